Background: an optimization exercise with open tools, aiming at small area, a short achievable clock period and few clock cycles per item. Do not read the settings as production practice. At most, simulation tests tie the RTL to the original design; equivalence was not proved. Runs are listed by start time; runs that overlapped did not see each other's results, and the first one shown may already differ from the original design. Some runs may be left out. An edit can pass the tests and still lose a function that they never use. No functional check of the RTL was part of run 6.

$ cat config.mk
export PLATFORM = sky130hd
export DESIGN_NAME = ex_stage
export DESIGN_NICKNAME = ex_stage
export VERILOG_FILES = /design/flow/design.v
export SDC_FILE = /design/flow/constraint.sdc
export NUM_CORES = 4
export LEC_CHECK = 0
export CAP_MARGIN = 20
export CORE_MARGIN = 2
export CORE_UTILIZATION = 40
export SLEW_MARGIN = 20
$ cat design.v
module ex_stage #(
    parameter int MUL_CYCLES = 4
) (
    input  logic        clk,
    input  logic        rst,
    input  logic        id_ex_valid,
    input  logic [31:0] id_ex_pc,
    input  logic [31:0] id_ex_rs1_data,
    input  logic [31:0] id_ex_rs2_data,
    input  logic [31:0] id_ex_imm,
    input  logic        id_ex_alu_src,
    input  logic [3:0]  id_ex_alu_op,
    input  logic        id_ex_branch,
    input  logic [2:0]  id_ex_funct3,
    input  logic [4:0]  id_ex_rd,
    input  logic        id_ex_reg_write,
    input  logic        id_ex_mem_read,
    input  logic        id_ex_mem_write,
    input  logic        id_ex_mem_to_reg,
    input  logic [1:0]  forwardA,
    input  logic [1:0]  forwardB,
    input  logic [31:0] mem_wb_fwd_data,
    input  logic        mem_stall,
    input  logic        flush,
    output logic        ex_busy,
    output logic        ex_mem_valid,
    output logic        ex_mem_reg_write,
    output logic        ex_mem_mem_read,
    output logic        ex_mem_mem_write,
    output logic        ex_mem_mem_to_reg,
    output logic [31:0] ex_mem_alu_result,
    output logic [31:0] ex_mem_store_data,
    output logic [4:0]  ex_mem_rd,
    output logic        ex_mem_branch_taken,
    output logic [31:0] ex_mem_branch_target
);
    localparam int SLICE = 32 / MUL_CYCLES;
    localparam int CNT_W = (MUL_CYCLES > 1) ? $clog2(MUL_CYCLES) : 1;
    localparam logic [3:0] OP_ADD   = 4'b0000;
    localparam logic [3:0] OP_SUB   = 4'b0001;
    localparam logic [3:0] OP_AND   = 4'b0010;
    localparam logic [3:0] OP_OR    = 4'b0011;
    localparam logic [3:0] OP_XOR   = 4'b0100;
    localparam logic [3:0] OP_SLL   = 4'b0101;
    localparam logic [3:0] OP_SRL   = 4'b0110;
    localparam logic [3:0] OP_SRA   = 4'b0111;
    localparam logic [3:0] OP_SLT   = 4'b1000;
    localparam logic [3:0] OP_SLTU  = 4'b1001;
    localparam logic [3:0] OP_MUL   = 4'b1010;
    localparam logic [3:0] OP_MULHU = 4'b1011;
    localparam logic [3:0] OP_PASSB = 4'b1100;
    typedef enum logic [1:0] {
        S_IDLE = 2'd0,
        S_RUN  = 2'd1,
        S_DONE = 2'd2
    } mul_state_t;
    mul_state_t        state_q, state_d;
    logic [CNT_W-1:0]  cnt_q, cnt_d;
    logic [63:0]       acc_q, acc_d;
    logic [63:0]       mcand_q, mcand_d;
    logic [31:0]       mplier_q, mplier_d;
    logic        valid_q, valid_d;
    logic        reg_write_q, reg_write_d;
    logic        mem_read_q, mem_read_d;
    logic        mem_write_q, mem_write_d;
    logic        mem_to_reg_q, mem_to_reg_d;
    logic [31:0] result_q, result_d;
    logic [31:0] store_q, store_d;
    logic [4:0]  rd_q, rd_d;
    logic        taken_q, taken_d;
    logic [31:0] target_q, target_d;
    logic signed [31:0] opa, fwdb, opb;
    logic [4:0]         shamt;
    logic [31:0]        alu_res;
    logic               is_mul;
    logic               br_cond;
    logic [63:0]        partial;
    always_comb begin
        case (forwardA)
            2'b01:   opa = ex_mem_alu_result;
            2'b10:   opa = mem_wb_fwd_data;
            default: opa = id_ex_rs1_data;
        endcase
        case (forwardB)
            2'b01:   fwdb = ex_mem_alu_result;
            2'b10:   fwdb = mem_wb_fwd_data;
            default: fwdb = id_ex_rs2_data;
        endcase
        opb = id_ex_alu_src ? id_ex_imm : fwdb;
    end
    assign shamt  = opb[4:0];
    assign is_mul = (id_ex_alu_op == OP_MUL) || (id_ex_alu_op == OP_MULHU);
    always_comb begin
        alu_res = 32'd0;
        case (id_ex_alu_op)
            OP_ADD:   alu_res = opa + opb;
            OP_SUB:   alu_res = opa - opb;
            OP_AND:   alu_res = opa & opb;
            OP_OR:    alu_res = opa | opb;
            OP_XOR:   alu_res = opa ^ opb;
            OP_SLL:   alu_res = opa << shamt;
            OP_SRL:   alu_res = $unsigned(opa) >> shamt;
            OP_SRA:   alu_res = opa >>> shamt;
            OP_SLT:   alu_res = {31'd0, (opa < opb)};
            OP_SLTU:  alu_res = {31'd0, ($unsigned(opa) < $unsigned(opb))};
            OP_PASSB: alu_res = opb;
            OP_MUL:   alu_res = (state_q == S_DONE) ? acc_q[31:0]  : 32'd0;
            OP_MULHU: alu_res = (state_q == S_DONE) ? acc_q[63:32] : 32'd0;
            default:  alu_res = 32'd0;
        endcase
    end
    always_comb begin
        br_cond = 1'b0;
        case (id_ex_funct3)
            3'b000:  br_cond = (opa == fwdb);
            3'b001:  br_cond = (opa != fwdb);
            3'b100:  br_cond = (opa <  fwdb);
            3'b101:  br_cond = (opa >= fwdb);
            3'b110:  br_cond = ($unsigned(opa) <  $unsigned(fwdb));
            3'b111:  br_cond = ($unsigned(opa) >= $unsigned(fwdb));
            default: br_cond = 1'b0;
        endcase
    end
    always_comb begin
        partial = 64'd0;
        for (int k = 0; k < SLICE; k++) begin
            if (mplier_q[k]) begin
                partial = partial + (mcand_q << k);
            end
        end
    end
    assign ex_busy = ((state_q == S_IDLE) && id_ex_valid && is_mul && !flush)
                   || (state_q == S_RUN);
    always_comb begin
        state_d      = state_q;
        cnt_d        = cnt_q;
        acc_d        = acc_q;
        mcand_d      = mcand_q;
        mplier_d     = mplier_q;
        valid_d      = valid_q;
        reg_write_d  = reg_write_q;
        mem_read_d   = mem_read_q;
        mem_write_d  = mem_write_q;
        mem_to_reg_d = mem_to_reg_q;
        result_d     = result_q;
        store_d      = store_q;
        rd_d         = rd_q;
        taken_d      = taken_q;
        target_d     = target_q;
        if (flush) begin
            state_d      = S_IDLE;
            valid_d      = 1'b0;
            reg_write_d  = 1'b0;
            mem_read_d   = 1'b0;
            mem_write_d  = 1'b0;
            mem_to_reg_d = 1'b0;
            result_d     = 32'd0;
            store_d      = 32'd0;
            rd_d         = 5'd0;
            taken_d      = 1'b0;
            target_d     = 32'd0;
        end else if (!mem_stall) begin
            case (state_q)
                S_IDLE: begin
                    if (id_ex_valid && is_mul) begin
                        state_d  = S_RUN;
                        cnt_d    = '0;
                        acc_d    = 64'd0;
                        mcand_d  = {32'd0, opa};
                        mplier_d = opb;
                    end
                end
                S_RUN: begin
                    acc_d    = acc_q + partial;
                    mcand_d  = mcand_q << SLICE;
                    mplier_d = mplier_q >> SLICE;
                    cnt_d    = cnt_q + CNT_W'(1);
                    if (cnt_q == CNT_W'(MUL_CYCLES - 1)) begin
                        state_d = S_DONE;
                    end
                end
                S_DONE: begin
                    state_d = S_IDLE;
                end
                default: begin
                    state_d = S_IDLE;
                end
            endcase
            if (ex_busy) begin
                valid_d      = 1'b0;
                reg_write_d  = 1'b0;
                mem_read_d   = 1'b0;
                mem_write_d  = 1'b0;
                mem_to_reg_d = 1'b0;
                result_d     = 32'd0;
                store_d      = 32'd0;
                rd_d         = 5'd0;
                taken_d      = 1'b0;
                target_d     = 32'd0;
            end else begin
                valid_d      = id_ex_valid;
                reg_write_d  = id_ex_valid & id_ex_reg_write;
                mem_read_d   = id_ex_valid & id_ex_mem_read;
                mem_write_d  = id_ex_valid & id_ex_mem_write;
                mem_to_reg_d = id_ex_valid & id_ex_mem_to_reg;
                result_d     = alu_res;
                store_d      = fwdb;
                rd_d         = id_ex_rd;
                taken_d      = id_ex_branch & id_ex_valid & br_cond;
                target_d     = id_ex_pc + id_ex_imm;
            end
        end
    end
    always_ff @(posedge clk) begin
        if (rst) begin
            state_q      <= S_IDLE;
            cnt_q        <= '0;
            acc_q        <= 64'd0;
            mcand_q      <= 64'd0;
            mplier_q     <= 32'd0;
            valid_q      <= 1'b0;
            reg_write_q  <= 1'b0;
            mem_read_q   <= 1'b0;
            mem_write_q  <= 1'b0;
            mem_to_reg_q <= 1'b0;
            result_q     <= 32'd0;
            store_q      <= 32'd0;
            rd_q         <= 5'd0;
            taken_q      <= 1'b0;
            target_q     <= 32'd0;
        end else begin
            state_q      <= state_d;
            cnt_q        <= cnt_d;
            acc_q        <= acc_d;
            mcand_q      <= mcand_d;
            mplier_q     <= mplier_d;
            valid_q      <= valid_d;
            reg_write_q  <= reg_write_d;
            mem_read_q   <= mem_read_d;
            mem_write_q  <= mem_write_d;
            mem_to_reg_q <= mem_to_reg_d;
            result_q     <= result_d;
            store_q      <= store_d;
            rd_q         <= rd_d;
            taken_q      <= taken_d;
            target_q     <= target_d;
        end
    end
    assign ex_mem_valid         = valid_q;
    assign ex_mem_reg_write     = reg_write_q;
    assign ex_mem_mem_read      = mem_read_q;
    assign ex_mem_mem_write     = mem_write_q;
    assign ex_mem_mem_to_reg    = mem_to_reg_q;
    assign ex_mem_alu_result    = result_q;
    assign ex_mem_store_data    = store_q;
    assign ex_mem_rd            = rd_q;
    assign ex_mem_branch_taken  = taken_q;
    assign ex_mem_branch_target = target_q;
endmodule
$ cat run.sh
#!/bin/bash
# synth_recipe.tcl (not shown) runs the flow's synth.tcl, then flattens the netlist and writes it again
# the make line also repeats each setting of config.mk as NAME=value (left out here)
make -C /OpenROAD-flow-scripts/flow DESIGN_CONFIG=/design/flow/config.mk WORK_HOME=/design/flow/orfs CLKGATE_MAP_FILE= SYNTH_SCRIPT=/design/flow/synth_recipe.tcl finish
$ cat constraint.sdc
create_clock -name core_clock -period 18.0 [get_ports {clk}]
set_input_delay 3.6000 -clock core_clock [delete_from_list [all_inputs] [get_ports {clk}]]
set_output_delay 3.6000 -clock core_clock [all_outputs]
set_load 0.01 [all_outputs]
==> results of run 1 <==
## metal layers
layer	share of wire (%)	GRT usage, %	vias up
li1	-	-	28655
met1	42	43.6	28836
met2	43	50.5	3154
met3	9.9	5.60	492
met4	5.4	15.3	2
met5	0.0055	0	-
## worst paths after layout
path | slack (ns) | cells past startpoint | to
max | 0.74 | 81 | acc_q[63]
min | 0.46 | 2 | mplier_q[23]
min reg2reg | 0.46 | 2 | mplier_q[23]
max reg2reg | 0.74 | 81 | acc_q[63]
## area by class of cell
type                       count  area (um^2)
fill                       13594        71300
inverter                     310         1160
sequential                   271         5440
clock buffer                  53         1070
timing repair buffer         526         4710
antenna                        2         5.00
multi-input combinational   6670        45400
clock inverter                13          180
tap                         1755         2200
## cells by family (layout without fill, tap and decap cells)
family                   after synthesis  after routing  share of synthesized area [%]
AO/OA/AOI/OAI                       2952           2952                           36.0
XOR/XNOR                             455            455                           7.57
adder cells (fa/ha/maj)              674            674                           16.1
buffers and inverters                734            902                           5.26
flip-flops                           271            271                           10.2
multiplexers                         226            226                           4.72
other                                  0              2                              0
AND/OR/NAND/NOR                     2363           2363                           20.2
## cell usage after synthesis, types with 43 or more instances
cell type | instances | area, um^2
a211oi_1 | 63 | 473
a21o_1 | 322 | 2420
a21oi_1 | 902 | 4510
a222oi_1 | 47 | 470
a22oi_1 | 220 | 1650
a31oi_1 | 95 | 594
and2_1 | 80 | 500
buf_1 | 43 | 161
clkbuf_1 | 367 | 1380
dfxtp_1 | 271 | 5430
ha_1 | 662 | 8280
inv_1 | 305 | 1140
mux2_2 | 174 | 1960
mux2i_1 | 49 | 490
nand2_1 | 712 | 2670
nand2b_1 | 88 | 551
nand3_1 | 154 | 771
nand4_1 | 78 | 488
nor2_1 | 825 | 3100
nor2b_1 | 75 | 469
nor3_1 | 145 | 726
o211ai_1 | 49 | 368
o21a_1 | 90 | 676
o21ai_0 | 537 | 2690
o21bai_1 | 113 | 848
o22ai_1 | 59 | 369
or3_1 | 45 | 282
xnor2_1 | 277 | 2430
xor2_1 | 176 | 1540
## per-stage QoR
step	utilization [%]	instances
after global placement	44.3	9514
final	45.8	9600
after detailed placement	44.3	9515
after floorplan	-	7675
after global routing	45.7	9598
after CTS	45.3	9581
## tightest hold or removal path, delay by kind of cell, from the launching register on
kind | cells | cell delay [ns]
simple gates | 1 | 0.05
flops | 1 | 0.31
compound gates | 1 | 0.05
## what timing repair did
| item | in CTS | in global routing |
|---|---|---|
| setup endpoints to repair | 1 | 16 |
| cloned | 0 | 1 |
| resized for setup | 6 | 135 |
| pin swaps | 0 | 28 |
| setup buffers | 0 | 16 |
| hold buffers | 0 | 0 |
## flip-flops by register name, summed over array words and instances (netlist names)
| name | count |
|---|---|
| mplier_q | 32 |
| mcand_q | 64 |
| rd_q | 5 |
| valid_q | 1 |
| target_q | 32 |
| taken_q | 1 |
| mem_read_q | 1 |
| acc_q | 64 |
| reg_write_q | 1 |
| result_q | 32 |
| mem_write_q | 1 |
| mem_to_reg_q | 1 |
| state_q | 2 |
| cnt_q | 2 |
| store_q | 32 |
==> flow_summary.yaml, run 1 <==
sta:
  drv_slew: 0
  fmaxAchievable_mhz: 57.9
  setup_violations: 0
  relSlewSlack_pct: 19.5
  final-hold-violation-count: 0
  worst_slew_pin_slew_ns: 1.20
  clock_skew_ns: 0.0508
  hold_slack_ns: 0.465
  layout_setup_ws_ns: 0.740
  timing.final.crit_share_pct: 95.9
  fin_tns_setup_ns: 0
  layout_min_cycle_time_ns: 17.26
setup_path:
  crit_path_start: "mplier_q[0]"
  worstReg2RegStart: "mplier_q[0]"
  path_max_fanout: 8
  worstPathRequired_ns: 18.46
  cp-start-kind: "register"
  cpPeakStageDelay_ns: 0.50
  path_class: "register to register"
  critPathBufInv: 3
  slowest_stage: "o31ai_2"
  cp.arrival_ns: 17.72
  crit_family: "compound AO/OA/AOI/OAI gates"
  end_kind: "register"
synth:
  syn_area_per_cell_um2: 6.90
  synthDistinctLibCells: 100
  synth_edf_count: 0
  ys_warn_count: 1
  async_reset_ff_share_pct: 0
  yosysSeqAreaShare_pct: 10.2
  syn_nets: 8535
  synth_area_um2: 53000
  postSynthCellCount: 7675
  synth_ff_type: "dfxtp_1"
  ys_ff_latch: 271
grt:
  grtUsageTotal_pct: 32.6
  antenna_found_initial: 5
  grt_pass1_vias: 56445
  grt_pass1_wl_um: 347000
  grt_max_degree: 88
  overflow: 0
hold_path:
  min_path_type: "register to register"
  min_from: "mplier_q[23]"
clock_tree:
  clock_latency_ns: 0.62
  cts.sink_count: 271
  htree_levels: 2
  cts_tree: "done"
  cts_buffers: 38
  path_clk_slew_ns: 0.06
  clock_path_buffers: 3
  cts_root_buf: "clkbuf_16"
placement:
  place_ws_ns: -0.467
  gp_congestion: 1.06
  hpwl_um: 183000
  numPortBuffers: 294
  place_area_um2: 58200
outcome:
  outcome: "timing/DRC/antenna clean"
layout:
  area_delta_synth_final_pct: 13.5
  design_area_um2: 60100
  mostFrequentLayoutCell: "a21oi_1"
  drive_above_1_share_pct: 8.54
  mostFrequentLayoutCells: "a21oi_1, nor2_1, nand2_1"
  nets: 8677
flow_run:
  cap_violations: 0
floorplanning:
  rows: 133
  coreArea_um2: 131000
  die_h_um: 368
  start_util_pct: 40.3
  die-area_um2: 135000
  die_w_um: 368
  ioPinCount: 295
detailed_routing:
  wire_per_inst_um: 24.4
  via_per_inst: 6.37
  ant_nets: 0
  vias: 61139
  drc_errors: 0
  drt_first_pass_iters: 10
  drt_wl_total_um: 234000
  drt_iter0_drc: 7281
Testbench counts, summed over its fixed seeds: cycles 31,923, instructions 16,000.
Power of run 1 is not shown: the default activity estimate is doubtful for this run.
==> run 2, diff against run 1 <==
==> design.v (replaced) <==
module ex_stage #(
    parameter int K = 8
) (
    input  logic        clk,
    input  logic        rst,
    input  logic        id_ex_valid,
    input  logic [31:0] id_ex_pc,
    input  logic [31:0] id_ex_rs1_data,
    input  logic [31:0] id_ex_rs2_data,
    input  logic [31:0] id_ex_imm,
    input  logic        id_ex_alu_src,
    input  logic [3:0]  id_ex_alu_op,
    input  logic        id_ex_branch,
    input  logic [2:0]  id_ex_funct3,
    input  logic [4:0]  id_ex_rd,
    input  logic        id_ex_reg_write,
    input  logic        id_ex_mem_read,
    input  logic        id_ex_mem_write,
    input  logic        id_ex_mem_to_reg,
    input  logic [1:0]  forwardA,
    input  logic [1:0]  forwardB,
    input  logic [31:0] mem_wb_fwd_data,
    input  logic        mem_stall,
    input  logic        flush,
    output logic        ex_busy,
    output logic        ex_mem_valid,
    output logic        ex_mem_reg_write,
    output logic        ex_mem_mem_read,
    output logic        ex_mem_mem_write,
    output logic        ex_mem_mem_to_reg,
    output logic [31:0] ex_mem_alu_result,
    output logic [31:0] ex_mem_store_data,
    output logic [4:0]  ex_mem_rd,
    output logic        ex_mem_branch_taken,
    output logic [31:0] ex_mem_branch_target
);
    localparam int NS    = (32 + K - 1) / K;      
    localparam int CW    = (NS > 1) ? $clog2(NS) : 1;
    localparam int LW    = K * (NS - 1);           
    localparam int LWR   = (LW > 0) ? LW : 1;
    localparam int BW    = K * NS;                 
    logic [31:0] opa, fwdb, opb;
    always_comb begin
        case (forwardA)
            2'b01:   opa = ex_mem_alu_result;
            2'b10:   opa = mem_wb_fwd_data;
            default: opa = id_ex_rs1_data;
        endcase
        case (forwardB)
            2'b01:   fwdb = ex_mem_alu_result;
            2'b10:   fwdb = mem_wb_fwd_data;
            default: fwdb = id_ex_rs2_data;
        endcase
        opb = id_ex_alu_src ? id_ex_imm : fwdb;
    end
    logic        is_sub;
    logic [32:0] sum;
    logic        ltu, lts;
    logic [31:0] sh_in, sh_out, sh_rev;
    logic        sh_left, sh_fill;
    logic [31:0] alu_res;
    assign is_sub = (id_ex_alu_op != 4'd0);
    assign sum    = {1'b0, opa} + {1'b0, is_sub ? ~opb : opb} + {32'd0, is_sub};
    assign ltu    = ~sum[32];
    assign lts    = (opa[31] ^ opb[31]) ? opa[31] : sum[31];
    assign sh_left = (id_ex_alu_op == 4'd5);
    assign sh_fill = (id_ex_alu_op == 4'd7) & opa[31];
    always_comb begin
        for (int i = 0; i < 32; i++) sh_rev[i] = opa[31-i];
    end
    assign sh_in  = sh_left ? sh_rev : opa;
    assign sh_out = $unsigned({{32{sh_fill}}, sh_in} >> opb[4:0]);
    logic [CW-1:0]   cnt_q;
    logic            last_q;
    logic [31:0]     hi_q;
    logic [LWR-1:0]  lo_q;
    logic [BW-1:0]   bpad;
    logic [K-1:0]    bsl;
    logic [32+K-1:0] t;
    logic [63:0]     prod;
    logic            is_mul;
    assign is_mul = id_ex_alu_op[3] & id_ex_alu_op[1];    
    assign bpad   = BW'(opb);
    assign bsl    = bpad[cnt_q*K +: K];
    assign t      = {{K{1'b0}}, hi_q} + opa * bsl;
    generate
        if (NS > 1) begin : g_prod
            assign prod = 64'({t, lo_q[LWR-1 -: LW]});
        end else begin : g_prod1
            assign prod = 64'(t);
        end
    endgenerate
    always_comb begin
        case (id_ex_alu_op)
            4'd0, 4'd1: alu_res = sum[31:0];
            4'd2:       alu_res = opa & opb;
            4'd3:       alu_res = opa | opb;
            4'd4:       alu_res = opa ^ opb;
            4'd5:       for (int i = 0; i < 32; i++) alu_res[i] = sh_out[31-i];
            4'd6, 4'd7: alu_res = sh_out;
            4'd8:       alu_res = {31'd0, lts};
            4'd9:       alu_res = {31'd0, ltu};
            4'd10:      alu_res = prod[31:0];
            4'd11:      alu_res = prod[63:32];
            default:    alu_res = opb;
        endcase
    end
    logic br_eq, br_ltu, br_lts, br_cond;
    assign br_eq  = (opa == fwdb);
    assign br_ltu = (opa < fwdb);
    assign br_lts = (opa[31] ^ fwdb[31]) ? opa[31] : br_ltu;
    always_comb begin
        case (id_ex_funct3[2:1])
            2'b00:   br_cond = br_eq;
            2'b10:   br_cond = br_lts;
            default: br_cond = br_ltu;
        endcase
        br_cond = br_cond ^ id_ex_funct3[0];
    end
    logic accept, mul_step;
    assign ex_busy  = is_mul & ~last_q;
    assign accept   = id_ex_valid & ~ex_busy & ~mem_stall & ~flush;
    assign mul_step = id_ex_valid & is_mul & ~last_q & ~flush;
    always_ff @(posedge clk) begin
        if (rst || flush || !id_ex_valid || accept) begin
            cnt_q  <= '0;
            last_q <= (NS == 1);
            hi_q   <= '0;
        end else if (mul_step) begin
            cnt_q  <= cnt_q + CW'(1);
            last_q <= (cnt_q == CW'(NS - 2));
            hi_q   <= t[32+K-1:K];
        end
    end
    generate
        if (NS > 2) begin : g_lo
            always_ff @(posedge clk) begin
                if (mul_step) lo_q <= {t[K-1:0], lo_q[LWR-1:K]};
            end
        end else if (NS == 2) begin : g_lo2
            always_ff @(posedge clk) begin
                if (mul_step) lo_q <= t[K-1:0];
            end
        end else begin : g_lo1
            assign lo_q = '0;
        end
    endgenerate
    logic        valid_q, rw_q, mr_q, mw_q, m2r_q, taken_q;
    logic [31:0] result_q, store_q, target_q;
    logic [4:0]  rd_q;
    always_ff @(posedge clk) begin
        if (rst || flush) begin
            valid_q <= 1'b0;
            rw_q    <= 1'b0;
            mr_q    <= 1'b0;
            mw_q    <= 1'b0;
            m2r_q   <= 1'b0;
            taken_q <= 1'b0;
        end else if (!mem_stall) begin
            valid_q <= accept;
            rw_q    <= accept & id_ex_reg_write;
            mr_q    <= accept & id_ex_mem_read;
            mw_q    <= accept & id_ex_mem_write;
            m2r_q   <= accept & id_ex_mem_to_reg;
            taken_q <= accept & id_ex_branch & br_cond;
        end
    end
    always_ff @(posedge clk) begin
        if (accept) begin
            result_q <= alu_res;
            store_q  <= fwdb;
            rd_q     <= id_ex_rd;
            target_q <= id_ex_pc + id_ex_imm;
        end
    end
    assign ex_mem_valid         = valid_q;
    assign ex_mem_reg_write     = rw_q;
    assign ex_mem_mem_read      = mr_q;
    assign ex_mem_mem_write     = mw_q;
    assign ex_mem_mem_to_reg    = m2r_q;
    assign ex_mem_alu_result    = result_q;
    assign ex_mem_store_data    = store_q;
    assign ex_mem_rd            = rd_q;
    assign ex_mem_branch_taken  = taken_q;
    assign ex_mem_branch_target = target_q;
endmodule
--- a/config.mk
+++ b/config.mk
@@ -9,3 +9,4 @@
 export CORE_MARGIN = 2
-export CORE_UTILIZATION = 40
+export CORE_UTILIZATION = 30
+export SETUP_SLACK_MARGIN = 5
 export SLEW_MARGIN = 20
==> run 2 against run 1 <==
Net effect: still clean on timing, DRC and antenna; maximum frequency grew 40%; critical path depth shrank 54; global-route usage down 6.1 points; sequential share of layout area increased by 6.2 points; hold slack worse by 0.0067 ns; area after synthesis down 53%; final area down 50%; clock skew is 0.041 ns lower; utilization down 9.3 points; flip-flop and latch count decreased by 105; critical endpoint is now result_q[26].
==> flow_summary.yaml, run 2 <==
layout:
  nets: 3866
  mostFrequentLayoutCell: "inv_1"
  mostFrequentLayoutCells: "inv_1, nor2_1, nand2_1"
  area_delta_synth_final_pct: 19.9
  drive_above_1_share_pct: 6.18
  design_area_um2: 30000
outcome:
  outcome: "timing/DRC/antenna clean"
detailed_routing:
  wire_per_inst_um: 26.5
  drc_errors: 0
  vias: 24499
  drt_wl_total_um: 115000
  ant_nets: 0
  drt_first_pass_iters: 7
  via_per_inst: 5.66
  drt_iter0_drc: 2779
clock_tree:
  clock_latency_ns: 0.52
  cts.sink_count: 166
  hold_buffers: 0
  htree_levels: 4
  cts_tree: "done"
  cts_root_buf: "clkbuf_16"
  clock_path_buffers: 2
  cts_buffers: 17
  path_clk_slew_ns: 0.07
setup_path:
  cp.arrival_ns: 12.62
  slowest_stage: "mux4_2"
  cpPeakStageDelay_ns: 0.86
  r2r_slack_ns: 9.51
  rr_worst_depth: 26
  rr_endpoint: "result_q[26]"
  worstReg2RegStart: "result_q[3]"
  cp-start-kind: "input port"
  crit_top_cell: "inv_1"
  crit_path_start: "forwardB[0]"
  end_kind: "register"
  worstPathRequired_ns: 18.25
  path_max_fanout: 67
  path_class: "input port to register"
synth:
  ys_ff_latch: 166
  yosysTopAreaCell: "fa_1"
  synth_top_area_share_pct: 17.1
  yosysSeqAreaShare_pct: 18.3
  yosysMostFrequentCell: "inv_1"
  ys_warn_count: 1
  synthTopCellsByCount: "inv_1, nor2_1, nand2_1, ha_1, fa_1"
  synthDistinctLibCells: 93
  syn_nets: 3613
  synth_ff_type: "edfxtp_1"
  synth_area_um2: 25000
  yosys-top-cells-area: "fa_1, edfxtp_1, ha_1"
  postSynthCellCount: 2989
  async_reset_ff_share_pct: 0
  syn_area_per_cell_um2: 8.36
  synth_edf_count: 125
placement:
  place_ws_ns: 4.96
  hpwl_um: 90600
  gp_congestion: 1.06
  place_area_um2: 29400
  numPortBuffers: 294
floorplanning:
  coreArea_um2: 82200
  die_h_um: 293
  start_util_pct: 30.4
  rows: 105
  ioPinCount: 295
  die_w_um: 293
  die-area_um2: 85600
sta:
  layout_min_cycle_time_ns: 12.37
  final-hold-violation-count: 0
  worst_slew_pin_slew_ns: 1.14
  timing.final.crit_share_pct: 68.7
  fmaxAchievable_mhz: 80.8
  clock_skew_ns: 0.0102
  setup_violations: 0
  drv_slew: 0
  hold_slack_ns: 0.458
  layout_setup_ws_ns: 5.63
  fin_tns_setup_ns: 0
  rsz0062_at_grt: "no"
  relSlewSlack_pct: 23.1
grt:
  grt_pass1_wl_um: 167000
  overflow: 0
  grt_pass1_vias: 23782
  grt_max_degree: 73
  grtUsageTotal_pct: 26.5
  antenna_found_initial: 1
flow_run:
  cap_violations: 0
hold_path:
  min_path_type: "register to register"
  min_from: "hi_q[4]"
  min_to: "hi_q[4]"
  worstHoldPathCells: 2
==> run 2: changes by cell type in the layout (fill, tap and decap cells not counted), moves of 180 or more <==
cell     delta
nand2_1   -407
ha_1      -421
nor2_1    -492
o21ai_0   -374
a21o_1    -265
fa_1      +203
a21oi_1   -702
dfxtp_1   -218
xnor2_1   -180
==> run 2: worst max-delay path: cells and delay by family <==
family / cells / cell delay (ns)
compound gates: 10 / 3.50
xor+xnor: 1 / 0.13
fa+ha+maj: 6 / 2.57
buf+inv: 7 / 1.39
mux: 1 / 0.86
simple gates: 2 / 0.40
==> run 2: cell type report <==
type                    instances  area, um^2
flip-flops and latches        166        4570
clock buffers                  19         443
multi-input cells            2269       18300
well taps                    1070        1340
fillers                      8525       52300
diodes                          2        5.00
repair buffers                387        3640
clock inverters                13         146
inverters                     401        1520
==> run 2: cells by family after synthesis <==
kind of cell	count (synthesis)	share of synthesized area [%]
AO/OA/AOI/OAI	756	20.3
XOR/XNOR	119	4.17
adder cells (fa/ha/maj)	437	28.3
buffers and inverters	554	8.73
flip-flops	166	18.3
multiplexers	119	5.59
AND/OR/NAND/NOR	838	14.6
==> run 2: worst max-delay path by stage <==
stage | to | slack [ns] | cells after the start
finish | result_q[26] | 5.63 | 27
global route | result_q[26] | 5.23 | 30
CTS | result_q[26] | 5.50 | 29
detailed placement | result_q[26] | 4.96 | 29
global placement | result_q[30] | 5.10 | 28
floorplan | result_q[24] | 7.12 | 29
==> run 2: timing repair <==
item                                    4_1_cts  5_1_grt
endpoints found under the setup margin        0        1
setup buffers                                 0        0
gates resized for setup                       0        1
==> run 2: metal layers <==
| layer | wire (um) | part of all wire (%) | up-vias | GRT usage (%) |
|---|---|---|---|---|
| met3 | 10300 | 9.0 | 273 | 5.06 |
| met1 | 45100 | 39 | 12082 | 33.0 |
| met4 | 8270 | 7.2 | 0 | 16.7 |
| met5 | 0 | 0 | - | 0 |
| li1 | - | - | 10832 | - |
| met2 | 51200 | 45 | 1312 | 42.1 |
==> run 2: stage by stage <==
stage / util, % / cells
final: 36.4 / 4327
after global routing: 36.4 / 4325
after CTS: 36.4 / 4325
after detailed placement: 35.7 / 4293
after global placement: 35.7 / 4293
after floorplan: - / 2989
Testbench counts for the RTL of run 2, summed over its fixed seeds: cycles 25,557, instructions 16,000.
Power of run 2 is not shown: the default activity estimate is doubtful for this run.
==> run 3, diff against run 2 <==
==> flow/run.sh (new file) <==
#!/bin/bash
# Standard synthesis, then the standard layout with timing repair aimed
# below the clock period (setup margin), so the achieved period shrinks.
set -euo pipefail
MARGIN=$(cat flow/margin.txt)
bash standard.sh synth > synth.log 2>&1
bash standard.sh SETUP_SLACK_MARGIN=$MARGIN finish > layout.log 2>&1
==> flow/margin.txt (new file) <==
9
==> standard.sh (new file) <==
#!/bin/bash
# synth_recipe.tcl (not shown) runs the flow's synth.tcl, then flattens the netlist and writes it again
# the make line also repeats each setting of config.mk as NAME=value (left out here)
make -C /OpenROAD-flow-scripts/flow DESIGN_CONFIG=/design/flow/config.mk WORK_HOME=/design/flow/orfs CLKGATE_MAP_FILE= SYNTH_SCRIPT=/design/flow/synth_recipe.tcl "${@:-finish}"
--- a/config.mk
+++ b/config.mk
@@ -10,3 +10,2 @@
 export CORE_UTILIZATION = 30
-export SETUP_SLACK_MARGIN = 5
 export SLEW_MARGIN = 20
removed: run.sh
==> run 3 against run 2 <==
Net effect: via count grew 9.7%; setup slack improved by 2.2 ns; clock-buffer cell count decreased by 1; still clean; cell count is 5.3% higher; critical path type unchanged; area after synthesis unchanged; hold slack got worse by 0.0098 ns; highest routed layer is now met5.
==> flow_summary.yaml, run 3 <==
synth:
  synthDistinctLibCells: 93
  syn_nets: 3613
  synthTopCellsByCount: "inv_1, nor2_1, nand2_1, ha_1, fa_1"
  synth_top_area_share_pct: 17.1
  synth_area_um2: 25000
  syn_area_per_cell_um2: 8.36
  synth_edf_count: 125
  yosysMostFrequentCell: "inv_1"
  synth_ff_type: "edfxtp_1"
  yosys-top-cells-area: "fa_1, edfxtp_1, ha_1"
  postSynthCellCount: 2989
  async_reset_ff_share_pct: 0
  yosysSeqAreaShare_pct: 18.3
  ys_ff_latch: 166
  yosysTopAreaCell: "fa_1"
  ys_warn_count: 1
sta:
  hold_slack_ns: 0.448
  worst_slew_pin_slew_ns: 1.22
  rsz0062_at_grt: "yes"
  layout_min_cycle_time_ns: 10.15
  final-hold-violation-count: 0
  clock_skew_ns: 0.0177
  timing.final.crit_share_pct: 56.4
  fin_tns_setup_ns: 0
  relSlewSlack_pct: 18.9
  drv_slew: 0
  fmaxAchievable_mhz: 98.5
  setup_violations: 0
setup_path:
  slowest_stage: "mux4_2"
  crit_top_cell: "fa_1"
  path_class: "input port to register"
  end_kind: "register"
  r2r_slack_ns: 10.91
  cp.arrival_ns: 10.43
  worstSetupEndpoint: "result_q[21]"
  cp-start-kind: "input port"
  worstReg2RegStart: "result_q[20]"
  worstPathRequired_ns: 18.29
  rr_endpoint: "result_q[15]"
  cpPeakStageDelay_ns: 0.54
  path_max_fanout: 7
  rr_worst_depth: 29
  crit_path_start: "forwardB[0]"
floorplanning:
  die-area_um2: 85600
  coreArea_um2: 82200
  rows: 105
  die_w_um: 293
  start_util_pct: 30.4
  ioPinCount: 295
  die_h_um: 293
placement:
  numPortBuffers: 294
  place_area_um2: 29500
  hpwl_um: 89000
  gp_congestion: 1.03
clock_tree:
  cts_tree: "done"
  cts.sink_count: 166
  clock_path_buffers: 2
  path_clk_slew_ns: 0.08
  htree_levels: 4
  clock_latency_ns: 0.53
  hold_buffers: 0
  cts_buffers: 17
  cts_root_buf: "clkbuf_16"
detailed_routing:
  via_per_inst: 5.90
  drt_first_pass_iters: 9
  drc_errors: 0
  ant_nets: 0
  drt_iter0_drc: 2896
  vias: 26887
  drt_wl_total_um: 133000
  wire_per_inst_um: 29.3
grt:
  grt_max_degree: 67
  grtUsageTotal_pct: 30.0
  grt_pass1_wl_um: 186000
  overflow: 0
  antenna_found_initial: 6
  grt_pass1_vias: 25841
layout:
  drive_above_1_share_pct: 23.4
  nets: 4091
  area_delta_synth_final_pct: 41.2
  mostFrequentLayoutCells: "inv_1, clkdlybuf4s50_1, nand2_1"
  mostFrequentLayoutCell: "inv_1"
  nFillCells: 7894
  design_area_um2: 35300
outcome:
  outcome: "timing/DRC/antenna clean"
flow_run:
  cap_violations: 0
hold_path:
  min_from: "lo_q[16]"
  min_path_type: "register to register"
-- run 3: cell count changes in the layout (fill, tap and decap cells not counted), moves of 30 or more --
cell,previous run,this run
inv_2,3,33
a21oi_2,1,44
nor2_1,322,257
a21oi_1,181,120
buf_6,0,35
o21ai_0,132,87
nor2_2,3,42
buf_4,93,215
buf_12,0,37
inv_1,382,336
ha_1,221,191
-- run 3: final cells by class --
class	count	area (um^2)	area share (%)
Tap cell	1070	1340	3.80
Timing Repair inverter	2	25.0	0.0709
Sequential cell	166	4580	13.0
Clock inverter	14	144	0.408
Multi-Input combinational cell	2280	20900	59.2
Clock buffer	18	429	1.22
Inverter	401	1640	4.64
Timing Repair Buffer	599	6220	17.6
Antenna cell	5	12.5	0.0355
-- run 3: critical path: cells and delay by family --
kind,cells,cell delay (ns)
and+or+nand+nor,4,0.49
xor gates and xnor gates,1,0.17
AOI/OAI and AO/OA,9,1.83
buffers and inverters,11,1.33
muxes,1,0.54
adders and majority gates,6,2.45
-- run 3: routing by layer --
layer,track usage [%],vias up,share of wire (%),wire length [um]
met5,0,-,0.0082,11
met4,21.5,2,8.8,11800
met1,36.2,13189,37,49000
met2,46.0,1849,43,57900
met3,8.37,512,11,14600
li1,-,11335,-,-
-- run 3: worst min path at each step --
stage | cells after the start | slack (ns) | to
floorplan | 0 | 0.43 | lo_q[7]
global placement | 0 | 0.43 | lo_q[8]
detailed placement | 0 | 0.43 | lo_q[8]
CTS | 0 | 0.45 | lo_q[8]
global route | 0 | 0.46 | lo_q[8]
finish | 0 | 0.45 | lo_q[8]
-- run 3: logic make-up after synthesis --
logic type	count (synthesis)	share of synthesized area, %
and+or+nand+nor	838	14.6
muxes	119	5.59
AOI/OAI and AO/OA	756	20.3
buffers and inverters	554	8.73
adders and majority gates	437	28.3
DFF	166	18.3
xor gates and xnor gates	119	4.17
-- run 3: metrics by stage --
stage,cells,util [%],setup slack (ns)
floorplan,2989,-,8.05
finish,4555,42.9,7.85
global route,4550,42.9,7.78
global placement,4267,35.9,5.27
CTS,4488,41.1,8.04
detailed placement,4267,35.9,5.23
-- run 3: timing repair --
| action | CTS | global route |
|---|---|---|
| gates cloned | 27 | 3 |
| pin swaps | 120 | 131 |
| setup buffers | 162 | 58 |
| gates resized for setup | 381 | 205 |
| hold endpoints to repair | 0 | 0 |
| setup endpoints to repair | 70 | 65 |
Power of run 3 is not shown: the default activity estimate is doubtful for this run.
==> run 4, diff against run 3 <==
--- a/design.v
+++ b/design.v
@@ -1,4 +1,2 @@
-module ex_stage #(
-    parameter int K = 8
-) (
+module ex_stage (
     input  logic        clk,
@@ -36,7 +34,2 @@
 );
-    localparam int NS    = (32 + K - 1) / K;      
-    localparam int CW    = (NS > 1) ? $clog2(NS) : 1;
-    localparam int LW    = K * (NS - 1);           
-    localparam int LWR   = (LW > 0) ? LW : 1;
-    localparam int BW    = K * NS;                 
     logic [31:0] opa, fwdb, opb;
@@ -72,22 +65,2 @@
     assign sh_out = $unsigned({{32{sh_fill}}, sh_in} >> opb[4:0]);
-    logic [CW-1:0]   cnt_q;
-    logic            last_q;
-    logic [31:0]     hi_q;
-    logic [LWR-1:0]  lo_q;
-    logic [BW-1:0]   bpad;
-    logic [K-1:0]    bsl;
-    logic [32+K-1:0] t;
-    logic [63:0]     prod;
-    logic            is_mul;
-    assign is_mul = id_ex_alu_op[3] & id_ex_alu_op[1];    
-    assign bpad   = BW'(opb);
-    assign bsl    = bpad[cnt_q*K +: K];
-    assign t      = {{K{1'b0}}, hi_q} + opa * bsl;
-    generate
-        if (NS > 1) begin : g_prod
-            assign prod = 64'({t, lo_q[LWR-1 -: LW]});
-        end else begin : g_prod1
-            assign prod = 64'(t);
-        end
-    endgenerate
     always_comb begin
@@ -102,7 +75,792 @@
             4'd9:       alu_res = {31'd0, ltu};
-            4'd10:      alu_res = prod[31:0];
-            4'd11:      alu_res = prod[63:32];
-            default:    alu_res = opb;
+            default:    alu_res = opb;    
         endcase
     end
+    logic [3:0]  sel_q;           
+    logic         cl_q;            
+    logic [31:0]  hh;              
+    logic [7:0]  bsl;
+    logic [39:0] xs, xc;          
+    logic [8:0]  lowsum;
+    logic         is_mul;
+    logic [23:0] lo_q;
+    logic [31:0] pp0;
+    logic [31:0] pp1;
+    logic [31:0] pp2;
+    logic [31:0] pp3;
+    logic [31:0] pp4;
+    logic [31:0] pp5;
+    logic [31:0] pp6;
+    logic [31:0] pp7;
+    logic fs0, fc0;
+    logic fs1, fc1;
+    logic fs2, fc2;
+    logic fs3, fc3;
+    logic fs4, fc4;
+    logic fs5, fc5;
+    logic fs6, fc6;
+    logic fs7, fc7;
+    logic fs8, fc8;
+    logic fs9, fc9;
+    logic fs10, fc10;
+    logic fs11, fc11;
+    logic fs12, fc12;
+    logic fs13, fc13;
+    logic fs14, fc14;
+    logic fs15, fc15;
+    logic fs16, fc16;
+    logic fs17, fc17;
+    logic fs18, fc18;
+    logic fs19, fc19;
+    logic fs20, fc20;
+    logic fs21, fc21;
+    logic fs22, fc22;
+    logic fs23, fc23;
+    logic fs24, fc24;
+    logic fs25, fc25;
+    logic fs26, fc26;
+    logic fs27, fc27;
+    logic fs28, fc28;
+    logic fs29, fc29;
+    logic fs30, fc30;
+    logic fs31, fc31;
+    logic fs32, fc32;
+    logic fs33, fc33;
+    logic fs34, fc34;
+    logic fs35, fc35;
+    logic fs36, fc36;
+    logic fs37, fc37;
+    logic fs38, fc38;
+    logic fs39, fc39;
+    logic fs40, fc40;
+    logic fs41, fc41;
+    logic fs42, fc42;
+    logic fs43, fc43;
+    logic fs44, fc44;
+    logic fs45, fc45;
+    logic fs46, fc46;
+    logic fs47, fc47;
+    logic fs48, fc48;
+    logic fs49, fc49;
+    logic fs50, fc50;
+    logic fs51, fc51;
+    logic fs52, fc52;
+    logic fs53, fc53;
+    logic fs54, fc54;
+    logic fs55, fc55;
+    logic fs56, fc56;
+    logic fs57, fc57;
+    logic fs58, fc58;
+    logic fs59, fc59;
+    logic fs60, fc60;
+    logic fs61, fc61;
+    logic fs62, fc62;
+    logic fs63, fc63;
+    logic fs64, fc64;
+    logic fs65, fc65;
+    logic fs66, fc66;
+    logic fs67, fc67;
+    logic fs68, fc68;
+    logic fs69, fc69;
+    logic fs70, fc70;
+    logic fs71, fc71;
+    logic fs72, fc72;
+    logic fs73, fc73;
+    logic fs74, fc74;
+    logic fs75, fc75;
+    logic fs76, fc76;
+    logic fs77, fc77;
+    logic fs78, fc78;
+    logic fs79, fc79;
+    logic fs80, fc80;
+    logic fs81, fc81;
+    logic fs82, fc82;
+    logic fs83, fc83;
+    logic fs84, fc84;
+    logic fs85, fc85;
+    logic fs86, fc86;
+    logic fs87, fc87;
+    logic fs88, fc88;
+    logic fs89, fc89;
+    logic fs90, fc90;
+    logic fs91, fc91;
+    logic fs92, fc92;
+    logic fs93, fc93;
+    logic fs94, fc94;
+    logic fs95, fc95;
+    logic fs96, fc96;
+    logic fs97, fc97;
+    logic fs98, fc98;
+    logic fs99, fc99;
+    logic fs100, fc100;
+    logic fs101, fc101;
+    logic fs102, fc102;
+    logic fs103, fc103;
+    logic fs104, fc104;
+    logic fs105, fc105;
+    logic fs106, fc106;
+    logic fs107, fc107;
+    logic fs108, fc108;
+    logic fs109, fc109;
+    logic fs110, fc110;
+    logic fs111, fc111;
+    logic fs112, fc112;
+    logic fs113, fc113;
+    logic fs114, fc114;
+    logic fs115, fc115;
+    logic fs116, fc116;
+    logic fs117, fc117;
+    logic fs118, fc118;
+    logic fs119, fc119;
+    logic fs120, fc120;
+    logic fs121, fc121;
+    logic fs122, fc122;
+    logic fs123, fc123;
+    logic fs124, fc124;
+    logic fs125, fc125;
+    logic fs126, fc126;
+    logic fs127, fc127;
+    logic fs128, fc128;
+    logic fs129, fc129;
+    logic fs130, fc130;
+    logic fs131, fc131;
+    logic fs132, fc132;
+    logic fs133, fc133;
+    logic fs134, fc134;
+    logic fs135, fc135;
+    logic fs136, fc136;
+    logic fs137, fc137;
+    logic fs138, fc138;
+    logic fs139, fc139;
+    logic fs140, fc140;
+    logic fs141, fc141;
+    logic fs142, fc142;
+    logic fs143, fc143;
+    logic fs144, fc144;
+    logic fs145, fc145;
+    logic fs146, fc146;
+    logic fs147, fc147;
+    logic fs148, fc148;
+    logic fs149, fc149;
+    logic fs150, fc150;
+    logic fs151, fc151;
+    logic fs152, fc152;
+    logic fs153, fc153;
+    logic fs154, fc154;
+    logic fs155, fc155;
+    logic fs156, fc156;
+    logic fs157, fc157;
+    logic fs158, fc158;
+    logic fs159, fc159;
+    logic fs160, fc160;
+    logic fs161, fc161;
+    logic fs162, fc162;
+    logic fs163, fc163;
+    logic fs164, fc164;
+    logic fs165, fc165;
+    logic fs166, fc166;
+    logic fs167, fc167;
+    logic fs168, fc168;
+    logic fs169, fc169;
+    logic fs170, fc170;
+    logic fs171, fc171;
+    logic fs172, fc172;
+    logic fs173, fc173;
+    logic fs174, fc174;
+    logic fs175, fc175;
+    logic fs176, fc176;
+    logic fs177, fc177;
+    logic fs178, fc178;
+    logic fs179, fc179;
+    logic fs180, fc180;
+    logic fs181, fc181;
+    logic fs182, fc182;
+    logic fs183, fc183;
+    logic fs184, fc184;
+    logic fs185, fc185;
+    logic fs186, fc186;
+    logic fs187, fc187;
+    logic fs188, fc188;
+    logic fs189, fc189;
+    logic fs190, fc190;
+    logic fs191, fc191;
+    logic fs192, fc192;
+    logic fs193, fc193;
+    logic fs194, fc194;
+    logic fs195, fc195;
+    logic fs196, fc196;
+    logic fs197, fc197;
+    logic fs198, fc198;
+    logic fs199, fc199;
+    logic fs200, fc200;
+    logic fs201, fc201;
+    logic fs202, fc202;
+    logic fs203, fc203;
+    logic fs204, fc204;
+    logic fs205, fc205;
+    logic fs206, fc206;
+    logic fs207, fc207;
+    logic fs208, fc208;
+    logic fs209, fc209;
+    logic hs0, hc0;
+    logic hs1, hc1;
+    logic hs2, hc2;
+    logic hs3, hc3;
+    logic hs4, hc4;
+    logic hs5, hc5;
+    logic hs6, hc6;
+    assign is_mul = id_ex_alu_op[3] & id_ex_alu_op[1];    
+    logic [31:0] b_rs2, b_mwb, b_exm, b_imm;
+    logic [3:0]  g_rs2, g_mwb, g_exm, g_imm;
+    logic         fb_exm, fb_mwb;
+    assign fb_exm = (forwardB == 2'b01);
+    assign fb_mwb = (forwardB == 2'b10);
+    assign g_rs2  = sel_q & {4{~id_ex_alu_src & ~fb_exm & ~fb_mwb}};
+    assign g_mwb  = sel_q & {4{~id_ex_alu_src & fb_mwb}};
+    assign g_exm  = sel_q & {4{~id_ex_alu_src & fb_exm}};
+    assign g_imm  = sel_q & {4{id_ex_alu_src}};
+    assign b_rs2  = 32'(id_ex_rs2_data);
+    assign b_mwb  = 32'(mem_wb_fwd_data);
+    assign b_exm  = 32'(ex_mem_alu_result);
+    assign b_imm  = 32'(id_ex_imm);
+    assign bsl    = (b_rs2[0 +: 8] & {8{g_rs2[0]}}) |
+                   (b_mwb[0 +: 8] & {8{g_mwb[0]}}) |
+                   (b_exm[0 +: 8] & {8{g_exm[0]}}) |
+                   (b_imm[0 +: 8] & {8{g_imm[0]}}) |
+                   (b_rs2[8 +: 8] & {8{g_rs2[1]}}) |
+                   (b_mwb[8 +: 8] & {8{g_mwb[1]}}) |
+                   (b_exm[8 +: 8] & {8{g_exm[1]}}) |
+                   (b_imm[8 +: 8] & {8{g_imm[1]}}) |
+                   (b_rs2[16 +: 8] & {8{g_rs2[2]}}) |
+                   (b_mwb[16 +: 8] & {8{g_mwb[2]}}) |
+                   (b_exm[16 +: 8] & {8{g_exm[2]}}) |
+                   (b_imm[16 +: 8] & {8{g_imm[2]}}) |
+                   (b_rs2[24 +: 8] & {8{g_rs2[3]}}) |
+                   (b_mwb[24 +: 8] & {8{g_mwb[3]}}) |
+                   (b_exm[24 +: 8] & {8{g_exm[3]}}) |
+                   (b_imm[24 +: 8] & {8{g_imm[3]}});
+    assign hh     = {32{~sel_q[0]}} & (target_q + store_q + {31'd0, cl_q});
+    assign pp0 = opa & {32{bsl[0]}};
+    assign pp1 = opa & {32{bsl[1]}};
+    assign pp2 = opa & {32{bsl[2]}};
+    assign pp3 = opa & {32{bsl[3]}};
+    assign pp4 = opa & {32{bsl[4]}};
+    assign pp5 = opa & {32{bsl[5]}};
+    assign pp6 = opa & {32{bsl[6]}};
+    assign pp7 = opa & {32{bsl[7]}};
+    assign hs0  = hh[5] ^ pp0[5];
+    assign hc0 = hh[5] & pp0[5];
+    assign fs0  = hh[6] ^ pp0[6] ^ pp1[5];
+    assign fc0 = (hh[6] & pp0[6]) | (hh[6] & pp1[5]) | (pp0[6] & pp1[5]);
+    assign hs1  = pp2[4] ^ pp3[3];
+    assign hc1 = pp2[4] & pp3[3];
+    assign fs1  = hh[7] ^ pp0[7] ^ pp1[6];
+    assign fc1 = (hh[7] & pp0[7]) | (hh[7] & pp1[6]) | (pp0[7] & pp1[6]);
+    assign fs2  = pp2[5] ^ pp3[4] ^ pp4[3];
+    assign fc2 = (pp2[5] & pp3[4]) | (pp2[5] & pp4[3]) | (pp3[4] & pp4[3]);
+    assign hs2  = pp5[2] ^ pp6[1];
+    assign hc2 = pp5[2] & pp6[1];
+    assign fs3  = hh[8] ^ pp0[8] ^ pp1[7];
+    assign fc3 = (hh[8] & pp0[8]) | (hh[8] & pp1[7]) | (pp0[8] & pp1[7]);
+    assign fs4  = pp2[6] ^ pp3[5] ^ pp4[4];
+    assign fc4 = (pp2[6] & pp3[5]) | (pp2[6] & pp4[4]) | (pp3[5] & pp4[4]);
+    assign fs5  = pp5[3] ^ pp6[2] ^ pp7[1];
+    assign fc5 = (pp5[3] & pp6[2]) | (pp5[3] & pp7[1]) | (pp6[2] & pp7[1]);
+    assign fs6  = hh[9] ^ pp0[9] ^ pp1[8];
+    assign fc6 = (hh[9] & pp0[9]) | (hh[9] & pp1[8]) | (pp0[9] & pp1[8]);
+    assign fs7  = pp2[7] ^ pp3[6] ^ pp4[5];
+    assign fc7 = (pp2[7] & pp3[6]) | (pp2[7] & pp4[5]) | (pp3[6] & pp4[5]);
+    assign fs8  = pp5[4] ^ pp6[3] ^ pp7[2];
+    assign fc8 = (pp5[4] & pp6[3]) | (pp5[4] & pp7[2]) | (pp6[3] & pp7[2]);
+    assign fs9  = hh[10] ^ pp0[10] ^ pp1[9];
+    assign fc9 = (hh[10] & pp0[10]) | (hh[10] & pp1[9]) | (pp0[10] & pp1[9]);
+    assign fs10  = pp2[8] ^ pp3[7] ^ pp4[6];
+    assign fc10 = (pp2[8] & pp3[7]) | (pp2[8] & pp4[6]) | (pp3[7] & pp4[6]);
+    assign fs11  = pp5[5] ^ pp6[4] ^ pp7[3];
+    assign fc11 = (pp5[5] & pp6[4]) | (pp5[5] & pp7[3]) | (pp6[4] & pp7[3]);
+    assign fs12  = hh[11] ^ pp0[11] ^ pp1[10];
+    assign fc12 = (hh[11] & pp0[11]) | (hh[11] & pp1[10]) | (pp0[11] & pp1[10]);
+    assign fs13  = pp2[9] ^ pp3[8] ^ pp4[7];
+    assign fc13 = (pp2[9] & pp3[8]) | (pp2[9] & pp4[7]) | (pp3[8] & pp4[7]);
+    assign fs14  = pp5[6] ^ pp6[5] ^ pp7[4];
+    assign fc14 = (pp5[6] & pp6[5]) | (pp5[6] & pp7[4]) | (pp6[5] & pp7[4]);
+    assign fs15  = hh[12] ^ pp0[12] ^ pp1[11];
+    assign fc15 = (hh[12] & pp0[12]) | (hh[12] & pp1[11]) | (pp0[12] & pp1[11]);
+    assign fs16  = pp2[10] ^ pp3[9] ^ pp4[8];
+    assign fc16 = (pp2[10] & pp3[9]) | (pp2[10] & pp4[8]) | (pp3[9] & pp4[8]);
+    assign fs17  = pp5[7] ^ pp6[6] ^ pp7[5];
+    assign fc17 = (pp5[7] & pp6[6]) | (pp5[7] & pp7[5]) | (pp6[6] & pp7[5]);
+    assign fs18  = hh[13] ^ pp0[13] ^ pp1[12];
+    assign fc18 = (hh[13] & pp0[13]) | (hh[13] & pp1[12]) | (pp0[13] & pp1[12]);
+    assign fs19  = pp2[11] ^ pp3[10] ^ pp4[9];
+    assign fc19 = (pp2[11] & pp3[10]) | (pp2[11] & pp4[9]) | (pp3[10] & pp4[9]);
+    assign fs20  = pp5[8] ^ pp6[7] ^ pp7[6];
+    assign fc20 = (pp5[8] & pp6[7]) | (pp5[8] & pp7[6]) | (pp6[7] & pp7[6]);
+    assign fs21  = hh[14] ^ pp0[14] ^ pp1[13];
+    assign fc21 = (hh[14] & pp0[14]) | (hh[14] & pp1[13]) | (pp0[14] & pp1[13]);
+    assign fs22  = pp2[12] ^ pp3[11] ^ pp4[10];
+    assign fc22 = (pp2[12] & pp3[11]) | (pp2[12] & pp4[10]) | (pp3[11] & pp4[10]);
+    assign fs23  = pp5[9] ^ pp6[8] ^ pp7[7];
+    assign fc23 = (pp5[9] & pp6[8]) | (pp5[9] & pp7[7]) | (pp6[8] & pp7[7]);
+    assign fs24  = hh[15] ^ pp0[15] ^ pp1[14];
+    assign fc24 = (hh[15] & pp0[15]) | (hh[15] & pp1[14]) | (pp0[15] & pp1[14]);
+    assign fs25  = pp2[13] ^ pp3[12] ^ pp4[11];
+    assign fc25 = (pp2[13] & pp3[12]) | (pp2[13] & pp4[11]) | (pp3[12] & pp4[11]);
+    assign fs26  = pp5[10] ^ pp6[9] ^ pp7[8];
+    assign fc26 = (pp5[10] & pp6[9]) | (pp5[10] & pp7[8]) | (pp6[9] & pp7[8]);
+    assign fs27  = hh[16] ^ pp0[16] ^ pp1[15];
+    assign fc27 = (hh[16] & pp0[16]) | (hh[16] & pp1[15]) | (pp0[16] & pp1[15]);
+    assign fs28  = pp2[14] ^ pp3[13] ^ pp4[12];
+    assign fc28 = (pp2[14] & pp3[13]) | (pp2[14] & pp4[12]) | (pp3[13] & pp4[12]);
+    assign fs29  = pp5[11] ^ pp6[10] ^ pp7[9];
+    assign fc29 = (pp5[11] & pp6[10]) | (pp5[11] & pp7[9]) | (pp6[10] & pp7[9]);
+    assign fs30  = hh[17] ^ pp0[17] ^ pp1[16];
+    assign fc30 = (hh[17] & pp0[17]) | (hh[17] & pp1[16]) | (pp0[17] & pp1[16]);
+    assign fs31  = pp2[15] ^ pp3[14] ^ pp4[13];
+    assign fc31 = (pp2[15] & pp3[14]) | (pp2[15] & pp4[13]) | (pp3[14] & pp4[13]);
+    assign fs32  = pp5[12] ^ pp6[11] ^ pp7[10];
+    assign fc32 = (pp5[12] & pp6[11]) | (pp5[12] & pp7[10]) | (pp6[11] & pp7[10]);
+    assign fs33  = hh[18] ^ pp0[18] ^ pp1[17];
+    assign fc33 = (hh[18] & pp0[18]) | (hh[18] & pp1[17]) | (pp0[18] & pp1[17]);
+    assign fs34  = pp2[16] ^ pp3[15] ^ pp4[14];
+    assign fc34 = (pp2[16] & pp3[15]) | (pp2[16] & pp4[14]) | (pp3[15] & pp4[14]);
+    assign fs35  = pp5[13] ^ pp6[12] ^ pp7[11];
+    assign fc35 = (pp5[13] & pp6[12]) | (pp5[13] & pp7[11]) | (pp6[12] & pp7[11]);
+    assign fs36  = hh[19] ^ pp0[19] ^ pp1[18];
+    assign fc36 = (hh[19] & pp0[19]) | (hh[19] & pp1[18]) | (pp0[19] & pp1[18]);
+    assign fs37  = pp2[17] ^ pp3[16] ^ pp4[15];
+    assign fc37 = (pp2[17] & pp3[16]) | (pp2[17] & pp4[15]) | (pp3[16] & pp4[15]);
+    assign fs38  = pp5[14] ^ pp6[13] ^ pp7[12];
+    assign fc38 = (pp5[14] & pp6[13]) | (pp5[14] & pp7[12]) | (pp6[13] & pp7[12]);
+    assign fs39  = hh[20] ^ pp0[20] ^ pp1[19];
+    assign fc39 = (hh[20] & pp0[20]) | (hh[20] & pp1[19]) | (pp0[20] & pp1[19]);
+    assign fs40  = pp2[18] ^ pp3[17] ^ pp4[16];
+    assign fc40 = (pp2[18] & pp3[17]) | (pp2[18] & pp4[16]) | (pp3[17] & pp4[16]);
+    assign fs41  = pp5[15] ^ pp6[14] ^ pp7[13];
+    assign fc41 = (pp5[15] & pp6[14]) | (pp5[15] & pp7[13]) | (pp6[14] & pp7[13]);
+    assign fs42  = hh[21] ^ pp0[21] ^ pp1[20];
+    assign fc42 = (hh[21] & pp0[21]) | (hh[21] & pp1[20]) | (pp0[21] & pp1[20]);
+    assign fs43  = pp2[19] ^ pp3[18] ^ pp4[17];
+    assign fc43 = (pp2[19] & pp3[18]) | (pp2[19] & pp4[17]) | (pp3[18] & pp4[17]);
+    assign fs44  = pp5[16] ^ pp6[15] ^ pp7[14];
+    assign fc44 = (pp5[16] & pp6[15]) | (pp5[16] & pp7[14]) | (pp6[15] & pp7[14]);
+    assign fs45  = hh[22] ^ pp0[22] ^ pp1[21];
+    assign fc45 = (hh[22] & pp0[22]) | (hh[22] & pp1[21]) | (pp0[22] & pp1[21]);
+    assign fs46  = pp2[20] ^ pp3[19] ^ pp4[18];
+    assign fc46 = (pp2[20] & pp3[19]) | (pp2[20] & pp4[18]) | (pp3[19] & pp4[18]);
+    assign fs47  = pp5[17] ^ pp6[16] ^ pp7[15];
+    assign fc47 = (pp5[17] & pp6[16]) | (pp5[17] & pp7[15]) | (pp6[16] & pp7[15]);
+    assign fs48  = hh[23] ^ pp0[23] ^ pp1[22];
+    assign fc48 = (hh[23] & pp0[23]) | (hh[23] & pp1[22]) | (pp0[23] & pp1[22]);
+    assign fs49  = pp2[21] ^ pp3[20] ^ pp4[19];
+    assign fc49 = (pp2[21] & pp3[20]) | (pp2[21] & pp4[19]) | (pp3[20] & pp4[19]);
+    assign fs50  = pp5[18] ^ pp6[17] ^ pp7[16];
+    assign fc50 = (pp5[18] & pp6[17]) | (pp5[18] & pp7[16]) | (pp6[17] & pp7[16]);
+    assign fs51  = hh[24] ^ pp0[24] ^ pp1[23];
+    assign fc51 = (hh[24] & pp0[24]) | (hh[24] & pp1[23]) | (pp0[24] & pp1[23]);
+    assign fs52  = pp2[22] ^ pp3[21] ^ pp4[20];
+    assign fc52 = (pp2[22] & pp3[21]) | (pp2[22] & pp4[20]) | (pp3[21] & pp4[20]);
+    assign fs53  = pp5[19] ^ pp6[18] ^ pp7[17];
+    assign fc53 = (pp5[19] & pp6[18]) | (pp5[19] & pp7[17]) | (pp6[18] & pp7[17]);
+    assign fs54  = hh[25] ^ pp0[25] ^ pp1[24];
+    assign fc54 = (hh[25] & pp0[25]) | (hh[25] & pp1[24]) | (pp0[25] & pp1[24]);
+    assign fs55  = pp2[23] ^ pp3[22] ^ pp4[21];
+    assign fc55 = (pp2[23] & pp3[22]) | (pp2[23] & pp4[21]) | (pp3[22] & pp4[21]);
+    assign fs56  = pp5[20] ^ pp6[19] ^ pp7[18];
+    assign fc56 = (pp5[20] & pp6[19]) | (pp5[20] & pp7[18]) | (pp6[19] & pp7[18]);
+    assign fs57  = hh[26] ^ pp0[26] ^ pp1[25];
+    assign fc57 = (hh[26] & pp0[26]) | (hh[26] & pp1[25]) | (pp0[26] & pp1[25]);
+    assign fs58  = pp2[24] ^ pp3[23] ^ pp4[22];
+    assign fc58 = (pp2[24] & pp3[23]) | (pp2[24] & pp4[22]) | (pp3[23] & pp4[22]);
+    assign fs59  = pp5[21] ^ pp6[20] ^ pp7[19];
+    assign fc59 = (pp5[21] & pp6[20]) | (pp5[21] & pp7[19]) | (pp6[20] & pp7[19]);
+    assign fs60  = hh[27] ^ pp0[27] ^ pp1[26];
+    assign fc60 = (hh[27] & pp0[27]) | (hh[27] & pp1[26]) | (pp0[27] & pp1[26]);
+    assign fs61  = pp2[25] ^ pp3[24] ^ pp4[23];
+    assign fc61 = (pp2[25] & pp3[24]) | (pp2[25] & pp4[23]) | (pp3[24] & pp4[23]);
+    assign fs62  = pp5[22] ^ pp6[21] ^ pp7[20];
+    assign fc62 = (pp5[22] & pp6[21]) | (pp5[22] & pp7[20]) | (pp6[21] & pp7[20]);
+    assign fs63  = hh[28] ^ pp0[28] ^ pp1[27];
+    assign fc63 = (hh[28] & pp0[28]) | (hh[28] & pp1[27]) | (pp0[28] & pp1[27]);
+    assign fs64  = pp2[26] ^ pp3[25] ^ pp4[24];
+    assign fc64 = (pp2[26] & pp3[25]) | (pp2[26] & pp4[24]) | (pp3[25] & pp4[24]);
+    assign fs65  = pp5[23] ^ pp6[22] ^ pp7[21];
+    assign fc65 = (pp5[23] & pp6[22]) | (pp5[23] & pp7[21]) | (pp6[22] & pp7[21]);
+    assign fs66  = hh[29] ^ pp0[29] ^ pp1[28];
+    assign fc66 = (hh[29] & pp0[29]) | (hh[29] & pp1[28]) | (pp0[29] & pp1[28]);
+    assign fs67  = pp2[27] ^ pp3[26] ^ pp4[25];
+    assign fc67 = (pp2[27] & pp3[26]) | (pp2[27] & pp4[25]) | (pp3[26] & pp4[25]);
+    assign fs68  = pp5[24] ^ pp6[23] ^ pp7[22];
+    assign fc68 = (pp5[24] & pp6[23]) | (pp5[24] & pp7[22]) | (pp6[23] & pp7[22]);
+    assign fs69  = hh[30] ^ pp0[30] ^ pp1[29];
+    assign fc69 = (hh[30] & pp0[30]) | (hh[30] & pp1[29]) | (pp0[30] & pp1[29]);
+    assign fs70  = pp2[28] ^ pp3[27] ^ pp4[26];
+    assign fc70 = (pp2[28] & pp3[27]) | (pp2[28] & pp4[26]) | (pp3[27] & pp4[26]);
+    assign fs71  = pp5[25] ^ pp6[24] ^ pp7[23];
+    assign fc71 = (pp5[25] & pp6[24]) | (pp5[25] & pp7[23]) | (pp6[24] & pp7[23]);
+    assign fs72  = hh[31] ^ pp0[31] ^ pp1[30];
+    assign fc72 = (hh[31] & pp0[31]) | (hh[31] & pp1[30]) | (pp0[31] & pp1[30]);
+    assign fs73  = pp2[29] ^ pp3[28] ^ pp4[27];
+    assign fc73 = (pp2[29] & pp3[28]) | (pp2[29] & pp4[27]) | (pp3[28] & pp4[27]);
+    assign fs74  = pp5[26] ^ pp6[25] ^ pp7[24];
+    assign fc74 = (pp5[26] & pp6[25]) | (pp5[26] & pp7[24]) | (pp6[25] & pp7[24]);
+    assign fs75  = pp1[31] ^ pp2[30] ^ pp3[29];
+    assign fc75 = (pp1[31] & pp2[30]) | (pp1[31] & pp3[29]) | (pp2[30] & pp3[29]);
+    assign fs76  = pp4[28] ^ pp5[27] ^ pp6[26];
+    assign fc76 = (pp4[28] & pp5[27]) | (pp4[28] & pp6[26]) | (pp5[27] & pp6[26]);
+    assign fs77  = pp2[31] ^ pp3[30] ^ pp4[29];
+    assign fc77 = (pp2[31] & pp3[30]) | (pp2[31] & pp4[29]) | (pp3[30] & pp4[29]);
+    assign hs3  = hh[3] ^ pp0[3];
+    assign hc3 = hh[3] & pp0[3];
+    assign fs78  = hh[4] ^ pp0[4] ^ pp1[3];
+    assign fc78 = (hh[4] & pp0[4]) | (hh[4] & pp1[3]) | (pp0[4] & pp1[3]);
+    assign hs4  = pp2[2] ^ pp3[1];
+    assign hc4 = pp2[2] & pp3[1];
+    assign fs79  = pp1[4] ^ pp2[3] ^ pp3[2];
+    assign fc79 = (pp1[4] & pp2[3]) | (pp1[4] & pp3[2]) | (pp2[3] & pp3[2]);
+    assign fs80  = pp4[1] ^ pp5[0] ^ hs0;
+    assign fc80 = (pp4[1] & pp5[0]) | (pp4[1] & hs0) | (pp5[0] & hs0);
+    assign fs81  = pp4[2] ^ pp5[1] ^ pp6[0];
+    assign fc81 = (pp4[2] & pp5[1]) | (pp4[2] & pp6[0]) | (pp5[1] & pp6[0]);
+    assign fs82  = hc0 ^ fs0 ^ hs1;
+    assign fc82 = (hc0 & fs0) | (hc0 & hs1) | (fs0 & hs1);
+    assign fs83  = pp7[0] ^ fc0 ^ hc1;
+    assign fc83 = (pp7[0] & fc0) | (pp7[0] & hc1) | (fc0 & hc1);
+    assign fs84  = fs1 ^ fs2 ^ hs2;
+    assign fc84 = (fs1 & fs2) | (fs1 & hs2) | (fs2 & hs2);
+    assign fs85  = fc1 ^ fc2 ^ hc2;
+    assign fc85 = (fc1 & fc2) | (fc1 & hc2) | (fc2 & hc2);
+    assign fs86  = fs3 ^ fs4 ^ fs5;
+    assign fc86 = (fs3 & fs4) | (fs3 & fs5) | (fs4 & fs5);
+    assign fs87  = fc3 ^ fc4 ^ fc5;
+    assign fc87 = (fc3 & fc4) | (fc3 & fc5) | (fc4 & fc5);
+    assign fs88  = fs6 ^ fs7 ^ fs8;
+    assign fc88 = (fs6 & fs7) | (fs6 & fs8) | (fs7 & fs8);
+    assign fs89  = fc6 ^ fc7 ^ fc8;
+    assign fc89 = (fc6 & fc7) | (fc6 & fc8) | (fc7 & fc8);
+    assign fs90  = fs9 ^ fs10 ^ fs11;
+    assign fc90 = (fs9 & fs10) | (fs9 & fs11) | (fs10 & fs11);
+    assign fs91  = fc9 ^ fc10 ^ fc11;
+    assign fc91 = (fc9 & fc10) | (fc9 & fc11) | (fc10 & fc11);
+    assign fs92  = fs12 ^ fs13 ^ fs14;
+    assign fc92 = (fs12 & fs13) | (fs12 & fs14) | (fs13 & fs14);
+    assign fs93  = fc12 ^ fc13 ^ fc14;
+    assign fc93 = (fc12 & fc13) | (fc12 & fc14) | (fc13 & fc14);
+    assign fs94  = fs15 ^ fs16 ^ fs17;
+    assign fc94 = (fs15 & fs16) | (fs15 & fs17) | (fs16 & fs17);
+    assign fs95  = fc15 ^ fc16 ^ fc17;
+    assign fc95 = (fc15 & fc16) | (fc15 & fc17) | (fc16 & fc17);
+    assign fs96  = fs18 ^ fs19 ^ fs20;
+    assign fc96 = (fs18 & fs19) | (fs18 & fs20) | (fs19 & fs20);
+    assign fs97  = fc18 ^ fc19 ^ fc20;
+    assign fc97 = (fc18 & fc19) | (fc18 & fc20) | (fc19 & fc20);
+    assign fs98  = fs21 ^ fs22 ^ fs23;
+    assign fc98 = (fs21 & fs22) | (fs21 & fs23) | (fs22 & fs23);
+    assign fs99  = fc21 ^ fc22 ^ fc23;
+    assign fc99 = (fc21 & fc22) | (fc21 & fc23) | (fc22 & fc23);
+    assign fs100  = fs24 ^ fs25 ^ fs26;
+    assign fc100 = (fs24 & fs25) | (fs24 & fs26) | (fs25 & fs26);
+    assign fs101  = fc24 ^ fc25 ^ fc26;
+    assign fc101 = (fc24 & fc25) | (fc24 & fc26) | (fc25 & fc26);
+    assign fs102  = fs27 ^ fs28 ^ fs29;
+    assign fc102 = (fs27 & fs28) | (fs27 & fs29) | (fs28 & fs29);
+    assign fs103  = fc27 ^ fc28 ^ fc29;
+    assign fc103 = (fc27 & fc28) | (fc27 & fc29) | (fc28 & fc29);
+    assign fs104  = fs30 ^ fs31 ^ fs32;
+    assign fc104 = (fs30 & fs31) | (fs30 & fs32) | (fs31 & fs32);
+    assign fs105  = fc30 ^ fc31 ^ fc32;
+    assign fc105 = (fc30 & fc31) | (fc30 & fc32) | (fc31 & fc32);
+    assign fs106  = fs33 ^ fs34 ^ fs35;
+    assign fc106 = (fs33 & fs34) | (fs33 & fs35) | (fs34 & fs35);
+    assign fs107  = fc33 ^ fc34 ^ fc35;
+    assign fc107 = (fc33 & fc34) | (fc33 & fc35) | (fc34 & fc35);
+    assign fs108  = fs36 ^ fs37 ^ fs38;
+    assign fc108 = (fs36 & fs37) | (fs36 & fs38) | (fs37 & fs38);
+    assign fs109  = fc36 ^ fc37 ^ fc38;
+    assign fc109 = (fc36 & fc37) | (fc36 & fc38) | (fc37 & fc38);
+    assign fs110  = fs39 ^ fs40 ^ fs41;
+    assign fc110 = (fs39 & fs40) | (fs39 & fs41) | (fs40 & fs41);
+    assign fs111  = fc39 ^ fc40 ^ fc41;
+    assign fc111 = (fc39 & fc40) | (fc39 & fc41) | (fc40 & fc41);
+    assign fs112  = fs42 ^ fs43 ^ fs44;
+    assign fc112 = (fs42 & fs43) | (fs42 & fs44) | (fs43 & fs44);
+    assign fs113  = fc42 ^ fc43 ^ fc44;
+    assign fc113 = (fc42 & fc43) | (fc42 & fc44) | (fc43 & fc44);
+    assign fs114  = fs45 ^ fs46 ^ fs47;
+    assign fc114 = (fs45 & fs46) | (fs45 & fs47) | (fs46 & fs47);
+    assign fs115  = fc45 ^ fc46 ^ fc47;
+    assign fc115 = (fc45 & fc46) | (fc45 & fc47) | (fc46 & fc47);
+    assign fs116  = fs48 ^ fs49 ^ fs50;
+    assign fc116 = (fs48 & fs49) | (fs48 & fs50) | (fs49 & fs50);
+    assign fs117  = fc48 ^ fc49 ^ fc50;
+    assign fc117 = (fc48 & fc49) | (fc48 & fc50) | (fc49 & fc50);
+    assign fs118  = fs51 ^ fs52 ^ fs53;
+    assign fc118 = (fs51 & fs52) | (fs51 & fs53) | (fs52 & fs53);
+    assign fs119  = fc51 ^ fc52 ^ fc53;
+    assign fc119 = (fc51 & fc52) | (fc51 & fc53) | (fc52 & fc53);
+    assign fs120  = fs54 ^ fs55 ^ fs56;
+    assign fc120 = (fs54 & fs55) | (fs54 & fs56) | (fs55 & fs56);
+    assign fs121  = fc54 ^ fc55 ^ fc56;
+    assign fc121 = (fc54 & fc55) | (fc54 & fc56) | (fc55 & fc56);
+    assign fs122  = fs57 ^ fs58 ^ fs59;
+    assign fc122 = (fs57 & fs58) | (fs57 & fs59) | (fs58 & fs59);
+    assign fs123  = fc57 ^ fc58 ^ fc59;
+    assign fc123 = (fc57 & fc58) | (fc57 & fc59) | (fc58 & fc59);
+    assign fs124  = fs60 ^ fs61 ^ fs62;
+    assign fc124 = (fs60 & fs61) | (fs60 & fs62) | (fs61 & fs62);
+    assign fs125  = fc60 ^ fc61 ^ fc62;
+    assign fc125 = (fc60 & fc61) | (fc60 & fc62) | (fc61 & fc62);
+    assign fs126  = fs63 ^ fs64 ^ fs65;
+    assign fc126 = (fs63 & fs64) | (fs63 & fs65) | (fs64 & fs65);
+    assign fs127  = fc63 ^ fc64 ^ fc65;
+    assign fc127 = (fc63 & fc64) | (fc63 & fc65) | (fc64 & fc65);
+    assign fs128  = fs66 ^ fs67 ^ fs68;
+    assign fc128 = (fs66 & fs67) | (fs66 & fs68) | (fs67 & fs68);
+    assign fs129  = fc66 ^ fc67 ^ fc68;
+    assign fc129 = (fc66 & fc67) | (fc66 & fc68) | (fc67 & fc68);
+    assign fs130  = fs69 ^ fs70 ^ fs71;
+    assign fc130 = (fs69 & fs70) | (fs69 & fs71) | (fs70 & fs71);
+    assign fs131  = fc69 ^ fc70 ^ fc71;
+    assign fc131 = (fc69 & fc70) | (fc69 & fc71) | (fc70 & fc71);
+    assign fs132  = fs72 ^ fs73 ^ fs74;
+    assign fc132 = (fs72 & fs73) | (fs72 & fs74) | (fs73 & fs74);
+    assign fs133  = pp7[25] ^ fc72 ^ fc73;
+    assign fc133 = (pp7[25] & fc72) | (pp7[25] & fc73) | (fc72 & fc73);
+    assign fs134  = fc74 ^ fs75 ^ fs76;
+    assign fc134 = (fc74 & fs75) | (fc74 & fs76) | (fs75 & fs76);
+    assign fs135  = pp5[28] ^ pp6[27] ^ pp7[26];
+    assign fc135 = (pp5[28] & pp6[27]) | (pp5[28] & pp7[26]) | (pp6[27] & pp7[26]);
+    assign fs136  = fc75 ^ fc76 ^ fs77;
+    assign fc136 = (fc75 & fc76) | (fc75 & fs77) | (fc76 & fs77);
+    assign fs137  = pp3[31] ^ pp4[30] ^ pp5[29];
+    assign fc137 = (pp3[31] & pp4[30]) | (pp3[31] & pp5[29]) | (pp4[30] & pp5[29]);
+    assign fs138  = pp6[28] ^ pp7[27] ^ fc77;
+    assign fc138 = (pp6[28] & pp7[27]) | (pp6[28] & fc77) | (pp7[27] & fc77);
+    assign fs139  = pp4[31] ^ pp5[30] ^ pp6[29];
+    assign fc139 = (pp4[31] & pp5[30]) | (pp4[31] & pp6[29]) | (pp5[30] & pp6[29]);
+    assign hs5  = hh[2] ^ pp0[2];
+    assign hc5 = hh[2] & pp0[2];
+    assign fs140  = pp1[2] ^ pp2[1] ^ pp3[0];
+    assign fc140 = (pp1[2] & pp2[1]) | (pp1[2] & pp3[0]) | (pp2[1] & pp3[0]);
+    assign fs141  = pp4[0] ^ hc3 ^ fs78;
+    assign fc141 = (pp4[0] & hc3) | (pp4[0] & fs78) | (hc3 & fs78);
+    assign fs142  = fc78 ^ hc4 ^ fs79;
+    assign fc142 = (fc78 & hc4) | (fc78 & fs79) | (hc4 & fs79);
+    assign fs143  = fc79 ^ fc80 ^ fs81;
+    assign fc143 = (fc79 & fc80) | (fc79 & fs81) | (fc80 & fs81);
+    assign fs144  = fc81 ^ fc82 ^ fs83;
+    assign fc144 = (fc81 & fc82) | (fc81 & fs83) | (fc82 & fs83);
+    assign fs145  = fc83 ^ fc84 ^ fs85;
+    assign fc145 = (fc83 & fc84) | (fc83 & fs85) | (fc84 & fs85);
+    assign fs146  = fc85 ^ fc86 ^ fs87;
+    assign fc146 = (fc85 & fc86) | (fc85 & fs87) | (fc86 & fs87);
+    assign fs147  = fc87 ^ fc88 ^ fs89;
+    assign fc147 = (fc87 & fc88) | (fc87 & fs89) | (fc88 & fs89);
+    assign fs148  = fc89 ^ fc90 ^ fs91;
+    assign fc148 = (fc89 & fc90) | (fc89 & fs91) | (fc90 & fs91);
+    assign fs149  = fc91 ^ fc92 ^ fs93;
+    assign fc149 = (fc91 & fc92) | (fc91 & fs93) | (fc92 & fs93);
+    assign fs150  = fc93 ^ fc94 ^ fs95;
+    assign fc150 = (fc93 & fc94) | (fc93 & fs95) | (fc94 & fs95);
+    assign fs151  = fc95 ^ fc96 ^ fs97;
+    assign fc151 = (fc95 & fc96) | (fc95 & fs97) | (fc96 & fs97);
+    assign fs152  = fc97 ^ fc98 ^ fs99;
+    assign fc152 = (fc97 & fc98) | (fc97 & fs99) | (fc98 & fs99);
+    assign fs153  = fc99 ^ fc100 ^ fs101;
+    assign fc153 = (fc99 & fc100) | (fc99 & fs101) | (fc100 & fs101);
+    assign fs154  = fc101 ^ fc102 ^ fs103;
+    assign fc154 = (fc101 & fc102) | (fc101 & fs103) | (fc102 & fs103);
+    assign fs155  = fc103 ^ fc104 ^ fs105;
+    assign fc155 = (fc103 & fc104) | (fc103 & fs105) | (fc104 & fs105);
+    assign fs156  = fc105 ^ fc106 ^ fs107;
+    assign fc156 = (fc105 & fc106) | (fc105 & fs107) | (fc106 & fs107);
+    assign fs157  = fc107 ^ fc108 ^ fs109;
+    assign fc157 = (fc107 & fc108) | (fc107 & fs109) | (fc108 & fs109);
+    assign fs158  = fc109 ^ fc110 ^ fs111;
+    assign fc158 = (fc109 & fc110) | (fc109 & fs111) | (fc110 & fs111);
+    assign fs159  = fc111 ^ fc112 ^ fs113;
+    assign fc159 = (fc111 & fc112) | (fc111 & fs113) | (fc112 & fs113);
+    assign fs160  = fc113 ^ fc114 ^ fs115;
+    assign fc160 = (fc113 & fc114) | (fc113 & fs115) | (fc114 & fs115);
+    assign fs161  = fc115 ^ fc116 ^ fs117;
+    assign fc161 = (fc115 & fc116) | (fc115 & fs117) | (fc116 & fs117);
+    assign fs162  = fc117 ^ fc118 ^ fs119;
+    assign fc162 = (fc117 & fc118) | (fc117 & fs119) | (fc118 & fs119);
+    assign fs163  = fc119 ^ fc120 ^ fs121;
+    assign fc163 = (fc119 & fc120) | (fc119 & fs121) | (fc120 & fs121);
+    assign fs164  = fc121 ^ fc122 ^ fs123;
+    assign fc164 = (fc121 & fc122) | (fc121 & fs123) | (fc122 & fs123);
+    assign fs165  = fc123 ^ fc124 ^ fs125;
+    assign fc165 = (fc123 & fc124) | (fc123 & fs125) | (fc124 & fs125);
+    assign fs166  = fc125 ^ fc126 ^ fs127;
+    assign fc166 = (fc125 & fc126) | (fc125 & fs127) | (fc126 & fs127);
+    assign fs167  = fc127 ^ fc128 ^ fs129;
+    assign fc167 = (fc127 & fc128) | (fc127 & fs129) | (fc128 & fs129);
+    assign fs168  = fc129 ^ fc130 ^ fs131;
+    assign fc168 = (fc129 & fc130) | (fc129 & fs131) | (fc130 & fs131);
+    assign fs169  = fc131 ^ fc132 ^ fs133;
+    assign fc169 = (fc131 & fc132) | (fc131 & fs133) | (fc132 & fs133);
+    assign fs170  = fc133 ^ fc134 ^ fs135;
+    assign fc170 = (fc133 & fc134) | (fc133 & fs135) | (fc134 & fs135);
+    assign fs171  = fc135 ^ fc136 ^ fs137;
+    assign fc171 = (fc135 & fc136) | (fc135 & fs137) | (fc136 & fs137);
+    assign fs172  = pp7[28] ^ fc137 ^ fc138;
+    assign fc172 = (pp7[28] & fc137) | (pp7[28] & fc138) | (fc137 & fc138);
+    assign fs173  = pp5[31] ^ pp6[30] ^ pp7[29];
+    assign fc173 = (pp5[31] & pp6[30]) | (pp5[31] & pp7[29]) | (pp6[30] & pp7[29]);
+    assign hs6  = hh[1] ^ pp0[1];
+    assign hc6 = hh[1] & pp0[1];
+    assign fs174  = pp1[1] ^ pp2[0] ^ hs5;
+    assign fc174 = (pp1[1] & pp2[0]) | (pp1[1] & hs5) | (pp2[0] & hs5);
+    assign fs175  = hs3 ^ hc5 ^ fs140;
+    assign fc175 = (hs3 & hc5) | (hs3 & fs140) | (hc5 & fs140);
+    assign fs176  = hs4 ^ fc140 ^ fs141;
+    assign fc176 = (hs4 & fc140) | (hs4 & fs141) | (fc140 & fs141);
+    assign fs177  = fs80 ^ fc141 ^ fs142;
+    assign fc177 = (fs80 & fc141) | (fs80 & fs142) | (fc141 & fs142);
+    assign fs178  = fs82 ^ fc142 ^ fs143;
+    assign fc178 = (fs82 & fc142) | (fs82 & fs143) | (fc142 & fs143);
+    assign fs179  = fs84 ^ fc143 ^ fs144;
+    assign fc179 = (fs84 & fc143) | (fs84 & fs144) | (fc143 & fs144);
+    assign fs180  = fs86 ^ fc144 ^ fs145;
+    assign fc180 = (fs86 & fc144) | (fs86 & fs145) | (fc144 & fs145);
+    assign fs181  = fs88 ^ fc145 ^ fs146;
+    assign fc181 = (fs88 & fc145) | (fs88 & fs146) | (fc145 & fs146);
+    assign fs182  = fs90 ^ fc146 ^ fs147;
+    assign fc182 = (fs90 & fc146) | (fs90 & fs147) | (fc146 & fs147);
+    assign fs183  = fs92 ^ fc147 ^ fs148;
+    assign fc183 = (fs92 & fc147) | (fs92 & fs148) | (fc147 & fs148);
+    assign fs184  = fs94 ^ fc148 ^ fs149;
+    assign fc184 = (fs94 & fc148) | (fs94 & fs149) | (fc148 & fs149);
+    assign fs185  = fs96 ^ fc149 ^ fs150;
+    assign fc185 = (fs96 & fc149) | (fs96 & fs150) | (fc149 & fs150);
+    assign fs186  = fs98 ^ fc150 ^ fs151;
+    assign fc186 = (fs98 & fc150) | (fs98 & fs151) | (fc150 & fs151);
+    assign fs187  = fs100 ^ fc151 ^ fs152;
+    assign fc187 = (fs100 & fc151) | (fs100 & fs152) | (fc151 & fs152);
+    assign fs188  = fs102 ^ fc152 ^ fs153;
+    assign fc188 = (fs102 & fc152) | (fs102 & fs153) | (fc152 & fs153);
+    assign fs189  = fs104 ^ fc153 ^ fs154;
+    assign fc189 = (fs104 & fc153) | (fs104 & fs154) | (fc153 & fs154);
+    assign fs190  = fs106 ^ fc154 ^ fs155;
+    assign fc190 = (fs106 & fc154) | (fs106 & fs155) | (fc154 & fs155);
+    assign fs191  = fs108 ^ fc155 ^ fs156;
+    assign fc191 = (fs108 & fc155) | (fs108 & fs156) | (fc155 & fs156);
+    assign fs192  = fs110 ^ fc156 ^ fs157;
+    assign fc192 = (fs110 & fc156) | (fs110 & fs157) | (fc156 & fs157);
+    assign fs193  = fs112 ^ fc157 ^ fs158;
+    assign fc193 = (fs112 & fc157) | (fs112 & fs158) | (fc157 & fs158);
+    assign fs194  = fs114 ^ fc158 ^ fs159;
+    assign fc194 = (fs114 & fc158) | (fs114 & fs159) | (fc158 & fs159);
+    assign fs195  = fs116 ^ fc159 ^ fs160;
+    assign fc195 = (fs116 & fc159) | (fs116 & fs160) | (fc159 & fs160);
+    assign fs196  = fs118 ^ fc160 ^ fs161;
+    assign fc196 = (fs118 & fc160) | (fs118 & fs161) | (fc160 & fs161);
+    assign fs197  = fs120 ^ fc161 ^ fs162;
+    assign fc197 = (fs120 & fc161) | (fs120 & fs162) | (fc161 & fs162);
+    assign fs198  = fs122 ^ fc162 ^ fs163;
+    assign fc198 = (fs122 & fc162) | (fs122 & fs163) | (fc162 & fs163);
+    assign fs199  = fs124 ^ fc163 ^ fs164;
+    assign fc199 = (fs124 & fc163) | (fs124 & fs164) | (fc163 & fs164);
+    assign fs200  = fs126 ^ fc164 ^ fs165;
+    assign fc200 = (fs126 & fc164) | (fs126 & fs165) | (fc164 & fs165);
+    assign fs201  = fs128 ^ fc165 ^ fs166;
+    assign fc201 = (fs128 & fc165) | (fs128 & fs166) | (fc165 & fs166);
+    assign fs202  = fs130 ^ fc166 ^ fs167;
+    assign fc202 = (fs130 & fc166) | (fs130 & fs167) | (fc166 & fs167);
+    assign fs203  = fs132 ^ fc167 ^ fs168;
+    assign fc203 = (fs132 & fc167) | (fs132 & fs168) | (fc167 & fs168);
+    assign fs204  = fs134 ^ fc168 ^ fs169;
+    assign fc204 = (fs134 & fc168) | (fs134 & fs169) | (fc168 & fs169);
+    assign fs205  = fs136 ^ fc169 ^ fs170;
+    assign fc205 = (fs136 & fc169) | (fs136 & fs170) | (fc169 & fs170);
+    assign fs206  = fs138 ^ fc170 ^ fs171;
+    assign fc206 = (fs138 & fc170) | (fs138 & fs171) | (fc170 & fs171);
+    assign fs207  = fs139 ^ fc171 ^ fs172;
+    assign fc207 = (fs139 & fc171) | (fs139 & fs172) | (fc171 & fs172);
+    assign fs208  = fc139 ^ fc172 ^ fs173;
+    assign fc208 = (fc139 & fc172) | (fc139 & fs173) | (fc172 & fs173);
+    assign fs209  = pp6[31] ^ pp7[30] ^ fc173;
+    assign fc209 = (pp6[31] & pp7[30]) | (pp6[31] & fc173) | (pp7[30] & fc173);
+    assign xs[0] = hh[0];
+    assign xc[0] = pp0[0];
+    assign xs[1] = pp1[0];
+    assign xc[1] = hs6;
+    assign xs[2] = hc6;
+    assign xc[2] = fs174;
+    assign xs[3] = fc174;
+    assign xc[3] = fs175;
+    assign xs[4] = fc175;
+    assign xc[4] = fs176;
+    assign xs[5] = fc176;
+    assign xc[5] = fs177;
+    assign xs[6] = fc177;
+    assign xc[6] = fs178;
+    assign xs[7] = fc178;
+    assign xc[7] = fs179;
+    assign xs[8] = fc179;
+    assign xc[8] = fs180;
+    assign xs[9] = fc180;
+    assign xc[9] = fs181;
+    assign xs[10] = fc181;
+    assign xc[10] = fs182;
+    assign xs[11] = fc182;
+    assign xc[11] = fs183;
+    assign xs[12] = fc183;
+    assign xc[12] = fs184;
+    assign xs[13] = fc184;
+    assign xc[13] = fs185;
+    assign xs[14] = fc185;
+    assign xc[14] = fs186;
+    assign xs[15] = fc186;
+    assign xc[15] = fs187;
+    assign xs[16] = fc187;
+    assign xc[16] = fs188;
+    assign xs[17] = fc188;
+    assign xc[17] = fs189;
+    assign xs[18] = fc189;
+    assign xc[18] = fs190;
+    assign xs[19] = fc190;
+    assign xc[19] = fs191;
+    assign xs[20] = fc191;
+    assign xc[20] = fs192;
+    assign xs[21] = fc192;
+    assign xc[21] = fs193;
+    assign xs[22] = fc193;
+    assign xc[22] = fs194;
+    assign xs[23] = fc194;
+    assign xc[23] = fs195;
+    assign xs[24] = fc195;
+    assign xc[24] = fs196;
+    assign xs[25] = fc196;
+    assign xc[25] = fs197;
+    assign xs[26] = fc197;
+    assign xc[26] = fs198;
+    assign xs[27] = fc198;
+    assign xc[27] = fs199;
+    assign xs[28] = fc199;
+    assign xc[28] = fs200;
+    assign xs[29] = fc200;
+    assign xc[29] = fs201;
+    assign xs[30] = fc201;
+    assign xc[30] = fs202;
+    assign xs[31] = fc202;
+    assign xc[31] = fs203;
+    assign xs[32] = fc203;
+    assign xc[32] = fs204;
+    assign xs[33] = fc204;
+    assign xc[33] = fs205;
+    assign xs[34] = fc205;
+    assign xc[34] = fs206;
+    assign xs[35] = fc206;
+    assign xc[35] = fs207;
+    assign xs[36] = fc207;
+    assign xc[36] = fs208;
+    assign xs[37] = fc208;
+    assign xc[37] = fs209;
+    assign xs[38] = pp7[31];
+    assign xc[38] = fc209;
+    assign xs[39] = 1'b0;
+    assign xc[39] = 1'b0;
+    assign lowsum = {1'b0, xs[7:0]} + {1'b0, xc[7:0]};
     logic br_eq, br_ltu, br_lts, br_cond;
@@ -119,33 +877,33 @@
     end
-    logic accept, mul_step;
-    assign ex_busy  = is_mul & ~last_q;
+    logic accept, mul_step, last;
+    assign last     = sel_q[3];
+    assign ex_busy  = is_mul & ~last;
     assign accept   = id_ex_valid & ~ex_busy & ~mem_stall & ~flush;
-    assign mul_step = id_ex_valid & is_mul & ~last_q & ~flush;
+    assign mul_step = id_ex_valid & is_mul & ~last & ~flush & ~mem_stall;
     always_ff @(posedge clk) begin
         if (rst || flush || !id_ex_valid || accept) begin
-            cnt_q  <= '0;
-            last_q <= (NS == 1);
-            hi_q   <= '0;
+            sel_q <= 4'(1);
         end else if (mul_step) begin
-            cnt_q  <= cnt_q + CW'(1);
-            last_q <= (cnt_q == CW'(NS - 2));
-            hi_q   <= t[32+K-1:K];
+            sel_q <= sel_q << 1;
         end
     end
-    generate
-        if (NS > 2) begin : g_lo
-            always_ff @(posedge clk) begin
-                if (mul_step) lo_q <= {t[K-1:0], lo_q[LWR-1:K]};
-            end
-        end else if (NS == 2) begin : g_lo2
-            always_ff @(posedge clk) begin
-                if (mul_step) lo_q <= t[K-1:0];
-            end
-        end else begin : g_lo1
-            assign lo_q = '0;
+    always_ff @(posedge clk) begin
+        if (mul_step) begin
+            lo_q <= {lowsum[7:0], lo_q[23:8]};
+            cl_q <= lowsum[8];
         end
-    endgenerate
+    end
     logic        valid_q, rw_q, mr_q, mw_q, m2r_q, taken_q;
-    logic [31:0] result_q, store_q, target_q;
+    logic [31:0] res_s_q, res_c_q, store_q, target_q;
+    logic        res_ci_q;
     logic [4:0]  rd_q;
+    logic [31:0] res_s_d, res_c_d;
+    logic        res_ci_d;
+    logic m_lo, m_hi;
+    assign m_lo = is_mul & ~id_ex_alu_op[0];
+    assign m_hi = is_mul & id_ex_alu_op[0];
+    assign res_s_d  = ({32{m_lo}} & {xs[7:0], lo_q}) | ({32{m_hi}} & xs[39:8]) |
+                      ({32{~is_mul}} & alu_res);
+    assign res_c_d  = ({32{m_lo}} & {xc[7:0], 24'd0}) | ({32{m_hi}} & xc[39:8]);
+    assign res_ci_d = m_hi & lowsum[8];
     always_ff @(posedge clk) begin
@@ -169,6 +927,11 @@
         if (accept) begin
-            result_q <= alu_res;
-            store_q  <= fwdb;
-            rd_q     <= id_ex_rd;
-            target_q <= id_ex_pc + id_ex_imm;
+            res_s_q   <= res_s_d;
+            res_c_q   <= res_c_d;
+            res_ci_q  <= res_ci_d;
+            store_q   <= fwdb;
+            rd_q      <= id_ex_rd;
+            target_q  <= id_ex_pc + id_ex_imm;
+        end else if (mul_step) begin
+            store_q   <= xc[39:8];
+            target_q  <= xs[39:8];
         end
@@ -180,3 +943,3 @@
     assign ex_mem_mem_to_reg    = m2r_q;
-    assign ex_mem_alu_result    = result_q;
+    assign ex_mem_alu_result    = res_s_q + res_c_q + {31'd0, res_ci_q};
     assign ex_mem_store_data    = store_q;
==> flow/margin.txt (replaced) <==
9.5
--- a/config.mk
+++ b/config.mk
@@ -9,3 +9,3 @@
 export CORE_MARGIN = 2
-export CORE_UTILIZATION = 30
+export CORE_UTILIZATION = 20
 export SLEW_MARGIN = 20
==> run 4 against run 3 <==
Net effect: still clean; clock-buffer cell count is 1 lower; first-iteration DRC count is 66% higher; synthesized cell count is 23% higher; sequential share of layout area is 0.37 points higher; cell count is 29% higher; critical path depth is 12 lower; area after synthesis is 18% higher; final area is 5.7% higher; utilization is 18 points lower; setup slack better by 1.5 ns; die area is 76% higher; highest routed layer unchanged.
==> flow_summary.yaml, run 4 <==
synth:
  ys_warn_count: 1
  synth_area_um2: 29500
  yosysTopAreaCell: "edfxtp_1"
  synthAdderAreaFrac_pct: 24.7
  synthTopCellsByCount: "nand2_1, nor2_1, inv_1, o21ai_0, ha_1"
  syn_nets: 4320
  yosys-top-cells-area: "edfxtp_1, fa_1, ha_1"
  syn_area_per_cell_um2: 8.03
  ys_ff_latch: 169
  synth_ff_type: "edfxtp_1"
  synth_edf_count: 159
  synth_xor_xnor_area_share_pct: 3.88
  async_reset_ff_share_pct: 0
  postSynthCellCount: 3679
  synth_comb_area_leader: "compound AO/OA/AOI/OAI gates"
  yosysSeqAreaShare_pct: 16.8
  synthDistinctLibCells: 117
  yosysMostFrequentCell: "nand2_1"
  synth_compound_area_share_pct: 26.5
  synth-simple-area-share_pct: 19.5
  synthMuxAreaShare_pct: 1.91
  synth_top_area_share_pct: 16.2
placement:
  hpwl_um: 143000
  numPortBuffers: 294
  place_inst: 5784
  gp_congestion: 1.07
clock_tree:
  htree_levels: 4
  path_clk_slew_ns: 0.08
  cts.sink_count: 169
  clock_path_buffers: 2
  cts_tree: "done"
  clock_latency_ns: 0.51
  hold_buffers: 0
  cts_root_buf: "clkbuf_16"
  cts_buffers: 17
sta:
  drv_slew: 0
  hold_slack_ns: 0.451
  relSlewSlack_pct: 9.07
  fin_tns_setup_ns: 0
  worst_slew_pin_slew_ns: 1.36
  clock_skew_ns: 0.0182
  final-hold-violation-count: 0
  timing.final.crit_share_pct: 47.9
  setup_violations: 0
  rsz0062_at_grt: "yes"
  layout_min_cycle_time_ns: 8.62
  fmaxAchievable_mhz: 116
setup_path:
  rr_worst_depth: 23
  path_class: "input port to register"
  end_kind: "register"
  r2r_slack_ns: 10.35
  cp.arrival_ns: 8.89
  path_max_fanout: 16
  worstPathRequired_ns: 18.27
  cp-start-kind: "input port"
layout:
  final_util_pct: 25.4
  mostFrequentLayoutCells: "nand2_1, nor2_1, clkdlybuf4s50_1"
  area_delta_synth_final_pct: 26.2
  mostFrequentLayoutCell: "nand2_1"
  nets: 4569
  nFillCells: 16119
  drive_above_1_share_pct: 12.2
  instances_no_fill: 5883
hold_path:
  worstHoldPathCells: 0
  min_path_type: "register to register"
detailed_routing:
  via_per_inst: 5.66
  met3WireLength_um: 21900
  ant_nets: 0
  vias: 33271
  wl_met2_um: 76100
  drc_errors: 0
  highest_layer: "met5"
  wire_per_inst_um: 30.8
  drt_iter0_drc: 4807
  drt_wl_total_um: 181000
  drt_first_pass_iters: 9
  met1Wirelength_um: 69200
grt:
  grtUsageTotal_pct: 22.9
  grt_pass1_wl_um: 246000
  grt_max_degree: 104
  overflow: 0
  grt_pass1_vias: 31021
  antenna_found_initial: 28
floorplanning:
  die-area_um2: 151000
  rows: 141
  start_util_pct: 20.1
  ioPinCount: 295
  die_w_um: 388
  die_h_um: 388
  coreArea_um2: 147000
outcome:
  outcome: "timing/DRC/antenna clean"
flow_run:
  cap_violations: 0
[run 4: cell count changes after synthesis, moves of 33 or more]
cell | before | now
mux2i_1 | 80 | 26
inv_1 | 383 | 271
nand3_1 | 45 | 78
clkbuf_1 | 99 | 178
edfxtp_1 | 125 | 159
nand2_1 | 302 | 456
a21oi_1 | 181 | 234
o21ai_0 | 134 | 249
a221o_1 | 8 | 42
and3_1 | 14 | 63
and2_1 | 10 | 46
[run 4: area by class of cell]
| class | instances | area, um^2 | share of cell area (%) |
|---|---|---|---|
| multi-input combinational | 2999 | 23500 | 63.1 |
| sequential | 169 | 4980 | 13.3 |
| timing repair buffer | 460 | 4620 | 12.4 |
| tap | 1930 | 2410 | 6.47 |
| inverter | 281 | 1100 | 2.95 |
| clock buffer | 17 | 425 | 1.14 |
| clock inverter | 15 | 186 | 0.500 |
| antenna | 12 | 30.0 | 0.0805 |
[run 4: through the flow]
step | worst slack [ns] | instance area [um^2]
finish | 9.38 | 37300
floorplan | 9.50 | 29600
detailed placement | 7.68 | 35000
CTS | 9.51 | 36700
global placement | 7.45 | 35000
global route | 9.39 | 37300
[run 4: critical path: stages]
cell,delay (ns)
buf_2,0.17
a222oi_1,1.16
o21ai_1,0.11
a221oi_1,0.23
o21ai_1,0.12
a21oi_2,0.21
nand4_1,0.22
buf_4,0.20
buf_4,0.16
bufbuf_16,0.31
and2_1,0.17
ha_1,0.45
fa_1,0.49
a21o_1,0.20
a21oi_1,0.24
o21bai_1,0.12
a21oi_2,0.18
o21bai_1,0.12
a21o_1,0.22
and3_1,0.19
[run 4: timing repair]
action                     CTS  global route
setup endpoints to repair  127            57
pin swaps                   16            21
resized for setup          192           109
setup buffers               28            18
gates cloned                 5             4
[run 4: cells by family after synthesis]
logic type,after synthesis
AOI/OAI and AO/OA,1134
buffers and inverters,511
and+or+nand+nor,1228
muxes,53
adders and majority gates,454
DFF,169
xor gates and xnor gates,130
[run 4: worst paths after layout]
path                                   start     endpoint
worst max-delay path            id_ex_imm[8]     res_ci_q
worst min-delay path                lo_q[11]      lo_q[3]
worst max register to register    res_s_q[8]  res_s_q[29]
worst min register to register      lo_q[11]      lo_q[3]
[run 4: routing by layer]
| metal | vias up | track usage, % |
|---|---|---|
| li1 | 13809 | - |
| met1 | 16361 | 28.6 |
| met2 | 2475 | 34.0 |
| met3 | 594 | 7.34 |
| met4 | 32 | 14.3 |
| met5 | - | 0 |
Testbench counts for the RTL of run 4, summed over its fixed seeds: cycles 25,557, instructions 16,000.
Power of run 4 is not shown: the default activity estimate is doubtful for this run.
==> run 5, diff against run 4 <==
==> flow/margin.txt (replaced) <==
10.2
==> run 5 against run 4 <==
Net effect: die area is the same; non-clock buffer count grew 112; maximum frequency grew 7.2%; routed wire length is essentially flat; setup slack gained 0.58 ns; largest cell class unchanged; highest routed layer unchanged.
==> flow_summary.yaml, run 5 <==
synth:
  synthTopCellsByCount: "nand2_1, nor2_1, inv_1, o21ai_0, ha_1"
  synth_ff_type: "edfxtp_1"
  postSynthCellCount: 3679
  async_reset_ff_share_pct: 0
  yosysSeqAreaShare_pct: 16.8
  syn_area_per_cell_um2: 8.03
  synthMuxAreaShare_pct: 1.91
  synth_top_area_share_pct: 16.2
  yosysMostFrequentCell: "nand2_1"
  syn_nets: 4320
  synth_compound_area_share_pct: 26.5
  yosysTopAreaCell: "edfxtp_1"
  synth_xor_xnor_area_share_pct: 3.88
  synth_comb_area_leader: "compound AO/OA/AOI/OAI gates"
  synthAdderAreaFrac_pct: 24.7
  yosys-top-cells-area: "edfxtp_1, fa_1, ha_1"
  ys_warn_count: 1
  synth_area_um2: 29500
  synth-simple-area-share_pct: 19.5
  ys_ff_latch: 169
  synthDistinctLibCells: 117
  synth_edf_count: 159
layout:
  mostFrequentLayoutCell: "nand2_1"
  mostFrequentLayoutCells: "nand2_1, nor2_1, clkdlybuf4s50_1"
  design_area_um2: 40100
  ff_latch_area_um2: 4980
  final_util_pct: 27.2
  drive_above_1_share_pct: 22.4
  nets: 4681
  instances_no_fill: 5988
  multiInputGateArea_um2: 25000
  nFillCells: 15809
  area_delta_synth_final_pct: 35.6
grt:
  grt_pass1_vias: 31802
  grt_pass1_wl_um: 248000
  antenna_found_initial: 14
  grtUsageTotal_pct: 23.0
  grt_max_degree: 93
  overflow: 0
setup_path:
  crit_family: "compound AO/OA/AOI/OAI gates"
  worstPathCellList: "clkdlybuf4s15_2 -> a22o_1 -> a221oi_4 -> o221ai_2 -> a221o_1 -> a221o_2 -> buf_12 -> and2_4 -> fa_1 -> inv_1 -> fa_1 -> inv_2 -> fa_2 -> ha_4 -> a21oi_4 -> o21bai_1 -> a21o_1 -> and3_1"
  cp-start-kind: "input port"
  critPathBufInv: 4
  crit_top_cell: "fa_1"
  cp.arrival_ns: 8.29
  path_class: "input port to register"
  path_max_fanout: 4
  end_kind: "register"
  cpPeakStageDelay_ns: 0.59
  slowest_stage: "fa_2"
  worstPathRequired_ns: 18.25
clock_tree:
  cts_root_buf: "clkbuf_16"
  cts.sink_count: 169
  path_clk_slew_ns: 0.07
  cts_buffers: 17
  htree_levels: 4
  cts_tree: "done"
  clock_latency_ns: 0.51
  clock_path_buffers: 2
  hold_buffers: 0
hold_path:
  min_path_type: "register to register"
detailed_routing:
  drt_first_pass_iters: 6
  wire_per_inst_um: 30.3
  drt_iter0_drc: 5549
  ant_nets: 0
  drt_wl_total_um: 181000
  drc_errors: 0
  via_per_inst: 5.72
  vias: 34239
sta:
  setup_violations: 0
  rsz0062_at_grt: "yes"
  drv_slew: 0
  timing.final.crit_share_pct: 44.7
  fin_tns_setup_ns: 0
  clock_skew_ns: 0.0269
  fmaxAchievable_mhz: 124
  final-hold-violation-count: 0
  layout_min_cycle_time_ns: 8.04
  worst_slew_pin_slew_ns: 1.17
  relSlewSlack_pct: 21.4
floorplanning:
  coreArea_um2: 147000
  rows: 141
  die_h_um: 388
  die_w_um: 388
  start_util_pct: 20.1
  die-area_um2: 151000
  ioPinCount: 295
placement:
  gp_congestion: 1.08
  place_area_um2: 35200
  place_inst: 5776
  numPortBuffers: 294
  hpwl_um: 137000
flow_run:
  cap_violations: 0
outcome:
  outcome: "timing/DRC/antenna clean"
-- run 5: repair_timing --
| action | in CTS | in global routing |
|---|---|---|
| pin swaps | 112 | 141 |
| setup buffers | 113 | 49 |
| endpoints found under the setup margin | 146 | 102 |
| resized for setup | 490 | 287 |
| gates cloned | 12 | 1 |
-- run 5: area by class of cell --
| cell class | instances | area share (%) |
|---|---|---|
| antenna | 7 | 0.0437 |
| clock buffer | 17 | 1.06 |
| multi-input combinational | 2999 | 62.5 |
| timing repair buffer | 572 | 14.8 |
| sequential | 169 | 12.4 |
| inverter | 281 | 2.84 |
| clock inverter | 13 | 0.362 |
| tap | 1930 | 6.03 |
-- run 5: cell families after synthesis --
family,count (synthesis)
XOR/XNOR,130
adder cells (fa/ha/maj),454
AND/OR/NAND/NOR,1228
multiplexers,53
flip-flops,169
buffers and inverters,511
AO/OA/AOI/OAI,1134
-- run 5: metal layers --
layer	GRT usage, %	up-vias	share of wire (%)
met5	0	-	0.069
met4	14.5	18	8.3
met3	8.89	722	14
met2	34.0	2700	41
met1	27.8	16749	36
li1	-	14050	-
-- run 5: per-stage QoR --
stage          hold slack (ns)  setup slack (ns)
2_1_floorplan            0.422              9.84
3_3_place_gp             0.430              7.89
3_5_place_dp             0.430              7.93
4_1_cts                  0.451             10.05
5_1_grt                  0.455              9.96
6_report                 0.455              9.96
-- run 5: final timing paths --
check	endpoint	slack [ns]	depth (start not counted)	startpoint
worst min register to register	lo_q[4]	0.46	0	lo_q[12]
worst max register to register	res_s_q[0]	10.84	27	res_s_q[0]
worst max-delay path	res_ci_q	9.96	18	id_ex_imm[3]
worst min-delay path	lo_q[4]	0.46	0	lo_q[12]
Power of run 5 is not shown: the default activity estimate is doubtful for this run.
==> run 6, diff against run 5 <==
--- a/design.v
+++ b/design.v
@@ -51,4 +51,5 @@
     logic        ltu, lts;
-    logic [31:0] sh_in, sh_out, sh_rev;
-    logic        sh_left, sh_fill;
+    logic        is_shift, sh_right;
+    logic [31:0] opa_rev, ain;
+    logic [7:0]  shdec;
     logic [31:0] alu_res;
@@ -58,9 +59,9 @@
     assign lts    = (opa[31] ^ opb[31]) ? opa[31] : sum[31];
-    assign sh_left = (id_ex_alu_op == 4'd5);
-    assign sh_fill = (id_ex_alu_op == 4'd7) & opa[31];
+    assign is_shift = ~id_ex_alu_op[3] & id_ex_alu_op[2] & (id_ex_alu_op[1] | id_ex_alu_op[0]);
+    assign sh_right = is_shift & id_ex_alu_op[1];
     always_comb begin
-        for (int i = 0; i < 32; i++) sh_rev[i] = opa[31-i];
+        for (int i = 0; i < 32; i++) opa_rev[i] = opa[31-i];
+        for (int i = 0; i < 8; i++) shdec[i] = (opb[2:0] == 3'(i));
     end
-    assign sh_in  = sh_left ? sh_rev : opa;
-    assign sh_out = $unsigned({{32{sh_fill}}, sh_in} >> opb[4:0]);
+    assign ain = sh_right ? opa_rev : opa;
     always_comb begin
@@ -71,4 +72,2 @@
             4'd4:       alu_res = opa ^ opb;
-            4'd5:       for (int i = 0; i < 32; i++) alu_res[i] = sh_out[31-i];
-            4'd6, 4'd7: alu_res = sh_out;
             4'd8:       alu_res = {31'd0, lts};
@@ -317,6 +316,6 @@
     assign fb_mwb = (forwardB == 2'b10);
-    assign g_rs2  = sel_q & {4{~id_ex_alu_src & ~fb_exm & ~fb_mwb}};
-    assign g_mwb  = sel_q & {4{~id_ex_alu_src & fb_mwb}};
-    assign g_exm  = sel_q & {4{~id_ex_alu_src & fb_exm}};
-    assign g_imm  = sel_q & {4{id_ex_alu_src}};
+    assign g_rs2  = sel_q & {4{~is_shift & ~id_ex_alu_src & ~fb_exm & ~fb_mwb}};
+    assign g_mwb  = sel_q & {4{~is_shift & ~id_ex_alu_src & fb_mwb}};
+    assign g_exm  = sel_q & {4{~is_shift & ~id_ex_alu_src & fb_exm}};
+    assign g_imm  = sel_q & {4{~is_shift & id_ex_alu_src}};
     assign b_rs2  = 32'(id_ex_rs2_data);
@@ -340,12 +339,13 @@
                    (b_exm[24 +: 8] & {8{g_exm[3]}}) |
-                   (b_imm[24 +: 8] & {8{g_imm[3]}});
+                   (b_imm[24 +: 8] & {8{g_imm[3]}}) |
+                   (shdec & {8{is_shift}});
     assign hh     = {32{~sel_q[0]}} & (target_q + store_q + {31'd0, cl_q});
-    assign pp0 = opa & {32{bsl[0]}};
-    assign pp1 = opa & {32{bsl[1]}};
-    assign pp2 = opa & {32{bsl[2]}};
-    assign pp3 = opa & {32{bsl[3]}};
-    assign pp4 = opa & {32{bsl[4]}};
-    assign pp5 = opa & {32{bsl[5]}};
-    assign pp6 = opa & {32{bsl[6]}};
-    assign pp7 = opa & {32{bsl[7]}};
+    assign pp0 = ain & {32{bsl[0]}};
+    assign pp1 = ain & {32{bsl[1]}};
+    assign pp2 = ain & {32{bsl[2]}};
+    assign pp3 = ain & {32{bsl[3]}};
+    assign pp4 = ain & {32{bsl[4]}};
+    assign pp5 = ain & {32{bsl[5]}};
+    assign pp6 = ain & {32{bsl[6]}};
+    assign pp7 = ain & {32{bsl[7]}};
     assign hs0  = hh[5] ^ pp0[5];
@@ -899,2 +899,5 @@
     logic [4:0]  rd_q;
+    logic [4:0]  sh_amt_q;            
+    logic        sh_rev_q, sh_fill_q;
+    logic [31:0] res_sum, res_shl, res_fill, res_out;
     logic [31:0] res_s_d, res_c_d;
@@ -905,4 +908,6 @@
     assign res_s_d  = ({32{m_lo}} & {xs[7:0], lo_q}) | ({32{m_hi}} & xs[39:8]) |
-                      ({32{~is_mul}} & alu_res);
-    assign res_c_d  = ({32{m_lo}} & {xc[7:0], 24'd0}) | ({32{m_hi}} & xc[39:8]);
+                      ({32{is_shift}} & xs[31:0]) |
+                      ({32{~is_mul & ~is_shift}} & alu_res);
+    assign res_c_d  = ({32{m_lo}} & {xc[7:0], 24'd0}) | ({32{m_hi}} & xc[39:8]) |
+                      ({32{is_shift}} & xc[31:0]);
     assign res_ci_d = m_hi & lowsum[8];
@@ -931,2 +936,5 @@
             store_q   <= fwdb;
+            sh_amt_q  <= {5{is_shift}} & opb[4:0];
+            sh_rev_q  <= sh_right;
+            sh_fill_q <= sh_right & id_ex_alu_op[0] & opa[31];
             rd_q      <= id_ex_rd;
@@ -943,3 +951,12 @@
     assign ex_mem_mem_to_reg    = m2r_q;
-    assign ex_mem_alu_result    = res_s_q + res_c_q + {31'd0, res_ci_q};
+    assign res_sum  = res_s_q + res_c_q + {31'd0, res_ci_q};
+    assign res_shl  = res_sum << {sh_amt_q[4:3], 3'd0};
+    always_comb begin
+        for (int i = 0; i < 32; i++) res_fill[i] = sh_fill_q & (5'(i) < sh_amt_q);
+    end
+    always_comb begin
+        for (int i = 0; i < 32; i++) res_out[i] = sh_rev_q ? (res_shl[31-i] | res_fill[31-i])
+                                                             : res_shl[i];
+    end
+    assign ex_mem_alu_result    = res_out;
     assign ex_mem_store_data    = store_q;
==> flow/run.sh (replaced) <==
#!/bin/bash
# Standard synthesis, then the standard layout with timing repair aimed
# below the clock period (setup margin in flow/margin.txt), so the achieved
# period shrinks. Ports are buffered with buf_2 rather than the delay cell
# buffer_ports picks by default.
set -euo pipefail
MARGIN=$(cat flow/margin.txt)
bash standard.sh synth > synth.log 2>&1
bash standard.sh SETUP_SLACK_MARGIN=$MARGIN "BUFFER_PORTS_ARGS=-buffer_cell sky130_fd_sc_hd__buf_2" finish > layout.log 2>&1
==> flow/margin.txt (replaced) <==
10
--- a/config.mk
+++ b/config.mk
@@ -9,3 +9,3 @@
 export CORE_MARGIN = 2
-export CORE_UTILIZATION = 20
+export CORE_UTILIZATION = 30
 export SLEW_MARGIN = 20
==> run 6 against run 5 <==
Net effect: now fails the layout checks on max-slew violations; largest cell class unchanged; final area fell by 7.6%; global-route usage rose by 11 points; clock-buffer cell count rose by 3; clock skew is essentially flat; hold slack gained 0.0067 ns; flip-flop and latch count increased by 7; area after synthesis fell by 4.6%; first-iteration DRC count shrank 20%.
==> flow_summary.yaml, run 6 <==
clock_tree:
  cts_buffers: 17
  clock_path_buffers: 2
  path_clk_slew_ns: 0.08
  htree_levels: 4
  cts_tree: "done"
  cts.sink_count: 176
  clock_latency_ns: 0.50
  cts_root_buf: "clkbuf_16"
  hold_buffers: 0
setup_path:
  slowest_stage: "a222oi_1"
  cp.arrival_ns: 8.63
  worstPathRequired_ns: 18.24
  path_max_fanout: 19
  end_kind: "register"
  cpPeakStageDelay_ns: 0.49
  path_class: "input port to register"
  cp-start-kind: "input port"
placement:
  place_area_um2: 31800
  place_inst: 4855
  hpwl_um: 126000
  gp_congestion: 1.08
  numPortBuffers: 294
grt:
  grtUsageTotal_pct: 33.7
  overflow: 0
  antenna_found_initial: 5
  grt_pass1_vias: 29118
  grt_max_degree: 80
  grt_pass1_wl_um: 226000
floorplanning:
  ioPinCount: 295
  die_w_um: 310
  coreArea_um2: 93200
  die_h_um: 310
  start_util_pct: 30.2
  die-area_um2: 96400
  rows: 112
flow_run:
  cap_violations: 0
synth:
  synth_top_area_share_pct: 17.7
  synth_ff_type: "edfxtp_1"
  yosys-top-cells-area: "edfxtp_1, fa_1, ha_1"
  syn_area_per_cell_um2: 8.32
  async_reset_ff_share_pct: 0
  syn_nets: 4029
  yosysSeqAreaShare_pct: 18.4
  synth_area_um2: 28200
  yosysMostFrequentCell: "nand2_1"
  synth_edf_count: 166
  postSynthCellCount: 3388
  yosysTopAreaCell: "edfxtp_1"
  synthDistinctLibCells: 97
  ys_ff_latch: 176
  ys_warn_count: 1
  synthTopCellsByCount: "nand2_1, inv_1, o21ai_0, ha_1, fa_1"
layout:
  ff_latch_area_um2: 5180
  mostFrequentLayoutCell: "nand2_1"
  drive_above_1_share_pct: 32.0
  area_delta_synth_final_pct: 31.3
  design_area_um2: 37000
  multiInputGateArea_um2: 23500
  nets: 4470
  nFillCells: 9378
  mostFrequentLayoutCells: "nand2_1, buf_2, ha_1"
  instances_no_fill: 5100
detailed_routing:
  drc_errors: 0
  drt_iter0_drc: 4455
  via_per_inst: 6.16
  drt_wl_total_um: 167000
  wire_per_inst_um: 32.8
  vias: 31413
  drt_first_pass_iters: 7
  ant_nets: 0
sta:
  timing.final.crit_share_pct: 46.6
  fmaxAchievable_mhz: 119
  layout_min_cycle_time_ns: 8.39
  relSlewSlack_pct: -0.148
  rsz0062_at_grt: "yes"
  clock_skew_ns: 0.0269
  setup_violations: 0
  fin_tns_setup_ns: 0
  final-hold-violation-count: 0
  drv_slew: 25
  worst_slew_pin_slew_ns: 1.50
outcome:
  so_faults: "max-slew violations"
  outcome: "finished with violations"
hold_path:
  min_path_type: "register to register"
-- run 6: critical path: cells and delay by family --
| family | cells | cell delay [ns] |
|---|---|---|
| and+or+nand+nor | 6 | 0.79 |
| buffers and inverters | 8 | 1.03 |
| AOI/OAI and AO/OA | 7 | 1.58 |
| adders and majority gates | 4 | 1.59 |
-- run 6: layout make-up --
type,count,area share [%]
sequential,176,14.0
multi-input combinational,2730,63.5
antenna,4,0.0270
tap,1254,4.24
timing repair inverter,1,0.0135
inverter,306,3.24
clock buffer,20,1.26
timing repair buffer,597,13.5
clock inverter,12,0.250
-- run 6: through the flow --
stage	worst slack [ns]	hold WS, ns	utilization (%)
2_1_floorplan	9.74	0.422	-
3_3_place_gp	7.52	0.432	34.1
3_5_place_dp	7.51	0.442	34.2
4_1_cts	9.75	0.455	37.9
5_1_grt	9.53	0.471	39.7
6_report	9.61	0.462	39.7
-- run 6: final timing paths --
path | depth (start not counted) | endpoint | start | slack (ns)
setup reg to reg | 21 | res_s_q[4] | res_s_q[0] | 10.17
hold / removal | 0 | lo_q[1] | lo_q[9] | 0.46
hold reg to reg | 0 | lo_q[1] | lo_q[9] | 0.46
setup / recovery | 25 | res_s_q[27] | id_ex_alu_src | 9.61
-- run 6: routing by layer --
metal | GRT usage (%) | part of all wire, % | vias up
met3 | 10.0 | 13 | 579
li1 | - | - | 13109
met4 | 21.4 | 8.1 | 0
met1 | 43.0 | 37 | 15290
met2 | 49.4 | 41 | 2435
met5 | 0 | 0 | -
-- run 6: cells by family (layout without fill, tap and decap cells) --
kind of cell | count (synthesis) | after routing | share of synthesized area, %
flip-flops | 176 | 176 | 18.4
AO/OA/AOI/OAI | 1049 | 1049 | 25.4
multiplexers | 85 | 85 | 3.23
adder cells (fa/ha/maj) | 454 | 454 | 25.9
XOR/XNOR | 107 | 107 | 3.33
buffers and inverters | 482 | 936 | 6.52
other | 0 | 4 | 0
AND/OR/NAND/NOR | 1035 | 1035 | 17.2
-- run 6: timing repair --
item / 4_1_cts / 5_1_grt
setup buffers: 127 / 60
setup endpoints to repair: 143 / 147
cloned: 18 / 4
resized for setup: 391 / 311
pin swaps: 134 / 145
Power of run 6 is not shown: the default activity estimate is doubtful for this run.
==> run 7, diff against run 6 <==
==> design.v: back to that of run 4 <==
==> run 7 against run 6 <==
Net effect: the run now finishes clean; first-iteration DRC count is 9.5% higher; area after synthesis is 4.8% higher; non-clock buffer count is 98 lower; global-route usage is 1.2 points lower; largest cell class unchanged; highest routed layer is now met5.
==> flow_summary.yaml, run 7 <==
clock_tree:
  hold_buffers: 0
  clock_latency_ns: 0.54
  cts.sink_count: 169
  htree_levels: 4
  path_clk_slew_ns: 0.09
  cts_root_buf: "clkbuf_16"
  cts_tree: "done"
  clock_path_buffers: 2
  cts_buffers: 17
grt:
  grt_pass1_wl_um: 235000
  met1_usage_pct: 40.3
  grtUsageTotal_pct: 32.5
  grt_util_met2_pct: 47.1
  gr-usage-met3_pct: 10.2
  grt_pass1_vias: 30981
  top_usage_layer: "met2"
  overflow: 0
  grt_max_degree: 72
  antenna_found_initial: 12
detailed_routing:
  drt_first_pass_iters: 10
  drt_wl_total_um: 172000
  drc_errors: 0
  ant_nets: 0
  wire_per_inst_um: 32.6
  drt_iter0_drc: 4878
  via_per_inst: 6.27
  vias: 33096
floorplanning:
  coreArea_um2: 98000
  die_h_um: 318
  start_util_pct: 30.2
  ioPinCount: 295
  rows: 115
  die-area_um2: 101000
  die_w_um: 318
sta:
  rsz0062_at_grt: "yes"
  clock_skew_ns: 0.0238
  worst_slew_pin_slew_ns: 1.31
  fmaxAchievable_mhz: 120
  layout_setup_ws_ns: 9.66
  final-hold-violation-count: 0
  setup_violations: 0
  drv_slew: 0
  relSlewSlack_pct: 11.6
  timing.final.crit_share_pct: 46.4
  layout_min_cycle_time_ns: 8.34
  fin_tns_setup_ns: 0
synth:
  yosysTopAreaCell: "edfxtp_1"
  yosysSeqAreaShare_pct: 16.8
  async_reset_ff_share_pct: 0
  syn_area_per_cell_um2: 8.03
  synth_edf_count: 159
  postSynthCellCount: 3679
  synthDistinctLibCells: 117
  ys_ff_latch: 169
  synth_top_area_share_pct: 16.2
  yosys-top-cells-area: "edfxtp_1, fa_1, ha_1"
  synthTopCellsByCount: "nand2_1, nor2_1, inv_1, o21ai_0, ha_1"
  synth_area_um2: 29500
  yosysMostFrequentCell: "nand2_1"
  synth_ff_type: "edfxtp_1"
  syn_nets: 4320
  ys_warn_count: 1
layout:
  drive_above_1_share_pct: 23.5
  mostFrequentLayoutCells: "nand2_1, nor2_1, buf_2"
  nets: 4609
  mostFrequentLayoutCell: "nand2_1"
  area_delta_synth_final_pct: 22.4
  final_util_pct: 36.9
setup_path:
  end_kind: "register"
  cp-start-kind: "input port"
  worstPathRequired_ns: 18.30
  path_max_fanout: 6
  cp.arrival_ns: 8.64
  path_class: "input port to register"
outcome:
  outcome: "timing/DRC/antenna clean"
placement:
  place_ws_ns: 8.42
  gp_congestion: 1.08
  numPortBuffers: 294
  hpwl_um: 130000
flow_run:
  cap_violations: 0
hold_path:
  min_path_type: "register to register"
[run 7: logic make-up (layout without fill, tap and decap cells)]
kind of cell	Yosys count	in the layout	synth area share, %
simple gates	1228	1228	19.5
compound gates	1134	1135	26.5
buf+inv	511	812	6.71
fa+ha+maj	454	454	24.7
flops	169	169	16.8
xor+xnor	130	130	3.88
mux	53	53	1.91
other cells	0	8	0
[run 7: stage by stage]
stage          area, um^2  instances  hold WS [ns]
3_5_place_dp        32700       5121         0.446
3_3_place_gp        32700       5121         0.436
4_1_cts             34900       5208         0.463
5_1_grt             36100       5268         0.471
6_report            36200       5276         0.473
2_1_floorplan       29900       3679         0.422
[run 7: final cells by class]
| cell class | count | area (um^2) |
|---|---|---|
| fillers | 10110 | 61800 |
| flip-flops and latches | 169 | 4980 |
| diodes | 8 | 20.0 |
| clock buffers | 17 | 425 |
| clock inverters | 15 | 176 |
| well taps | 1287 | 1610 |
| multi-input cells | 3000 | 24100 |
| inverters | 281 | 1100 |
| repair buffers | 499 | 3750 |
[run 7: what timing repair did]
item	in CTS	in global routing
pin swaps	35	76
endpoints found under the setup margin	129	76
setup buffers	47	50
gates resized for setup	202	163
cloned	8	9
[run 7: worst max-delay path: stages]
cell      delay, ns
buf_12         0.12
a222oi_1       1.10
o21ai_1        0.21
a221oi_2       0.24
o21ai_1        0.12
a21oi_2        0.16
nand4_1        0.20
buf_12         0.21
nand2_4        0.06
fa_1           0.39
inv_2          0.10
fa_1           0.44
inv_2          0.11
fa_1           0.46
inv_2          0.09
ha_4           0.21
inv_2          0.06
o21bai_4       0.06
a21oi_4        0.17
o21bai_4       0.12
a21o_1         0.21
and3_1         0.17
[run 7: worst paths after layout]
path                  to          from  slack, ns  cells after the start
max             res_ci_q  id_ex_imm[8]       9.66                     22
min reg2reg      lo_q[8]      lo_q[16]       0.47                      0
max reg2reg  res_c_q[25]    res_s_q[0]      10.47                     21
min              lo_q[8]      lo_q[16]       0.47                      0
[run 7: routing by layer]
metal	routed length (um)	vias to the layer above	part of all wire [%]
met5	148	-	0.086
met4	15300	14	8.9
met3	21600	601	13
met2	70300	2450	41
met1	64500	16120	38
li1	-	13911	-
Testbench counts for the RTL of run 7, summed over its fixed seeds: cycles 25,557, instructions 16,000.
Power of run 7 is not shown: the default activity estimate is doubtful for this run.
==> run 8, diff against run 7 <==
--- a/design.v
+++ b/design.v
@@ -51,4 +51,5 @@
     logic        ltu, lts;
-    logic [31:0] sh_in, sh_out, sh_rev;
-    logic        sh_left, sh_fill;
+    logic        is_shift, sh_right;
+    logic [31:0] opa_rev, ain;
+    logic [7:0]  shdec;
     logic [31:0] alu_res;
@@ -58,9 +59,9 @@
     assign lts    = (opa[31] ^ opb[31]) ? opa[31] : sum[31];
-    assign sh_left = (id_ex_alu_op == 4'd5);
-    assign sh_fill = (id_ex_alu_op == 4'd7) & opa[31];
+    assign is_shift = ~id_ex_alu_op[3] & id_ex_alu_op[2] & (id_ex_alu_op[1] | id_ex_alu_op[0]);
+    assign sh_right = is_shift & id_ex_alu_op[1];
     always_comb begin
-        for (int i = 0; i < 32; i++) sh_rev[i] = opa[31-i];
+        for (int i = 0; i < 32; i++) opa_rev[i] = opa[31-i];
+        for (int i = 0; i < 8; i++) shdec[i] = (opb[2:0] == 3'(i));
     end
-    assign sh_in  = sh_left ? sh_rev : opa;
-    assign sh_out = $unsigned({{32{sh_fill}}, sh_in} >> opb[4:0]);
+    assign ain = (~id_ex_alu_op[3] & id_ex_alu_op[1]) ? opa_rev : opa;
     always_comb begin
@@ -71,4 +72,2 @@
             4'd4:       alu_res = opa ^ opb;
-            4'd5:       for (int i = 0; i < 32; i++) alu_res[i] = sh_out[31-i];
-            4'd6, 4'd7: alu_res = sh_out;
             4'd8:       alu_res = {31'd0, lts};
@@ -317,6 +316,6 @@
     assign fb_mwb = (forwardB == 2'b10);
-    assign g_rs2  = sel_q & {4{~id_ex_alu_src & ~fb_exm & ~fb_mwb}};
-    assign g_mwb  = sel_q & {4{~id_ex_alu_src & fb_mwb}};
-    assign g_exm  = sel_q & {4{~id_ex_alu_src & fb_exm}};
-    assign g_imm  = sel_q & {4{id_ex_alu_src}};
+    assign g_rs2  = sel_q & {4{id_ex_alu_op[3] & ~id_ex_alu_src & ~fb_exm & ~fb_mwb}};
+    assign g_mwb  = sel_q & {4{id_ex_alu_op[3] & ~id_ex_alu_src & fb_mwb}};
+    assign g_exm  = sel_q & {4{id_ex_alu_op[3] & ~id_ex_alu_src & fb_exm}};
+    assign g_imm  = sel_q & {4{id_ex_alu_op[3] & id_ex_alu_src}};
     assign b_rs2  = 32'(id_ex_rs2_data);
@@ -340,12 +339,13 @@
                    (b_exm[24 +: 8] & {8{g_exm[3]}}) |
-                   (b_imm[24 +: 8] & {8{g_imm[3]}});
+                   (b_imm[24 +: 8] & {8{g_imm[3]}}) |
+                   (shdec & {8{~id_ex_alu_op[3]}});
     assign hh     = {32{~sel_q[0]}} & (target_q + store_q + {31'd0, cl_q});
-    assign pp0 = opa & {32{bsl[0]}};
-    assign pp1 = opa & {32{bsl[1]}};
-    assign pp2 = opa & {32{bsl[2]}};
-    assign pp3 = opa & {32{bsl[3]}};
-    assign pp4 = opa & {32{bsl[4]}};
-    assign pp5 = opa & {32{bsl[5]}};
-    assign pp6 = opa & {32{bsl[6]}};
-    assign pp7 = opa & {32{bsl[7]}};
+    assign pp0 = ain & {32{bsl[0]}};
+    assign pp1 = ain & {32{bsl[1]}};
+    assign pp2 = ain & {32{bsl[2]}};
+    assign pp3 = ain & {32{bsl[3]}};
+    assign pp4 = ain & {32{bsl[4]}};
+    assign pp5 = ain & {32{bsl[5]}};
+    assign pp6 = ain & {32{bsl[6]}};
+    assign pp7 = ain & {32{bsl[7]}};
     assign hs0  = hh[5] ^ pp0[5];
@@ -899,2 +899,5 @@
     logic [4:0]  rd_q;
+    logic [4:0]  sh_amt_q;            
+    logic        sh_rev_q, sh_fill_q;
+    logic [31:0] res_sum, res_shl, res_fill, res_out;
     logic [31:0] res_s_d, res_c_d;
@@ -905,4 +908,6 @@
     assign res_s_d  = ({32{m_lo}} & {xs[7:0], lo_q}) | ({32{m_hi}} & xs[39:8]) |
-                      ({32{~is_mul}} & alu_res);
-    assign res_c_d  = ({32{m_lo}} & {xc[7:0], 24'd0}) | ({32{m_hi}} & xc[39:8]);
+                      ({32{is_shift}} & xs[31:0]) |
+                      ({32{~is_mul & ~is_shift}} & alu_res);
+    assign res_c_d  = ({32{m_lo}} & {xc[7:0], 24'd0}) | ({32{m_hi}} & xc[39:8]) |
+                      ({32{is_shift}} & xc[31:0]);
     assign res_ci_d = m_hi & lowsum[8];
@@ -931,2 +936,5 @@
             store_q   <= fwdb;
+            sh_amt_q  <= {5{is_shift}} & opb[4:0];
+            sh_rev_q  <= sh_right;
+            sh_fill_q <= sh_right & id_ex_alu_op[0] & opa[31];
             rd_q      <= id_ex_rd;
@@ -943,3 +951,12 @@
     assign ex_mem_mem_to_reg    = m2r_q;
-    assign ex_mem_alu_result    = res_s_q + res_c_q + {31'd0, res_ci_q};
+    assign res_sum  = res_s_q + res_c_q + {31'd0, res_ci_q};
+    assign res_shl  = res_sum << {sh_amt_q[4:3], 3'd0};
+    always_comb begin
+        for (int i = 0; i < 32; i++) res_fill[i] = sh_fill_q & (5'(i) < sh_amt_q);
+    end
+    always_comb begin
+        for (int i = 0; i < 32; i++) res_out[i] = sh_rev_q ? (res_shl[31-i] | res_fill[31-i])
+                                                             : res_shl[i];
+    end
+    assign ex_mem_alu_result    = res_out;
     assign ex_mem_store_data    = store_q;
--- a/config.mk
+++ b/config.mk
@@ -8,4 +8,5 @@
 export CAP_MARGIN = 20
+export CELL_PAD_IN_SITES_DETAIL_PLACEMENT = 1
 export CORE_MARGIN = 2
 export CORE_UTILIZATION = 30
-export SLEW_MARGIN = 20
+export SLEW_MARGIN = 30
==> run 8 against run 7 <==
Net effect: utilization up 3.0 points; non-clock buffer count up 120; die area down 5.9%; via count is 2.2% lower; largest cell class unchanged; register-to-register slack got worse by 0.50 ns; routed wire length rose by 0.76%; final area is 1.1% higher; clock-buffer cell count unchanged; critical path depth is 3 lower; hold slack worse by 0.0079 ns; global-route usage is 0.98 points higher; highest routed layer unchanged; clock skew rose by 0.0024 ns.
==> flow_summary.yaml, run 8 <==
setup_path:
  end_kind: "register"
  crit_top_cell: "fa_2"
  path_class: "input port to register"
  cp-start-kind: "input port"
  crit_family: "compound AO/OA/AOI/OAI gates"
  worstPathCellList: "buf_2 -> a22oi_1 -> a21oi_1 -> a221oi_1 -> nand3_1 -> a221o_1 -> a221oi_2 -> o211a_4 -> buf_4 -> clkbuf_16 -> nor2_1 -> fa_2 -> inv_2 -> fa_2 -> inv_1 -> fa_2 -> fa_2 -> mux2_2 -> a221o_1"
  crit_path_start: "id_ex_imm[13]"
  cpPeakStageDelay_ns: 0.65
  path_max_fanout: 16
  critPathBufInv: 5
  rr_worst_depth: 27
  worstPathRequired_ns: 18.24
  rr_endpoint: "res_s_q[23]"
  cp.arrival_ns: 9.06
  worstReg2RegStart: "res_s_q[0]"
  slowest_stage: "a221oi_2"
  r2r_slack_ns: 9.97
floorplanning:
  die-area_um2: 95100
  start_util_pct: 30.3
  coreArea_um2: 91700
  die_h_um: 308
  rows: 111
  die_w_um: 308
  ioPinCount: 295
detailed_routing:
  via_per_inst: 6.49
  drt_iter0_drc: 4690
  drt_first_pass_iters: 9
  vias: 32354
  drt_wl_total_um: 173000
  drc_errors: 0
  wire_per_inst_um: 34.8
  ant_nets: 0
synth:
  postSynthCellCount: 3306
  synth_ff_type: "edfxtp_1"
  synth_top_area_share_pct: 17.9
  synthTopCellsByCount: "nand2_1, inv_1, o21ai_0, ha_1, fa_1"
  synth_compound_area_share_pct: 24.7
  synthAdderAreaFrac_pct: 26.3
  yosysSeqAreaShare_pct: 18.7
  ys_ff_latch: 176
  yosysMostFrequentCell: "nand2_1"
  synth_xor_xnor_area_share_pct: 3.66
  async_reset_ff_share_pct: 0
  ys_warn_count: 1
  syn_nets: 3947
  synth-simple-area-share_pct: 16.7
  synth_edf_count: 166
  synth_comb_area_leader: "adder cells"
  synthMuxAreaShare_pct: 3.56
  synth_area_um2: 27800
  synthDistinctLibCells: 102
  syn_area_per_cell_um2: 8.40
  yosysTopAreaCell: "edfxtp_1"
  yosys-top-cells-area: "edfxtp_1, fa_1, ha_1"
clock_tree:
  htree_levels: 4
  clock_latency_ns: 0.50
  cts_tree: "done"
  cts_buffers: 17
  clock_path_buffers: 2
  path_clk_slew_ns: 0.09
  hold_buffers: 0
  cts.sink_count: 176
  cts_root_buf: "clkbuf_16"
placement:
  place_inst: 4709
  gp_congestion: 1.04
  numPortBuffers: 294
  hpwl_um: 121000
sta:
  relSlewSlack_pct: 22.6
  drv_slew: 0
  timing.final.crit_share_pct: 49.0
  fmaxAchievable_mhz: 113
  worst_slew_pin_slew_ns: 1.15
  fin_tns_setup_ns: 0
  setup_violations: 0
  clock_skew_ns: 0.0261
  hold_slack_ns: 0.465
  layout_min_cycle_time_ns: 8.82
  rsz0062_at_grt: "yes"
  final-hold-violation-count: 0
hold_path:
  min_from: "lo_q[16]"
  worstHoldPathCells: 0
  min_to: "lo_q[8]"
  min_path_type: "register to register"
grt:
  grt_pass1_wl_um: 227000
  grt_max_degree: 69
  overflow: 0
  grt_pass1_vias: 31377
  grtUsageTotal_pct: 33.4
  antenna_found_initial: 19
layout:
  mostFrequentLayoutCell: "nand2_1"
  area_delta_synth_final_pct: 31.5
  drive_above_1_share_pct: 32.9
  final_util_pct: 39.9
  nFillCells: 10711
  mostFrequentLayoutCells: "nand2_1, buf_2, ha_1"
  nets: 4417
  instances_no_fill: 4984
flow_run:
  cap_violations: 0
outcome:
  outcome: "timing/DRC/antenna clean"
## run 8: how the worst max path moves through the flow
stage,to,slack (ns),cells past startpoint
after floorplan,res_s_q[23],9.74,24
after detailed placement,res_s_q[23],8.20,21
after global routing,res_s_q[3],9.27,22
after CTS,res_s_q[27],9.74,26
after global placement,res_s_q[23],8.34,22
final,res_s_q[12],9.18,19
## run 8: worst reg2reg max path, cell delays in order (launching register included)
cell	delay (ns)
edfxtp_1	0.49
fa_2	0.47
inv_1	0.09
fa_1	0.25
nor2b_4	0.07
o31ai_4	0.28
a31oi_2	0.16
o311a_4	0.35
nor3_4	0.35
o31ai_1	0.15
xnor2_1	0.18
o211a_1	0.29
o31ai_2	0.24
buf_4	0.21
a221o_1	0.26
o21ai_2	0.22
mux2i_2	0.82
nand2_1	0.19
fa_2	0.57
inv_1	0.06
fa_2	0.36
fa_1	0.47
fa_2	0.41
mux2_2	0.28
a222oi_1	0.23
nand2_1	0.11
a21oi_2	0.11
o21ai_1	0.07
## run 8: cells by family after synthesis
kind of cell / count (synthesis)
AO/OA/AOI/OAI: 1003
XOR/XNOR: 116
AND/OR/NAND/NOR: 994
flip-flops: 176
multiplexers: 93
adder cells (fa/ha/maj): 454
buffers and inverters: 470
## run 8: through the flow
stage | worst slack (ns) | instance area, um^2
CTS | 9.74 | 34200
finish | 9.18 | 36500
global route | 9.27 | 36500
global placement | 8.34 | 31200
detailed placement | 8.20 | 31200
floorplan | 9.74 | 28300
## run 8: area by class of cell
type                            instances  area [um^2]  area share [%]
Tap cell                             1186         1480            4.06
Timing Repair inverter                  2         13.8          0.0377
Clock inverter                         15          153           0.418
Inverter                              297         1170            3.21
Multi-Input combinational cell       2663        23000            62.9
Clock buffer                           17          425            1.16
Antenna cell                            9         22.5          0.0616
Sequential cell                       176         5190            14.2
Timing Repair Buffer                  619         5090            13.9
## run 8: what timing repair did
item                       4_1_cts  5_1_grt
setup endpoints to repair      135      140
hold endpoints to repair         0        0
gates cloned                    19        3
resized for setup              286      437
setup buffers                  115       97
pin swaps                       79      138
## run 8: per-layer routing
metal	global-route usage, %	up-vias	part of all wire (%)
li1	-	12785	-
met1	40.0	15904	35
met2	48.7	2733	41
met3	13.7	912	15
met4	23.2	20	9.4
met5	0.155	-	0.14
Testbench counts for the RTL of run 8, summed over its fixed seeds: cycles 25,557, instructions 16,000.
Power of run 8 is not shown: the default activity estimate is doubtful for this run.
==> run 9, diff against run 8 <==
==> flow/run.sh (replaced) <==
#!/bin/bash
# Standard synthesis, then the standard layout with timing repair aimed
# below the clock period (setup margin in flow/margin.txt), so the achieved
# period shrinks. Ports are buffered with buf_1 rather than the delay cell
# buffer_ports picks by default.
set -euo pipefail
MARGIN=$(cat flow/margin.txt)
bash standard.sh synth > synth.log 2>&1
bash standard.sh SETUP_SLACK_MARGIN=$MARGIN "BUFFER_PORTS_ARGS=-buffer_cell sky130_fd_sc_hd__buf_1" finish > layout.log 2>&1
==> flow/margin.txt (replaced) <==
9.5
--- a/config.mk
+++ b/config.mk
@@ -10,3 +10,3 @@
 export CORE_MARGIN = 2
-export CORE_UTILIZATION = 30
+export CORE_UTILIZATION = 35
 export SLEW_MARGIN = 30
==> run 9 against run 8 <==
Net effect: still clean on timing, DRC and antenna; clock skew fell by 0.0068 ns; via count fell by 4.7%; clock-buffer cell count did not move; first-iteration DRC count fell by 11%; hold slack got worse by 0.0092 ns; largest cell class unchanged; highest routed layer unchanged.
==> flow_summary.yaml, run 9 <==
outcome:
  outcome: "timing/DRC/antenna clean"
sta:
  fmaxAchievable_mhz: 116
  worst_slew_pin_slew_ns: 1.07
  layout_min_cycle_time_ns: 8.61
  drv_slew: 0
  relSlewSlack_pct: 28.1
  setup_violations: 0
  clock_skew_ns: 0.0193
  layout_setup_ws_ns: 9.39
  rsz0062_at_grt: "yes"
  final-hold-violation-count: 0
  fin_tns_setup_ns: 0
  hold_slack_ns: 0.456
  timing.final.crit_share_pct: 47.9
setup_path:
  worstSetupEndpoint: "res_s_q[13]"
  worstPathRequired_ns: 18.22
  path_class: "input port to register"
  cp-start-kind: "input port"
  r2r_slack_ns: 9.66
  end_kind: "register"
  rr_worst_depth: 25
  rr_endpoint: "res_s_q[23]"
  cpPeakStageDelay_ns: 0.52
  crit_family: "adder cells"
  cp.depth: 25
  worstReg2RegStart: "res_s_q[11]"
  critPathBufInv: 7
  path_max_fanout: 7
  cp.arrival_ns: 8.83
  slowest_stage: "fa_1"
  crit_path_start: "forwardB[1]"
synth:
  synth_ff_type: "edfxtp_1"
  synth_area_um2: 27800
  syn_nets: 3947
  synth_top_area_share_pct: 17.9
  yosys-top-cells-area: "edfxtp_1, fa_1, ha_1"
  yosysSeqAreaShare_pct: 18.7
  yosysMostFrequentCell: "nand2_1"
  yosysTopAreaCell: "edfxtp_1"
  synthTopCellsByCount: "nand2_1, inv_1, o21ai_0, ha_1, fa_1"
  syn_area_per_cell_um2: 8.40
  synthDistinctLibCells: 102
  postSynthCellCount: 3306
  ys_warn_count: 1
  ys_ff_latch: 176
  async_reset_ff_share_pct: 0
  synth_edf_count: 166
grt:
  grt_max_degree: 103
  antenna_found_initial: 11
  overflow: 0
  grt_pass1_wl_um: 213000
  grtUsageTotal_pct: 36.3
  grt_pass1_vias: 29902
clock_tree:
  cts.sink_count: 176
  clock_path_buffers: 2
  path_clk_slew_ns: 0.09
  cts_tree: "done"
  clock_latency_ns: 0.51
  cts_root_buf: "clkbuf_16"
  cts_buffers: 17
  hold_buffers: 0
  htree_levels: 4
layout:
  nets: 4324
  area_delta_synth_final_pct: 20.1
  drive_above_1_share_pct: 13.8
  mostFrequentLayoutCell: "nand2_1"
  mostFrequentLayoutCells: "nand2_1, buf_1, inv_1"
placement:
  hpwl_um: 120000
  gp_congestion: 1.06
  place_ws_ns: 7.77
  numPortBuffers: 294
detailed_routing:
  drt_iter0_drc: 4174
  ant_nets: 0
  drc_errors: 0
  drt_wl_total_um: 157000
  vias: 30839
  wire_per_inst_um: 33.1
  via_per_inst: 6.49
  drt_first_pass_iters: 8
floorplanning:
  die-area_um2: 81700
  coreArea_um2: 78700
  die_h_um: 286
  rows: 103
  ioPinCount: 295
  die_w_um: 286
  start_util_pct: 35.3
flow_run:
  cap_violations: 0
hold_path:
  min_from: "lo_q[10]"
  min_path_type: "register to register"
-- run 9: logic make-up (layout without fill, tap and decap cells) --
family          Yosys count  count (layout)  synth area share, %
mux                      93              93                 3.56
xor+xnor                116             116                 3.66
other cells               0               6                    0
simple gates            994             995                 16.7
fa+ha+maj               454             454                 26.3
compound gates         1003            1003                 24.7
flops                   176             176                 18.7
buf+inv                 470             859                 6.45
-- run 9: worst min path at each step --
stage / endpoint / slack [ns] / depth (start not counted)
6_report: lo_q[2] / 0.46 / 0
2_1_floorplan: lo_q[14] / 0.42 / 0
5_1_grt: lo_q[4] / 0.47 / 0
4_1_cts: lo_q[2] / 0.45 / 0
3_3_place_gp: lo_q[8] / 0.43 / 0
3_5_place_dp: lo_q[2] / 0.44 / 0
-- run 9: area by class of cell --
type / count / area, um^2
Inverter: 297 / 1170
Clock buffer: 17 / 425
Multi-Input combinational cell: 2661 / 21500
Timing Repair Buffer: 528 / 3520
Timing Repair inverter: 2 / 16.3
Fill cell: 9374 / 45400
Tap cell: 1050 / 1310
Clock inverter: 15 / 195
Antenna cell: 6 / 15.0
Sequential cell: 176 / 5190
-- run 9: per-layer routing --
layer | up-vias | part of all wire, % | track usage, %
met5 | - | 0.11 | 0.0581
met4 | 12 | 8.1 | 23.0
met3 | 622 | 13 | 12.4
met2 | 2336 | 42 | 53.9
met1 | 15283 | 37 | 45.1
li1 | 12586 | - | -
-- run 9: what timing repair did --
item | CTS | global route
gates cloned | 11 | 7
setup buffers | 29 | 78
pin swaps | 9 | 60
resized for setup | 98 | 153
endpoints found under the setup margin | 131 | 86
-- run 9: metrics by stage --
step                instances  utilization, %  instance area (um^2)
CTS                      4660            40.7                 32100
global route             4746            42.4                 33300
finish                   4752            42.4                 33400
global placement         4588            38.7                 30500
detailed placement       4588            38.7                 30500
floorplan                3306               -                 27900
Power of run 9 is not shown: the default activity estimate is doubtful for this run.
==> run 10, diff against run 9 <==
--- a/design.v
+++ b/design.v
@@ -84,3 +84,3 @@
     logic         is_mul;
-    logic [23:0] lo_q;
+    logic [31:0]  mq_q;
     logic [31:0] pp0;
@@ -311,32 +311,3 @@
     assign is_mul = id_ex_alu_op[3] & id_ex_alu_op[1];    
-    logic [31:0] b_rs2, b_mwb, b_exm, b_imm;
-    logic [3:0]  g_rs2, g_mwb, g_exm, g_imm;
-    logic         fb_exm, fb_mwb;
-    assign fb_exm = (forwardB == 2'b01);
-    assign fb_mwb = (forwardB == 2'b10);
-    assign g_rs2  = sel_q & {4{id_ex_alu_op[3] & ~id_ex_alu_src & ~fb_exm & ~fb_mwb}};
-    assign g_mwb  = sel_q & {4{id_ex_alu_op[3] & ~id_ex_alu_src & fb_mwb}};
-    assign g_exm  = sel_q & {4{id_ex_alu_op[3] & ~id_ex_alu_src & fb_exm}};
-    assign g_imm  = sel_q & {4{id_ex_alu_op[3] & id_ex_alu_src}};
-    assign b_rs2  = 32'(id_ex_rs2_data);
-    assign b_mwb  = 32'(mem_wb_fwd_data);
-    assign b_exm  = 32'(ex_mem_alu_result);
-    assign b_imm  = 32'(id_ex_imm);
-    assign bsl    = (b_rs2[0 +: 8] & {8{g_rs2[0]}}) |
-                   (b_mwb[0 +: 8] & {8{g_mwb[0]}}) |
-                   (b_exm[0 +: 8] & {8{g_exm[0]}}) |
-                   (b_imm[0 +: 8] & {8{g_imm[0]}}) |
-                   (b_rs2[8 +: 8] & {8{g_rs2[1]}}) |
-                   (b_mwb[8 +: 8] & {8{g_mwb[1]}}) |
-                   (b_exm[8 +: 8] & {8{g_exm[1]}}) |
-                   (b_imm[8 +: 8] & {8{g_imm[1]}}) |
-                   (b_rs2[16 +: 8] & {8{g_rs2[2]}}) |
-                   (b_mwb[16 +: 8] & {8{g_mwb[2]}}) |
-                   (b_exm[16 +: 8] & {8{g_exm[2]}}) |
-                   (b_imm[16 +: 8] & {8{g_imm[2]}}) |
-                   (b_rs2[24 +: 8] & {8{g_rs2[3]}}) |
-                   (b_mwb[24 +: 8] & {8{g_mwb[3]}}) |
-                   (b_exm[24 +: 8] & {8{g_exm[3]}}) |
-                   (b_imm[24 +: 8] & {8{g_imm[3]}}) |
-                   (shdec & {8{~id_ex_alu_op[3]}});
+    assign bsl    = ~id_ex_alu_op[3] ? shdec : (sel_q[0] ? opb[7:0] : mq_q[7:0]);
     assign hh     = {32{~sel_q[0]}} & (target_q + store_q + {31'd0, cl_q});
@@ -891,3 +862,3 @@
         if (mul_step) begin
-            lo_q <= {lowsum[7:0], lo_q[23:8]};
+            mq_q <= {lowsum[7:0], (sel_q[0] ? opb[31:8] : mq_q[31:8])};
             cl_q <= lowsum[8];
@@ -907,3 +878,3 @@
     assign m_hi = is_mul & id_ex_alu_op[0];
-    assign res_s_d  = ({32{m_lo}} & {xs[7:0], lo_q}) | ({32{m_hi}} & xs[39:8]) |
+    assign res_s_d  = ({32{m_lo}} & {xs[7:0], mq_q[31:8]}) | ({32{m_hi}} & xs[39:8]) |
                       ({32{is_shift}} & xs[31:0]) |
==> flow/margin.txt (replaced) <==
10.2
--- a/config.mk
+++ b/config.mk
@@ -7,4 +7,4 @@
 export LEC_CHECK = 0
+export ABC_AREA = 1
 export CAP_MARGIN = 20
-export CELL_PAD_IN_SITES_DETAIL_PLACEMENT = 1
 export CORE_MARGIN = 2
==> run 10 against run 9 <==
Net effect: clock skew is 0.0044 ns lower; clock-buffer cell count stayed put; critical path depth is 1 lower; via count is 4.5% lower; die area is 2.8% lower; flip-flop and latch count is 8 higher; utilization is 0.15 points higher; hold slack better by 0.010 ns.
==> flow_summary.yaml, run 10 <==
synth:
  synthDistinctLibCells: 66
  ys_warn_count: 1
  postSynthCellCount: 3676
  yosysMostFrequentCell: "nand2_1"
  synth_edf_count: 174
  async_reset_ff_share_pct: 0
  syn_nets: 4317
  synth_ff_type: "edfxtp_1"
  syn_area_per_cell_um2: 7.35
  yosysSeqAreaShare_pct: 20.1
  ys_ff_latch: 184
  synthTopCellsByCount: "nand2_1, inv_1, o21ai_0, a21oi_1, nor2_1"
  synth_area_um2: 27000
  yosys-top-cells-area: "edfxtp_1, fa_1, nand2_1"
  synth_top_area_share_pct: 19.4
  yosysTopAreaCell: "edfxtp_1"
clock_tree:
  cts.sink_count: 184
  hold_buffers: 0
  cts_tree: "done"
  path_clk_slew_ns: 0.09
  htree_levels: 4
  clock_latency_ns: 0.50
  cts_buffers: 17
  clock_path_buffers: 2
  cts_root_buf: "clkbuf_16"
grt:
  antenna_found_initial: 4
  met1_usage_pct: 44.5
  grt_util_met2_pct: 50.7
  top_usage_layer: "met2"
  grt_max_degree: 99
  grt_pass1_wl_um: 190000
  gr-usage-met3_pct: 7.71
  overflow: 0
  grt_pass1_vias: 27182
  grtUsageTotal_pct: 33.6
setup_path:
  path_max_fanout: 21
  worstReg2RegStart: "res_ci_q"
  cp.arrival_ns: 8.07
  r2r_slack_ns: 10.68
  worstPathRequired_ns: 18.23
  rr_endpoint: "res_s_q[30]"
  path_class: "input port to register"
  cp-start-kind: "input port"
  cpPeakStageDelay_ns: 0.59
  worstPathCellList: "clkbuf_2 -> inv_2 -> ha_4 -> inv_2 -> buf_12 -> o21ai_4 -> nand2_4 -> nand2_4 -> nand2_8 -> inv_8 -> nand2_2 -> o21ai_2 -> nand2_2 -> buf_12 -> inv_12 -> nand2_1 -> fa_2 -> inv_1 -> fa_1 -> fa_1 -> fa_2 -> buf_4 -> nand2_1 -> nand4_1"
  end_kind: "register"
  rr_worst_depth: 31
  slowest_stage: "fa_2"
layout:
  area_delta_synth_final_pct: 20.0
  instances_no_fill: 5073
  mostFrequentLayoutCell: "nand2_1"
  mostFrequentLayoutCells: "nand2_1, inv_1, buf_1"
  nets: 4669
  drive_above_1_share_pct: 14.4
hold_path:
  min_path_type: "register to register"
  min_from: "sel_q[2]"
  min_to: "sel_q[3]"
  worstHoldPathCells: 2
floorplanning:
  die-area_um2: 79400
  coreArea_um2: 76200
  die_h_um: 282
  rows: 101
  ioPinCount: 295
  die_w_um: 282
  start_util_pct: 35.4
placement:
  gp_congestion: 1.05
  numPortBuffers: 294
  place_inst: 4929
  hpwl_um: 109000
sta:
  timing.final.crit_share_pct: 43.6
  drv_slew: 0
  layout_min_cycle_time_ns: 7.85
  worst_slew_pin_slew_ns: 0.996
  clock_skew_ns: 0.0149
  fmaxAchievable_mhz: 127
  setup_violations: 0
  final-hold-violation-count: 0
  rsz0062_at_grt: "yes"
  fin_tns_setup_ns: 0
  relSlewSlack_pct: 33.5
detailed_routing:
  drt_wl_total_um: 138000
  ant_nets: 0
  drt_iter0_drc: 3890
  wire_per_inst_um: 27.1
  drc_errors: 0
  vias: 29454
  drt_first_pass_iters: 9
  via_per_inst: 5.81
flow_run:
  cap_violations: 0
outcome:
  outcome: "timing/DRC/antenna clean"
[run 10: area by class of cell]
type / instances / area [um^2]
multi-input cells: 2798 / 20100
inverters: 567 / 2230
flip-flops and latches: 184 / 5430
diodes: 2 / 5.00
fillers: 7812 / 43800
clock buffers: 17 / 425
repair buffers: 457 / 2700
repair inverters: 3 / 47.5
well taps: 1030 / 1290
clock inverters: 15 / 151
[run 10: worst max path at each step]
stage,slack (ns),endpoint,cells past startpoint,start
5_1_grt,10.11,res_ci_q,22,forwardB[0]
3_3_place_gp,7.71,store_q[6],13,id_ex_alu_op[1]
3_5_place_dp,7.84,res_ci_q,16,id_ex_alu_op[1]
6_report,10.15,res_s_q[12],24,forwardB[1]
4_1_cts,10.16,res_ci_q,25,forwardB[0]
2_1_floorplan,10.21,res_ci_q,20,forwardB[0]
[run 10: timing repair]
action / 4_1_cts / 5_1_grt
setup endpoints to repair: 136 / 125
pin swaps: 42 / 70
setup buffers: 54 / 43
gates resized for setup: 237 / 197
cloned: 6 / 6
[run 10: per-layer routing]
layer | wire [um] | part of all wire (%)
met2 | 58500 | 43
met5 | 12 | 0.0087
met1 | 53400 | 39
met3 | 16500 | 12
met4 | 9020 | 6.6
[run 10: cells by family (layout without fill, tap and decap cells)]
group	after synthesis	in the layout	share of synthesized area [%]
XOR/XNOR	89	89	2.89
buffers and inverters	698	1059	9.88
multiplexers	2	2	0.0741
AND/OR/NAND/NOR	1365	1369	20.8
other	0	2	0
adder cells (fa/ha/maj)	454	454	27.1
flip-flops	184	184	20.1
AO/OA/AOI/OAI	884	884	19.2
[run 10: worst max-delay path: cells and delay by family]
kind,cells,cell delay [ns]
fa+ha+maj,5,2.11
buf+inv,9,0.96
simple gates,8,0.86
compound gates,2,0.49
[run 10: stage by stage]
stage / util, % / hold WS [ns] / instance area (um^2) / setup WS [ns]
3_3_place_gp: 38.6 / 0.433 / 29400 / 7.71
4_1_cts: 41.1 / 0.469 / 31300 / 10.16
6_report: 42.5 / 0.466 / 32400 / 10.15
2_1_floorplan: - / 0.422 / 27100 / 10.21
5_1_grt: 42.5 / 0.490 / 32400 / 10.11
3_5_place_dp: 38.6 / 0.435 / 29400 / 7.84
Testbench counts for the RTL of run 10, summed over its fixed seeds: cycles 25,557, instructions 16,000.
Power of run 10 is not shown: the default activity estimate is doubtful for this run.
==> run 11, diff against run 10 <==
==> flow/margin.txt (replaced) <==
10.0
==> run 11 against run 10 <==
Net effect: synthesized cell count unchanged; hold slack worse by 0.0030 ns; die area unchanged; routed wire length down 0.14%; register-to-register slack worse by 0.20 ns; critical endpoint is now res_s_q[13]; highest routed layer unchanged.
==> flow_summary.yaml, run 11 <==
synth:
  synthDistinctLibCells: 66
  synth_edf_count: 174
  ys_warn_count: 1
  syn_nets: 4317
  yosysMostFrequentCell: "nand2_1"
  synthTopCellsByCount: "nand2_1, inv_1, o21ai_0, a21oi_1, nor2_1"
  yosys-top-cells-area: "edfxtp_1, fa_1, nand2_1"
  synth_area_um2: 27000
  postSynthCellCount: 3676
  synth_top_area_share_pct: 19.4
  synth_ff_type: "edfxtp_1"
  async_reset_ff_share_pct: 0
  ys_ff_latch: 184
  syn_area_per_cell_um2: 7.35
  yosysSeqAreaShare_pct: 20.1
  yosysTopAreaCell: "edfxtp_1"
clock_tree:
  htree_levels: 4
  cts.sink_count: 184
  hold_buffers: 0
  path_clk_slew_ns: 0.08
  clock_path_buffers: 2
  cts_buffers: 17
  clock_latency_ns: 0.50
  cts_root_buf: "clkbuf_16"
  cts_tree: "done"
setup_path:
  cpPeakStageDelay_ns: 0.57
  cp.arrival_ns: 8.19
  path_class: "input port to register"
  worstPathRequired_ns: 18.24
  cp-start-kind: "input port"
  path_max_fanout: 14
  worstReg2RegStart: "res_s_q[0]"
  crit_path_start: "forwardB[0]"
  critPathBufInv: 10
  slowest_stage: "fa_2"
  crit_family: "adder cells"
  end_kind: "register"
layout:
  final_util_pct: 42.0
  multiInputGateArea_um2: 19800
  drive_above_1_share_pct: 12.0
  nFillCells: 7974
  mostFrequentLayoutCells: "nand2_1, inv_1, buf_1"
  area_delta_synth_final_pct: 18.4
  mostFrequentLayoutCell: "nand2_1"
  ff_latch_area_um2: 5430
  nets: 4656
floorplanning:
  rows: 101
  die_w_um: 282
  ioPinCount: 295
  die-area_um2: 79400
  coreArea_um2: 76200
  start_util_pct: 35.4
  die_h_um: 282
detailed_routing:
  ant_nets: 0
  met3WireLength_um: 17100
  wire_per_inst_um: 27.1
  met1Wirelength_um: 53500
  drt_iter0_drc: 3972
  wl_met2_um: 58800
  via_per_inst: 5.77
  drc_errors: 0
  drt_wl_total_um: 137000
  drt_first_pass_iters: 7
  vias: 29193
  highest_layer: "met5"
sta:
  layout_min_cycle_time_ns: 7.96
  fin_tns_setup_ns: 0
  rsz0062_at_grt: "no"
  fmaxAchievable_mhz: 126
  relSlewSlack_pct: 26.3
  setup_violations: 0
  timing.final.crit_share_pct: 44.2
  final-hold-violation-count: 0
  worst_slew_pin_slew_ns: 1.11
  drv_slew: 0
  clock_skew_ns: 0.0111
grt:
  grt_pass1_wl_um: 191000
  grt_max_degree: 100
  overflow: 0
  grt_pass1_vias: 27226
  grtUsageTotal_pct: 33.8
  antenna_found_initial: 4
placement:
  gp_congestion: 1.06
  numPortBuffers: 294
  hpwl_um: 110000
hold_path:
  min_path_type: "register to register"
  min_from: "sel_q[2]"
outcome:
  outcome: "timing/DRC/antenna clean"
flow_run:
  cap_violations: 0
## run 11: cell counts after synthesis
No cell type changed its count.
## run 11: repair_timing
action | 4_1_cts | 5_1_grt
cloned | 8 | 3
setup buffers | 44 | 31
pin swaps | 32 | 47
setup endpoints to repair | 132 | 122
gates resized for setup | 206 | 117
## run 11: worst paths after layout
kind | endpoint | slack (ns) | cells past startpoint
worst max-delay path | res_s_q[13] | 10.04 | 26
worst max register to register | res_ci_q | 10.48 | 34
worst min register to register | sel_q[3] | 0.46 | 2
worst min-delay path | sel_q[3] | 0.46 | 2
## run 11: logic make-up after synthesis
kind of cell    Yosys count  synth area share, %
buf+inv                 698                 9.88
mux                       2               0.0741
fa+ha+maj               454                 27.1
flops                   184                 20.1
compound gates          884                 19.2
simple gates           1365                 20.8
xor+xnor                 89                 2.89
## run 11: stage by stage
stage	setup slack [ns]	hold slack, ns	instances	instance area [um^2]
floorplan	10.00	0.422	3676	27000
global placement	7.79	0.433	4937	29400
detailed placement	7.96	0.434	4939	29500
CTS	9.98	0.465	5022	31200
global route	9.94	0.489	5057	32000
finish	10.04	0.463	5059	32000
## run 11: area by class of cell
class	instances	area share [%]
well taps	1030	4.03
repair buffers	446	8.17
clock buffers	18	1.34
flip-flops and latches	184	17.0
diodes	2	0.0157
clock inverters	13	0.430
multi-input cells	2795	61.9
inverters	567	6.97
repair inverters	4	0.149
## run 11: worst min-delay path: stages (launching register included)
cell	delay, ns
dfxtp_1	0.31
nand2_1	0.06
a21oi_1	0.05
## run 11: routing by layer
layer	vias up	global-route usage, %
met1	13980	45.5
met3	372	7.70
met2	1953	51.7
li1	12884	-
met5	-	0
met4	4	15.2
Power of run 11 is not shown: the default activity estimate is doubtful for this run.
==> run 12, diff against run 11 <==
==> flow/margin.txt (replaced) <==
10.4
==> run 12 against run 11 <==
Net effect: still clean on timing, DRC and antenna; clock skew up 0.0036 ns; first-iteration DRC count up 0.38%; hold slack worse by 0.0034 ns; flip-flop and latch count unchanged; sequential share of layout area down 1.4 points; clock-buffer cell count up 2; setup slack better by 0.13 ns; synthesized cell count unchanged; utilization up 3.8 points; critical path type unchanged; largest cell class unchanged.
==> flow_summary.yaml, run 12 <==
sta:
  relSlewSlack_pct: 21.0
  drv_slew: 0
  worst_slew_pin_slew_ns: 1.17
  fin_tns_setup_ns: 0
  setup_violations: 0
  clock_skew_ns: 0.0147
  rsz0062_at_grt: "yes"
  layout_min_cycle_time_ns: 7.83
  timing.final.crit_share_pct: 43.5
  fmaxAchievable_mhz: 128
  final-hold-violation-count: 0
setup_path:
  cpPeakStageDelay_ns: 0.66
  r2r_slack_ns: 10.85
  path_max_fanout: 6
  end_kind: "register"
  rr_worst_depth: 30
  slowest_stage: "fa_2"
  worstPathCellList: "buf_8 -> inv_4 -> ha_4 -> clkinvlp_4 -> o21ai_4 -> nand2_4 -> nand2_4 -> nand2_8 -> buf_6 -> o21ai_4 -> nand2_8 -> buf_12 -> buf_12 -> clkinv_16 -> nand2_4 -> fa_2 -> fa_1 -> inv_1 -> fa_1 -> fa_2 -> nand2_4 -> o21ai_4"
  path_class: "input port to register"
  worstPathRequired_ns: 18.29
  cp-start-kind: "input port"
  rr_endpoint: "cl_q"
  crit_top_cell: "nand2_4"
  crit_path_start: "forwardB[1]"
  cp.arrival_ns: 8.12
  worstReg2RegStart: "res_s_q[0]"
synth:
  ys_warn_count: 1
  ys_ff_latch: 184
  yosys-top-cells-area: "edfxtp_1, fa_1, nand2_1"
  postSynthCellCount: 3676
  synth_ff_type: "edfxtp_1"
  async_reset_ff_share_pct: 0
  synthDistinctLibCells: 66
  synthTopCellsByCount: "nand2_1, inv_1, o21ai_0, a21oi_1, nor2_1"
  syn_area_per_cell_um2: 7.35
  yosysMostFrequentCell: "nand2_1"
  yosysSeqAreaShare_pct: 20.1
  synth_area_um2: 27000
  synth_top_area_share_pct: 19.4
  yosysTopAreaCell: "edfxtp_1"
  synth_edf_count: 174
  syn_nets: 4317
grt:
  grt_pass1_vias: 27781
  grt_max_degree: 73
  grt_pass1_wl_um: 199000
  overflow: 0
  grtUsageTotal_pct: 35.5
  antenna_found_initial: 1
floorplanning:
  die-area_um2: 79400
  ioPinCount: 295
  start_util_pct: 35.4
  die_w_um: 282
  coreArea_um2: 76200
  rows: 101
  die_h_um: 282
layout:
  mostFrequentLayoutCells: "nand2_1, inv_1, buf_1"
  mostFrequentLayoutCell: "nand2_1"
  instances_no_fill: 5169
  nets: 4765
  area_delta_synth_final_pct: 29.2
  nFillCells: 7628
  drive_above_1_share_pct: 23.1
  ff_latch_area_um2: 5430
  multiInputGateArea_um2: 21400
placement:
  gp_congestion: 1.04
  numPortBuffers: 294
  place_inst: 4930
  hpwl_um: 112000
hold_path:
  min_from: "sel_q[2]"
  min_path_type: "register to register"
  worstHoldPathCells: 2
  min_to: "sel_q[3]"
clock_tree:
  htree_levels: 4
  path_clk_slew_ns: 0.08
  clock_latency_ns: 0.49
  cts_root_buf: "clkbuf_16"
  cts.sink_count: 184
  clock_path_buffers: 2
  cts_buffers: 17
  cts_tree: "done"
detailed_routing:
  ant_nets: 0
  vias: 30177
  drt_iter0_drc: 3987
  drt_first_pass_iters: 9
  drc_errors: 0
  wire_per_inst_um: 28.4
  via_per_inst: 5.84
  drt_wl_total_um: 147000
outcome:
  outcome: "timing/DRC/antenna clean"
flow_run:
  cap_violations: 0
[run 12: changes by cell type in the layout (fill, tap and decap cells not counted), moves of 23 or more]
cell	change
fa_1	-80
nand2_2	+34
o21ai_1	+27
fa_2	+80
nor2_1	-35
nand2_4	+27
o21ai_0	-71
inv_1	-63
nand2_1	-68
o21ai_2	+24
inv_2	+40
buf_4	+61
buf_12	+23
[run 12: worst max-delay path: cells and delay by family]
kind,cells,cell delay (ns)
fa+ha+maj,5,2.20
buf+inv,8,0.93
compound gates,3,0.75
simple gates,6,0.59
[run 12: routing by layer]
metal  GRT usage (%)  up-vias  wire length (um)
met4            18.6        0              9580
met3            8.65      440             18000
met1            47.3    14544             56900
met2            53.0     2090             62200
met5               0        -                 0
li1                -    13103                 -
[run 12: layout make-up]
cell class,count,share of cell area (%)
sequential,184,15.5
timing repair buffer,547,10.6
tap,1030,3.69
multi-input combinational,2797,61.4
inverter,567,6.62
clock inverter,12,0.283
timing repair inverter,10,0.473
clock buffer,20,1.34
antenna,2,0.0143
[run 12: worst max path at each step]
stage | to | slack [ns] | depth (start not counted)
6_report | store_q[6] | 10.17 | 22
5_1_grt | res_s_q[22] | 10.11 | 33
4_1_cts | cl_q | 10.30 | 24
3_5_place_dp | cl_q | 7.88 | 22
3_3_place_gp | cl_q | 7.93 | 22
2_1_floorplan | res_ci_q | 10.39 | 24
[run 12: cells by family (layout without fill, tap and decap cells)]
kind of cell / after synthesis / in the layout / synth area share [%]
other: 0 / 2 / 0
xor gates and xnor gates: 89 / 89 / 2.89
muxes: 2 / 2 / 0.0741
adders and majority gates: 454 / 454 / 27.1
DFF: 184 / 184 / 20.1
AOI/OAI and AO/OA: 884 / 885 / 19.2
and+or+nand+nor: 1365 / 1367 / 20.8
buffers and inverters: 698 / 1156 / 9.88
[run 12: what timing repair did]
item,4_1_cts,5_1_grt
setup buffers,119,67
setup endpoints to repair,137,135
resized for setup,372,491
cloned,12,7
hold buffers,0,0
pin swaps,91,198
[run 12: stage by stage]
step / util (%) / worst slack, ns / area (um^2) / hold slack, ns
finish: 45.8 / 10.17 / 34900 / 0.460
global route: 45.8 / 10.11 / 34900 / 0.489
CTS: 42.7 / 10.30 / 32500 / 0.464
detailed placement: 38.8 / 7.88 / 29600 / 0.436
global placement: 38.8 / 7.93 / 29600 / 0.434
floorplan: - / 10.39 / 27300 / 0.422
Power of run 12 is not shown: the default activity estimate is doubtful for this run.
==> run 13, diff against run 12 <==
==> flow/margin.txt (replaced) <==
10.1
--- a/config.mk
+++ b/config.mk
@@ -10,3 +10,3 @@
 export CORE_MARGIN = 2
-export CORE_UTILIZATION = 35
+export CORE_UTILIZATION = 45
 export SLEW_MARGIN = 30
==> run 13 against run 12 <==
Net effect: largest cell class unchanged; clock-buffer cell count shrank 2; cell count shrank 6.8%; first-iteration DRC count shrank 2.8%; register-to-register slack lost 0.31 ns; final area shrank 8.9%; utilization grew 8.0 points; clock skew grew 0.0099 ns; global-route usage grew 7.1 points; critical path depth is the same; routed wire length shrank 7.5%; setup slack lost 0.075 ns.
==> flow_summary.yaml, run 13 <==
floorplanning:
  die-area_um2: 62000
  rows: 89
  coreArea_um2: 59100
  start_util_pct: 45.7
  die_h_um: 249
  die_w_um: 249
  ioPinCount: 295
synth:
  async_reset_ff_share_pct: 0
  synth_area_um2: 27000
  postSynthCellCount: 3676
  ys_ff_latch: 184
  synthDistinctLibCells: 66
  syn_nets: 4317
  synth_ff_type: "edfxtp_1"
  synthTopCellsByCount: "nand2_1, inv_1, o21ai_0, a21oi_1, nor2_1"
  yosysSeqAreaShare_pct: 20.1
  syn_area_per_cell_um2: 7.35
  yosysTopAreaCell: "edfxtp_1"
  ys_warn_count: 1
  synth_top_area_share_pct: 19.4
  synth_edf_count: 174
  yosysMostFrequentCell: "nand2_1"
  yosys-top-cells-area: "edfxtp_1, fa_1, nand2_1"
setup_path:
  path_class: "input port to register"
  r2r_slack_ns: 10.54
  worstPathRequired_ns: 18.22
  rr_endpoint: "res_ci_q"
  rr_worst_depth: 34
  cp.arrival_ns: 8.12
  cp-start-kind: "input port"
  end_kind: "register"
  worstReg2RegStart: "res_c_q[0]"
  path_max_fanout: 6
grt:
  grt_pass1_wl_um: 190000
  met1_usage_pct: 56.2
  gr-usage-met3_pct: 14.2
  grt_util_met2_pct: 61.4
  grtUsageTotal_pct: 42.6
  antenna_found_initial: 4
  grt_pass1_vias: 27076
  top_usage_layer: "met2"
  grt_max_degree: 97
  overflow: 0
sta:
  fmaxAchievable_mhz: 127
  fin_tns_setup_ns: 0
  clock_skew_ns: 0.0246
  relSlewSlack_pct: 38.4
  hold_slack_ns: 0.471
  layout_min_cycle_time_ns: 7.90
  final-hold-violation-count: 0
  worst_slew_pin_slew_ns: 0.925
  timing.final.crit_share_pct: 43.9
  setup_violations: 0
  rsz0062_at_grt: "yes"
  drv_slew: 0
placement:
  place_area_um2: 29100
  gp_congestion: 1.05
  hpwl_um: 108000
  numPortBuffers: 294
layout:
  design_area_um2: 31800
  multiInputGateArea_um2: 19900
  area_delta_synth_final_pct: 17.7
  nFillCells: 5970
  mostFrequentLayoutCell: "nand2_1"
  drive_above_1_share_pct: 13.4
  mostFrequentLayoutCells: "nand2_1, inv_1, buf_1"
  nets: 4669
  final_util_pct: 53.8
  ff_latch_area_um2: 5430
hold_path:
  min_from: "mr_q"
  min_to: "mr_q"
  worstHoldPathCells: 2
  min_path_type: "register to register"
detailed_routing:
  vias: 29328
  wire_per_inst_um: 28.2
  drc_errors: 0
  drt_wl_total_um: 136000
  via_per_inst: 6.09
  ant_nets: 0
  drt_iter0_drc: 3874
  drt_first_pass_iters: 12
clock_tree:
  clock_path_buffers: 2
  cts_root_buf: "clkbuf_16"
  clock_latency_ns: 0.51
  cts_tree: "done"
  path_clk_slew_ns: 0.08
  cts.sink_count: 184
  htree_levels: 4
  cts_buffers: 17
outcome:
  outcome: "timing/DRC/antenna clean"
flow_run:
  cap_violations: 0
## run 13: cell counts after synthesis
Identical to the previous run, type by type.
## run 13: final cells by class
cell class | count | area share [%]
antenna | 3 | 0.0236
sequential | 184 | 17.1
inverter | 567 | 6.95
timing repair inverter | 7 | 0.275
clock inverter | 14 | 0.634
tap | 773 | 3.04
clock buffer | 18 | 1.35
multi-input combinational | 2796 | 62.5
timing repair buffer | 455 | 8.13
## run 13: timing repair
item,in CTS,in global routing
resized for setup,196,163
gates cloned,9,1
setup buffers,58,38
pin swaps,40,67
hold buffers,0,0
endpoints found under the setup margin,133,124
## run 13: metal layers
layer	vias up	part of all wire, %
met5	-	0.093
met4	8	6.7
met3	411	14
met2	1993	41
met1	14007	39
li1	12909	-
## run 13: per-stage QoR
stage          setup WS [ns]  instances
4_1_cts                10.07       4775
3_3_place_gp            7.76       4674
2_1_floorplan          10.11       3676
5_1_grt                10.02       4814
6_report               10.10       4817
3_5_place_dp            7.76       4676
## run 13: logic make-up after synthesis
kind of cell             Yosys count  synth area share, %
flip-flops                       184                 20.1
multiplexers                       2               0.0741
adder cells (fa/ha/maj)          454                 27.1
XOR/XNOR                          89                 2.89
AND/OR/NAND/NOR                 1365                 20.8
AO/OA/AOI/OAI                    884                 19.2
buffers and inverters            698                 9.88
## run 13: worst max path at each step
stage | from | end | slack (ns) | depth (start not counted)
after floorplan | forwardB[0] | res_ci_q | 10.11 | 23
after global placement | id_ex_alu_op[1] | res_ci_q | 7.76 | 16
after detailed placement | id_ex_alu_op[1] | res_ci_q | 7.76 | 16
after CTS | forwardB[1] | res_ci_q | 10.07 | 22
after global routing | forwardB[0] | res_ci_q | 10.02 | 25
final | forwardB[0] | res_ci_q | 10.10 | 22
## run 13: worst max-delay path, cell delays in order
cell and delay (ns):
buf_4 0.11, inv_2 0.05, ha_4 0.31, clkinvlp_4 0.10, buf_8 0.15, buf_4 0.16
o21ai_4 0.25, o21ai_4 0.12, buf_12 0.16, o21ai_2 0.15, nand2_2 0.16, buf_4 0.18
nor2_2 0.11, fa_1 0.46, fa_2 0.37, inv_2 0.07, fa_1 0.42, fa_2 0.59
inv_1 0.05, ha_1 0.33, o21ai_2 0.10, a21oi_2 0.10
Power of run 13 is not shown: the default activity estimate is doubtful for this run.
==> run 14, diff against run 13 <==
--- a/config.mk
+++ b/config.mk
@@ -10,3 +10,3 @@
 export CORE_MARGIN = 2
-export CORE_UTILIZATION = 45
-export SLEW_MARGIN = 30
+export CORE_UTILIZATION = 35
+export SLEW_MARGIN = 20
==> run 14 against run 13 <==
Net effect: via count down 0.83%; global-route usage down 9.2 points; still clean on timing, DRC and antenna; routed wire length down 0.41%; non-clock buffer count down 8; register-to-register slack worse by 0.05 ns; maximum frequency down 0.20%; die area up 28%; critical path type unchanged; highest routed layer unchanged.
==> flow_summary.yaml, run 14 <==
synth:
  ys_ff_latch: 184
  synth_ff_type: "edfxtp_1"
  yosys-top-cells-area: "edfxtp_1, fa_1, nand2_1"
  ys_warn_count: 1
  synthTopCellsByCount: "nand2_1, inv_1, o21ai_0, a21oi_1, nor2_1"
  synthDistinctLibCells: 66
  postSynthCellCount: 3676
  yosysSeqAreaShare_pct: 20.1
  yosysMostFrequentCell: "nand2_1"
  syn_nets: 4317
  yosysTopAreaCell: "edfxtp_1"
  async_reset_ff_share_pct: 0
  synth_edf_count: 174
  synth_area_um2: 27000
  syn_area_per_cell_um2: 7.35
  synth_top_area_share_pct: 19.4
sta:
  relSlewSlack_pct: 27.6
  clock_skew_ns: 0.0169
  final-hold-violation-count: 0
  worst_slew_pin_slew_ns: 1.07
  layout_min_cycle_time_ns: 7.92
  drv_slew: 0
  timing.final.crit_share_pct: 44.0
  fin_tns_setup_ns: 0
  fmaxAchievable_mhz: 126
  setup_violations: 0
  rsz0062_at_grt: "yes"
setup_path:
  crit_path_start: "forwardA[0]"
  worstReg2RegStart: "res_ci_q"
  cp-start-kind: "input port"
  path_class: "input port to register"
  path_max_fanout: 32
  cp.arrival_ns: 8.13
  end_kind: "register"
  worstPathRequired_ns: 18.21
layout:
  mostFrequentLayoutCell: "nand2_1"
  nets: 4656
  drive_above_1_share_pct: 12.9
  nFillCells: 7902
  area_delta_synth_final_pct: 18.9
  mostFrequentLayoutCells: "nand2_1, inv_1, buf_1"
  diodes: 0
floorplanning:
  die_w_um: 282
  coreArea_um2: 76200
  start_util_pct: 35.4
  die_h_um: 282
  rows: 101
  ioPinCount: 295
  die-area_um2: 79400
clock_tree:
  cts_tree: "done"
  clock_path_buffers: 2
  htree_levels: 4
  path_clk_slew_ns: 0.09
  clock_latency_ns: 0.50
  cts_buffers: 17
  cts.sink_count: 184
  hold_buffers: 0
  cts_root_buf: "clkbuf_16"
detailed_routing:
  wire_per_inst_um: 26.7
  ant_nets: 0
  drt_first_pass_iters: 6
  via_per_inst: 5.75
  drt_iter0_drc: 3996
  drc_errors: 0
  drt_wl_total_um: 135000
  vias: 29086
placement:
  gp_congestion: 1.02
  hpwl_um: 108000
  numPortBuffers: 294
grt:
  met1_usage_pct: 43.9
  grt_pass1_vias: 26929
  antenna_found_initial: 4
  gr-usage-met3_pct: 8.76
  top_usage_layer: "met2"
  grtUsageTotal_pct: 33.4
  grt_util_met2_pct: 51.6
  grt_max_degree: 92
  overflow: 0
  grt_pass1_wl_um: 188000
outcome:
  outcome: "timing/DRC/antenna clean"
flow_run:
  cap_violations: 0
hold_path:
  min_path_type: "register to register"
  min_from: "valid_q"
## run 14: cell count changes in the layout (fill, tap and decap cells not counted), moves of 6 or more
cell,change
inv_4,+6
inv_2,-13
a221oi_1,-6
inv_1,+9
o21ai_1,+11
nand2_1,-6
buf_4,-9
o21ai_0,-9
a221oi_2,+6
## run 14: repair_timing
item / in CTS / in global routing
setup buffers: 31 / 46
pin swaps: 18 / 68
endpoints found under the hold margin: 0 / 0
gates resized for setup: 195 / 194
gates cloned: 6 / 2
endpoints found under the setup margin: 132 / 121
## run 14: kinds of logic (layout without fill, tap and decap cells)
family                   count (synthesis)  count (layout)  share of synthesized area, %
AND/OR/NAND/NOR                       1365            1367                          20.8
AO/OA/AOI/OAI                          884             884                          19.2
buffers and inverters                  698            1048                          9.88
adder cells (fa/ha/maj)                454             454                          27.1
flip-flops                             184             184                          20.1
XOR/XNOR                                89              89                          2.89
multiplexers                             2               2                        0.0741
## run 14: through the flow
stage                     cells  hold slack, ns  instance area, um^2  utilization [%]  worst slack [ns]
after detailed placement   4941           0.436                29500             38.7              7.88
after CTS                  5010           0.470                31100             40.8             10.02
after global routing       5058           0.483                32100             42.1             10.03
after floorplan            3676           0.422                27100                -             10.11
final                      5058           0.470                32100             42.1             10.08
after global placement     4941           0.434                29500             38.7              7.96
## run 14: worst max-delay path: stages
cell      delay [ns]
buf_1           0.11
inv_1           0.08
ha_4            0.29
buf_12          0.15
inv_1           0.10
buf_12          0.19
o21ai_1         0.46
inv_2           0.20
o21ai_2         0.44
nor2_1          0.15
fa_1            0.45
inv_1           0.08
fa_1            0.41
inv_1           0.09
fa_1            0.45
fa_2            0.48
a221oi_2        0.26
o21ai_1         0.10
## run 14: final cells by class
cell class | count | area, um^2 | share of cell area (%)
well taps | 1030 | 1290 | 4.01
inverters | 567 | 2240 | 6.98
clock buffers | 17 | 425 | 1.32
clock inverters | 15 | 204 | 0.635
repair inverters | 2 | 36.3 | 0.113
multi-input cells | 2796 | 19900 | 62.1
repair buffers | 447 | 2550 | 7.95
flip-flops and latches | 184 | 5430 | 16.9
## run 14: metal layers
metal | wire [um] | part of all wire, % | vias to the layer above
li1 | - | - | 12890
met4 | 7510 | 5.5 | 6
met5 | 41 | 0.030 | -
met3 | 16400 | 12 | 348
met1 | 52800 | 39 | 13926
met2 | 58500 | 43 | 1916
## run 14: path summary, 6_finish.rpt
path                 endpoint  slack [ns]  cells past startpoint
setup / recovery  res_s_q[15]       10.08                     18
hold / removal        valid_q        0.47                      2
setup reg to reg  res_s_q[22]       10.49                     32
hold reg to reg       valid_q        0.47                      2
Power of run 14 is not shown: the default activity estimate is doubtful for this run.

==> port drivers added, routing unchanged <==
How much do the figures lean on ideal ports? The routed layouts below were timed once more, with nothing changed but the port constraints. Step 1 sets driving cells, clkbuf_16 on the clock port and buf_2 on the other inputs (assumed; they add their load-dependent delay and slew). Step 2, shift: input delay + t, output delay - t, t = (earliest + latest rising clock arrival at the registers) / 2. This alone moves slack from input paths to output paths. a / b / c = ideal / step 1 / step 2; a / b = the first two.
| run | shift t [ns] | slack for setup (ns) | hold WS [ns] | clock arrival spread, ns | worst register clock-pin slew, ns |
|---|---|---|---|---|---|
| run 1 | 0.667 | 0.740 / 0.740 / 0.740 | 0.465 / 0.465 / 0.465 | 0.051 / 0.051 | 0.07 / 0.07 |
| run 2 | 0.569 | 5.628 / 5.653 / 5.084 | 0.458 / 0.458 / 0.458 | 0.012 / 0.011 | 0.08 / 0.08 |
| run 3 | 0.586 | 7.851 / 7.857 / 7.271 | 0.448 / 0.448 / 0.448 | 0.018 / 0.018 | 0.08 / 0.08 |
| run 4 | 0.571 | 9.379 / 9.427 / 8.856 | 0.451 / 0.451 / 0.451 | 0.018 / 0.018 | 0.08 / 0.08 |
| run 5 | 0.566 | 9.960 / 9.990 / 9.425 | 0.455 / 0.455 / 0.455 | 0.027 / 0.027 | 0.09 / 0.09 |
| run 6 | 0.560 | 9.614 / 9.635 / 9.074 | 0.462 / 0.462 / 0.462 | 0.028 / 0.027 | 0.09 / 0.09 |
| run 7 | 0.589 | 9.657 / 9.675 / 9.085 | 0.473 / 0.473 / 0.473 | 0.023 / 0.023 | 0.09 / 0.09 |
| run 8 | 0.545 | 9.181 / 9.197 / 8.652 | 0.465 / 0.465 / 0.465 | 0.026 / 0.026 | 0.10 / 0.10 |
| run 9 | 0.566 | 9.387 / 9.414 / 8.848 | 0.456 / 0.456 / 0.456 | 0.020 / 0.020 | 0.09 / 0.09 |
| run 10 | 0.560 | 10.153 / 10.194 / 9.634 | 0.466 / 0.466 / 0.466 | 0.015 / 0.015 | 0.09 / 0.09 |
| run 11 | 0.550 | 10.043 / 10.061 / 9.528 | 0.463 / 0.463 / 0.463 | 0.011 / 0.011 | 0.08 / 0.08 |
| run 12 | 0.544 | 10.171 / 10.182 / 9.638 | 0.460 / 0.460 / 0.460 | 0.014 / 0.015 | 0.08 / 0.08 |
| run 13 | 0.551 | 10.095 / 10.105 / 9.554 | 0.471 / 0.471 / 0.471 | 0.024 / 0.024 | 0.10 / 0.10 |
| run 14 | 0.563 | 10.079 / 10.067 / 9.558 | 0.470 / 0.470 / 0.470 | 0.017 / 0.018 | 0.09 / 0.09 |
The setup slack of run 3, which loses most, moves by +0.006 ns with the drivers and by -0.580 ns with both steps.
